This design comes from an exercise in tuning for small area and a short achievable clock period on the open sky130 flow, not from production work. Where RTL was checked, it was by simulation tests only, not by an equivalence proof against the original. The runs stand in the order in which they began. Some may have run side by side, so a run need not build on the results above it, and the first need not be the original design. Not every run is shown, and edits may drop behaviour that the tests do not exercise. Function not checked in runs 1 to 6: the RTL went through the layout flow alone. The flow treats the clock pin as an ideal source, which a real chip does not have. No activity file was given, so power comes from the tool's default toggle rates.

<file path="flow/config.mk">
export PLATFORM = sky130hd
export DESIGN_NAME = noc_router
export DESIGN_NICKNAME = noc_router
export VERILOG_FILES = /design/flow/design.v
export SDC_FILE = /design/flow/constraint.sdc
export NUM_CORES = 8
export LEC_CHECK = 0
export CAP_MARGIN = 20
export CORE_MARGIN = 2
export CORE_UTILIZATION = 32
export PLACE_DENSITY = 0.5
export SLEW_MARGIN = 20
</file>
<file path="flow/constraint.sdc">
create_clock -name core_clock -period 10.0 [get_ports {clk}]
set_input_delay 2.0000 -clock core_clock [delete_from_list [all_inputs] [get_ports {clk}]]
set_output_delay 2.0000 -clock core_clock [all_outputs]
set_load 0.01 [all_outputs]
</file>
<file path="flow/design.v">
module noc_router (
    input  logic        clk,
    input  logic        rst,
    input  logic [2:0]  CONST_localx,
    input  logic [2:0]  CONST_localy,
    input  logic [31:0] data_n_in,
    input  logic [31:0] data_s_in,
    input  logic [31:0] data_w_in,
    input  logic [31:0] data_e_in,
    input  logic [31:0] data_p_in,
    input  logic [4:0]  data_void_in,
    input  logic [4:0]  stop_in,
    output logic [31:0] data_n_out,
    output logic [31:0] data_s_out,
    output logic [31:0] data_w_out,
    output logic [31:0] data_e_out,
    output logic [31:0] data_p_out,
    output logic [4:0]  data_void_out,
    output logic [4:0]  stop_out
);
    function automatic logic [4:0] xy_route(input logic [31:0] flit,
                                            input logic [2:0] lx,
                                            input logic [2:0] ly);
        logic [2:0] dx;
        logic [2:0] dy;
        dx = flit[23:21];
        dy = flit[20:18];
        xy_route[3] = (dx > lx);
        xy_route[2] = (dx < lx);
        xy_route[0] = (dx == lx) && (dy < ly);
        xy_route[1] = (dx == lx) && (dy > ly);
        xy_route[4] = (dx == lx) && (dy == ly);
    endfunction
    logic [31:0] din [5];
    logic [31:0] f_r [5];         
    logic [31:0] b_r [5][4];      
    logic [1:0]  rd_r [5];
    logic [1:0]  wr_r [5];
    logic [2:0]  cnt_r [5];       
    logic [4:0]  stop_r;
    logic [4:0]  act_r;           
    logic [4:0]  tgt_r [5];       
    logic [31:0] od_r [5];
    logic [4:0]  ov_r;
    logic [4:0]  mask_r [5];      
    logic [4:0]  ne_s, disc_s, push_s, pop_s, ldf_s, act_n_s;
    logic [4:0]  ld_s, has_s, hgnt_s, busy_s;
    logic [4:0]  hreq_s [5];      
    logic [4:0]  gnt_s [5];       
    logic [31:0] cand_s [5];
    logic [31:0] xbar_s [5];
    assign din[0] = data_n_in;
    assign din[1] = data_s_in;
    assign din[2] = data_w_in;
    assign din[3] = data_e_in;
    assign din[4] = data_p_in;
    always_comb begin
        for (int i = 0; i < 5; i++) begin
            ne_s[i]   = (cnt_r[i] != 3'd0);
            disc_s[i] = ne_s[i] && !act_r[i] && !f_r[i][31];
            push_s[i] = !data_void_in[i] && !stop_r[i];
        end
        for (int o = 0; o < 5; o++) begin
            ld_s[o]   = !ov_r[o] || !stop_in[o];
            busy_s[o] = 1'b0;
            for (int i = 0; i < 5; i++) begin
                busy_s[o]    = busy_s[o] | (act_r[i] & tgt_r[i][o]);
                hreq_s[o][i] = ne_s[i] && !act_r[i] && f_r[i][31] && tgt_r[i][o];
            end
        end
        for (int o = 0; o < 5; o++) begin
            for (int i = 0; i < 5; i++) begin
                logic kill;
                kill = 1'b0;
                for (int j = 0; j < 5; j++) begin
                    if (j < i) begin
                        kill = kill | (hreq_s[o][j] & (mask_r[o][j] | !mask_r[o][i]));
                    end else if (j > i) begin
                        kill = kill | (hreq_s[o][j] & mask_r[o][j] & !mask_r[o][i]);
                    end
                end
                gnt_s[o][i] = (ne_s[i] && act_r[i] && tgt_r[i][o]) ||
                              (!busy_s[o] && hreq_s[o][i] && !kill);
            end
            has_s[o]  = (gnt_s[o] != 5'b00000);
            hgnt_s[o] = !busy_s[o] && (hreq_s[o] != 5'b00000);
            xbar_s[o] = '0;
            for (int i = 0; i < 5; i++) begin
                xbar_s[o] = xbar_s[o] | (f_r[i] & {32{gnt_s[o][i]}});
            end
        end
        for (int i = 0; i < 5; i++) begin
            logic sent;
            sent = 1'b0;
            for (int o = 0; o < 5; o++) begin
                sent = sent | (gnt_s[o][i] & ld_s[o]);
            end
            pop_s[i]   = disc_s[i] | sent;
            ldf_s[i]   = pop_s[i] || (cnt_r[i] == 3'd0);
            cand_s[i]  = (cnt_r[i] >= 3'd2) ? b_r[i][rd_r[i]] : din[i];
            if (pop_s[i]) begin
                act_n_s[i] = act_r[i] ? !f_r[i][30] : (f_r[i][31] && !f_r[i][30]);
            end else begin
                act_n_s[i] = act_r[i];
            end
        end
    end
    always_ff @(posedge clk or negedge rst) begin
        if (!rst) begin
            for (int i = 0; i < 5; i++) begin
                cnt_r[i] <= 3'd0;
                rd_r[i]  <= 2'd0;
                wr_r[i]  <= 2'd0;
            end
            stop_r <= 5'b11111;
            act_r  <= 5'b00000;
        end else begin
            for (int i = 0; i < 5; i++) begin
                case ({push_s[i], pop_s[i]})
                    2'b10:   cnt_r[i] <= cnt_r[i] + 3'd1;
                    2'b01:   cnt_r[i] <= cnt_r[i] - 3'd1;
                    default: cnt_r[i] <= cnt_r[i];
                endcase
                stop_r[i] <= !pop_s[i] && ((cnt_r[i] == 3'd5) || (cnt_r[i] == 3'd4 && push_s[i]));
                if (pop_s[i] && cnt_r[i] >= 3'd2) begin
                    rd_r[i] <= rd_r[i] + 2'd1;
                end
                if (push_s[i] && (cnt_r[i] >= 3'd2 || (cnt_r[i] == 3'd1 && !pop_s[i]))) begin
                    wr_r[i] <= wr_r[i] + 2'd1;
                end
                act_r[i] <= act_n_s[i];
            end
        end
    end
    always_ff @(posedge clk) begin
        for (int i = 0; i < 5; i++) begin
            if (ldf_s[i]) begin
                f_r[i] <= cand_s[i];
                if (!act_n_s[i]) begin
                    tgt_r[i] <= xy_route(cand_s[i], CONST_localx, CONST_localy);
                end
            end
            if (push_s[i] && cnt_r[i] != 3'd0) begin
                b_r[i][wr_r[i]] <= din[i];
            end
        end
    end
    always_ff @(posedge clk or negedge rst) begin
        if (!rst) begin
            ov_r <= 5'b00000;
            for (int o = 0; o < 5; o++) begin
                mask_r[o] <= 5'b11111;
            end
        end else begin
            for (int o = 0; o < 5; o++) begin
                if (ld_s[o]) begin
                    ov_r[o] <= has_s[o];
                    if (hgnt_s[o]) begin
                        for (int k = 0; k < 5; k++) begin
                            logic after;
                            after = 1'b0;
                            for (int i = 0; i < k; i++) begin
                                after = after | gnt_s[o][i];
                            end
                            mask_r[o][k] <= after | gnt_s[o][4];
                        end
                    end
                end
            end
        end
    end
    always_ff @(posedge clk) begin
        for (int o = 0; o < 5; o++) begin
            if (ld_s[o]) begin
                od_r[o] <= xbar_s[o];
            end
        end
    end
    assign data_n_out    = od_r[0];
    assign data_s_out    = od_r[1];
    assign data_w_out    = od_r[2];
    assign data_e_out    = od_r[3];
    assign data_p_out    = od_r[4];
    assign data_void_out = ~ov_r;
    assign stop_out      = stop_r;
endmodule
</file>
<file path="flow/run.sh">
#!/bin/bash
# synth_recipe.tcl (not shown) runs the flow's synth.tcl, then flattens the netlist and writes it again
# the make line also repeats each setting of config.mk as NAME=value (left out here)
make -C /OpenROAD-flow-scripts/flow DESIGN_CONFIG=/design/flow/config.mk WORK_HOME=/design/flow/orfs CLKGATE_MAP_FILE= SYNTH_SCRIPT=/design/flow/synth_recipe.tcl finish
</file>
==> impl_metrics.tcl, run 1 <==
set metrics [dict create \
    post_drt_via_cell_ratio 5.74 \
    max_frequency_ghz 0.200 \
    timing.setup.critical_path_class "in -> reg" \
    clock-skew-final_ns 0.0436 \
    floorplan.rows 139 \
    synth_top_cells_by_area "sky130_fd_sc_hd__edfxtp_1 64%, sky130_fd_sc_hd__mux4_2 7.8%, sky130_fd_sc_hd__mux2_2 3.7%, sky130_fd_sc_hd__a222oi_1 3.6%, sky130_fd_sc_hd__a22oi_1 2.8%" \
    numCtsBuffers 117 \
    tns_setup_ns 0 \
    timing.max_slew.rel_slack_pct 24.5 \
    post-cts-setup-buffers 0 \
    regArea_um2 31500 \
    place_congestion 1.03 \
    grt_use_total_pct 22.0 \
    final_core_util_pct 38.9 \
    total_power_mw 22.4 \
    synthesis.nets 3025 \
    die_height_um 383 \
    cap_viol_max_count 0 \
    drtPass1Iterations 13 \
    yosysTopAreaCell "sky130_fd_sc_hd__edfxtp_1" \
    post-route-cell-area_um2 55700 \
    hpwlAfterDp_mm 113 \
    die_area_um2 147000 \
    global_route.overflow_total 0 \
    port_buffers 347 \
    arrival_ns 5.21 \
    critical_path_required_ns 10.21 \
    tightestPinTransition_ns 1.13 \
    outcome "complete, no violations" \
    post-route-worst-setup-slack_ns 5.00 \
    power.static_leakage_nw 19.2 \
    power.combinational.fraction_pct 40.9 \
    min_period_ns 5.00 \
    starting_drc_count_in_detailed_routing 5084 \
    first_global_vias 28300 \
    hold_ws_ns 0.486 \
    clockRootBuffer "sky130_fd_sc_hd__clkbuf_16" \
    synth_top_flop_cell "sky130_fd_sc_hd__edfxtp_1" \
    critPathLaunchType "input pin" \
    ant_nets 0 \
    final.fill_count 13100 \
    first_pass_grt_wire_length_mm 228 \
    switchingPower_mw 9.23 \
    drv_slew 0 \
    multi_input_area_um2 13800 \
    finalNetCount 3394 \
    cts_num_sinks 1060 \
    cts_max_level 3 \
    synth_top_cells_by_count "985 x sky130_fd_sc_hd__edfxtp_1, 231 x sky130_fd_sc_hd__nand2_1, 174 x sky130_fd_sc_hd__a22oi_1, 164 x sky130_fd_sc_hd__a222oi_1, 160 x sky130_fd_sc_hd__mux4_2" \
    synth.lib_cells_used.distinct 87 \
    swShare_pct 41.1 \
    grt_setup_unrepaired "no" \
    routed_wirelength_mm 165 \
    final_layout_size_suffix_gt1_share_pct 20.1 \
    hold_violations 0 \
    postSynth.asyncResetShare_pct 7.08 \
    layout-area-overhead-vs-synth_pct 21.1 \
    internal_power_mw 13.2 \
    dpl-instance-area_um2 51900 \
    die_width_um 383 \
    cts_max_path_buffers 3 \
    hold_path.class "reg -> reg" \
    postCtsHoldBufs 0 \
    power.density_nw_per_um2 402 \
    coreArea_um2 143000 \
    dp.cells 4920 \
    cp-end-kind "register" \
    layout_worst_path_cycle_share_pct 50.0 \
    ys_seq_area_share_pct 68.4 \
    worstPathMaxFanout 42 \
    initial_antenna_violation_count 7 \
    postSynthCellCount 2767 \
    final_cells 5137 \
    initial_utilization_pct 32.2 \
    most_repeated_cell_in_the_gate_level_netlist_after_synthesis "sky130_fd_sc_hd__edfxtp_1" \
    synth-edff-count 985 \
    place_ws_ns 4.26 \
    floorplan.io_pins 348 \
    cts.reportedPaths.clkPinSlew_ns 0.06 \
    post_cts_resized 0 \
    detail_route.drc_violations 0 \
    yosysTopAreaCellShare_pct 64.2 \
    setup_viol 0 \
    seqPwrFrac_pct 39.9 \
    clock_power_share_pct 19.1 \
    grt_max_degree 43 \
    syn_avg_cell_area_um2 16.6 \
    clk_latency_ns 0.77 \
    synth_seq_cells 1060 \
    synthesis.yosys.warnings 13 \
    route.detailed.wl_per_inst_um 32.1 \
    cts_tree "done" \
    syn_area_um2 46000 \
    vias 29500 \
    ir_worst_vdd_mv 0.186 \
]
[path summary, 6_finish.rpt]
kind | depth (start not counted) | startpoint | slack, ns | to
max | 10 | stop_in[2] | 5.00 | f_r[0][17]
min | 1 | rd_r[4][0] | 0.49 | rd_r[4][0]
max reg2reg | 9 | cnt_r[3][0] | 5.53 | od_r[3][1]
min reg2reg | 1 | rd_r[4][0] | 0.49 | rd_r[4][0]
max in group asynchronous | 2 | rst | 7.66 | rd_r[4][0]
min in group asynchronous | 1 | rst | 1.26 | wr_r[1][0]
[sequential cells by signal (all words and copies together), names as in the netlist]
signal  cells
tgt_r      25
stop_r      5
f_r       160
od_r      160
cnt_r      15
mask_r     25
b_r       640
rd_r       10
wr_r       10
act_r       5
ov_r        5
[worst max-delay path: stages]
cell and delay [ns]:
sky130_fd_sc_hd__clkdlybuf4s50_1 0.45, sky130_fd_sc_hd__and2_1 0.44, sky130_fd_sc_hd__inv_2 0.04, sky130_fd_sc_hd__buf_4 0.36, sky130_fd_sc_hd__nand4_1 0.21, sky130_fd_sc_hd__o41ai_1 0.08
sky130_fd_sc_hd__a31oi_1 0.16, sky130_fd_sc_hd__nand4_1 0.28, sky130_fd_sc_hd__nor2_1 0.37, sky130_fd_sc_hd__nand3_2 0.72
[routing by layer]
layer	wire length [um]	up-vias	GRT usage [%]
li1	-	12200	-
met1	66400	15100	30.2
met2	75200	1833	34.2
met3	16200	316	4.53
met4	7150	8	8.69
met5	54	-	0
[power groups by stage]
stage	sequential [mW]	combinational [mW]	clock, mW
finish	8.96	9.18	4.29
CTS	8.91	9.11	4.39
floorplan	8.06	5.34	0
global route	9.03	9.73	4.54
global placement	9.00	9.05	0
detailed placement	8.96	9.05	0
[placed cells by master, fill, tap and decap left out, types with 27 or more instances in the layout]
cell type                         count
sky130_fd_sc_hd__mux4_2             160
sky130_fd_sc_hd__a22oi_1            174
sky130_fd_sc_hd__clkinv_1            27
sky130_fd_sc_hd__edfxtp_1           985
sky130_fd_sc_hd__dfstp_2             30
sky130_fd_sc_hd__nand2_1            229
sky130_fd_sc_hd__inv_1               64
sky130_fd_sc_hd__a21oi_1             29
sky130_fd_sc_hd__mux2_2             153
sky130_fd_sc_hd__ha_1                80
sky130_fd_sc_hd__o21ai_0             34
sky130_fd_sc_hd__clkbuf_16          117
sky130_fd_sc_hd__nand3_1             46
sky130_fd_sc_hd__buf_4               70
sky130_fd_sc_hd__a222oi_1           164
sky130_fd_sc_hd__clkdlybuf4s50_1    346
sky130_fd_sc_hd__nor2_1              47
sky130_fd_sc_hd__dfrtp_1             40
[final cells by class]
| type | instances | area share [%] |
|---|---|---|
| clock buffers | 140 | 5.50 |
| multi-input cells | 1473 | 24.8 |
| well taps | 1903 | 4.27 |
| inverters | 67 | 0.451 |
| clock inverters | 76 | 1.33 |
| diodes | 1 | 0.00449 |
| flip-flops and latches | 1060 | 56.5 |
| repair buffers | 417 | 7.18 |
[logic make-up after synthesis]
kind of cell | Yosys count | share of synthesized area (%)
AND/OR/NAND/NOR | 515 | 5.58
adder cells (fa/ha/maj) | 80 | 2.17
XOR/XNOR | 29 | 0.552
AO/OA/AOI/OAI | 520 | 9.30
flip-flops | 1060 | 68.4
multiplexers | 329 | 11.9
buffers and inverters | 234 | 2.08
==> inputs of run 2 (changes only) <==
--- a/flow/design.v
+++ b/flow/design.v
@@ -34,9 +34,9 @@
     logic [31:0] din [5];
     logic [31:0] f_r [5];         
     logic [31:0] b_r [5][4];      
-    logic [1:0]  rd_r [5];
-    logic [1:0]  wr_r [5];
-    logic [2:0]  cnt_r [5];       
+    logic [3:0]  rd_r [5];        
+    logic [3:0]  wr_r [5];        
+    logic [4:0]  th_r [5];        
     logic [4:0]  stop_r;
     logic [4:0]  act_r;           
     logic [4:0]  tgt_r [5];       
@@ -48,7 +48,8 @@
     logic [4:0]  hreq_s [5];      
     logic [4:0]  gnt_s [5];       
     logic [31:0] cand_s [5];
-    logic [31:0] xbar_s [5];
+    logic [31:0] od_n_s [5];
+    logic [31:0] f_n_s [5];
     assign din[0] = data_n_in;
     assign din[1] = data_s_in;
     assign din[2] = data_w_in;
@@ -56,7 +57,7 @@
     assign din[4] = data_p_in;
     always_comb begin
         for (int i = 0; i < 5; i++) begin
-            ne_s[i]   = (cnt_r[i] != 3'd0);
+            ne_s[i]   = th_r[i][0];
             disc_s[i] = ne_s[i] && !act_r[i] && !f_r[i][31];
             push_s[i] = !data_void_in[i] && !stop_r[i];
         end
@@ -84,9 +85,9 @@
             end
             has_s[o]  = (gnt_s[o] != 5'b00000);
             hgnt_s[o] = !busy_s[o] && (hreq_s[o] != 5'b00000);
-            xbar_s[o] = '0;
+            od_n_s[o] = od_r[o] & {32{!ld_s[o]}};
             for (int i = 0; i < 5; i++) begin
-                xbar_s[o] = xbar_s[o] | (f_r[i] & {32{gnt_s[o][i]}});
+                od_n_s[o] = od_n_s[o] | (f_r[i] & {32{gnt_s[o][i] & ld_s[o]}});
             end
         end
         for (int i = 0; i < 5; i++) begin
@@ -95,9 +96,13 @@
             for (int o = 0; o < 5; o++) begin
                 sent = sent | (gnt_s[o][i] & ld_s[o]);
             end
-            pop_s[i]   = disc_s[i] | sent;
-            ldf_s[i]   = pop_s[i] || (cnt_r[i] == 3'd0);
-            cand_s[i]  = (cnt_r[i] >= 3'd2) ? b_r[i][rd_r[i]] : din[i];
+            pop_s[i]  = disc_s[i] | sent;
+            ldf_s[i]  = pop_s[i] || !th_r[i][0];
+            cand_s[i] = din[i] & {32{!th_r[i][1]}};
+            for (int k = 0; k < 4; k++) begin
+                cand_s[i] = cand_s[i] | (b_r[i][k] & {32{th_r[i][1] & rd_r[i][k]}});
+            end
+            f_n_s[i] = ldf_s[i] ? cand_s[i] : f_r[i];
             if (pop_s[i]) begin
                 act_n_s[i] = act_r[i] ? !f_r[i][30] : (f_r[i][31] && !f_r[i][30]);
             end else begin
@@ -108,25 +113,25 @@
     always_ff @(posedge clk or negedge rst) begin
         if (!rst) begin
             for (int i = 0; i < 5; i++) begin
-                cnt_r[i] <= 3'd0;
-                rd_r[i]  <= 2'd0;
-                wr_r[i]  <= 2'd0;
+                th_r[i] <= 5'b00000;
+                rd_r[i] <= 4'b0001;
+                wr_r[i] <= 4'b0001;
             end
             stop_r <= 5'b11111;
             act_r  <= 5'b00000;
         end else begin
             for (int i = 0; i < 5; i++) begin
-                case ({push_s[i], pop_s[i]})
-                    2'b10:   cnt_r[i] <= cnt_r[i] + 3'd1;
-                    2'b01:   cnt_r[i] <= cnt_r[i] - 3'd1;
-                    default: cnt_r[i] <= cnt_r[i];
-                endcase
-                stop_r[i] <= !pop_s[i] && ((cnt_r[i] == 3'd5) || (cnt_r[i] == 3'd4 && push_s[i]));
-                if (pop_s[i] && cnt_r[i] >= 3'd2) begin
-                    rd_r[i] <= rd_r[i] + 2'd1;
+                if (push_s[i] && !pop_s[i]) begin
+                    th_r[i] <= {th_r[i][3:0], 1'b1};
+                end else if (pop_s[i] && !push_s[i]) begin
+                    th_r[i] <= {1'b0, th_r[i][4:1]};
                 end
-                if (push_s[i] && (cnt_r[i] >= 3'd2 || (cnt_r[i] == 3'd1 && !pop_s[i]))) begin
-                    wr_r[i] <= wr_r[i] + 2'd1;
+                stop_r[i] <= !pop_s[i] && (th_r[i][4] || (th_r[i][3] && push_s[i]));
+                if (pop_s[i] && th_r[i][1]) begin
+                    rd_r[i] <= {rd_r[i][2:0], rd_r[i][3]};
+                end
+                if (push_s[i] && (th_r[i][1] || (th_r[i][0] && !pop_s[i]))) begin
+                    wr_r[i] <= {wr_r[i][2:0], wr_r[i][3]};
                 end
                 act_r[i] <= act_n_s[i];
             end
@@ -134,14 +139,14 @@
     end
     always_ff @(posedge clk) begin
         for (int i = 0; i < 5; i++) begin
-            if (ldf_s[i]) begin
-                f_r[i] <= cand_s[i];
-                if (!act_n_s[i]) begin
-                    tgt_r[i] <= xy_route(cand_s[i], CONST_localx, CONST_localy);
+            f_r[i] <= f_n_s[i];
+            if (ldf_s[i] && !act_n_s[i]) begin
+                tgt_r[i] <= xy_route(cand_s[i], CONST_localx, CONST_localy);
+            end
+            for (int k = 0; k < 4; k++) begin
+                if (push_s[i] && th_r[i][0] && wr_r[i][k]) begin
+                    b_r[i][k] <= din[i];
                 end
-            end
-            if (push_s[i] && cnt_r[i] != 3'd0) begin
-                b_r[i][wr_r[i]] <= din[i];
             end
         end
     end
@@ -171,9 +176,7 @@
     end
     always_ff @(posedge clk) begin
         for (int o = 0; o < 5; o++) begin
-            if (ld_s[o]) begin
-                od_r[o] <= xbar_s[o];
-            end
+            od_r[o] <= od_n_s[o];
         end
     end
     assign data_n_out    = od_r[0];
--- a/flow/config.mk
+++ b/flow/config.mk
@@ -8,5 +8,6 @@
 export CAP_MARGIN = 20
 export CORE_MARGIN = 2
 export CORE_UTILIZATION = 32
-export PLACE_DENSITY = 0.5
+export PLACE_DENSITY = 0.35
+export SETUP_SLACK_MARGIN = 5
 export SLEW_MARGIN = 20
==> run 2 against run 1 <==
Still clean. Cell count rose by 7.0%. Area after synthesis fell by 4.1%. Combinational power fell by 54%. Flip-flop and latch count rose by 30. Highest routed layer is now met4.
==> impl_metrics.tcl, run 2 <==
set metrics [dict create \
    outcome "complete, no violations" \
    final_layout_size_suffix_gt1_share_pct 11.4 \
    syn_area_um2 44100 \
    floorplan.rows 136 \
    ir_worst_vdd_mv 0.137 \
    layout-area-overhead-vs-synth_pct 22.9 \
    power.density_nw_per_um2 301 \
    post-route-cell-area_um2 54300 \
    grt_max_degree 60 \
    synth_top_cells_by_count "825 x sky130_fd_sc_hd__edfxtp_1, 440 x sky130_fd_sc_hd__nand2_1, 421 x sky130_fd_sc_hd__a22oi_1, 250 x sky130_fd_sc_hd__nand3_1, 206 x sky130_fd_sc_hd__clkbuf_1" \
    cts_max_path_buffers 3 \
    place_congestion 0.901 \
    drtPass1Iterations 14 \
    synth.lib_cells_used.distinct 85 \
    largest_reg_flops 640 \
    yosysTopAreaCellShare_pct 56.1 \
    arrival_ns 5.55 \
    synth-edff-count 825 \
    hold_path.class "reg -> reg" \
    timing.max_slew.rel_slack_pct 28.2 \
    port_buffers 347 \
    post-route-worst-setup-slack_ns 5.08 \
    synth_top_cells_by_area "sky130_fd_sc_hd__edfxtp_1 56%, sky130_fd_sc_hd__dfxtp_1 7.3%, sky130_fd_sc_hd__a22oi_1 7.2%, sky130_fd_sc_hd__a222oi_1 4.4%, sky130_fd_sc_hd__nand2_1 3.7%" \
    cts.reportedPaths.clkPinSlew_ns 0.06 \
    synthesis.yosys.warnings 15 \
    routed_wirelength_mm 185 \
    tightestPinTransition_ns 1.07 \
    floorplan.io_pins 348 \
    numCtsBuffers 132 \
    cts_tree "done" \
    die_area_um2 141000 \
    place_ws_ns 3.68 \
    starting_drc_count_in_detailed_routing 5572 \
    postSynth.asyncResetShare_pct 9.63 \
    clock-skew-final_ns 0.0255 \
    initial_utilization_pct 32.2 \
    ant_nets 0 \
    hold_ws_ns 0.476 \
    syn_avg_cell_area_um2 13.6 \
    detail_route.drc_violations 0 \
    hpwlAfterDp_mm 124 \
    critPathLaunchType "input pin" \
    layout_worst_path_cycle_share_pct 49.2 \
    synth_seq_cells 1090 \
    synthesis.nets 3457 \
    grt_setup_unrepaired "yes" \
    vias 31900 \
    first_global_vias 31600 \
    critical_path_required_ns 10.63 \
    min_period_ns 4.92 \
    yosysTopAreaCell "sky130_fd_sc_hd__edfxtp_1" \
    timing.setup.critical_path_class "in -> reg" \
    most_repeated_cell_in_the_gate_level_netlist_after_synthesis "sky130_fd_sc_hd__edfxtp_1" \
    initial_antenna_violation_count 7 \
    finalNetCount 3802 \
    global_route.overflow_total 0 \
    mostFrequentLayoutCells "825 x sky130_fd_sc_hd__edfxtp_1, 440 x sky130_fd_sc_hd__nand2_1, 421 x sky130_fd_sc_hd__a22oi_1" \
    postSynthCellCount 3246 \
    grt_use_total_pct 25.6 \
    ys_seq_area_share_pct 69.4 \
    max_frequency_ghz 0.203 \
    postCtsHoldBufs 0 \
    cts_num_sinks 1090 \
    clockRootBuffer "sky130_fd_sc_hd__clkbuf_16" \
    layout.cells.most_common "sky130_fd_sc_hd__edfxtp_1" \
    dpl-instance-area_um2 50000 \
    route.detailed.wl_per_inst_um 33.6 \
    synth_top_flop_cell "sky130_fd_sc_hd__edfxtp_1" \
    cap_viol_max_count 0 \
    cp-end-kind "register" \
    tns_setup_ns 0 \
    first_pass_grt_wire_length_mm 254 \
    post_drt_via_cell_ratio 5.81 \
    die_width_um 375 \
    power.static_leakage_nw 19.0 \
    hold_violations 0 \
    cts_max_level 4 \
    drv_slew 0 \
    die_height_um 375 \
    clk_latency_ns 0.76 \
    worstPathMaxFanout 39 \
    coreArea_um2 137000 \
    setup_viol 0 \
    antenna-diode-count 0 \
]
==> run 2: changes by cell type in the layout (fill, tap and decap cells not counted), moves of 31 or more <==
cell,previous run,this run
sky130_fd_sc_hd__ha_1,80,33
sky130_fd_sc_hd__a22oi_1,174,421
sky130_fd_sc_hd__nand3_1,46,248
sky130_fd_sc_hd__a221o_1,0,32
sky130_fd_sc_hd__mux2_2,153,34
sky130_fd_sc_hd__mux4_2,160,0
sky130_fd_sc_hd__a222oi_1,164,195
sky130_fd_sc_hd__nand2_1,229,440
sky130_fd_sc_hd__edfxtp_1,985,825
sky130_fd_sc_hd__dfxtp_1,0,160
==> run 2: critical path, stage by stage <==
cell and delay, ns:
sky130_fd_sc_hd__clkdlybuf4s50_1 0.56, sky130_fd_sc_hd__and2_2 0.19, sky130_fd_sc_hd__buf_6 0.44, sky130_fd_sc_hd__o221ai_4 0.17, sky130_fd_sc_hd__buf_4 0.34, sky130_fd_sc_hd__nor4_4 0.51, sky130_fd_sc_hd__or4b_4 0.69, sky130_fd_sc_hd__a21oi_4 0.26
sky130_fd_sc_hd__mux2_2 0.36
==> run 2: final cells by class <==
type	count	area, um2
flip-flops and latches	1090	30700
inverters	46	173
multi-input cells	1886	12800
well taps	1794	2240
clock buffers	175	3600
repair buffers	435	4140
clock inverters	69	639
fillers	12900	82900
==> run 2: cell families (layout without fill, tap and decap cells) <==
family / count (synthesis) / count (layout) / share of synthesized area, %
xor+xnor: 2 / 2 / 0.0397
compound gates: 883 / 883 / 16.2
mux: 43 / 43 / 1.07
buf+inv: 272 / 725 / 2.36
flops: 1090 / 1090 / 69.4
fa+ha+maj: 33 / 33 / 0.935
simple gates: 923 / 925 / 9.99
==> run 2: timing repair <==
| action | CTS | global route |
|---|---|---|
| setup buffers | 0 | 0 |
| endpoints found under the setup margin | 41 | 30 |
| gates resized for setup | 3 | 6 |
| pin swaps | 1 | 0 |
| gates cloned | 1 | 1 |
| endpoints found under the hold margin | 0 | 0 |
==> run 2: power breakdown <==
| group | switching [mW] | total, mW | internal [mW] |
|---|---|---|---|
| logic | 2.69 | 4.22 | 1.53 |
| clock network | 1.96 | 4.68 | 2.72 |
| registers | 1.61 | 7.45 | 5.83 |
| total | 6.27 | 16.3 | 10.1 |
==> run 2: path summary, 6_finish.rpt <==
kind | start | endpoint | slack [ns] | cells past startpoint
max | stop_in[4] | wr_r[0][2] | 5.08 | 9
min | od_r[1][14] | od_r[1][14] | 0.48 | 2
max reg2reg | act_r[0] | wr_r[0][2] | 5.71 | 9
min reg2reg | od_r[1][14] | od_r[1][14] | 0.48 | 2
max in group asynchronous | rst | th_r[3][2] | 7.31 | 2
min in group asynchronous | rst | th_r[2][4] | 1.38 | 1
==> run 2: per-stage QoR <==
step                instances  utilization [%]  total power, mW
floorplan                3246                -             8.77
global placement         5248             36.4             11.6
detailed placement       5249             36.4             11.6
CTS                      5494             39.5             16.4
global route             5495             39.6             17.0
finish                   5495             39.6             16.3
==> run 2: layer usage <==
metal	up-vias	part of all wire, %	track usage (%)
li1	13800	-	-
met1	16300	43	35.5
met2	1570	46	40.0
met3	225	8.3	6.06
met4	0	2.4	6.70
met5	-	0	0
==> inputs of run 3 (changes only) <==
==> flow/flow/run.sh (new file) <==
#!/bin/bash
set -euo pipefail
bash standard.sh SETUP_SLACK_MARGIN=6.8 finish > standard_flow.log 2>&1
==> flow/standard.sh (new file) <==
#!/bin/bash
# synth_recipe.tcl (not shown) runs the flow's synth.tcl, then flattens the netlist and writes it again
# the make line also repeats each setting of config.mk as NAME=value (left out here)
make -C /OpenROAD-flow-scripts/flow DESIGN_CONFIG=/design/flow/config.mk WORK_HOME=/design/flow/orfs CLKGATE_MAP_FILE= SYNTH_SCRIPT=/design/flow/synth_recipe.tcl "${@:-finish}"
removed: flow/run.sh
==> run 3 against run 2 <==
Still clean. Non-clock buffer count up 151. Total power up 12%. Sequential power up 3.0%. Synthesized cell count unchanged. First-iteration DRC count up 2.9%. Cell count up 3.1%. Die area unchanged. Via count up 6.3%. Register-to-register slack better by 0.91 ns.
==> impl_metrics.tcl, run 3 <==
set metrics [dict create \
    cts.reportedPaths.clkPinSlew_ns 0.06 \
    drtPass1Iterations 14 \
    min_period_ns 3.45 \
    arrival_ns 4.08 \
    dp.cells 5216 \
    timing.setup.critical_path_class "in -> reg" \
    hold_path.class "reg -> reg" \
    final_cells 5667 \
    postSynthCellCount 3246 \
    vias 33900 \
    routed_wirelength_mm 205 \
    highest_layer "met5" \
    critPathLaunchType "input pin" \
    hold_violations 0 \
    setup_viol 0 \
    worst_path_most_repeated_cell "sky130_fd_sc_hd__buf_12" \
    timing.max_slew.rel_slack_pct 27.2 \
    tightestPinTransition_ns 1.09 \
    routed-wl-met3_mm 19.9 \
    yosysTopAreaCell "sky130_fd_sc_hd__edfxtp_1" \
    post-route-cell-area_um2 58900 \
    largest_reg_flops 640 \
    hold_ws_ns 0.476 \
    antenna-diode-count 0 \
    layout-area-overhead-vs-synth_pct 33.3 \
    global_route.overflow_total 0 \
    floorplan.rows 136 \
    power.static_leakage_nw 21.1 \
    max_frequency_ghz 0.290 \
    die_area_um2 141000 \
    clockRootBuffer "sky130_fd_sc_hd__clkbuf_16" \
    power.density_nw_per_um2 311 \
    synth-edff-count 825 \
    ir_worst_vdd_mv 0.158 \
    die_width_um 375 \
    drv_slew 0 \
    clk_latency_ns 0.75 \
    cts_max_level 4 \
    worst_setup_path_startpoint "stop_in[2]" \
    worstPathMaxFanout 33 \
    total_power_mw 18.3 \
    synth_top_cells_by_count "825 x sky130_fd_sc_hd__edfxtp_1, 440 x sky130_fd_sc_hd__nand2_1, 421 x sky130_fd_sc_hd__a22oi_1, 250 x sky130_fd_sc_hd__nand3_1, 206 x sky130_fd_sc_hd__clkbuf_1" \
    first_pass_grt_wire_length_mm 273 \
    synth_top_flop_cell "sky130_fd_sc_hd__edfxtp_1" \
    synth_top_cells_by_area "sky130_fd_sc_hd__edfxtp_1 56%, sky130_fd_sc_hd__dfxtp_1 7.3%, sky130_fd_sc_hd__a22oi_1 7.2%, sky130_fd_sc_hd__a222oi_1 4.4%, sky130_fd_sc_hd__nand2_1 3.7%" \
    hpwlAfterDp_mm 125 \
    outcome "complete, no violations" \
    initial_utilization_pct 32.2 \
    post-route-worst-setup-slack_ns 6.55 \
    coreArea_um2 137000 \
    min_from "od_r[1][12]" \
    crit_slowest_cell "sky130_fd_sc_hd__or4b_4" \
    synthesis.yosys.warnings 15 \
    wl_met2_mm 92.2 \
    grt_max_degree 56 \
    port_buffers 347 \
    regToRegStartpoint "f_r[1][31]" \
    grt_setup_unrepaired "yes" \
    mostFrequentLayoutCells "825 x sky130_fd_sc_hd__edfxtp_1, 429 x sky130_fd_sc_hd__nand2_1, 404 x sky130_fd_sc_hd__a22oi_1" \
    cp-end-kind "register" \
    most_repeated_cell_in_the_gate_level_netlist_after_synthesis "sky130_fd_sc_hd__edfxtp_1" \
    cts_max_path_buffers 3 \
    tns_setup_ns 0 \
    postCtsHoldBufs 0 \
    postSynth.asyncResetShare_pct 9.63 \
    m1WireLength_mm 85.1 \
    layout.cells.most_common "sky130_fd_sc_hd__edfxtp_1" \
    yosysTopAreaCellShare_pct 56.1 \
    die_height_um 375 \
    layout_worst_path_cycle_share_pct 34.5 \
    post_drt_via_cell_ratio 5.99 \
    initial_antenna_violation_count 14 \
    dpl-instance-area_um2 50000 \
    route.detailed.wl_per_inst_um 36.2 \
    place_ws_ns 4.19 \
    critical_path_required_ns 10.63 \
    synthesis.nets 3457 \
    syn_avg_cell_area_um2 13.6 \
    ys_seq_area_share_pct 69.4 \
    grt_use_total_pct 27.9 \
    path_cells "buf_12 > and2_4 > o22ai_2 > buf_12 > nor4_4 > or4b_4 > a21oi_4 > mux2_4" \
    floorplan.io_pins 348 \
    cp_slowest_stage_delay_ns 0.56 \
    cts_num_sinks 1090 \
    synth_seq_cells 1090 \
    cts_tree "done" \
    first_global_vias 32600 \
    clock-skew-final_ns 0.0259 \
    syn_area_um2 44100 \
    ant_nets 0 \
    cap_viol_max_count 0 \
    detail_route.drc_violations 0 \
    numCtsBuffers 131 \
    starting_drc_count_in_detailed_routing 5732 \
    final_layout_size_suffix_gt1_share_pct 28.5 \
    synth.lib_cells_used.distinct 85 \
    finalNetCount 3977 \
    final_core_util_pct 42.9 \
    place_congestion 0.885 \
]
==> run 3: cell count changes in the layout (fill, tap and decap cells not counted), moves of 24 or more <==
cell	change
sky130_fd_sc_hd__dfxtp_2	+30
sky130_fd_sc_hd__mux2_4	+24
sky130_fd_sc_hd__buf_4	+66
sky130_fd_sc_hd__buf_6	+193
sky130_fd_sc_hd__clkdlybuf4s50_1	-190
sky130_fd_sc_hd__and3_4	+29
sky130_fd_sc_hd__a21boi_0	-30
sky130_fd_sc_hd__buf_12	+39
sky130_fd_sc_hd__dfxtp_1	-160
sky130_fd_sc_hd__mux2_2	-24
sky130_fd_sc_hd__dfxtp_4	+130
sky130_fd_sc_hd__a21boi_1	+26
==> run 3: routing by layer <==
layer,global-route usage (%),vias up
met1,37.6,17500
met4,9.62,8
met5,0.137,-
met2,43.0,1862
met3,7.94,338
li1,-,14200
==> run 3: kinds of logic (layout without fill, tap and decap cells) <==
kind of cell / after synthesis / in the layout / synth area share, %
AO/OA/AOI/OAI: 883 / 883 / 16.2
XOR/XNOR: 2 / 2 / 0.0397
adder cells (fa/ha/maj): 33 / 33 / 0.935
buffers and inverters: 272 / 872 / 2.36
flip-flops: 1090 / 1090 / 69.4
multiplexers: 43 / 43 / 1.07
AND/OR/NAND/NOR: 923 / 950 / 9.99
==> run 3: path summary, 6_finish.rpt <==
kind	endpoint	slack [ns]	cells after the start
max in group asynchronous	act_r[1]	7.19	2
max	wr_r[0][1]	6.55	8
min reg2reg	od_r[1][12]	0.48	2
min in group asynchronous	rd_r[4][2]	1.32	1
max reg2reg	wr_r[0][1]	6.62	10
min	od_r[1][12]	0.48	2
==> run 3: power by group <==
| part | internal (mW) | switching (mW) |
|---|---|---|
| logic | 2.51 | 3.39 |
| clock network | 2.83 | 1.94 |
| registers | 5.93 | 1.74 |
==> run 3: final cells by class <==
type / count / area, um2
Sequential cell: 1090 / 31200
Clock inverter: 50 / 523
Fill cell: 12400 / 78300
Timing Repair Buffer: 586 / 6580
Inverter: 46 / 195
Clock buffer: 190 / 3760
Multi-Input combinational cell: 1911 / 14400
Tap cell: 1794 / 2240
==> run 3: critical path, delay by kind of cell <==
family / cells / cell delay [ns]
mux: 1 / 0.32
buf+inv: 2 / 0.30
compound gates: 2 / 0.35
simple gates: 3 / 1.07
==> run 3: repair_timing <==
item / in CTS / in global routing
gates cloned: 35 / 11
setup endpoints to repair: 1252 / 986
resized for setup: 1474 / 115
setup buffers: 123 / 42
pin swaps: 55 / 45
==> inputs of run 4 (changes only) <==
--- a/flow/design.v
+++ b/flow/design.v
@@ -37,7 +37,7 @@
     logic [3:0]  rd_r [5];        
     logic [3:0]  wr_r [5];        
     logic [4:0]  th_r [5];        
-    logic [4:0]  stop_r;
+    logic [4:0]  go_r;            
     logic [4:0]  act_r;           
     logic [4:0]  tgt_r [5];       
     logic [31:0] od_r [5];
@@ -59,7 +59,7 @@
         for (int i = 0; i < 5; i++) begin
             ne_s[i]   = th_r[i][0];
             disc_s[i] = ne_s[i] && !act_r[i] && !f_r[i][31];
-            push_s[i] = !data_void_in[i] && !stop_r[i];
+            push_s[i] = !data_void_in[i] && go_r[i];
         end
         for (int o = 0; o < 5; o++) begin
             ld_s[o]   = !ov_r[o] || !stop_in[o];
@@ -117,7 +117,7 @@
                 rd_r[i] <= 4'b0001;
                 wr_r[i] <= 4'b0001;
             end
-            stop_r <= 5'b11111;
+            go_r   <= 5'b00000;
             act_r  <= 5'b00000;
         end else begin
             for (int i = 0; i < 5; i++) begin
@@ -126,11 +126,11 @@
                 end else if (pop_s[i] && !push_s[i]) begin
                     th_r[i] <= {1'b0, th_r[i][4:1]};
                 end
-                stop_r[i] <= !pop_s[i] && (th_r[i][4] || (th_r[i][3] && push_s[i]));
-                if (pop_s[i] && th_r[i][1]) begin
+                go_r[i]   <= pop_s[i] || !(th_r[i][4] || (th_r[i][3] && push_s[i]));
+                if (pop_s[i] && (th_r[i][1] || push_s[i])) begin
                     rd_r[i] <= {rd_r[i][2:0], rd_r[i][3]};
                 end
-                if (push_s[i] && (th_r[i][1] || (th_r[i][0] && !pop_s[i]))) begin
+                if (push_s[i] && th_r[i][0]) begin
                     wr_r[i] <= {wr_r[i][2:0], wr_r[i][3]};
                 end
                 act_r[i] <= act_n_s[i];
@@ -144,7 +144,7 @@
                 tgt_r[i] <= xy_route(cand_s[i], CONST_localx, CONST_localy);
             end
             for (int k = 0; k < 4; k++) begin
-                if (push_s[i] && th_r[i][0] && wr_r[i][k]) begin
+                if (go_r[i] && th_r[i][0] && wr_r[i][k]) begin
                     b_r[i][k] <= din[i];
                 end
             end
@@ -185,5 +185,5 @@
     assign data_e_out    = od_r[3];
     assign data_p_out    = od_r[4];
     assign data_void_out = ~ov_r;
-    assign stop_out      = stop_r;
+    assign stop_out      = ~go_r;
 endmodule
==> flow/flow/run.sh (replaced) <==
#!/bin/bash
set -euo pipefail
bash standard.sh SETUP_SLACK_MARGIN=7.0 \
  "BUFFER_PORTS_ARGS=-buffer_cell sky130_fd_sc_hd__buf_1" \
  finish > standard_flow.log 2>&1
==> run 4 against run 3 <==
First-iteration DRC count down 28%. Sequential share of layout area is 1.2 points higher. Register-to-register slack better by 0.16 ns. Global-route usage fell by 0.52 points. Clock power decreased by 3%. Worst hold slack better by 0.0058 ns. Largest cell class unchanged. Combinational power is 2% higher.
==> impl_metrics.tcl, run 4 <==
set metrics [dict create \
    outcome "complete, no violations" \
    initial_antenna_violation_count 12 \
    first_global_vias 33100 \
    dp.cells 5412 \
    grt_use_total_pct 27.4 \
    final_core_util_pct 41.2 \
    seqPwrFrac_pct 42.2 \
    detail_route.drc_violations 0 \
    synth.lib_cells_used.distinct 74 \
    synth-edff-count 825 \
    die_width_um 378 \
    synth_top_cells_by_count "825 x sky130_fd_sc_hd__edfxtp_1, 392 x sky130_fd_sc_hd__a22oi_1, 392 x sky130_fd_sc_hd__nand2_1, 232 x sky130_fd_sc_hd__clkbuf_1, 219 x sky130_fd_sc_hd__nand3_1" \
    floorplan.io_pins 348 \
    syn_avg_cell_area_um2 13.3 \
    power.static_leakage_nw 20.2 \
    timing.max_slew.rel_slack_pct 16.4 \
    mostFrequentLayoutCells "825 x sky130_fd_sc_hd__edfxtp_1, 377 x sky130_fd_sc_hd__a22oi_1, 370 x sky130_fd_sc_hd__nand2_1" \
    port_buffers 347 \
    max_frequency_ghz 0.296 \
    tightestPinTransition_ns 1.25 \
    vias 34200 \
    synthesis.yosys.warnings 15 \
    cts_max_level 4 \
    ir_worst_vdd_mv 0.172 \
    hold_path.class "reg -> reg" \
    coreArea_um2 139000 \
    tns_setup_ns 0 \
    clockRootBuffer "sky130_fd_sc_hd__clkbuf_16" \
    path_cells "inv_2 > buf_6" \
    switchingPower_mw 7.27 \
    yosysTopAreaCell "sky130_fd_sc_hd__edfxtp_1" \
    postSynthCellCount 3369 \
    cp-end-kind "primary output" \
    cts_num_sinks 1090 \
    finalNetCount 4054 \
    worstHoldEndpoint "od_r[2][5]" \
    crit_slowest_cell "sky130_fd_sc_hd__dfrtp_2" \
    post_drt_via_cell_ratio 5.86 \
    layout.cells.most_common "sky130_fd_sc_hd__edfxtp_1" \
    arrival_ns 1.38 \
    die_height_um 378 \
    cap_viol_max_count 0 \
    clock_power_share_pct 25.2 \
    floorplan.rows 137 \
    starting_drc_count_in_detailed_routing 4141 \
    layout_worst_path_cycle_share_pct 33.8 \
    hold_ws_ns 0.482 \
    most_repeated_cell_in_the_gate_level_netlist_after_synthesis "sky130_fd_sc_hd__edfxtp_1" \
    total_power_mw 18.4 \
    synthesis.nets 3582 \
    min_period_ns 3.38 \
    synth_top_flop_cell "sky130_fd_sc_hd__edfxtp_1" \
    place_congestion 0.870 \
    critPathLaunchType "register" \
    cp_slowest_stage_delay_ns 0.44 \
    setup_viol 0 \
    grt_max_degree 62 \
    hold_violations 0 \
    routed_wirelength_mm 202 \
    min_from "od_r[2][5]" \
    postCtsHoldBufs 0 \
    critical_path_required_ns 8.00 \
    first_pass_grt_wire_length_mm 272 \
    yosysTopAreaCellShare_pct 55.4 \
    setup.reg_to_reg.worst_slack_ns 6.78 \
    cts_tree "done" \
    clock-skew-final_ns 0.0289 \
    hold-path-cell-count 2 \
    ant_nets 0 \
    cts.reportedPaths.clkPinSlew_ns 0.06 \
    cts_max_path_buffers 3 \
    synth_top_cells_by_area "sky130_fd_sc_hd__edfxtp_1 55%, sky130_fd_sc_hd__dfxtp_1 7.2%, sky130_fd_sc_hd__a22oi_1 6.6%, sky130_fd_sc_hd__dfrtp_1 3.9%, sky130_fd_sc_hd__nand2_1 3.3%" \
    initial_utilization_pct 32.1 \
    worstPathMaxFanout 2 \
    drtPass1Iterations 8 \
    postSynth.asyncResetShare_pct 9.63 \
    hpwlAfterDp_mm 126 \
    rr_worst_depth 13 \
    grt_setup_unrepaired "yes" \
    timing.setup.critical_path_class "reg -> out" \
    swShare_pct 39.6 \
    power.combinational.fraction_pct 32.6 \
    global_route.overflow_total 0 \
    route.detailed.wl_per_inst_um 34.7 \
    numCtsBuffers 131 \
    power.density_nw_per_um2 320 \
    r2r_end "th_r[2][0]" \
    internal_power_mw 11.1 \
    ys_seq_area_share_pct 68.5 \
    largest_reg_flops 640 \
    synth_seq_cells 1090 \
    regToRegStartpoint "act_r[1]" \
    final_cells 5828 \
    die_area_um2 143000 \
    final_layout_size_suffix_gt1_share_pct 27.2 \
    drv_slew 0 \
    layout-area-overhead-vs-synth_pct 28.3 \
    clk_latency_ns 0.77 \
    syn_area_um2 44700 \
]
-- run 4: metrics by stage --
| step | worst slack, ns | instance area (um2) |
|---|---|---|
| finish | 6.62 | 57400 |
| global placement | 4.92 | 48700 |
| detailed placement | 4.90 | 48700 |
| CTS | 6.57 | 56200 |
| floorplan | 6.18 | 45600 |
| global route | 6.57 | 57400 |
-- run 4: repair_timing --
action | in CTS | in global routing
resized for setup | 832 | 142
endpoints found under the setup margin | 585 | 512
setup buffers | 98 | 50
pin swaps | 29 | 49
cloned | 14 | 10
hold endpoints to repair | 0 | 0
-- run 4: metal layers --
layer | wire length, um | up-vias | GRT usage, %
met4 | 8320 | 6 | 9.74
met5 | 39 | - | 0
met1 | 84600 | 17500 | 36.7
li1 | - | 14500 | -
met3 | 18800 | 378 | 7.28
met2 | 90700 | 1799 | 42.5
-- run 4: worst max-delay path by stage --
stage               depth (start not counted)               end       start
global route                                2  data_void_out[4]     ov_r[4]
floorplan                                  10        th_r[0][1]  stop_in[3]
finish                                      2  data_void_out[4]     ov_r[4]
global placement                            8        th_r[2][3]  stop_in[4]
detailed placement                          8        th_r[2][2]  stop_in[4]
CTS                                         2  data_void_out[1]     ov_r[1]
-- run 4: power groups by stage --
stage / Clock [mW] / Combinational [mW] / Sequential, mW
after floorplan: 0 / 2.67 / 6.58
after global placement: 0 / 4.14 / 7.67
after detailed placement: 0 / 4.17 / 7.64
after CTS: 4.77 / 5.32 / 7.68
after global routing: 4.93 / 6.27 / 7.74
final: 4.63 / 5.99 / 7.75
-- run 4: cells by family after synthesis --
kind of cell / Yosys count / share of synthesized area, %
AOI/OAI and AO/OA: 987 / 16.9
adders and majority gates: 35 / 0.979
buffers and inverters: 309 / 2.65
DFF: 1090 / 68.5
muxes: 58 / 1.42
and+or+nand+nor: 890 / 9.50
-- run 4: final cells by class --
class                           count  area [um2]
Timing Repair Buffer              580        5130
Inverter                           54         229
Clock inverter                     52         510
Tap cell                         1876        2350
Sequential cell                  1090       31100
Clock buffer                      191        3650
Antenna cell                        1        2.50
Multi-Input combinational cell   1984       14400
Fill cell                       13000       81800
-- run 4: critical path, delay by kind of cell, from the launching register on --
family / cells / cell delay (ns)
flip-flops: 1 / 0.44
buffers and inverters: 2 / 0.17
==> inputs of run 5 (changes only) <==
--- a/flow/design.v
+++ b/flow/design.v
@@ -34,8 +34,8 @@
     logic [31:0] din [5];
     logic [31:0] f_r [5];         
     logic [31:0] b_r [5][4];      
-    logic [3:0]  rd_r [5];        
-    logic [3:0]  wr_r [5];        
+    logic [1:0]  rd_r [5];        
+    logic [1:0]  wr_r [5];        
     logic [4:0]  th_r [5];        
     logic [4:0]  go_r;            
     logic [4:0]  act_r;           
@@ -100,7 +100,7 @@
             ldf_s[i]  = pop_s[i] || !th_r[i][0];
             cand_s[i] = din[i] & {32{!th_r[i][1]}};
             for (int k = 0; k < 4; k++) begin
-                cand_s[i] = cand_s[i] | (b_r[i][k] & {32{th_r[i][1] & rd_r[i][k]}});
+                cand_s[i] = cand_s[i] | (b_r[i][k] & {32{th_r[i][1] && rd_r[i] == 2'(k)}});
             end
             f_n_s[i] = ldf_s[i] ? cand_s[i] : f_r[i];
             if (pop_s[i]) begin
@@ -114,8 +114,8 @@
         if (!rst) begin
             for (int i = 0; i < 5; i++) begin
                 th_r[i] <= 5'b00000;
-                rd_r[i] <= 4'b0001;
-                wr_r[i] <= 4'b0001;
+                rd_r[i] <= 2'd0;
+                wr_r[i] <= 2'd0;
             end
             go_r   <= 5'b00000;
             act_r  <= 5'b00000;
@@ -128,10 +128,10 @@
                 end
                 go_r[i]   <= pop_s[i] || !(th_r[i][4] || (th_r[i][3] && push_s[i]));
                 if (pop_s[i] && (th_r[i][1] || push_s[i])) begin
-                    rd_r[i] <= {rd_r[i][2:0], rd_r[i][3]};
+                    rd_r[i] <= rd_r[i] + 2'd1;
                 end
                 if (push_s[i] && th_r[i][0]) begin
-                    wr_r[i] <= {wr_r[i][2:0], wr_r[i][3]};
+                    wr_r[i] <= wr_r[i] + 2'd1;
                 end
                 act_r[i] <= act_n_s[i];
             end
@@ -144,7 +144,7 @@
                 tgt_r[i] <= xy_route(cand_s[i], CONST_localx, CONST_localy);
             end
             for (int k = 0; k < 4; k++) begin
-                if (go_r[i] && th_r[i][0] && wr_r[i][k]) begin
+                if (go_r[i] && th_r[i][0] && wr_r[i] == 2'(k)) begin
                     b_r[i][k] <= din[i];
                 end
             end
==> flow/flow/run.sh (replaced) <==
#!/bin/bash
set -euo pipefail
bash standard.sh SETUP_SLACK_MARGIN=6.7 \
  "BUFFER_PORTS_ARGS=-buffer_cell sky130_fd_sc_hd__buf_1" \
  finish > standard_flow.log 2>&1
==> run 5 against run 4 <==
Still clean. Cell count fell by 3.3%. Worst setup slack improved by 0.0069 ns. Count of clock-buffer cells in the layout shrank 38. Sequential power rose by about 10%. Highest routed layer unchanged.
==> impl_metrics.tcl, run 5 <==
set metrics [dict create \
    synth_top_flop_cell "sky130_fd_sc_hd__edfxtp_1" \
    timing.max_slew.rel_slack_pct 16.4 \
    synth_top_cells_by_area "sky130_fd_sc_hd__edfxtp_1 56%, sky130_fd_sc_hd__dfxtp_1 7.2%, sky130_fd_sc_hd__a22oi_1 5.8%, sky130_fd_sc_hd__a222oi_1 3.5%, sky130_fd_sc_hd__dfrtp_1 3.4%" \
    internal_power_mw 11.3 \
    yosysTopAreaCell "sky130_fd_sc_hd__edfxtp_1" \
    syn_avg_cell_area_um2 13.2 \
    yosysTopAreaCellShare_pct 55.8 \
    critical_path_required_ns 10.68 \
    clk_latency_ns 0.75 \
    worstPathMaxFanout 32 \
    rr_worst_depth 9 \
    cts_max_level 3 \
    synth_top_cells_by_count "825 x sky130_fd_sc_hd__edfxtp_1, 341 x sky130_fd_sc_hd__a22oi_1, 323 x sky130_fd_sc_hd__nand2_1, 224 x sky130_fd_sc_hd__nand3_1, 206 x sky130_fd_sc_hd__clkbuf_1" \
    outcome "complete, no violations" \
    place_congestion 0.916 \
    layout_worst_path_cycle_share_pct 33.7 \
    max_frequency_ghz 0.297 \
    synth.lib_cells_used.distinct 76 \
    post_drt_via_cell_ratio 5.98 \
    first_pass_grt_wire_length_mm 266 \
    critPathLaunchType "register" \
    die_width_um 376 \
    layout-area-overhead-vs-synth_pct 23.0 \
    grt_max_degree 62 \
    setup.reg_to_reg.worst_slack_ns 6.63 \
    synth_seq_cells 1070 \
    min_period_ns 3.37 \
    hold-path-cell-count 2 \
    final_layout_size_suffix_gt1_share_pct 21.1 \
    hold_violations 0 \
    grt_setup_unrepaired "yes" \
    initial_utilization_pct 32.3 \
    cp_slowest_stage_delay_ns 0.75 \
    cp-end-kind "register" \
    die_area_um2 142000 \
    mostFrequentLayoutCells "825 x sky130_fd_sc_hd__edfxtp_1, 340 x sky130_fd_sc_hd__a22oi_1, 309 x sky130_fd_sc_hd__nand2_1" \
    antenna-diode-count 0 \
    ys_seq_area_share_pct 67.9 \
    power.density_nw_per_um2 351 \
    path_cells "buf_4 > and4b_1 > a32oi_1 > a32oi_1 > o31ai_2 > and2_1 > buf_4 > a222oi_1 > nand2_1" \
    tns_setup_ns 0 \
    vias 33700 \
    clockRootBuffer "sky130_fd_sc_hd__clkbuf_16" \
    syn_area_um2 44400 \
    worstHoldEndpoint "od_r[4][10]" \
    synth-edff-count 825 \
    port_buffers 347 \
    drtPass1Iterations 15 \
    routed_wirelength_mm 198 \
    r2r_end "od_r[4][10]" \
    clock-skew-final_ns 0.0273 \
    clock_power_share_pct 23.1 \
    min_from "od_r[4][10]" \
    floorplan.rows 136 \
    hold_ws_ns 0.493 \
    switchingPower_mw 7.84 \
    ant_nets 0 \
    setup_viol 0 \
    numCtsBuffers 120 \
    hold_path.class "reg -> reg" \
    final.fill_count 13000 \
    die_height_um 376 \
    grt_use_total_pct 26.9 \
    hpwlAfterDp_mm 126 \
    swShare_pct 40.9 \
    tightestPinTransition_ns 1.25 \
    postSynth.asyncResetShare_pct 7.94 \
    power.static_leakage_nw 19.3 \
    cts_num_sinks 1070 \
    final_cells 5637 \
    cts_tree "done" \
    coreArea_um2 137000 \
    initial_antenna_violation_count 11 \
    cts_max_path_buffers 3 \
    drv_slew 0 \
    floorplan.io_pins 348 \
    first_global_vias 32100 \
    global_route.overflow_total 0 \
    cts.reportedPaths.clkPinSlew_ns 0.06 \
    largest_reg_flops 640 \
    crit_slowest_cell "sky130_fd_sc_hd__o31ai_2" \
    place_ws_ns 5.11 \
    most_repeated_cell_in_the_gate_level_netlist_after_synthesis "sky130_fd_sc_hd__edfxtp_1" \
    layout.cells.most_common "sky130_fd_sc_hd__edfxtp_1" \
    synthesis.nets 3607 \
    seqPwrFrac_pct 44.6 \
    ir_worst_vdd_mv 0.163 \
    detail_route.drc_violations 0 \
    cap_viol_max_count 0 \
    power.combinational.fraction_pct 32.3 \
    finalNetCount 3990 \
    post-route-worst-setup-slack_ns 6.63 \
    synthesis.yosys.warnings 15 \
    postSynthCellCount 3354 \
    regToRegStartpoint "f_r[1][31]" \
    starting_drc_count_in_detailed_routing 5060 \
    timing.setup.critical_path_class "reg -> reg" \
    arrival_ns 4.05 \
    route.detailed.wl_per_inst_um 35.1 \
    dp.cells 5327 \
]
==> run 5: how the worst max path moves through the flow <==
| stage | start | to | slack, ns |
|---|---|---|---|
| final | f_r[1][31] | od_r[4][10] | 6.63 |
| after global routing | ov_r[0] | data_void_out[0] | 6.54 |
| after CTS | ov_r[0] | data_void_out[0] | 6.56 |
| after detailed placement | stop_in[1] | f_r[2][0] | 5.11 |
| after global placement | stop_in[1] | f_r[2][10] | 5.10 |
| after floorplan | stop_in[4] | th_r[3][1] | 6.31 |
==> run 5: critical path, delay by kind of cell, from the launching register on <==
kind / cells / cell delay (ns)
AO/OA/AOI/OAI: 4 / 1.52
buffers and inverters: 2 / 0.68
AND/OR/NAND/NOR: 3 / 0.57
flip-flops: 1 / 0.51
==> run 5: logic make-up (layout without fill, tap and decap cells) <==
logic type               count (synthesis)  in the layout  share of synthesized area [%]
AO/OA/AOI/OAI                          944            944                           16.5
XOR/XNOR                                10             10                          0.197
adder cells (fa/ha/maj)                 75             75                           2.12
buffers and inverters                  314            796                           2.83
flip-flops                            1070           1070                           67.9
multiplexers                            26             26                          0.626
AND/OR/NAND/NOR                        915            922                           9.80
==> run 5: timing repair <==
item | CTS | global route
pin swaps | 15 | 12
setup endpoints to repair | 487 | 278
hold buffers | 0 | 0
setup buffers | 45 | 22
gates cloned | 10 | 5
hold endpoints to repair | 0 | 0
gates resized for setup | 642 | 76
==> run 5: through the flow <==
stage / utilization (%) / power (mW) / instance area, um2
after global routing: 39.7 / 19.9 / 54600
final: 39.7 / 19.2 / 54600
after floorplan: - / 10.5 / 44800
after global placement: 34.9 / 13.6 / 47900
after CTS: 39.3 / 19.0 / 54000
after detailed placement: 34.9 / 13.7 / 48000
==> run 5: per-layer routing <==
| metal | wire length, um | GRT usage, % | share of wire, % | vias to the layer above |
|---|---|---|---|---|
| met5 | 191 | 0 | 0.096 | - |
| met4 | 7410 | 8.70 | 3.7 | 20 |
| met3 | 20400 | 8.08 | 10 | 332 |
| met2 | 88500 | 41.3 | 45 | 1857 |
| met1 | 81600 | 36.2 | 41 | 17300 |
| li1 | - | - | - | 14200 |
==> run 5: cell type report <==
class / count / area (um2) / area share [%]
Clock buffer: 153 / 3270 / 5.99
Clock inverter: 75 / 671 / 1.23
Inverter: 66 / 265 / 0.486
Multi-Input combinational cell: 1977 / 13700 / 25.2
Sequential cell: 1070 / 30500 / 55.8
Tap cell: 1794 / 2240 / 4.11
Timing Repair Buffer: 502 / 3920 / 7.18
==> run 5: power by group through the flow <==
stage / logic [mW] / registers (mW) / clock network, mW
6_report: 6.19 / 8.55 / 4.42
3_3_place_gp: 5.21 / 8.42 / 0
3_5_place_dp: 5.25 / 8.43 / 0
5_1_grt: 6.57 / 8.59 / 4.70
4_1_cts: 5.98 / 8.45 / 4.54
2_1_floorplan: 3.16 / 7.34 / 0
==> inputs of run 6 (changes only) <==
==> flow/flow/run.sh (replaced) <==
#!/bin/bash
set -euo pipefail
bash standard.sh SETUP_SLACK_MARGIN=6.65 \
  "BUFFER_PORTS_ARGS=-buffer_cell sky130_fd_sc_hd__buf_1" \
  finish > standard_flow.log 2>&1
--- a/flow/config.mk
+++ b/flow/config.mk
@@ -7,7 +7,9 @@
 export LEC_CHECK = 0
 export CAP_MARGIN = 20
 export CORE_MARGIN = 2
-export CORE_UTILIZATION = 32
-export PLACE_DENSITY = 0.35
+export CORE_UTILIZATION = 50
+export CTS_CLUSTER_DIAMETER = 80
+export CTS_CLUSTER_SIZE = 30
+export PLACE_DENSITY = 0.55
 export SETUP_SLACK_MARGIN = 5
 export SLEW_MARGIN = 20
==> run 6 against run 5 <==
Global-route usage grew 9.3 points. Die area shrank 36%. Critical path depth is the same. Cell count shrank 13%. Cell area shrank 7.5%. Largest power group unchanged. Highest routed layer unchanged.
==> impl_metrics.tcl, run 6 <==
set metrics [dict create \
    rr_worst_depth 11 \
    synth_top_cells_by_area "sky130_fd_sc_hd__edfxtp_1 56%, sky130_fd_sc_hd__dfxtp_1 7.2%, sky130_fd_sc_hd__a22oi_1 5.8%, sky130_fd_sc_hd__a222oi_1 3.5%, sky130_fd_sc_hd__dfrtp_1 3.4%" \
    first_pass_grt_wire_length_mm 235 \
    power.combinational.fraction_pct 35.3 \
    internal_power_mw 9.52 \
    synth-edff-count 825 \
    postSynthCellCount 3354 \
    synth.lib_cells_used.distinct 76 \
    finalNetCount 3942 \
    global_route.overflow_total 0 \
    hpwlAfterDp_mm 108 \
    yosysTopAreaCellShare_pct 55.8 \
    setup_viol 0 \
    place_congestion 0.955 \
    timing.max_slew.rel_slack_pct 19.6 \
    layout_worst_path_cycle_share_pct 33.9 \
    min_period_ns 3.39 \
    place_ws_ns 4.99 \
    tightestPinTransition_ns 1.21 \
    cts_max_level 2 \
    detail_route.drc_violations 0 \
    initial_utilization_pct 50.4 \
    regToRegStartpoint "act_r[1]" \
    cts_max_path_buffers 3 \
    worstPathMaxFanout 32 \
    route.detailed.wl_per_inst_um 34.7 \
    die_width_um 302 \
    power.static_leakage_nw 17.6 \
    ir_worst_vdd_mv 0.328 \
    critPathLaunchType "input pin" \
    synth_top_cells_by_count "825 x sky130_fd_sc_hd__edfxtp_1, 341 x sky130_fd_sc_hd__a22oi_1, 323 x sky130_fd_sc_hd__nand2_1, 224 x sky130_fd_sc_hd__nand3_1, 206 x sky130_fd_sc_hd__clkbuf_1" \
    postCtsHoldBufs 0 \
    setup.reg_to_reg.worst_slack_ns 6.67 \
    path_cells "buf_12 > and2_4 > buf_4 > a2111oi_4 > nor4_4 > nand2_2 > clkinv_4 > buf_12 > nand2_8" \
    arrival_ns 3.73 \
    layout.cells.most_common "sky130_fd_sc_hd__edfxtp_1" \
    die_area_um2 91100 \
    cts_num_sinks 1070 \
    dp.cells 4701 \
    syn_avg_cell_area_um2 13.2 \
    port_buffers 347 \
    cap_viol_max_count 0 \
    floorplan.io_pins 348 \
    grt_use_total_pct 36.1 \
    vias 33700 \
    mostFrequentLayoutCells "825 x sky130_fd_sc_hd__edfxtp_1, 340 x sky130_fd_sc_hd__a22oi_1, 308 x sky130_fd_sc_hd__nand2_1" \
    layout-area-overhead-vs-synth_pct 13.8 \
    timing.setup.critical_path_class "in -> reg" \
    floorplan.rows 109 \
    largest_reg_flops 640 \
    worst_path_most_repeated_cell "sky130_fd_sc_hd__buf_12" \
    synth_seq_cells 1070 \
    synthesis.yosys.warnings 15 \
    hold-path-cell-count 2 \
    final_core_util_pct 57.3 \
    power.density_nw_per_um2 329 \
    crit_slowest_cell "sky130_fd_sc_hd__a2111oi_4" \
    switchingPower_mw 7.11 \
    ant_nets 0 \
    syn_area_um2 44400 \
    drtPass1Iterations 12 \
    post_drt_via_cell_ratio 6.88 \
    ys_seq_area_share_pct 67.9 \
    min_from "od_r[4][1]" \
    tns_setup_ns 0 \
    synthesis.nets 3607 \
    grt_setup_unrepaired "yes" \
    numCtsBuffers 47 \
    clockRootBuffer "sky130_fd_sc_hd__clkbuf_16" \
    hold_path.class "reg -> reg" \
    crit_buf_inv 4 \
    starting_drc_count_in_detailed_routing 6466 \
    total_power_mw 16.6 \
    drv_slew 0 \
    most_repeated_cell_in_the_gate_level_netlist_after_synthesis "sky130_fd_sc_hd__edfxtp_1" \
    worstHoldEndpoint "od_r[4][1]" \
    cp-end-kind "register" \
    postSynth.asyncResetShare_pct 7.94 \
    yosysTopAreaCell "sky130_fd_sc_hd__edfxtp_1" \
    clock_power_share_pct 14.9 \
    critical_path_required_ns 10.34 \
    swShare_pct 42.7 \
    hold_violations 0 \
    outcome "complete, no violations" \
    cts.reportedPaths.clkPinSlew_ns 0.11 \
    cp_slowest_stage_delay_ns 0.50 \
    cts_tree "done" \
    grt_max_degree 47 \
    final_cells 4895 \
    routed_wirelength_mm 170 \
    die_height_um 302 \
    coreArea_um2 88100 \
    post-route-worst-setup-slack_ns 6.61 \
    r2r_end "f_r[0][25]" \
    max_frequency_ghz 0.295 \
    initial_antenna_violation_count 6 \
    clk_latency_ns 0.67 \
    synth_top_flop_cell "sky130_fd_sc_hd__edfxtp_1" \
    seqPwrFrac_pct 49.7 \
    crit_family "simple AND/OR/NAND/NOR gates" \
    clock-skew-final_ns 0.0327 \
    first_global_vias 31700 \
    final_layout_size_suffix_gt1_share_pct 12.5 \
]
## run 6: cell counts after synthesis
Identical to the previous run, type by type.
## run 6: worst reg2reg max path: cells and delay by family (launching register included)
kind            cells  cell delay [ns]
simple gates        2             0.36
buf+inv             5             1.04
compound gates      4             1.02
flops               1             0.56
## run 6: power groups by stage
| stage | logic (mW) | clock network, mW | registers, mW |
|---|---|---|---|
| after floorplan | 3.15 | 0 | 7.34 |
| after CTS | 5.46 | 2.51 | 8.14 |
| final | 5.88 | 2.49 | 8.27 |
| after global placement | 4.85 | 0 | 8.22 |
| after detailed placement | 4.95 | 0 | 8.24 |
| after global routing | 6.16 | 2.66 | 8.28 |
## run 6: metal layers
layer  up-vias  GRT usage [%]  wire [um]
met5         -              0         13
met4         2           17.3      10200
met3       431           11.2      22200
met2      2294           53.0      73100
met1     16900           49.1      64200
li1      14000              -          -
## run 6: how the worst max path moves through the flow
stage,cells after the start,slack (ns),to,startpoint
floorplan,11,6.31,th_r[3][1],stop_in[4]
global placement,10,5.05,f_r[3][4],stop_in[3]
detailed placement,10,4.99,f_r[3][9],stop_in[3]
CTS,2,6.54,data_void_out[2],ov_r[2]
global route,9,6.57,od_r[0][16],act_r[1]
finish,9,6.61,f_r[0][25],stop_in[2]
## run 6: layout make-up
type / count / area [um2]
tap: 1165 / 1460
fill: 7275 / 37600
timing repair buffer: 525 / 3220
sequential: 1070 / 30200
inverter: 66 / 263
multi-input combinational: 1979 / 13800
clock inverter: 21 / 299
antenna: 3 / 7.51
clock buffer: 66 / 1290
## run 6: kinds of logic (layout without fill, tap and decap cells)
family	Yosys count	after routing	share of synthesized area (%)
buffers and inverters	314	678	2.83
AO/OA/AOI/OAI	944	944	16.5
other	0	3	0
flip-flops	1070	1070	67.9
multiplexers	26	26	0.626
AND/OR/NAND/NOR	915	924	9.80
adder cells (fa/ha/maj)	75	75	2.12
XOR/XNOR	10	10	0.197
## run 6: repair_timing
| action | in CTS | in global routing |
|---|---|---|
| gates resized for setup | 111 | 90 |
| gates cloned | 16 | 2 |
| pin swaps | 14 | 16 |
| setup buffers | 46 | 40 |
| endpoints found under the setup margin | 374 | 240 |
| hold endpoints to repair | 0 | 0 |
## run 6: through the flow
step / area, um2 / hold slack, ns
4_1_cts: 49800 / 0.497
2_1_floorplan: 44800 / 0.474
3_3_place_gp: 47100 / 0.467
6_report: 50500 / 0.497
5_1_grt: 50500 / 0.514
3_5_place_dp: 47200 / 0.471
==> inputs of run 7 (changes only) <==
--- a/flow/design.v
+++ b/flow/design.v
@@ -42,7 +42,7 @@
     logic [4:0]  tgt_r [5];       
     logic [31:0] od_r [5];
     logic [4:0]  ov_r;
-    logic [4:0]  mask_r [5];      
+    logic [4:0]  low_r [5];       
     logic [4:0]  ne_s, disc_s, push_s, pop_s, ldf_s, act_n_s;
     logic [4:0]  ld_s, has_s, hgnt_s, busy_s;
     logic [4:0]  hreq_s [5];      
@@ -75,9 +75,9 @@
                 kill = 1'b0;
                 for (int j = 0; j < 5; j++) begin
                     if (j < i) begin
-                        kill = kill | (hreq_s[o][j] & (mask_r[o][j] | !mask_r[o][i]));
+                        kill = kill | (hreq_s[o][j] & (!low_r[o][j] | low_r[o][i]));
                     end else if (j > i) begin
-                        kill = kill | (hreq_s[o][j] & mask_r[o][j] & !mask_r[o][i]);
+                        kill = kill | (hreq_s[o][j] & !low_r[o][j] & low_r[o][i]);
                     end
                 end
                 gnt_s[o][i] = (ne_s[i] && act_r[i] && tgt_r[i][o]) ||
@@ -154,7 +154,7 @@
         if (!rst) begin
             ov_r <= 5'b00000;
             for (int o = 0; o < 5; o++) begin
-                mask_r[o] <= 5'b11111;
+                low_r[o] <= 5'b00000;
             end
         end else begin
             for (int o = 0; o < 5; o++) begin
@@ -167,7 +167,7 @@
                             for (int i = 0; i < k; i++) begin
                                 after = after | gnt_s[o][i];
                             end
-                            mask_r[o][k] <= after | gnt_s[o][4];
+                            low_r[o][k] <= !(after | gnt_s[o][4]);
                         end
                     end
                 end
==> flow/flow/run.sh (replaced) <==
#!/bin/bash
set -euo pipefail
M=6.62
K=(SETUP_SLACK_MARGIN=$M
   "BUFFER_PORTS_ARGS=-buffer_cell sky130_fd_sc_hd__buf_1"
   "CTS_ARGS=-sink_clustering_enable -repair_clock_nets -sink_clustering_size 25 -sink_clustering_max_diameter 70 -dont_use_dummy_load")
bash standard.sh "${K[@]}" cts > standard_cts.log 2>&1
R=orfs/results/$FLOW_PLATFORM/noc_router/base
AR_IN=$R/4_cts.odb AR_SDC=$R/4_cts.sdc AR_OUT=$R/4_cts.odb AR_TARGET=$M \
  openroad -no_init -exit flow/ar.tcl > area_recovery.log 2>&1
bash standard.sh "${K[@]}" finish > standard_finish.log 2>&1
==> flow/flow/ar.tcl (new file) <==
# Area recovery: downsize cells while the worst setup slack stays >= target.
# env: AR_IN (odb), AR_SDC, AR_OUT, AR_TARGET (slack, ns)
set P $::env(FLOW_HOME)/platforms/$::env(FLOW_PLATFORM)
read_db $::env(AR_IN)
read_liberty $P/lib/sky130_fd_sc_hd__tt_025C_1v80.lib
read_sdc $::env(AR_SDC)
source $P/setRC.tcl
set_propagated_clock [all_clocks]
estimate_parasitics -placement
set target $::env(AR_TARGET)
set ws0 [sta::worst_slack_cmd max]
puts "start worst slack $ws0"
report_design_area
# equivalent smaller cells: same function family name without drive suffix
proc family {m} { regsub {_[0-9]+$} $m {} f; return $f }
array set fam {}
foreach lc [get_lib_cells sky130_fd_sc_hd__*] {
  set n [get_property $lc name]
  if {[regexp {_([0-9]+)$} $n -> d]} { lappend fam([family $n]) [list $d $n] }
}
foreach k [array names fam] { set fam($k) [lsort -integer -index 0 $fam($k)] }
set dont {sky130_fd_sc_hd__probe_p_8 sky130_fd_sc_hd__probec_p_8}
set block [ord::get_db_block]
set changed 0
set tried 0
foreach inst [$block getInsts] {
  set m [[$inst getMaster] getName]
  if {![regexp {_([0-9]+)$} $m -> d]} continue
  if {[string match "*clkbuf*" $m] || [string match "*tap*" $m] || [string match "*fill*" $m] || [string match "*decap*" $m]} continue
  set f [family $m]
  if {![info exists fam($f)]} continue
  set name [$inst getName]
  # try the smallest first
  foreach c $fam($f) {
    lassign $c cd cn
    if {$cd >= $d} break
    if {[lsearch $dont $cn] >= 0} continue
    incr tried
    replace_cell $name $cn
    set ws [sta::worst_slack_cmd max]
    if {$ws * 1e9 >= $target} { incr changed; break }
    replace_cell $name $m
  }
}
puts "tried $tried changed $changed"
puts "end worst slack [sta::worst_slack_cmd max]"
report_design_area
write_db $::env(AR_OUT)
--- a/flow/config.mk
+++ b/flow/config.mk
@@ -8,8 +8,6 @@
 export CAP_MARGIN = 20
 export CORE_MARGIN = 2
 export CORE_UTILIZATION = 50
-export CTS_CLUSTER_DIAMETER = 80
-export CTS_CLUSTER_SIZE = 30
 export PLACE_DENSITY = 0.55
 export SETUP_SLACK_MARGIN = 5
 export SLEW_MARGIN = 20
==> run 7 against run 6 <==
Still clean. Critical path depth up 1. Area after synthesis shrank 1.0%. Register-to-register slack worse by 0.13 ns. Maximum frequency decreased by 3.3%. Global-route usage down 0.46 points. Synthesized cell count is 3.0% lower. Flip-flop and latch count stayed put. Sequential power fell by 0.5%. Utilization is 0.29 points lower. Worst setup slack lost 0.11 ns. Largest cell class unchanged.
==> impl_metrics.tcl, run 7 <==
set metrics [dict create \
    layout_worst_path_cycle_share_pct 35.0 \
    die_height_um 300 \
    clockRootBuffer "sky130_fd_sc_hd__clkbuf_16" \
    numCtsBuffers 58 \
    ant_nets 0 \
    power.static_leakage_nw 17.2 \
    syn_avg_cell_area_um2 13.5 \
    dp.cells 4590 \
    starting_drc_count_in_detailed_routing 5849 \
    post-route-worst-setup-slack_ns 6.50 \
    timing.setup.critical_path_class "in -> reg" \
    hpwlAfterDp_mm 105 \
    worst_setup_path_startpoint "stop_in[3]" \
    yosysTopAreaCell "sky130_fd_sc_hd__edfxtp_1" \
    synthesis.nets 3505 \
    cap_viol_max_count 0 \
    first_global_vias 31300 \
    final_layout_size_suffix_gt1_share_pct 10.3 \
    ir_worst_vdd_mv 0.189 \
    clock-skew-final_ns 0.0768 \
    drtPass1Iterations 12 \
    synth_top_cells_by_area "sky130_fd_sc_hd__edfxtp_1 56%, sky130_fd_sc_hd__dfxtp_1 7.3%, sky130_fd_sc_hd__a22oi_1 7.0%, sky130_fd_sc_hd__a222oi_1 5.0%, sky130_fd_sc_hd__dfrtp_1 4.8%" \
    outcome "complete, no violations" \
    max_frequency_ghz 0.285 \
    floorplan.rows 108 \
    hold_violations 0 \
    cts_tree "done" \
    cts.reportedPaths.clkPinSlew_ns 0.10 \
    setup_viol 0 \
    regToRegStartpoint "th_r[0][0]" \
    syn_area_um2 43900 \
    finalNetCount 3855 \
    synth.lib_cells_used.distinct 76 \
    port_buffers 347 \
    synth_top_flop_cell "sky130_fd_sc_hd__edfxtp_1" \
    place_congestion 0.987 \
    grt_use_total_pct 35.7 \
    min_from "od_r[0][18]" \
    yosysTopAreaCellShare_pct 56.4 \
    detail_route.drc_violations 0 \
    post_drt_via_cell_ratio 6.94 \
    final.fill_count 7134 \
    layout.cells.most_common "sky130_fd_sc_hd__edfxtp_1" \
    mostFrequentLayoutCells "825 x sky130_fd_sc_hd__edfxtp_1, 406 x sky130_fd_sc_hd__a22oi_1, 357 x sky130_fd_sc_hd__nand2_1" \
    tightestPinTransition_ns 1.40 \
    grt_max_degree 47 \
    tns_setup_ns 0 \
    postSynth.asyncResetShare_pct 7.94 \
    min_period_ns 3.50 \
    largest_reg_flops 640 \
    timing.max_slew.rel_slack_pct 6.47 \
    path_cells "buf_4 > and2_4 > a21oi_4 > clkbuf_2 > or4_4 > or2_4 > inv_6 > ha_4 > mux2i_1 > o21ai_1" \
    place_ws_ns 4.99 \
    grt_setup_unrepaired "yes" \
    most_repeated_cell_in_the_gate_level_netlist_after_synthesis "sky130_fd_sc_hd__edfxtp_1" \
    synth_seq_cells 1070 \
    initial_utilization_pct 50.5 \
    cts_max_path_buffers 3 \
    vias 33000 \
    hold_path.class "reg -> reg" \
    arrival_ns 4.10 \
    layout-area-overhead-vs-synth_pct 12.9 \
    die_area_um2 90200 \
    postSynthCellCount 3252 \
    synthesis.yosys.warnings 15 \
    floorplan.io_pins 348 \
    routed_wirelength_mm 166 \
    worstPathMaxFanout 5 \
    critPathLaunchType "input pin" \
    critical_path_required_ns 10.59 \
    drv_slew 0 \
    route.detailed.wl_per_inst_um 34.8 \
    synth_top_cells_by_count "825 x sky130_fd_sc_hd__edfxtp_1, 407 x sky130_fd_sc_hd__a22oi_1, 369 x sky130_fd_sc_hd__nand2_1, 251 x sky130_fd_sc_hd__nand3_1, 219 x sky130_fd_sc_hd__a222oi_1" \
    cts_num_sinks 1070 \
    power.density_nw_per_um2 325 \
    global_route.overflow_total 0 \
    crit_slowest_cell "sky130_fd_sc_hd__or4_4" \
    clk_latency_ns 0.71 \
    coreArea_um2 86900 \
    final_cells 4760 \
    synth-edff-count 825 \
    hold_ws_ns 0.469 \
    die_width_um 300 \
    initial_antenna_violation_count 8 \
    cts_max_level 2 \
    cp-end-kind "register" \
    cp_slowest_stage_delay_ns 0.58 \
    first_pass_grt_wire_length_mm 230 \
    ys_seq_area_share_pct 68.6 \
]
run 7: worst max-delay path, delay by kind of cell:
| family | cells | cell delay (ns) |
|---|---|---|
| AND/OR/NAND/NOR | 3 | 1.10 |
| adder cells (fa/ha/maj) | 1 | 0.17 |
| multiplexers | 1 | 0.21 |
| buffers and inverters | 3 | 0.44 |
| AO/OA/AOI/OAI | 2 | 0.17 |
run 7: report_power, final:
part,switching [mW],leakage [nW],internal [mW]
Sequential,1.77,10.1,6.46
Combinational,3.63,6.38,1.84
Clock,1.37,0.715,1.03
run 7: cell families after synthesis:
logic type,synth area share (%)
multiplexers,0.684
XOR/XNOR,0.200
adder cells (fa/ha/maj),2.14
AND/OR/NAND/NOR,9.21
flip-flops,68.6
buffers and inverters,2.73
AO/OA/AOI/OAI,16.5
run 7: worst paths after layout:
| kind | slack, ns | depth (start not counted) | end |
|---|---|---|---|
| setup / recovery | 6.50 | 10 | th_r[4][1] |
| hold / removal | 0.47 | 2 | od_r[0][18] |
| setup reg to reg | 6.54 | 12 | th_r[4][1] |
| hold reg to reg | 0.47 | 2 | od_r[0][18] |
| max in group asynchronous | 7.36 | 2 | th_r[3][0] |
| min in group asynchronous | 1.37 | 1 | wr_r[1][1] |
run 7: area by class of cell:
class | count | area (um2) | area share (%)
flip-flops and latches | 1070 | 30100 | 60.8
inverters | 75 | 289 | 0.583
repair buffers | 513 | 2850 | 5.76
multi-input cells | 1884 | 13400 | 27.0
clock buffers | 58 | 1450 | 2.93
well taps | 1155 | 1450 | 2.92
diodes | 5 | 12.5 | 0.0253
run 7: what timing repair did:
action | CTS | global route
gates resized for setup | 85 | 167
pin swaps | 14 | 13
setup endpoints to repair | 369 | 428
cloned | 13 | 2
hold buffers | 0 | 0
setup buffers | 45 | 21
run 7: metal layers:
metal / global-route usage, % / up-vias / wire length [um]
met1: 48.1 / 16500 / 62600
met5: 0 / - / 49
met2: 52.7 / 2321 / 72100
met4: 15.7 / 8 / 8560
met3: 12.0 / 440 / 22300
li1: - / 13700 / -
run 7: stage by stage:
| stage | utilization [%] | area, um2 | total power, mW |
|---|---|---|---|
| CTS | 56.3 | 48900 | 15.7 |
| detailed placement | 53.6 | 46600 | 12.9 |
| global route | 57.0 | 49500 | 16.6 |
| global placement | 53.6 | 46600 | 12.7 |
| floorplan | - | 44300 | 10.3 |
| finish | 57.0 | 49500 | 16.1 |
==> inputs of run 8 (changes only) <==
==> flow/flow/run.sh (replaced) <==
#!/bin/bash
set -euo pipefail
bash standard.sh SETUP_SLACK_MARGIN=6.65 \
  "BUFFER_PORTS_ARGS=-buffer_cell sky130_fd_sc_hd__buf_1" \
  "CTS_ARGS=-sink_clustering_enable -repair_clock_nets -sink_clustering_size 25 -sink_clustering_max_diameter 70 -dont_use_dummy_load" \
  finish > standard_flow.log 2>&1
removed: flow/flow/ar.tcl
==> run 8 against run 7 <==
Count of clock-buffer cells in the layout up 2. Register-to-register slack improved by 0.11 ns. Combinational power about the same. Largest cell class unchanged. Maximum frequency grew 2.7%. Clock power barely moved. Cell count is 0.36% lower. Routed wire length decreased by 0.60%. Global-route usage grew 0.14 points. Synthesized cell count unchanged. Still clean on timing, DRC and antenna. Total power grew 0.57%. Critical path depth unchanged. Critical endpoint unchanged.
==> impl_metrics.tcl, run 8 <==
set metrics [dict create \
    grt_use_total_pct 35.8 \
    tns_setup_ns 0 \
    timing.max_slew.rel_slack_pct 23.5 \
    post-route-cell-area_um2 49600 \
    power.density_nw_per_um2 327 \
    hpwlAfterDp_mm 105 \
    drtPass1Iterations 14 \
    port_buffers 347 \
    final_cells 4743 \
    ant_nets 0 \
    cts.reportedPaths.clkPinSlew_ns 0.08 \
    mostFrequentLayoutCells "825 x sky130_fd_sc_hd__edfxtp_1, 406 x sky130_fd_sc_hd__a22oi_1, 355 x sky130_fd_sc_hd__nand2_1" \
    final.fill_count 7068 \
    first_pass_grt_wire_length_mm 231 \
    cts_tree "done" \
    cp-end-kind "register" \
    max_frequency_ghz 0.293 \
    total_power_mw 16.2 \
    setup_viol 0 \
    clockRootBuffer "sky130_fd_sc_hd__clkbuf_16" \
    postSynthCellCount 3252 \
    numCtsBuffers 60 \
    layout.cells.most_common "sky130_fd_sc_hd__edfxtp_1" \
    crit_slowest_cell "sky130_fd_sc_hd__or4_4" \
    outcome "complete, no violations" \
    dpl-instance-area_um2 46600 \
    ys_seq_area_share_pct 68.6 \
    coreArea_um2 86900 \
    grt_setup_unrepaired "yes" \
    drv_slew 0 \
    hold_path.class "reg -> reg" \
    clock-skew-final_ns 0.0665 \
    initial_utilization_pct 50.5 \
    final_core_util_pct 57.0 \
    synthesis.yosys.warnings 15 \
    cp_slowest_stage_delay_ns 0.56 \
    first_global_vias 30900 \
    arrival_ns 3.96 \
    die_height_um 300 \
    global_route.overflow_total 0 \
    routed_wirelength_mm 165 \
    timing.setup.critical_path_class "in -> reg" \
    synth_top_cells_by_area "sky130_fd_sc_hd__edfxtp_1 56%, sky130_fd_sc_hd__dfxtp_1 7.3%, sky130_fd_sc_hd__a22oi_1 7.0%, sky130_fd_sc_hd__a222oi_1 5.0%, sky130_fd_sc_hd__dfrtp_1 4.8%" \
    die_area_um2 90200 \
    vias 32800 \
    floorplan.rows 108 \
    postCtsHoldBufs 0 \
    largest_reg_flops 640 \
    path_cells "buf_12 > and2_4 > nor3_4 > a22o_1 > or4_4 > or2_4 > inv_8 > ha_4 > mux2i_1 > o21ai_1" \
    min_period_ns 3.41 \
    place_congestion 0.977 \
    synth-edff-count 825 \
    yosysTopAreaCell "sky130_fd_sc_hd__edfxtp_1" \
    layout_worst_path_cycle_share_pct 34.1 \
    clk_latency_ns 0.69 \
    yosysTopAreaCellShare_pct 56.4 \
    layout-area-overhead-vs-synth_pct 12.9 \
    dp.cells 4588 \
    finalNetCount 3838 \
    cts_max_level 2 \
    ir_worst_vdd_mv 0.185 \
    postSynth.asyncResetShare_pct 7.94 \
    synth_top_cells_by_count "825 x sky130_fd_sc_hd__edfxtp_1, 407 x sky130_fd_sc_hd__a22oi_1, 369 x sky130_fd_sc_hd__nand2_1, 251 x sky130_fd_sc_hd__nand3_1, 219 x sky130_fd_sc_hd__a222oi_1" \
    hold_violations 0 \
    place_ws_ns 4.98 \
    grt_max_degree 45 \
    synthesis.nets 3505 \
    critPathLaunchType "input pin" \
    most_repeated_cell_in_the_gate_level_netlist_after_synthesis "sky130_fd_sc_hd__edfxtp_1" \
    synth.lib_cells_used.distinct 76 \
    syn_area_um2 43900 \
    route.detailed.wl_per_inst_um 34.7 \
    die_width_um 300 \
    tightestPinTransition_ns 1.15 \
    post-route-worst-setup-slack_ns 6.59 \
    cts_num_sinks 1070 \
    worstPathMaxFanout 5 \
    initial_antenna_violation_count 10 \
    power.static_leakage_nw 17.3 \
    critical_path_required_ns 10.54 \
    final_layout_size_suffix_gt1_share_pct 11.6 \
    detail_route.drc_violations 0 \
    synth_top_flop_cell "sky130_fd_sc_hd__edfxtp_1" \
    hold_ws_ns 0.485 \
    post_drt_via_cell_ratio 6.92 \
    cts_max_path_buffers 3 \
    cap_viol_max_count 0 \
    synth_seq_cells 1070 \
    starting_drc_count_in_detailed_routing 6488 \
    floorplan.io_pins 348 \
    syn_avg_cell_area_um2 13.5 \
]
run 8: cell counts after synthesis:
Identical to the previous run, type by type.
run 8: power by group:
part	internal, mW	switching (mW)	leakage [nW]
clock network	1.06	1.37	0.739
logic	1.89	3.54	6.41
registers	6.47	1.85	10.1
total	9.43	6.77	17.3
run 8: kinds of logic after synthesis:
group | count (synthesis) | share of synthesized area [%]
buf+inv | 310 | 2.73
xor+xnor | 10 | 0.200
fa+ha+maj | 75 | 2.14
mux | 28 | 0.684
simple gates | 841 | 9.21
flops | 1070 | 68.6
compound gates | 918 | 16.5
run 8: cell type report:
| cell class | count | area (um2) | share of cell area (%) |
|---|---|---|---|
| multi-input cells | 1884 | 13400 | 27.0 |
| clock buffers | 60 | 1500 | 3.03 |
| inverters | 75 | 300 | 0.606 |
| repair buffers | 494 | 2770 | 5.59 |
| well taps | 1155 | 1450 | 2.92 |
| diodes | 5 | 12.5 | 0.0252 |
| flip-flops and latches | 1070 | 30200 | 60.9 |
run 8: critical path, delay by kind of cell:
family	cells	cell delay (ns)
and+or+nand+nor	4	1.11
AOI/OAI and AO/OA	2	0.32
muxes	1	0.19
buffers and inverters	2	0.17
adders and majority gates	1	0.16
run 8: what timing repair did:
| action | in CTS | in global routing |
|---|---|---|
| setup endpoints to repair | 362 | 245 |
| pin swaps | 15 | 11 |
| setup buffers | 56 | 19 |
| gates cloned | 14 | 1 |
| gates resized for setup | 124 | 73 |
run 8: worst paths after layout:
kind,cells past startpoint,start,slack [ns],end
max in group asynchronous,2,rst,7.32,ov_r[2]
max reg2reg,12,th_r[0][0],6.65,th_r[4][1]
min in group asynchronous,1,rst,1.45,wr_r[2][1]
max,10,stop_in[0],6.59,th_r[4][1]
min reg2reg,2,od_r[0][11],0.49,od_r[0][11]
min,2,od_r[0][11],0.49,od_r[0][11]
run 8: layer usage:
layer / vias up / part of all wire (%) / GRT usage (%) / routed length, um
met2: 2348 / 44 / 53.0 / 71800
li1: 13700 / - / - / -
met1: 16400 / 37 / 48.2 / 61400
met3: 400 / 14 / 12.2 / 22700
met5: - / 0.070 / 0 / 115
met4: 8 / 5.2 / 15.6 / 8540
==> inputs of run 9 (changes only) <==
==> flow/flow/run.sh (replaced) <==
#!/bin/bash
set -euo pipefail
K=(SETUP_SLACK_MARGIN=6.65
   "BUFFER_PORTS_ARGS=-buffer_cell sky130_fd_sc_hd__buf_1"
   "CTS_ARGS=-sink_clustering_enable -repair_clock_nets -sink_clustering_size 25 -sink_clustering_max_diameter 70 -dont_use_dummy_load")
bash standard.sh "${K[@]}" grt > standard_to_grt.log 2>&1
R=orfs/results/$FLOW_PLATFORM/noc_router/base
AR_PLATFORM_DIR=$FLOW_HOME/platforms/$FLOW_PLATFORM AR_IN=$R/5_1_grt.odb AR_SDC=$R/5_1_grt.sdc AR_OUT=$R/5_1_grt.odb \
  openroad -no_init -exit flow/area_recovery.tcl > area_recovery.log 2>&1
bash standard.sh "${K[@]}" finish > standard_finish.log 2>&1
==> flow/flow/area_recovery.tcl (new file) <==
# Area recovery after global routing: downsize cells while the worst setup slack
# (with global-route parasitics) stays at its starting value and no max slew or
# max capacitance limit is exceeded (slew held to 1.0 ns, inside the library's 1.5 ns).
# env: AR_IN (odb), AR_SDC, AR_OUT, AR_PLATFORM_DIR
set P $::env(AR_PLATFORM_DIR)
read_db $::env(AR_IN)
read_liberty $P/lib/sky130_fd_sc_hd__tt_025C_1v80.lib
read_sdc $::env(AR_SDC)
source $P/setRC.tcl
set_propagated_clock [all_clocks]
set_max_transition 1.0 [current_design]
estimate_parasitics -global_routing
set target [sta::worst_slack_cmd max]
set v0 [expr {[sta::max_slew_violation_count] + [sta::max_capacitance_violation_count]}]
puts "start worst slack $target violations $v0"
report_design_area
proc family {m} { regsub {_[0-9]+$} $m {} f; return $f }
array set fam {}
foreach lc [get_lib_cells sky130_fd_sc_hd__*] {
  set n [get_property $lc name]
  if {[regexp {_([0-9]+)$} $n -> d]} { lappend fam([family $n]) [list $d $n] }
}
foreach k [array names fam] { set fam($k) [lsort -integer -index 0 $fam($k)] }
set dont {sky130_fd_sc_hd__probe_p_8 sky130_fd_sc_hd__probec_p_8}
set block [ord::get_db_block]
set names {}
foreach inst [$block getInsts] {
  set m [[$inst getMaster] getName]
  if {[$inst getMaster] eq "" || [[$inst getMaster] getType] ne "CORE"} continue
  if {![regexp {_([0-9]+)$} $m -> d]} continue
  if {[string match "*clkbuf*" $m] || [string match "*clkinv*" $m]} continue
  if {[$inst isDoNotTouch]} continue
  set clk 0
  foreach it [$inst getITerms] { set n [$it getNet]; if {$n ne "NULL" && [$n getSigType] eq "CLOCK"} { set clk 1 } }
  if {$clk} continue
  lappend names [list [$inst getName] $m $d]
}
set changed 0
set tried 0
foreach e $names {
  lassign $e name m d
  set f [family $m]
  if {![info exists fam($f)]} continue
  foreach c $fam($f) {
    lassign $c cd cn
    if {$cd >= $d} break
    if {[lsearch $dont $cn] >= 0} continue
    incr tried
    replace_cell $name $cn
    estimate_parasitics -global_routing
    set ws [sta::worst_slack_cmd max]
    set v [expr {[sta::max_slew_violation_count] + [sta::max_capacitance_violation_count]}]
    if {$ws >= $target && $v <= $v0} { incr changed; break }
    replace_cell $name $m
    estimate_parasitics -global_routing
  }
}
puts "tried $tried changed $changed"
puts "end worst slack [sta::worst_slack_cmd max] violations [expr {[sta::max_slew_violation_count] + [sta::max_capacitance_violation_count]}]"
report_design_area
write_db $::env(AR_OUT)
==> run 9 against run 8 <==
Die area did not move. Critical endpoint is now od_r[2][14]. Critical path type unchanged. Via count fell by 0.18%. Routed wire length grew 0.32%. Area after synthesis unchanged.
==> impl_metrics.tcl, run 9 <==
set metrics [dict create \
    ant_nets 0 \
    synthesis.nets 3505 \
    cts.reportedPaths.clkPinSlew_ns 0.08 \
    starting_drc_count_in_detailed_routing 6566 \
    floorplan.rows 108 \
    coreArea_um2 86900 \
    largest_reg_flops 640 \
    setup_viol 0 \
    ir_worst_vdd_mv 0.175 \
    power.density_nw_per_um2 325 \
    syn_area_um2 43900 \
    route.detailed.wl_per_inst_um 34.8 \
    path_cells "buf_4 > and2_4 > a211oi_4 > buf_1 > a32o_1 > a222oi_1 > nand3_1" \
    tns_setup_ns 0 \
    layout-area-overhead-vs-synth_pct 10.8 \
    outcome "complete, no violations" \
    syn_avg_cell_area_um2 13.5 \
    place_congestion 0.977 \
    global_route.overflow_total 0 \
    cts_max_path_buffers 3 \
    yosysTopAreaCell "sky130_fd_sc_hd__edfxtp_1" \
    die_height_um 300 \
    drv_slew 0 \
    first_global_vias 30900 \
    power.static_leakage_nw 16.8 \
    hpwlAfterDp_mm 105 \
    post_drt_via_cell_ratio 6.90 \
    first_pass_grt_wire_length_mm 231 \
    crit_slowest_cell "sky130_fd_sc_hd__a32o_1" \
    cap_viol_max_count 0 \
    layout_worst_path_cycle_share_pct 35.0 \
    grt_use_total_pct 35.8 \
    postSynthCellCount 3252 \
    synthesis.yosys.warnings 15 \
    timing.setup.critical_path_class "in -> reg" \
    timing.max_slew.rel_slack_pct 25.1 \
    most_repeated_cell_in_the_gate_level_netlist_after_synthesis "sky130_fd_sc_hd__edfxtp_1" \
    detail_route.drc_violations 0 \
    synth.lib_cells_used.distinct 76 \
    port_buffers 347 \
    critPathLaunchType "input pin" \
    routed_wirelength_mm 165 \
    drtPass1Iterations 13 \
    ys_seq_area_share_pct 68.6 \
    finalNetCount 3838 \
    hold-path-cell-count 2 \
    worstPathMaxFanout 16 \
    min_period_ns 3.50 \
    critical_path_required_ns 10.62 \
    clockRootBuffer "sky130_fd_sc_hd__clkbuf_16" \
    cts_num_sinks 1070 \
    grt_setup_unrepaired "yes" \
    yosysTopAreaCellShare_pct 56.4 \
    die_area_um2 90200 \
    layout.cells.most_common "sky130_fd_sc_hd__edfxtp_1" \
    max_frequency_ghz 0.286 \
    cts_max_level 2 \
    arrival_ns 4.12 \
    clk_latency_ns 0.70 \
    postSynth.asyncResetShare_pct 7.94 \
    rr_worst_depth 7 \
    final_layout_size_suffix_gt1_share_pct 8.26 \
    synth_seq_cells 1070 \
    synth_top_cells_by_area "sky130_fd_sc_hd__edfxtp_1 56%, sky130_fd_sc_hd__dfxtp_1 7.3%, sky130_fd_sc_hd__a22oi_1 7.0%, sky130_fd_sc_hd__a222oi_1 5.0%, sky130_fd_sc_hd__dfrtp_1 4.8%" \
    floorplan.io_pins 348 \
    final_core_util_pct 56.0 \
    hold_path.class "reg -> reg" \
    cp-end-kind "register" \
    numCtsBuffers 60 \
    synth_top_cells_by_count "825 x sky130_fd_sc_hd__edfxtp_1, 407 x sky130_fd_sc_hd__a22oi_1, 369 x sky130_fd_sc_hd__nand2_1, 251 x sky130_fd_sc_hd__nand3_1, 219 x sky130_fd_sc_hd__a222oi_1" \
    cts_tree "done" \
    synth-edff-count 825 \
    synth_top_flop_cell "sky130_fd_sc_hd__edfxtp_1" \
    hold_violations 0 \
    postCtsHoldBufs 0 \
    grt_max_degree 45 \
    vias 32800 \
    clock-skew-final_ns 0.0667 \
    die_width_um 300 \
    initial_antenna_violation_count 10 \
    mostFrequentLayoutCells "825 x sky130_fd_sc_hd__edfxtp_1, 407 x sky130_fd_sc_hd__a22oi_1, 375 x sky130_fd_sc_hd__buf_1" \
    cp_slowest_stage_delay_ns 0.91 \
    initial_utilization_pct 50.5 \
    tightestPinTransition_ns 1.12 \
]
## run 9: path summary, 6_finish.rpt
kind	startpoint	end	slack, ns
max	stop_in[2]	od_r[2][14]	6.50
min	od_r[0][11]	od_r[0][11]	0.49
max reg2reg	act_r[2]	rd_r[2][1]	6.54
min reg2reg	od_r[0][11]	od_r[0][11]	0.49
max in group asynchronous	rst	ov_r[2]	7.33
min in group asynchronous	rst	wr_r[2][1]	1.45
## run 9: layer usage
metal,track usage [%],wire [um],vias up
met3,12.2,22300,411
li1,-,-,13700
met1,48.2,61900,16400
met5,0,44,-
met4,15.6,8570,8
met2,53.0,72300,2285
## run 9: through the flow
stage | setup WS [ns] | instance area (um2) | total power, mW | hold WS, ns | cells
2_1_floorplan | 6.12 | 44300 | 10.4 | 0.466 | 3252
3_3_place_gp | 5.10 | 46600 | 12.7 | 0.441 | 4588
3_5_place_dp | 4.98 | 46600 | 12.9 | 0.457 | 4588
4_1_cts | 6.54 | 49200 | 15.8 | 0.484 | 4718
5_1_grt | 6.54 | 49500 | 16.7 | 0.506 | 4738
6_report | 6.50 | 48600 | 15.8 | 0.485 | 4744
## run 9: critical path: cells and delay by family
family / cells / cell delay, ns
compound gates: 3 / 1.34
simple gates: 2 / 0.30
buf+inv: 2 / 0.46
## run 9: cell families (layout without fill, tap and decap cells)
family	count (synthesis)	in the layout	share of synthesized area, %
AOI/OAI and AO/OA	918	922	16.5
DFF	1070	1070	68.6
other	0	6	0
muxes	28	28	0.684
xor gates and xnor gates	10	10	0.200
buffers and inverters	310	629	2.73
and+or+nand+nor	841	849	9.21
adders and majority gates	75	75	2.14
## run 9: final cells by class
| cell class | instances | area [um2] |
|---|---|---|
| antenna | 6 | 15.0 |
| clock buffer | 60 | 1500 |
| fill | 7225 | 38300 |
| inverter | 75 | 298 |
| multi-input combinational | 1884 | 13000 |
| sequential | 1070 | 30200 |
| tap | 1155 | 1450 |
| timing repair buffer | 494 | 2220 |
## run 9: where the power goes
| part | switching [mW] | internal [mW] |
|---|---|---|
| combinational | 3.46 | 1.61 |
| clock | 1.37 | 1.06 |
| sequential | 1.83 | 6.48 |
| total | 6.66 | 9.16 |
## run 9: repair_timing
action,4_1_cts,5_1_grt
setup buffers,56,19
endpoints found under the setup margin,362,245
pin swaps,15,11
resized for setup,124,73
cloned,14,1
==> inputs of run 10 (changes only) <==
--- a/flow/flow/run.sh
+++ b/flow/flow/run.sh
@@ -1,6 +1,6 @@
 #!/bin/bash
 set -euo pipefail
-K=(SETUP_SLACK_MARGIN=6.65
+K=(SETUP_SLACK_MARGIN=6.72
    "BUFFER_PORTS_ARGS=-buffer_cell sky130_fd_sc_hd__buf_1"
    "CTS_ARGS=-sink_clustering_enable -repair_clock_nets -sink_clustering_size 25 -sink_clustering_max_diameter 70 -dont_use_dummy_load")
 bash standard.sh "${K[@]}" grt > standard_to_grt.log 2>&1
==> run 10 against run 9 <==
Cell area grew 0.25%. Synthesized cell count did not move. Still clean on timing, DRC and antenna. Critical endpoint is now f_r[2][16]. Area after synthesis stayed put. Largest power group unchanged.
==> impl_metrics.tcl, run 10 <==
set metrics [dict create \
    hpwlAfterDp_mm 105 \
    final.fill_count 7233 \
    yosysTopAreaCellShare_pct 56.4 \
    coreArea_um2 86900 \
    post_drt_via_cell_ratio 6.92 \
    place_congestion 0.984 \
    r2r_end "f_r[2][16]" \
    largest_reg_flops 640 \
    synth_top_flop_cell "sky130_fd_sc_hd__edfxtp_1" \
    cp_slowest_stage_delay_ns 0.74 \
    hold-path-cell-count 2 \
    layout_worst_path_cycle_share_pct 34.8 \
    rr_worst_depth 9 \
    power.density_nw_per_um2 327 \
    yosysTopAreaCell "sky130_fd_sc_hd__edfxtp_1" \
    min_period_ns 3.48 \
    timing.setup.critical_path_class "reg -> reg" \
    finalNetCount 3848 \
    port_buffers 347 \
    detail_route.drc_violations 0 \
    crit_buf_inv 4 \
    worstHoldEndpoint "od_r[0][11]" \
    min_from "od_r[0][11]" \
    arrival_ns 3.86 \
    grt_max_degree 49 \
    tns_setup_ns 0 \
    regArea_um2 30200 \
    ys_seq_area_share_pct 68.6 \
    crit_slowest_cell "sky130_fd_sc_hd__and2_0" \
    die_height_um 300 \
    synthesis.yosys.warnings 15 \
    path_depth 9 \
    drtPass1Iterations 15 \
    critical_path_required_ns 10.38 \
    die_area_um2 90200 \
    cts_max_level 2 \
    max_frequency_ghz 0.287 \
    multi_input_area_um2 13000 \
    starting_drc_count_in_detailed_routing 6333 \
    worstPathMaxFanout 34 \
    critPathLaunchType "register" \
    synthesis.nets 3505 \
    cts_max_path_buffers 3 \
    synth_seq_cells 1070 \
    postSynth.asyncResetShare_pct 7.94 \
    path_cells "buf_4 > and2_0 > a22o_1 > buf_2 > a211oi_4 > nand2_2 > clkinv_4 > buf_6 > nand2_8" \
    floorplan.rows 108 \
    die_width_um 300 \
    final_layout_size_suffix_gt1_share_pct 9.60 \
    global_route.overflow_total 0 \
    layout.cells.most_common "sky130_fd_sc_hd__edfxtp_1" \
    clockRootBuffer "sky130_fd_sc_hd__clkbuf_16" \
    final_core_util_pct 56.1 \
    most_repeated_cell_in_the_gate_level_netlist_after_synthesis "sky130_fd_sc_hd__edfxtp_1" \
    power.static_leakage_nw 16.9 \
    ir_worst_vdd_mv 0.326 \
    mostFrequentLayoutCells "825 x sky130_fd_sc_hd__edfxtp_1, 407 x sky130_fd_sc_hd__a22oi_1, 361 x sky130_fd_sc_hd__buf_1" \
    syn_area_um2 43900 \
    cap_viol_max_count 0 \
    synth-edff-count 825 \
    routed_wirelength_mm 165 \
    synth.lib_cells_used.distinct 76 \
    synth_top_cells_by_area "sky130_fd_sc_hd__edfxtp_1 56%, sky130_fd_sc_hd__dfxtp_1 7.3%, sky130_fd_sc_hd__a22oi_1 7.0%, sky130_fd_sc_hd__a222oi_1 5.0%, sky130_fd_sc_hd__dfrtp_1 4.8%" \
    synth_top_cells_by_count "825 x sky130_fd_sc_hd__edfxtp_1, 407 x sky130_fd_sc_hd__a22oi_1, 369 x sky130_fd_sc_hd__nand2_1, 251 x sky130_fd_sc_hd__nand3_1, 219 x sky130_fd_sc_hd__a222oi_1" \
    syn_avg_cell_area_um2 13.5 \
    initial_antenna_violation_count 9 \
    ant_nets 0 \
    clk_latency_ns 0.72 \
    hold_path.class "reg -> reg" \
    setup_viol 0 \
    tightestPinTransition_ns 1.16 \
    first_global_vias 30900 \
    route.detailed.wl_per_inst_um 34.6 \
    regToRegStartpoint "th_r[2][0]" \
    cts.reportedPaths.clkPinSlew_ns 0.09 \
    layout-area-overhead-vs-synth_pct 11.1 \
    grt_use_total_pct 35.3 \
    outcome "complete, no violations" \
    cts_tree "done" \
    postCtsHoldBufs 0 \
    numCtsBuffers 59 \
    timing.max_slew.rel_slack_pct 22.4 \
    initial_utilization_pct 50.5 \
    crit_family "buffers and inverters" \
    cp-end-kind "register" \
    grt_setup_unrepaired "yes" \
    postSynthCellCount 3252 \
    first_pass_grt_wire_length_mm 228 \
    hold_violations 0 \
    drv_slew 0 \
    setup.reg_to_reg.worst_slack_ns 6.52 \
    cts_num_sinks 1070 \
    clock-skew-final_ns 0.0921 \
    vias 32900 \
    floorplan.io_pins 348 \
]
## run 10: layer usage
| metal | GRT usage (%) | wire, um | vias to the layer above |
|---|---|---|---|
| met5 | 0.0529 | 20 | - |
| met4 | 14.0 | 7850 | 4 |
| met3 | 11.9 | 22100 | 396 |
| met2 | 52.3 | 72200 | 2253 |
| met1 | 48.1 | 62300 | 16500 |
| li1 | - | - | 13700 |
## run 10: cell type report
cell class | count | share of cell area [%]
inverters | 75 | 0.626
repair buffers | 500 | 4.67
flip-flops and latches | 1070 | 62.0
well taps | 1155 | 2.96
clock buffers | 59 | 3.03
diodes | 3 | 0.0154
multi-input cells | 1889 | 26.7
## run 10: per-stage QoR
stage	cells	power [mW]	cell area [um2]	setup slack (ns)	hold slack [ns]
after floorplan	3252	10.4	44300	6.12	0.466
after global placement	4592	12.8	46600	5.08	0.442
after detailed placement	4592	12.9	46600	5.04	0.442
after CTS	4725	15.8	49300	6.57	0.468
after global routing	4749	16.8	49900	6.56	0.492
final	4751	15.9	48800	6.52	0.479
## run 10: worst max-delay path by stage
stage	from	end	slack (ns)
after global routing	stop_in[0]	th_r[4][3]	6.56
after CTS	stop_in[0]	th_r[4][2]	6.57
after floorplan	stop_in[2]	th_r[3][1]	6.12
after global placement	stop_in[0]	th_r[0][2]	5.08
after detailed placement	stop_in[0]	th_r[0][1]	5.04
final	th_r[2][0]	f_r[2][16]	6.52
## run 10: worst min-delay path, delay by kind of cell, from the launching register on
kind | cells | cell delay, ns
DFF | 1 | 0.32
and+or+nand+nor | 2 | 0.11
## run 10: cell families after synthesis
kind of cell / Yosys count / share of synthesized area, %
AND/OR/NAND/NOR: 841 / 9.21
flip-flops: 1070 / 68.6
XOR/XNOR: 10 / 0.200
buffers and inverters: 310 / 2.73
AO/OA/AOI/OAI: 918 / 16.5
adder cells (fa/ha/maj): 75 / 2.14
multiplexers: 28 / 0.684
## run 10: report_power, final
group | switching (mW) | total (mW) | internal (mW)
registers | 1.78 | 8.27 | 6.49
logic | 3.57 | 5.23 | 1.66
clock network | 1.38 | 2.42 | 1.04
total | 6.73 | 15.9 | 9.19
## run 10: repair_timing
item / in CTS / in global routing
pin swaps: 23 / 10
gates resized for setup: 243 / 84
setup endpoints to repair: 495 / 288
setup buffers: 58 / 18
cloned: 16 / 5
==> inputs of run 11 (changes only) <==
==> flow/flow/run.sh (replaced) <==
#!/bin/bash
set -euo pipefail
bash standard.sh SETUP_SLACK_MARGIN=6.72 \
  "BUFFER_PORTS_ARGS=-buffer_cell sky130_fd_sc_hd__buf_1" \
  "CTS_ARGS=-sink_clustering_enable -repair_clock_nets -sink_clustering_size 25 -sink_clustering_max_diameter 70 -dont_use_dummy_load" \
  finish > standard_flow.log 2>&1
removed: flow/flow/area_recovery.tcl
==> run 11 against run 10 <==
Combinational power up 8.0%. Maximum frequency grew 1.3%. Via count about the same. Worst setup slack better by 0.044 ns. Flip-flop and latch count unchanged. Global-route usage unchanged. Count of clock-buffer cells in the layout did not move. Largest cell class unchanged. Largest power group unchanged.
==> impl_metrics.tcl, run 11 <==
set metrics [dict create \
    regToRegStartpoint "f_r[0][31]" \
    synth_seq_cells 1070 \
    outcome "complete, no violations" \
    layout_worst_path_cycle_share_pct 34.3 \
    final_layout_size_suffix_gt1_share_pct 14.9 \
    multi_input_area_um2 13400 \
    routed_wirelength_mm 164 \
    post-route-worst-setup-slack_ns 6.57 \
    detail_route.drc_violations 0 \
    vias 32900 \
    timing.setup.critical_path_class "in -> reg" \
    regArea_um2 30200 \
    layout.cells.most_common "sky130_fd_sc_hd__edfxtp_1" \
    numCtsBuffers 59 \
    clk_latency_ns 0.71 \
    place_congestion 0.984 \
    r2r_end "tgt_r[4][1]" \
    clock_power_share_pct 14.8 \
    synthesis.nets 3505 \
    coreArea_um2 86900 \
    synth_top_flop_cell "sky130_fd_sc_hd__edfxtp_1" \
    grt_use_total_pct 35.3 \
    cts.reportedPaths.clkPinSlew_ns 0.08 \
    initial_utilization_pct 50.5 \
    postSynth.asyncResetShare_pct 7.94 \
    max_frequency_ghz 0.291 \
    arrival_ns 3.89 \
    clock-skew-final_ns 0.0937 \
    swShare_pct 41.8 \
    grt_max_degree 49 \
    initial_antenna_violation_count 9 \
    starting_drc_count_in_detailed_routing 6211 \
    tns_setup_ns 0 \
    setup_viol 0 \
    die_width_um 300 \
    cp-end-kind "register" \
    critPathLaunchType "input pin" \
    postCtsHoldBufs 0 \
    hold-path-cell-count 2 \
    route.detailed.wl_per_inst_um 34.6 \
    rr_worst_depth 10 \
    seqPwrFrac_pct 50.6 \
    hold_path.class "reg -> reg" \
    synthesis.yosys.warnings 15 \
    min_period_ns 3.43 \
    worstPathMaxFanout 5 \
    largest_reg_flops 640 \
    syn_avg_cell_area_um2 13.5 \
    power.combinational.fraction_pct 34.6 \
    drv_slew 0 \
    mostFrequentLayoutCells "825 x sky130_fd_sc_hd__edfxtp_1, 406 x sky130_fd_sc_hd__a22oi_1, 355 x sky130_fd_sc_hd__nand2_1" \
    yosysTopAreaCellShare_pct 56.4 \
    timing.max_slew.rel_slack_pct 21.2 \
    synth.lib_cells_used.distinct 76 \
    clockRootBuffer "sky130_fd_sc_hd__clkbuf_16" \
    total_power_mw 16.3 \
    postSynthCellCount 3252 \
    synth_top_cells_by_count "825 x sky130_fd_sc_hd__edfxtp_1, 407 x sky130_fd_sc_hd__a22oi_1, 369 x sky130_fd_sc_hd__nand2_1, 251 x sky130_fd_sc_hd__nand3_1, 219 x sky130_fd_sc_hd__a222oi_1" \
    die_height_um 300 \
    layout-area-overhead-vs-synth_pct 13.6 \
    hold_violations 0 \
    cts_num_sinks 1070 \
    min_from "od_r[0][3]" \
    final.fill_count 7038 \
    finalNetCount 3848 \
    cts_max_level 2 \
    switchingPower_mw 6.84 \
    ir_worst_vdd_mv 0.356 \
    cts_tree "done" \
    cap_viol_max_count 0 \
    ant_nets 0 \
    global_route.overflow_total 0 \
    critical_path_required_ns 10.46 \
    power.static_leakage_nw 17.6 \
    tightestPinTransition_ns 1.18 \
    post_drt_via_cell_ratio 6.92 \
    floorplan.io_pins 348 \
    cts_max_path_buffers 3 \
    setup.reg_to_reg.worst_slack_ns 6.65 \
    port_buffers 347 \
    first_pass_grt_wire_length_mm 228 \
    synth-edff-count 825 \
    hpwlAfterDp_mm 105 \
    drtPass1Iterations 15 \
    place_ws_ns 5.04 \
    most_repeated_cell_in_the_gate_level_netlist_after_synthesis "sky130_fd_sc_hd__edfxtp_1" \
    grt_setup_unrepaired "yes" \
    syn_area_um2 43900 \
    die_area_um2 90200 \
    ys_seq_area_share_pct 68.6 \
    floorplan.rows 108 \
    yosysTopAreaCell "sky130_fd_sc_hd__edfxtp_1" \
    internal_power_mw 9.50 \
    power.density_nw_per_um2 328 \
    worstHoldEndpoint "od_r[0][3]" \
    synth_top_cells_by_area "sky130_fd_sc_hd__edfxtp_1 56%, sky130_fd_sc_hd__dfxtp_1 7.3%, sky130_fd_sc_hd__a22oi_1 7.0%, sky130_fd_sc_hd__a222oi_1 5.0%, sky130_fd_sc_hd__dfrtp_1 4.8%" \
    first_global_vias 30900 \
]
## run 11: cell counts after synthesis
No cell type changed its count.
## run 11: layer usage
layer,routed length [um],part of all wire [%],GRT usage [%]
met1,62400,38,48.1
met2,72100,44,52.3
met3,22000,13,11.9
met4,7830,4.8,14.0
met5,34,0.021,0.0529
## run 11: power groups by stage
stage / combinational (mW) / sequential [mW] / clock, mW
2_1_floorplan: 3.08 / 7.29 / 0
3_5_place_dp: 4.66 / 8.21 / 0
4_1_cts: 5.25 / 8.13 / 2.44
5_1_grt: 5.96 / 8.28 / 2.59
3_3_place_gp: 4.55 / 8.21 / 0
6_report: 5.65 / 8.27 / 2.42
## run 11: through the flow
step	cell area [um2]	utilization [%]	hold WS (ns)	std cells
6_report	49900	57.4	0.476	4752
5_1_grt	49900	57.4	0.492	4749
4_1_cts	49300	56.8	0.468	4725
3_5_place_dp	46600	53.7	0.442	4592
3_3_place_gp	46600	53.7	0.442	4592
2_1_floorplan	44300	-	0.466	3252
## run 11: cell type report
| class | instances | share of cell area, % |
|---|---|---|
| sequential | 1070 | 60.6 |
| timing repair buffer | 500 | 5.97 |
| antenna | 4 | 0.0201 |
| multi-input combinational | 1889 | 26.9 |
| tap | 1155 | 2.90 |
| inverter | 75 | 0.612 |
| clock buffer | 59 | 2.96 |
## run 11: kinds of logic (layout without fill, tap and decap cells)
| family | after synthesis | count (layout) | synth area share [%] |
|---|---|---|---|
| AOI/OAI and AO/OA | 918 | 923 | 16.5 |
| adders and majority gates | 75 | 75 | 2.14 |
| DFF | 1070 | 1070 | 68.6 |
| buffers and inverters | 310 | 634 | 2.73 |
| and+or+nand+nor | 841 | 853 | 9.21 |
| xor gates and xnor gates | 10 | 10 | 0.200 |
| muxes | 28 | 28 | 0.684 |
| other | 0 | 4 | 0 |
## run 11: timing repair
action	4_1_cts	5_1_grt
resized for setup	243	84
setup buffers	58	18
pin swaps	23	10
endpoints found under the setup margin	495	288
cloned	16	5
## run 11: worst max path at each step
stage / endpoint / slack [ns] / startpoint
CTS: th_r[4][2] / 6.57 / stop_in[0]
finish: tgt_r[4][1] / 6.57 / stop_in[0]
global placement: th_r[0][2] / 5.08 / stop_in[0]
global route: th_r[4][3] / 6.56 / stop_in[0]
detailed placement: th_r[0][1] / 5.04 / stop_in[0]
floorplan: th_r[3][1] / 6.12 / stop_in[2]
## run 11: worst max-delay path, stage by stage
cell and delay [ns]:
sky130_fd_sc_hd__buf_12 0.09, sky130_fd_sc_hd__and2_4 0.17, sky130_fd_sc_hd__buf_6 0.11, sky130_fd_sc_hd__nor3_4 0.04, sky130_fd_sc_hd__a22o_4 0.30, sky130_fd_sc_hd__or4_4 0.51, sky130_fd_sc_hd__or2_4 0.28, sky130_fd_sc_hd__buf_4 0.15
sky130_fd_sc_hd__a21o_4 0.22
==> inputs of run 12 (changes only) <==
--- a/flow/design.v
+++ b/flow/design.v
@@ -36,16 +36,18 @@
     logic [31:0] b_r [5][4];      
     logic [1:0]  rd_r [5];        
     logic [1:0]  wr_r [5];        
-    logic [4:0]  th_r [5];        
+    logic [3:0]  th_r [5];        
+    logic [4:0]  full_s;          
     logic [4:0]  go_r;            
     logic [4:0]  act_r;           
     logic [4:0]  tgt_r [5];       
     logic [31:0] od_r [5];
     logic [4:0]  ov_r;
-    logic [4:0]  low_r [5];       
+    logic [3:0]  low_r [5];       
     logic [4:0]  ne_s, disc_s, push_s, pop_s, ldf_s, act_n_s;
     logic [4:0]  ld_s, has_s, hgnt_s, busy_s;
     logic [4:0]  hreq_s [5];      
+    logic [4:0]  lowx_s [5];      
     logic [4:0]  gnt_s [5];       
     logic [31:0] cand_s [5];
     logic [31:0] od_n_s [5];
@@ -60,6 +62,7 @@
             ne_s[i]   = th_r[i][0];
             disc_s[i] = ne_s[i] && !act_r[i] && !f_r[i][31];
             push_s[i] = !data_void_in[i] && go_r[i];
+            full_s[i] = !go_r[i] && th_r[i][3];
         end
         for (int o = 0; o < 5; o++) begin
             ld_s[o]   = !ov_r[o] || !stop_in[o];
@@ -70,14 +73,15 @@
             end
         end
         for (int o = 0; o < 5; o++) begin
+            lowx_s[o] = {1'b0, low_r[o]};
             for (int i = 0; i < 5; i++) begin
                 logic kill;
                 kill = 1'b0;
                 for (int j = 0; j < 5; j++) begin
                     if (j < i) begin
-                        kill = kill | (hreq_s[o][j] & (!low_r[o][j] | low_r[o][i]));
+                        kill = kill | (hreq_s[o][j] & (!lowx_s[o][j] | lowx_s[o][i]));
                     end else if (j > i) begin
-                        kill = kill | (hreq_s[o][j] & !low_r[o][j] & low_r[o][i]);
+                        kill = kill | (hreq_s[o][j] & !lowx_s[o][j] & lowx_s[o][i]);
                     end
                 end
                 gnt_s[o][i] = (ne_s[i] && act_r[i] && tgt_r[i][o]) ||
@@ -113,7 +117,7 @@
     always_ff @(posedge clk or negedge rst) begin
         if (!rst) begin
             for (int i = 0; i < 5; i++) begin
-                th_r[i] <= 5'b00000;
+                th_r[i] <= 4'b0000;
                 rd_r[i] <= 2'd0;
                 wr_r[i] <= 2'd0;
             end
@@ -122,11 +126,11 @@
         end else begin
             for (int i = 0; i < 5; i++) begin
                 if (push_s[i] && !pop_s[i]) begin
-                    th_r[i] <= {th_r[i][3:0], 1'b1};
+                    th_r[i] <= {th_r[i][2:0], 1'b1};
                 end else if (pop_s[i] && !push_s[i]) begin
-                    th_r[i] <= {1'b0, th_r[i][4:1]};
+                    th_r[i] <= {full_s[i], th_r[i][3:1]};
                 end
-                go_r[i]   <= pop_s[i] || !(th_r[i][4] || (th_r[i][3] && push_s[i]));
+                go_r[i]   <= pop_s[i] || !(full_s[i] || (th_r[i][3] && push_s[i]));
                 if (pop_s[i] && (th_r[i][1] || push_s[i])) begin
                     rd_r[i] <= rd_r[i] + 2'd1;
                 end
@@ -154,14 +158,14 @@
         if (!rst) begin
             ov_r <= 5'b00000;
             for (int o = 0; o < 5; o++) begin
-                low_r[o] <= 5'b00000;
+                low_r[o] <= 4'b0000;
             end
         end else begin
             for (int o = 0; o < 5; o++) begin
                 if (ld_s[o]) begin
                     ov_r[o] <= has_s[o];
                     if (hgnt_s[o]) begin
-                        for (int k = 0; k < 5; k++) begin
+                        for (int k = 0; k < 4; k++) begin
                             logic after;
                             after = 1'b0;
                             for (int i = 0; i < k; i++) begin
==> run 12 against run 11 <==
Global-route usage grew 1.2 points. Utilization is essentially flat. Count of clock-buffer cells in the layout shrank 1. Clock skew shrank 0.019 ns. Clock power is essentially flat. Still clean. Area after synthesis shrank 0.15%. First-iteration DRC count shrank 2.3%. Critical endpoint is now th_r[0][2].
==> impl_metrics.tcl, run 12 <==
set metrics [dict create \
    post_synth_fa_ha_maj_area_fraction_pct 2.28 \
    regToRegStartpoint "tgt_r[3][0]" \
    timing.setup.critical_path_class "in -> reg" \
    floorplan.rows 108 \
    cp-end-kind "register" \
    grt_use_total_pct 36.5 \
    cp_slowest_stage_delay_ns 0.59 \
    hold-path-cell-count 1 \
    route.detailed.wl_per_inst_um 35.3 \
    power.static_leakage_nw 17.5 \
    first_pass_grt_wire_length_mm 235 \
    initial_utilization_pct 50.5 \
    tns_setup_ns 0 \
    largest_reg_flops 640 \
    switchingPower_mw 6.83 \
    timing.max_slew.rel_slack_pct 27.8 \
    mostFrequentLayoutCells "825 x sky130_fd_sc_hd__edfxtp_1, 390 x sky130_fd_sc_hd__a22oi_1, 351 x sky130_fd_sc_hd__nand2_1" \
    r2r_end "th_r[0][2]" \
    most_repeated_cell_in_the_gate_level_netlist_after_synthesis "sky130_fd_sc_hd__edfxtp_1" \
    crit_family "compound AO/OA/AOI/OAI gates" \
    clk_latency_ns 0.68 \
    drv_slew 0 \
    starting_drc_count_in_detailed_routing 6071 \
    hpwlAfterDp_mm 108 \
    outcome "complete, no violations" \
    power.density_nw_per_um2 326 \
    critical_path_required_ns 10.53 \
    synthesis.yosys.warnings 16 \
    post_drt_via_cell_ratio 6.92 \
    clock_power_share_pct 14.7 \
    tightestPinTransition_ns 1.08 \
    synth_top_cells_by_area "sky130_fd_sc_hd__edfxtp_1 57%, sky130_fd_sc_hd__dfxtp_1 7.3%, sky130_fd_sc_hd__a22oi_1 6.7%, sky130_fd_sc_hd__dfrtp_1 4.3%, sky130_fd_sc_hd__a222oi_1 4.1%" \
    synth_seq_cells 1060 \
    setup.reg_to_reg.worst_slack_ns 6.64 \
    rr_worst_depth 9 \
    critPathLaunchType "input pin" \
    cts_max_level 2 \
    worst_setup_path_startpoint "stop_in[1]" \
    worstHoldEndpoint "go_r[0]" \
    drtPass1Iterations 22 \
    die_width_um 300 \
    synth-edff-count 825 \
    min_from "th_r[0][3]" \
    cts_tree "done" \
    finalNetCount 3879 \
    coreArea_um2 86800 \
    grt_max_degree 42 \
    routed_wirelength_mm 169 \
    muxShareOfSynthArea_pct 0.568 \
    min_period_ns 3.46 \
    max_frequency_ghz 0.289 \
    path_cells "buf_8 > and2_4 > buf_12 > nor4_2 > a22o_1 > a2111o_2 > clkinv_4 > ha_4 > mux2i_1 > o21ai_1" \
    die_height_um 300 \
    numCtsBuffers 58 \
    global_route.overflow_total 0 \
    layout_worst_path_cycle_share_pct 34.6 \
    postSynthCellCount 3270 \
    post_synth_xor_area_fraction_pct 0.200 \
    power.combinational.fraction_pct 35.2 \
    initial_antenna_violation_count 12 \
    synth_top_flop_cell "sky130_fd_sc_hd__edfxtp_1" \
    crit_slowest_cell "sky130_fd_sc_hd__a2111o_2" \
    place_congestion 0.974 \
    synth.lib_cells_used.distinct 79 \
    synth-compound-area-share_pct 17.2 \
    clock-skew-final_ns 0.0743 \
    layout-area-overhead-vs-synth_pct 13.7 \
    vias 33100 \
    cts_num_sinks 1060 \
    postCtsHoldBufs 0 \
    layout.cells.most_common "sky130_fd_sc_hd__edfxtp_1" \
    hold_ws_ns 0.467 \
    final_layout_size_suffix_gt1_share_pct 14.9 \
    cts.reportedPaths.clkPinSlew_ns 0.09 \
    grt_setup_unrepaired "yes" \
    floorplan.io_pins 348 \
    cap_viol_max_count 0 \
    yosysTopAreaCell "sky130_fd_sc_hd__edfxtp_1" \
    worstPathMaxFanout 9 \
    port_buffers 347 \
    clockRootBuffer "sky130_fd_sc_hd__clkbuf_16" \
    arrival_ns 3.99 \
    ir_worst_vdd_mv 0.212 \
    swShare_pct 42.0 \
    crit_buf_inv 3 \
    syn_avg_cell_area_um2 13.4 \
    synthesis.nets 3528 \
    postSynth.asyncResetShare_pct 7.08 \
    die_area_um2 90000 \
    hold_path.class "reg -> reg" \
    synth_comb_area_leader "compound AO/OA/AOI/OAI gates" \
    internal_power_mw 9.42 \
    cts_max_path_buffers 3 \
    hold_violations 0 \
    ys_seq_area_share_pct 68.1 \
    syn_area_um2 43800 \
    final.fill_count 7097 \
    detail_route.drc_violations 0 \
    setup_viol 0 \
    ant_nets 0 \
    yosys.area_share.simple_pct 8.68 \
    first_global_vias 31300 \
    yosysTopAreaCellShare_pct 56.5 \
    seqPwrFrac_pct 50.1 \
    synth_top_cells_by_count "825 x sky130_fd_sc_hd__edfxtp_1, 391 x sky130_fd_sc_hd__a22oi_1, 364 x sky130_fd_sc_hd__nand2_1, 193 x sky130_fd_sc_hd__clkbuf_1, 182 x sky130_fd_sc_hd__nand3_1" \
]
[run 12: cell count changes after synthesis, sizes merged, moves of 15 or more]
| cell | change |
|---|---|
| nand3 | -69 |
| nor2 | +62 |
| a221oi | +40 |
| a222oi | -40 |
| a21oi | +36 |
| o21ai | -32 |
| o211ai | +28 |
| buf | +26 |
| a221o | +17 |
| clkbuf | -17 |
| a22o | +16 |
| a22oi | -16 |
| a31oi | +15 |
[run 12: worst reg2reg max path, stage by stage, from the launching register on]
cell                       delay (ns)
sky130_fd_sc_hd__edfxtp_1        0.67
sky130_fd_sc_hd__nand4b_1        0.32
sky130_fd_sc_hd__nor2_1          0.48
sky130_fd_sc_hd__o31ai_1         0.23
sky130_fd_sc_hd__a22o_1          0.31
sky130_fd_sc_hd__a2111o_2        0.59
sky130_fd_sc_hd__clkinv_4        0.15
sky130_fd_sc_hd__ha_4            0.16
sky130_fd_sc_hd__mux2i_1         0.23
sky130_fd_sc_hd__o21ai_1         0.09
[run 12: cell type report]
type | instances | area, um2 | share of cell area [%]
Antenna cell | 2 | 5.00 | 0.0100
Multi-Input combinational cell | 1903 | 13600 | 27.2
Tap cell | 1155 | 1450 | 2.90
Inverter | 76 | 307 | 0.615
Timing Repair Buffer | 522 | 3090 | 6.21
Sequential cell | 1060 | 30000 | 60.1
Clock buffer | 58 | 1450 | 2.91
[run 12: worst max-delay path by stage]
stage	endpoint	slack, ns	cells past startpoint
after floorplan	th_r[0][3]	6.28	9
after global placement	th_r[4][3]	5.20	8
after detailed placement	th_r[0][2]	5.11	9
after CTS	th_r[0][2]	6.56	10
after global routing	th_r[0][1]	6.57	10
final	th_r[0][2]	6.54	10
[run 12: per-layer routing]
metal  global-route usage, %  routed length, um  vias up
li1                        -                  -    13700
met1                    48.6              62900    16500
met2                    53.3              72400     2360
met3                    13.5              22600      498
met4                    17.1              10400       16
met5                       0                172        -
[run 12: logic make-up after synthesis]
group / Yosys count
multiplexers: 23
flip-flops: 1060
adder cells (fa/ha/maj): 80
AND/OR/NAND/NOR: 819
buffers and inverters: 320
AO/OA/AOI/OAI: 958
XOR/XNOR: 10
[run 12: metrics by stage]
step | std cells | utilization, % | instance area (um2) | setup slack, ns | total power [mW]
after floorplan | 3270 | - | 44200 | 6.28 | 10.2
after global placement | 4608 | 53.7 | 46600 | 5.20 | 12.7
after global routing | 4774 | 57.4 | 49800 | 6.57 | 16.7
after CTS | 4742 | 56.7 | 49200 | 6.56 | 15.8
after detailed placement | 4608 | 53.7 | 46600 | 5.11 | 12.8
final | 4776 | 57.4 | 49800 | 6.54 | 16.3
[run 12: timing repair]
action                                  CTS  global route
setup buffers                            62            31
gates cloned                             14             1
pin swaps                                23            21
endpoints found under the setup margin  491           303
resized for setup                       231            97
[run 12: power groups by stage]
stage	logic [mW]	registers, mW	clock network, mW
final	5.73	8.14	2.39
after CTS	5.37	7.98	2.41
after detailed placement	4.78	8.06	0
after global routing	6.02	8.15	2.55
after floorplan	3.02	7.19	0
after global placement	4.66	8.04	0
==> inputs of run 13 (changes only) <==
--- a/flow/design.v
+++ b/flow/design.v
@@ -95,12 +95,14 @@
             end
         end
         for (int i = 0; i < 5; i++) begin
-            logic sent;
-            sent = 1'b0;
+            logic win, ldt;
+            win = 1'b0;
+            ldt = 1'b0;
             for (int o = 0; o < 5; o++) begin
-                sent = sent | (gnt_s[o][i] & ld_s[o]);
+                win = win | gnt_s[o][i];
+                ldt = ldt | (tgt_r[i][o] & ld_s[o]);
             end
-            pop_s[i]  = disc_s[i] | sent;
+            pop_s[i]  = disc_s[i] | (win & ldt);
             ldf_s[i]  = pop_s[i] || !th_r[i][0];
             cand_s[i] = din[i] & {32{!th_r[i][1]}};
             for (int k = 0; k < 4; k++) begin
@@ -125,10 +127,10 @@
             act_r  <= 5'b00000;
         end else begin
             for (int i = 0; i < 5; i++) begin
-                if (push_s[i] && !pop_s[i]) begin
-                    th_r[i] <= {th_r[i][2:0], 1'b1};
-                end else if (pop_s[i] && !push_s[i]) begin
-                    th_r[i] <= {full_s[i], th_r[i][3:1]};
+                if (pop_s[i]) begin
+                    th_r[i] <= push_s[i] ? th_r[i] : {full_s[i], th_r[i][3:1]};
+                end else begin
+                    th_r[i] <= push_s[i] ? {th_r[i][2:0], 1'b1} : th_r[i];
                 end
                 go_r[i]   <= pop_s[i] || !(full_s[i] || (th_r[i][3] && push_s[i]));
                 if (pop_s[i] && (th_r[i][1] || push_s[i])) begin
==> flow/flow/run.sh (replaced) <==
#!/bin/bash
set -euo pipefail
bash standard.sh SETUP_SLACK_MARGIN=6.65 \
  "BUFFER_PORTS_ARGS=-buffer_cell sky130_fd_sc_hd__buf_1" \
  "CTS_ARGS=-sink_clustering_enable -repair_clock_nets -sink_clustering_size 25 -sink_clustering_max_diameter 70 -dont_use_dummy_load" \
  finish > standard_flow.log 2>&1
==> run 13 against run 12 <==
Worst hold slack gained 0.016 ns. Flip-flop and latch count did not move. Routed wire length fell by 4.3%. Maximum frequency up 2.2%. Global-route usage shrank 1.9 points. Combinational power increased by 49%. Worst setup slack gained 0.074 ns. Cell count fell by 0.42%. Critical endpoint is now od_r[0][26]. Largest power group unchanged. Highest routed layer unchanged.
==> impl_metrics.tcl, run 13 <==
set metrics [dict create \
    synthesis.yosys.warnings 16 \
    final_core_util_pct 56.4 \
    hpwlAfterDp_mm 105 \
    routed_wirelength_mm 161 \
    vias 32700 \
    grt_max_degree 74 \
    max_frequency_ghz 0.295 \
    crit_buf_inv 3 \
    total_power_mw 19.9 \
    clock_power_share_pct 11.8 \
    crit_family "compound AO/OA/AOI/OAI gates" \
    finalNetCount 3850 \
    ys_seq_area_share_pct 68.0 \
    hold_path.class "reg -> reg" \
    regArea_um2 29900 \
    internal_power_mw 11.0 \
    drtPass1Iterations 17 \
    ir_worst_vdd_mv 0.422 \
    syn_avg_cell_area_um2 13.4 \
    layout-area-overhead-vs-synth_pct 11.6 \
    post_drt_via_cell_ratio 6.88 \
    die_height_um 300 \
    crit_slowest_cell "sky130_fd_sc_hd__a222oi_1" \
    swShare_pct 44.6 \
    clk_latency_ns 0.68 \
    critPathLaunchType "register" \
    tns_setup_ns 0 \
    worstHoldEndpoint "go_r[1]" \
    min_from "th_r[1][3]" \
    first_global_vias 30400 \
    synth.lib_cells_used.distinct 83 \
    tightestPinTransition_ns 1.19 \
    cts_tree "done" \
    met1_usage_pct 47.4 \
    syn_area_um2 43900 \
    grt_setup_unrepaired "yes" \
    ant_nets 0 \
    drv_slew 0 \
    cts_max_level 2 \
    final.fill_count 7126 \
    grtUsageMet2_pct 53.1 \
    hold-path-cell-count 1 \
    power.static_leakage_nw 17.1 \
    mostFrequentLayoutCells "825 x sky130_fd_sc_hd__edfxtp_1, 360 x sky130_fd_sc_hd__a22oi_1, 319 x sky130_fd_sc_hd__buf_1" \
    power.combinational.fraction_pct 42.7 \
    regToRegStartpoint "th_r[3][0]" \
    timing.max_slew.rel_slack_pct 20.6 \
    most_congested_layer_reported_by_global_routing "met2" \
    hold_ws_ns 0.484 \
    synthesis.nets 3531 \
    die_area_um2 90200 \
    yosysTopAreaCell "sky130_fd_sc_hd__edfxtp_1" \
    numCtsBuffers 57 \
    seqPwrFrac_pct 45.5 \
    timing.setup.critical_path_class "reg -> reg" \
    postSynthCellCount 3283 \
    cp_slowest_stage_delay_ns 0.62 \
    synth_seq_cells 1060 \
    switchingPower_mw 8.88 \
    route.detailed.wl_per_inst_um 33.9 \
    detail_route.drc_violations 0 \
    cts_max_path_buffers 3 \
    final_layout_size_suffix_gt1_share_pct 10.1 \
    largest_reg_flops 640 \
    outcome "complete, no violations" \
    multi_input_area_um2 13300 \
    yosysTopAreaCellShare_pct 56.4 \
    worst_path_most_repeated_cell "sky130_fd_sc_hd__buf_4" \
    cap_viol_max_count 0 \
    grt_use_total_pct 34.6 \
    r2r_end "od_r[0][26]" \
    critical_path_required_ns 10.54 \
    cp-end-kind "register" \
    coreArea_um2 86900 \
    arrival_ns 3.92 \
    setup.reg_to_reg.worst_slack_ns 6.62 \
    power.density_nw_per_um2 406 \
    initial_utilization_pct 50.6 \
    place_congestion 1.00 \
    starting_drc_count_in_detailed_routing 5859 \
    clock-skew-final_ns 0.0644 \
    clockRootBuffer "sky130_fd_sc_hd__clkbuf_16" \
    floorplan.io_pins 348 \
    post-route-cell-area_um2 49000 \
    synth_top_cells_by_count "825 x sky130_fd_sc_hd__edfxtp_1, 360 x sky130_fd_sc_hd__a22oi_1, 271 x sky130_fd_sc_hd__nand2_1, 221 x sky130_fd_sc_hd__clkbuf_1, 186 x sky130_fd_sc_hd__nor2_1" \
    port_buffers 347 \
    m3_gr_usage_pct 9.34 \
    global_route.overflow_total 0 \
    path_cells "buf_6 > nand3b_4 > o32ai_4 > o21ai_0 > a31oi_2 > buf_4 > nor2_2 > buf_4 > a222oi_1 > a21oi_1 > a221o_1" \
    worstPathMaxFanout 34 \
    setup_viol 0 \
    initial_antenna_violation_count 2 \
    die_width_um 300 \
    rr_worst_depth 11 \
    hold_violations 0 \
    synth-edff-count 825 \
    postSynth.asyncResetShare_pct 7.08 \
    dpl-instance-area_um2 46500 \
    first_pass_grt_wire_length_mm 224 \
    layout_worst_path_cycle_share_pct 33.8 \
    most_repeated_cell_in_the_gate_level_netlist_after_synthesis "sky130_fd_sc_hd__edfxtp_1" \
    cts.reportedPaths.clkPinSlew_ns 0.09 \
    synth_top_flop_cell "sky130_fd_sc_hd__edfxtp_1" \
    floorplan.rows 108 \
    cts_num_sinks 1060 \
    min_period_ns 3.38 \
    layout.cells.most_common "sky130_fd_sc_hd__edfxtp_1" \
    synth_top_cells_by_area "sky130_fd_sc_hd__edfxtp_1 56%, sky130_fd_sc_hd__dfxtp_1 7.3%, sky130_fd_sc_hd__a22oi_1 6.2%, sky130_fd_sc_hd__dfrtp_1 4.3%, sky130_fd_sc_hd__a222oi_1 3.9%" \
]
run 13: area by class of cell:
| cell class | instances | share of cell area, % |
|---|---|---|
| repair buffers | 496 | 5.34 |
| flip-flops and latches | 1060 | 61.0 |
| clock buffers | 57 | 2.91 |
| well taps | 1155 | 2.95 |
| multi-input cells | 1907 | 27.2 |
| diodes | 1 | 0.00510 |
| inverters | 80 | 0.623 |
run 13: power groups by stage:
stage,Combinational (mW),Clock (mW),Sequential [mW]
global placement,7.59,0,9.02
global route,9.03,2.52,9.11
finish,8.51,2.35,9.05
floorplan,4.90,0,8.15
CTS,8.06,2.38,8.93
detailed placement,7.73,0,9.05
run 13: per-stage QoR:
stage	std cells	setup slack [ns]
floorplan	3283	6.42
global placement	4618	5.42
global route	4755	6.57
finish	4756	6.62
detailed placement	4618	5.40
CTS	4712	6.65
run 13: per-layer routing:
metal  up-vias  share of wire [%]
met3       299                 12
li1      13800                  -
met4         2                4.4
met2      2211                 45
met1     16500                 38
met5         -             0.0099
run 13: cell families after synthesis:
| group | share of synthesized area, % |
|---|---|
| buffers and inverters | 2.84 |
| flip-flops | 68.0 |
| multiplexers | 0.333 |
| AO/OA/AOI/OAI | 17.9 |
| adder cells (fa/ha/maj) | 1.99 |
| AND/OR/NAND/NOR | 8.67 |
| XOR/XNOR | 0.279 |
run 13: worst max-delay path by stage:
stage | startpoint | end | slack (ns) | depth (start not counted)
2_1_floorplan | stop_in[1] | f_r[2][0] | 6.42 | 8
3_3_place_gp | stop_in[4] | f_r[2][22] | 5.42 | 7
3_5_place_dp | stop_in[4] | f_r[2][10] | 5.40 | 7
4_1_cts | act_r[2] | th_r[0][2] | 6.65 | 10
5_1_grt | act_r[0] | th_r[3][3] | 6.57 | 9
6_report | th_r[3][0] | od_r[0][26] | 6.62 | 11
run 13: what timing repair did:
| action | in CTS | in global routing |
|---|---|---|
| setup buffers | 31 | 39 |
| resized for setup | 71 | 46 |
| pin swaps | 9 | 18 |
| endpoints found under the hold margin | 0 | 0 |
| gates cloned | 6 | 4 |
| hold buffers | 0 | 0 |
| endpoints found under the setup margin | 353 | 272 |
==> inputs of run 14 (changes only) <==
--- a/flow/config.mk
+++ b/flow/config.mk
@@ -7,7 +7,7 @@
 export LEC_CHECK = 0
 export CAP_MARGIN = 20
 export CORE_MARGIN = 2
-export CORE_UTILIZATION = 50
-export PLACE_DENSITY = 0.55
+export CORE_UTILIZATION = 45
+export PLACE_DENSITY = 0.5
 export SETUP_SLACK_MARGIN = 5
 export SLEW_MARGIN = 20
==> run 14 against run 13 <==
Via count shrank 0.45%. Worst setup slack lost 0.055 ns. Cell count grew 2.3%. Global-route usage shrank 1.7 points. Utilization shrank 5.4 points. Register-to-register slack lost 0.05 ns. Combinational power is essentially flat.
==> impl_metrics.tcl, run 14 <==
set metrics [dict create \
    outcome "complete, no violations" \
    arrival_ns 3.96 \
    cp-end-kind "register" \
    synth_top_flop_cell "sky130_fd_sc_hd__edfxtp_1" \
    crit_slowest_cell "sky130_fd_sc_hd__a222oi_1" \
    ir_worst_vdd_mv 0.229 \
    cts_max_path_buffers 3 \
    postSynthCellCount 3283 \
    global_route.overflow_total 0 \
    initial_antenna_violation_count 3 \
    crit_family "compound AO/OA/AOI/OAI gates" \
    setup_viol 0 \
    hold_violations 0 \
    initial_utilization_pct 45.4 \
    synth_top_cells_by_area "sky130_fd_sc_hd__edfxtp_1 56%, sky130_fd_sc_hd__dfxtp_1 7.3%, sky130_fd_sc_hd__a22oi_1 6.2%, sky130_fd_sc_hd__dfrtp_1 4.3%, sky130_fd_sc_hd__a222oi_1 3.9%" \
    worst_setup_path_startpoint "f_r[2][31]" \
    critPathLaunchType "register" \
    synth.lib_cells_used.distinct 83 \
    max_frequency_ghz 0.291 \
    port_buffers 347 \
    postSynth.asyncResetShare_pct 7.08 \
    min_from "od_r[4][8]" \
    cts_tree "done" \
    mostFrequentLayoutCells "825 x sky130_fd_sc_hd__edfxtp_1, 360 x sky130_fd_sc_hd__a22oi_1, 316 x sky130_fd_sc_hd__buf_1" \
    drv_slew 0 \
    final_layout_size_suffix_gt1_share_pct 10.1 \
    tightestPinTransition_ns 1.27 \
    die_width_um 316 \
    post-route-cell-area_um2 49300 \
    finalNetCount 3835 \
    critical_path_required_ns 10.52 \
    synth_seq_cells 1060 \
    floorplan.io_pins 348 \
    cts_num_sinks 1060 \
    tns_setup_ns 0 \
    post_drt_via_cell_ratio 6.70 \
    power.static_leakage_nw 17.1 \
    cts_max_level 3 \
    most_repeated_cell_in_the_gate_level_netlist_after_synthesis "sky130_fd_sc_hd__edfxtp_1" \
    grt_max_degree 65 \
    cp_slowest_stage_delay_ns 0.73 \
    rr_worst_depth 10 \
    synthesis.yosys.warnings 16 \
    largest_reg_flops 640 \
    place_congestion 0.974 \
    hold-path-cell-count 2 \
    path_depth 10 \
    ant_nets 0 \
    power.density_nw_per_um2 410 \
    coreArea_um2 96700 \
    syn_avg_cell_area_um2 13.4 \
    clockRootBuffer "sky130_fd_sc_hd__clkbuf_16" \
    synth_top_cells_by_count "825 x sky130_fd_sc_hd__edfxtp_1, 360 x sky130_fd_sc_hd__a22oi_1, 271 x sky130_fd_sc_hd__nand2_1, 221 x sky130_fd_sc_hd__clkbuf_1, 186 x sky130_fd_sc_hd__nor2_1" \
    dpl-instance-area_um2 46600 \
    worstPathMaxFanout 32 \
    die_height_um 316 \
    first_pass_grt_wire_length_mm 233 \
    detail_route.drc_violations 0 \
    clk_latency_ns 0.67 \
    yosysTopAreaCell "sky130_fd_sc_hd__edfxtp_1" \
    cap_viol_max_count 0 \
    yosysTopAreaCellShare_pct 56.4 \
    timing.setup.critical_path_class "reg -> reg" \
    floorplan.rows 114 \
    first_global_vias 30700 \
    min_period_ns 3.44 \
    die_area_um2 100000 \
    synth-edff-count 825 \
    timing.max_slew.rel_slack_pct 15.6 \
    ys_seq_area_share_pct 68.0 \
    hpwlAfterDp_mm 108 \
    grt_use_total_pct 32.8 \
    synthesis.nets 3531 \
    starting_drc_count_in_detailed_routing 6074 \
    final.fill_count 8406 \
    cts.reportedPaths.clkPinSlew_ns 0.07 \
    numCtsBuffers 68 \
    vias 32600 \
    routed_wirelength_mm 169 \
    drtPass1Iterations 15 \
    path_cells "buf_4 > nand4b_1 > o32ai_2 > o21ai_0 > a31oi_2 > nor2_2 > buf_8 > a222oi_1 > a21oi_1 > a221o_1" \
    clock-skew-final_ns 0.0526 \
    layout.cells.most_common "sky130_fd_sc_hd__edfxtp_1" \
    layout-area-overhead-vs-synth_pct 12.3 \
    crit_buf_inv 2 \
    hold_path.class "reg -> reg" \
    syn_area_um2 43900 \
    regToRegStartpoint "f_r[2][31]" \
    layout_worst_path_cycle_share_pct 34.4 \
    route.detailed.wl_per_inst_um 34.6 \
    grt_setup_unrepaired "yes" \
]
run 14: changes by cell type in the layout (fill, tap and decap cells not counted), moves of 9 or more:
cell                        before  now
sky130_fd_sc_hd__and2_1         28   18
sky130_fd_sc_hd__and2_2          5   14
sky130_fd_sc_hd__buf_4         134  109
sky130_fd_sc_hd__clkbuf_16      59   68
run 14: metrics by stage:
step | hold WS [ns] | power [mW] | util [%] | cells | setup WS [ns]
CTS | 0.491 | 19.9 | 50.7 | 4844 | 6.65
floorplan | 0.446 | 13.0 | - | 3283 | 6.42
global placement | 0.467 | 16.8 | 48.2 | 4728 | 5.30
global route | 0.504 | 21.0 | 51.0 | 4861 | 6.51
finish | 0.494 | 20.2 | 51.0 | 4864 | 6.56
detailed placement | 0.475 | 16.9 | 48.2 | 4728 | 5.29
run 14: kinds of logic after synthesis:
kind of cell / Yosys count / share of synthesized area, %
buffers and inverters: 324 / 2.84
multiplexers: 13 / 0.333
AND/OR/NAND/NOR: 808 / 8.67
AO/OA/AOI/OAI: 994 / 17.9
XOR/XNOR: 14 / 0.279
adder cells (fa/ha/maj): 70 / 1.99
flip-flops: 1060 / 68.0
run 14: worst paths after layout:
| check | to | slack [ns] |
|---|---|---|
| hold reg to reg | od_r[4][8] | 0.49 |
| setup reg to reg | od_r[0][26] | 6.56 |
| hold / removal | od_r[4][8] | 0.49 |
| min in group asynchronous | wr_r[0][0] | 1.35 |
| max in group asynchronous | go_r[4] | 7.42 |
| setup / recovery | od_r[0][26] | 6.56 |
run 14: what timing repair did:
| action | 4_1_cts | 5_1_grt |
|---|---|---|
| cloned | 9 | 1 |
| pin swaps | 15 | 13 |
| hold buffers | 0 | 0 |
| setup endpoints to repair | 352 | 278 |
| setup buffers | 39 | 16 |
| gates resized for setup | 72 | 58 |
run 14: tightest hold or removal path: stages, from the launching register on:
cell and delay [ns]:
sky130_fd_sc_hd__dfxtp_1 0.31, sky130_fd_sc_hd__nor2_1 0.10, sky130_fd_sc_hd__a31oi_1 0.04
run 14: final cells by class:
class / count / area (um2) / share of cell area [%]
timing repair buffer: 470 / 2460 / 4.98
sequential: 1060 / 29900 / 60.6
tap: 1276 / 1600 / 3.24
antenna: 3 / 7.51 / 0.0152
multi-input combinational: 1907 / 13400 / 27.1
inverter: 80 / 305 / 0.619
clock buffer: 68 / 1700 / 3.45
run 14: per-layer routing:
metal  vias up  wire length, um  GRT usage, %
li1      13700                -             -
met1     16400            64100          43.6
met2      2096            75500          50.0
met3       391            21100          11.4
met4         6             7660          12.0
met5         -              145             0
run 14: power by group:
part / internal, mW / switching [mW] / leakage [nW]
clock: 1.21 / 1.42 / 0.838
sequential: 7.15 / 1.93 / 10.0
combinational: 2.78 / 5.74 / 6.25
total: 11.1 / 9.09 / 17.1
==> inputs of run 15 (changes only) <==
--- a/flow/config.mk
+++ b/flow/config.mk
@@ -7,7 +7,7 @@
 export LEC_CHECK = 0
 export CAP_MARGIN = 20
 export CORE_MARGIN = 2
-export CORE_UTILIZATION = 45
-export PLACE_DENSITY = 0.5
+export CORE_UTILIZATION = 50
+export PLACE_DENSITY = 0.55
 export SETUP_SLACK_MARGIN = 5
-export SLEW_MARGIN = 20
+export SLEW_MARGIN = 50
==> run 15 against run 14 <==
Still clean on timing, DRC and antenna. Cell count down 2.5%. Maximum frequency up 2.4%. Worst hold slack better by 0.0020 ns. Critical path depth down 9. Combinational power down 0.7%. Sequential power about the same. Worst setup slack better by 0.080 ns. Global-route usage up 2.0 points. Register-to-register slack better by 0.09 ns. Critical path type is now reg -> out.
==> impl_metrics.tcl, run 15 <==
set metrics [dict create \
    timing.max_slew.rel_slack_pct 51.5 \
    synth.lib_cells_used.distinct 83 \
    worstPathMaxFanout 2 \
    max_frequency_ghz 0.298 \
    vias 32600 \
    clockRootBuffer "sky130_fd_sc_hd__clkbuf_16" \
    antenna-diode-count 0 \
    post_drt_via_cell_ratio 6.87 \
    clk_latency_ns 0.68 \
    cts_max_level 2 \
    setup_viol 0 \
    die_width_um 300 \
    grtUsageMet2_pct 52.4 \
    worst_setup_path_startpoint "od_r[2][1]" \
    coreArea_um2 86900 \
    yosysTopAreaCellShare_pct 56.4 \
    layout.cells.most_common "sky130_fd_sc_hd__edfxtp_1" \
    synth_top_cells_by_count "825 x sky130_fd_sc_hd__edfxtp_1, 360 x sky130_fd_sc_hd__a22oi_1, 271 x sky130_fd_sc_hd__nand2_1, 221 x sky130_fd_sc_hd__clkbuf_1, 186 x sky130_fd_sc_hd__nor2_1" \
    starting_drc_count_in_detailed_routing 5835 \
    drv_slew 0 \
    post-route-cell-area_um2 48900 \
    ir_worst_vdd_mv 0.390 \
    first_global_vias 30900 \
    cts_tree "done" \
    layout-area-overhead-vs-synth_pct 11.3 \
    floorplan.io_pins 348 \
    hold_violations 0 \
    syn_avg_cell_area_um2 13.4 \
    routed_wirelength_mm 162 \
    syn_area_um2 43900 \
    cap_viol_max_count 0 \
    final_core_util_pct 56.3 \
    power.density_nw_per_um2 406 \
    min_from "od_r[4][10]" \
    tightestPinTransition_ns 0.727 \
    cp_slowest_stage_delay_ns 0.51 \
    dp.cells 4622 \
    synthesis.nets 3531 \
    r2r_end "od_r[0][27]" \
    yosysTopAreaCell "sky130_fd_sc_hd__edfxtp_1" \
    dpl-instance-area_um2 46600 \
    final_cells 4740 \
    arrival_ns 1.36 \
    hpwlAfterDp_mm 105 \
    grt_setup_unrepaired "yes" \
    most_congested_layer_reported_by_global_routing "met2" \
    grt_use_total_pct 34.8 \
    port_buffers 347 \
    timing.setup.critical_path_class "reg -> out" \
    synth_top_cells_by_area "sky130_fd_sc_hd__edfxtp_1 56%, sky130_fd_sc_hd__dfxtp_1 7.3%, sky130_fd_sc_hd__a22oi_1 6.2%, sky130_fd_sc_hd__dfrtp_1 4.3%, sky130_fd_sc_hd__a222oi_1 3.9%" \
    finalNetCount 3835 \
    outcome "complete, no violations" \
    rr_worst_depth 10 \
    cp-end-kind "primary output" \
    multi_input_area_um2 13300 \
    die_area_um2 90200 \
    synth_seq_cells 1060 \
    crit_family "flip-flops" \
    regArea_um2 29900 \
    ant_nets 0 \
    postSynth.asyncResetShare_pct 7.08 \
    path_depth 1 \
    path_cells "buf_1" \
    min_period_ns 3.36 \
    total_power_mw 19.9 \
    cts.reportedPaths.clkPinSlew_ns 0.08 \
    final_layout_size_suffix_gt1_share_pct 9.68 \
    hold-path-cell-count 2 \
    ys_seq_area_share_pct 68.0 \
    final.fill_count 7090 \
    grt_max_degree 74 \
    largest_reg_flops 640 \
    met1_usage_pct 47.9 \
    synth-edff-count 825 \
    place_congestion 1.00 \
    detail_route.drc_violations 0 \
    hold_path.class "reg -> reg" \
    synth_top_flop_cell "sky130_fd_sc_hd__edfxtp_1" \
    die_height_um 300 \
    clock-skew-final_ns 0.0545 \
    initial_utilization_pct 50.6 \
    layout_worst_path_cycle_share_pct 33.6 \
    mostFrequentLayoutCells "825 x sky130_fd_sc_hd__edfxtp_1, 360 x sky130_fd_sc_hd__a22oi_1, 321 x sky130_fd_sc_hd__buf_1" \
    first_pass_grt_wire_length_mm 226 \
    initial_antenna_violation_count 5 \
    global_route.overflow_total 0 \
    critPathLaunchType "register" \
    worstHoldEndpoint "od_r[4][10]" \
    postSynthCellCount 3283 \
    cts_num_sinks 1060 \
    most_repeated_cell_in_the_gate_level_netlist_after_synthesis "sky130_fd_sc_hd__edfxtp_1" \
    drtPass1Iterations 13 \
    critical_path_required_ns 8.00 \
    numCtsBuffers 56 \
    power.static_leakage_nw 17.0 \
    synthesis.yosys.warnings 16 \
    regToRegStartpoint "th_r[3][0]" \
    m3_gr_usage_pct 9.60 \
    crit_slowest_cell "sky130_fd_sc_hd__dfxtp_1" \
    tns_setup_ns 0 \
    floorplan.rows 108 \
    crit_buf_inv 1 \
    setup.reg_to_reg.worst_slack_ns 6.65 \
    route.detailed.wl_per_inst_um 34.1 \
    cts_max_path_buffers 3 \
]
-- run 15: cell counts after synthesis --
No cell type changed its count.
-- run 15: layout make-up --
class | count | share of cell area, %
timing repair buffer | 482 | 5.15
tap | 1155 | 2.96
sequential | 1060 | 61.1
inverter | 80 | 0.624
multi-input combinational | 1907 | 27.3
clock buffer | 56 | 2.87
-- run 15: kinds of logic after synthesis --
group / Yosys count / share of synthesized area [%]
flops: 1060 / 68.0
compound gates: 994 / 17.9
simple gates: 808 / 8.67
buf+inv: 324 / 2.84
fa+ha+maj: 70 / 1.99
xor+xnor: 14 / 0.279
mux: 13 / 0.333
-- run 15: how the worst max path moves through the flow --
| stage | to |
|---|---|
| 2_1_floorplan | f_r[2][0] |
| 3_3_place_gp | f_r[2][22] |
| 3_5_place_dp | f_r[2][10] |
| 4_1_cts | data_void_out[2] |
| 5_1_grt | th_r[3][3] |
| 6_report | data_w_out[1] |
-- run 15: routing by layer --
metal | share of wire, % | vias to the layer above
li1 | - | 13700
met1 | 39 | 16300
met2 | 44 | 2145
met3 | 12 | 376
met4 | 5.0 | 2
met5 | 0.0087 | -
-- run 15: report_power, final --
group	internal (mW)	switching [mW]	total, mW
combinational	2.83	5.64	8.47
clock	0.993	1.35	2.34
sequential	7.15	1.90	9.05
-- run 15: metrics by stage --
stage	setup WS (ns)	hold slack, ns
after detailed placement	5.43	0.477
after global placement	5.42	0.464
after CTS	6.57	0.494
after global routing	6.60	0.508
after floorplan	6.42	0.446
final	6.64	0.496
-- run 15: what timing repair did --
item,in CTS,in global routing
cloned,6,4
setup buffers,35,15
endpoints found under the hold margin,0,0
hold buffers,0,0
endpoints found under the setup margin,302,233
gates resized for setup,54,48
pin swaps,9,9
==> inputs of run 16 (changes only) <==
--- a/flow/config.mk
+++ b/flow/config.mk
@@ -8,6 +8,6 @@
 export CAP_MARGIN = 20
 export CORE_MARGIN = 2
 export CORE_UTILIZATION = 50
-export PLACE_DENSITY = 0.55
+export PLACE_DENSITY = 0.6
 export SETUP_SLACK_MARGIN = 5
 export SLEW_MARGIN = 50
==> run 16 against run 15 <==
Maximum frequency shrank 1.1%. Routed wire length decreased by 0.24%. Cell count rose by 0.42%. Non-clock buffer count increased by 17. Worst hold slack worse by 0.0074 ns. Die area is the same. Worst setup slack lost 0.038 ns. Via count is 1.1% higher. Cell area is 0.47% higher. First-iteration DRC count up 2.2%. Synthesized cell count stayed put. Largest power group unchanged.
==> impl_metrics.tcl, run 16 <==
set metrics [dict create \
    coreArea_um2 86900 \
    ir_worst_vdd_mv 0.261 \
    die_area_um2 90200 \
    grt_setup_unrepaired "yes" \
    place_congestion 1.01 \
    crit_slowest_cell "sky130_fd_sc_hd__edfxtp_1" \
    initial_antenna_violation_count 5 \
    ant_nets 0 \
    syn_avg_cell_area_um2 13.4 \
    mostFrequentLayoutCells "825 x sky130_fd_sc_hd__edfxtp_1, 360 x sky130_fd_sc_hd__a22oi_1, 305 x sky130_fd_sc_hd__buf_1" \
    power.static_leakage_nw 17.1 \
    syn_area_um2 43900 \
    initial_utilization_pct 50.6 \
    critical_path_required_ns 10.54 \
    postSynth.asyncResetShare_pct 7.08 \
    max_frequency_ghz 0.294 \
    timing.max_slew.rel_slack_pct 47.4 \
    layout.cells.most_common "sky130_fd_sc_hd__edfxtp_1" \
    regToRegStartpoint "f_r[2][31]" \
    first_pass_grt_wire_length_mm 225 \
    vias 32900 \
    outcome "complete, no violations" \
    cap_viol_max_count 0 \
    hold_path.class "reg -> reg" \
    final_layout_size_suffix_gt1_share_pct 11.0 \
    grt_max_degree 74 \
    synthesis.nets 3531 \
    cts.reportedPaths.clkPinSlew_ns 0.09 \
    floorplan.io_pins 348 \
    worstPathMaxFanout 7 \
    clk_latency_ns 0.71 \
    route.detailed.wl_per_inst_um 33.9 \
    tns_setup_ns 0 \
    total_power_mw 20.0 \
    cp_slowest_stage_delay_ns 0.51 \
    synth.lib_cells_used.distinct 83 \
    drv_slew 0 \
    yosysTopAreaCell "sky130_fd_sc_hd__edfxtp_1" \
    antenna-diode-count 0 \
    postSynthCellCount 3283 \
    cp-endpoint "th_r[1][2]" \
    postCtsHoldBufs 0 \
    r2r_end "th_r[1][2]" \
    timing.setup.critical_path_class "reg -> reg" \
    port_buffers 347 \
    worst_setup_path_startpoint "f_r[2][31]" \
    hold-path-cell-count 1 \
    clock-skew-final_ns 0.106 \
    most_repeated_cell_in_the_gate_level_netlist_after_synthesis "sky130_fd_sc_hd__edfxtp_1" \
    cts_max_path_buffers 3 \
    layout_worst_path_cycle_share_pct 34.0 \
    power.density_nw_per_um2 407 \
    post_drt_via_cell_ratio 6.92 \
    rr_worst_depth 12 \
    setup_viol 0 \
    setup.reg_to_reg.worst_slack_ns 6.60 \
    first_global_vias 31100 \
    cts_num_sinks 1060 \
    min_period_ns 3.40 \
    floorplan.rows 108 \
    dp.cells 4626 \
    synth_top_cells_by_count "825 x sky130_fd_sc_hd__edfxtp_1, 360 x sky130_fd_sc_hd__a22oi_1, 271 x sky130_fd_sc_hd__nand2_1, 221 x sky130_fd_sc_hd__clkbuf_1, 186 x sky130_fd_sc_hd__nor2_1" \
    synth_top_flop_cell "sky130_fd_sc_hd__edfxtp_1" \
    final_cells 4760 \
    layout-area-overhead-vs-synth_pct 11.9 \
    cts_tree "done" \
    grt_use_total_pct 34.6 \
    ys_seq_area_share_pct 68.0 \
    worst_path_most_repeated_cell "sky130_fd_sc_hd__buf_4" \
    cts_max_level 2 \
    finalNetCount 3855 \
    tightestPinTransition_ns 0.789 \
    routed_wirelength_mm 161 \
    path_cells "buf_4 > nand4b_1 > o32ai_4 > o21ai_0 > a31oi_2 > buf_4 > o211ai_1 > buf_4 > o41ai_4 > buf_6 > nor2_1 > a222oi_1" \
    die_width_um 300 \
    drtPass1Iterations 17 \
    numCtsBuffers 57 \
    global_route.overflow_total 0 \
    detail_route.drc_violations 0 \
    starting_drc_count_in_detailed_routing 5966 \
    largest_reg_flops 640 \
    die_height_um 300 \
    arrival_ns 3.93 \
    synthesis.yosys.warnings 16 \
    hpwlAfterDp_mm 105 \
    synth-edff-count 825 \
    hold_violations 0 \
    final.fill_count 7055 \
    cp-end-kind "register" \
    yosysTopAreaCellShare_pct 56.4 \
    synth_top_cells_by_area "sky130_fd_sc_hd__edfxtp_1 56%, sky130_fd_sc_hd__dfxtp_1 7.3%, sky130_fd_sc_hd__a22oi_1 6.2%, sky130_fd_sc_hd__dfrtp_1 4.3%, sky130_fd_sc_hd__a222oi_1 3.9%" \
    synth_seq_cells 1060 \
    clockRootBuffer "sky130_fd_sc_hd__clkbuf_16" \
    critPathLaunchType "register" \
]
## run 16: routing by layer
metal / global-route usage, % / vias to the layer above / wire length [um]
met5: 0 / - / 34
met4: 15.9 / 6 / 9240
met3: 11.7 / 436 / 21300
met2: 51.4 / 2245 / 70100
met1: 46.2 / 16500 / 60600
li1: - / 13800 / -
## run 16: critical path: cells and delay by family, from the launching register on
| family | cells | cell delay, ns |
|---|---|---|
| flops | 1 | 0.51 |
| buf+inv | 4 | 0.80 |
| compound gates | 6 | 1.63 |
| simple gates | 2 | 0.35 |
## run 16: how the worst min path moves through the flow
| stage | startpoint | slack [ns] | endpoint |
|---|---|---|---|
| 6_report | th_r[1][3] | 0.49 | go_r[1] |
| 5_1_grt | od_r[4][26] | 0.50 | od_r[4][26] |
| 4_1_cts | th_r[1][3] | 0.47 | go_r[1] |
| 3_5_place_dp | od_r[3][16] | 0.47 | od_r[3][16] |
| 3_3_place_gp | th_r[0][3] | 0.47 | go_r[0] |
| 2_1_floorplan | th_r[0][3] | 0.45 | go_r[0] |
## run 16: report_power, final
group / total, mW / switching (mW) / leakage (nW) / internal, mW
registers: 9.03 / 1.88 / 10.0 / 7.15
clock network: 2.37 / 1.36 / 0.702 / 1.01
logic: 8.61 / 5.73 / 6.40 / 2.88
total: 20.0 / 8.97 / 17.1 / 11.0
## run 16: through the flow
| step | setup slack [ns] | instance area, um2 | utilization [%] | hold slack (ns) |
|---|---|---|---|---|
| 2_1_floorplan | 6.42 | 44100 | - | 0.446 |
| 3_3_place_gp | 5.52 | 46600 | 53.6 | 0.467 |
| 3_5_place_dp | 5.44 | 46700 | 53.7 | 0.474 |
| 4_1_cts | 6.53 | 48500 | 55.8 | 0.475 |
| 5_1_grt | 6.54 | 49100 | 56.5 | 0.505 |
| 6_report | 6.60 | 49100 | 56.5 | 0.489 |
## run 16: cell type report
type | instances | area, um2 | area share [%]
Sequential cell | 1060 | 29900 | 60.9
Inverter | 80 | 305 | 0.621
Multi-Input combinational cell | 1909 | 13400 | 27.3
Timing Repair Buffer | 499 | 2630 | 5.35
Tap cell | 1155 | 1450 | 2.94
Clock buffer | 57 | 1430 | 2.90
## run 16: kinds of logic (layout without fill, tap and decap cells)
logic type | count (synthesis) | after routing | share of synthesized area, %
flip-flops | 1060 | 1060 | 68.0
AO/OA/AOI/OAI | 994 | 995 | 17.9
AND/OR/NAND/NOR | 808 | 817 | 8.67
buffers and inverters | 324 | 636 | 2.84
adder cells (fa/ha/maj) | 70 | 70 | 1.99
XOR/XNOR | 14 | 14 | 0.279
multiplexers | 13 | 13 | 0.333
## run 16: timing repair
action,CTS,global route
resized for setup,77,53
setup buffers,17,46
pin swaps,11,29
endpoints found under the setup margin,352,194
gates cloned,7,5

==> what the ideal ports hide <==
How much do the figures lean on ideal ports? The routed layouts below were timed once more, with nothing changed but the port constraints.
Step 1: set_driving_cell puts a clkbuf_16 on clk and a buf_2 on each other input, an assumption about the parent block.
Step 2, shift: input delay + t, output delay - t, t = (earliest + latest rising clock arrival at the registers) / 2. This alone moves slack from input paths to output paths.
Slacks: ideal / step 1 / step 2; pairs: ideal / step 1.
| run | t, ns | setup WS [ns] | worst setup path at the end | worst data-port slew with drivers (ns) | pins driven straight from the clock port |
|---|---|---|---|---|---|
| run 1 | 0.823 | 4.997 / 5.038 / 4.215 | input to register | 0.16 | 1 |
| run 2 | 0.821 | 5.082 / 5.124 / 4.303 | input to register | 0.08 | 1 |
| run 3 | 0.825 | 6.552 / 6.473 / 5.735 | input to register | 0.08 | 1 |
| run 4 | 0.837 | 6.621 / 6.541 / 5.946 | input to register | 0.07 | 1 |
| run 5 | 0.818 | 6.628 / 6.545 / 5.844 | input to register | 0.12 | 1 |
| run 6 | 0.721 | 6.610 / 6.580 / 5.907 | input to register | 0.07 | 1 |
| run 7 | 0.739 | 6.495 / 6.518 / 5.797 | input to register | 0.08 | 1 |
| run 8 | 0.736 | 6.588 / 6.563 / 5.861 | input to register | 0.07 | 1 |
| run 9 | 0.738 | 6.501 / 6.499 / 5.808 | input to register | 0.07 | 1 |
| run 10 | 0.743 | 6.521 / 6.514 / 5.826 | input to register | 0.07 | 1 |
| run 11 | 0.740 | 6.565 / 6.569 / 5.829 | input to register | 0.07 | 1 |
| run 12 | 0.723 | 6.542 / 6.561 / 5.838 | input to register | 0.08 | 1 |
| run 13 | 0.718 | 6.615 / 6.583 / 5.984 | input to register | 0.07 | 1 |
| run 14 | 0.713 | 6.561 / 6.561 / 5.932 | input to register | 0.07 | 1 |
| run 15 | 0.728 | 6.641 / 6.565 / 5.962 | input to register | 0.07 | 1 |
| run 16 | 0.727 | 6.602 / 6.581 / 5.959 | input to register | 0.07 | 1 |
After both steps setup and hold are still met in every run listed. The setup slack of run 3, which loses most, moves by -0.079 ns with the drivers and by -0.817 ns with both steps.
